Background: an optimization exercise with open tools, aiming at small area. Do not read the settings as production practice. Where RTL was checked, it was by simulation tests only, not by an equivalence proof against the original. Runs are listed by start time; runs that overlapped did not see each other's results, and the first one shown may already differ from the original design. Some runs may be left out. An edit can pass the tests and still lose a function that they never use. No functional check of the RTL was part of runs 1 to 4. Power figures rest on the tool's default switching activity, not on a simulated workload.

==> design.v <==
package conv_pkg;
    localparam int IN_W  = 18;    
    localparam int ACC_W = 41;    
    localparam int XN    = 37;    
    localparam int WN    = 26;    
endpackage
module conv_top (
    input  logic        clk,
    input  logic        reset,
    input  logic [17:0] i_in_data,
    input  logic        i_in_valid,
    input  logic [3:0]  i_in_user,
    output logic        o_in_ready,
    output logic [40:0] o_out_data,
    output logic        o_out_valid,
    input  logic        i_out_ready
);
    localparam int XN = conv_pkg::XN;
    localparam int WN = conv_pkg::WN;
    logic [XN*18-1:0] xr;
    logic [WN*18-1:0] wr;
    logic x_wr, w_wr;
    always_ff @(posedge clk) begin
        xr <= {x_wr ? i_in_data : xr[17:0], xr[XN*18-1:18]};
        wr <= {w_wr ? i_in_data : wr[17:0], wr[WN*18-1:18]};
    end
    typedef enum logic [1:0] {L_HDR, L_W, L_X} lstate_t;
    typedef enum logic [1:0] {C_IDLE, C_CALC, C_OUT} cstate_t;
    lstate_t ls;
    cstate_t cs;
    logic [5:0]  u;           
    logic [2:0]  si, sj;      
    logic [2:0]  k;
    logic [6:0]  n_w;         
    logic [2:0]  r, c;        
    logic [3:0]  dig;         
    logic [5:0]  rev;         
    logic [6:0]  ahead;       
    logic        in_hs, go, last, last_c, last_pos, adv, frame_done;
    wire w0 = (si == 3'd0) && (sj == 3'd0);
    wire wb = si[2] && si[0];                 
    assign ahead = n_w - {1'b0, r, c};
    always_comb begin
        case (ls)
            L_HDR:   o_in_ready = w0 && (u == 6'd0);
            L_W:     o_in_ready = ({si, sj} == n_w[5:0]);
            default: o_in_ready = !n_w[6] && (ahead < 7'(XN)) && (u == ahead[5:0]);
        endcase
    end
    assign in_hs = i_in_valid && o_in_ready;
    assign w_wr  = in_hs && ((ls == L_HDR && i_in_user[0]) || ls == L_W);
    assign x_wr  = in_hs && ((ls == L_HDR && !i_in_user[0]) || ls == L_X);
    assign go       = (cs == C_IDLE) && (ls == L_X) && (ahead >= 7'({k, 3'b000}) + 7'(k) - 7'd8) && wb;
    assign last     = (cs == C_CALC) && wb && (rev == 6'(XN - 1));
    assign last_c   = (c == 3'(8 - k));
    assign last_pos = last_c && (r == 3'(8 - k));
    assign adv      = (cs == C_OUT) && i_out_ready;
    assign frame_done = adv && last_pos;
    logic [6:0] u_t;
    assign u_t = 7'(u) + 7'd1 + (!(adv && !last_pos) ? 7'd0 : last_c ? 7'(XN) - 7'(k) : 7'(XN - 1));
    always_ff @(posedge clk) begin
        if (reset) begin
            u  <= '0;
            si <= '0;
            sj <= '0;
        end else begin
            u  <= (u_t >= 7'(XN)) ? 6'(u_t - 7'(XN)) : u_t[5:0];
            if (wb || sj == 3'd4) begin
                sj <= '0;
                si <= wb ? 3'd0 : si + 3'd1;
            end else begin
                sj <= sj + 3'd1;
            end
        end
    end
    always_ff @(posedge clk) begin
        if (reset) begin
            ls  <= L_HDR;
        end else if (frame_done) begin
            ls  <= L_HDR;
        end else if (in_hs) begin
            case (ls)
                L_HDR: begin
                    if (i_in_user[0]) begin
                        k   <= i_in_user[3:1];
                        n_w <= (i_in_user[3:1] == 3'd1) ? 7'o50 : 7'd1;
                        ls  <= L_W;
                    end else begin
                        n_w <= 7'd1;
                        ls  <= L_X;
                    end
                end
                L_W: begin
                    if (n_w[5] && n_w[3]) begin
                        n_w <= '0;
                        ls  <= L_X;
                    end else if (n_w[2:0] == k - 3'd1) begin
                        n_w <= (n_w[5:3] == k - 3'd1) ? 7'o50 : {1'b0, n_w[5:3] + 3'd1, 3'd0};
                    end else begin
                        n_w <= n_w + 7'd1;
                    end
                end
                default: n_w <= n_w + 7'd1;
            endcase
        end
    end
    logic tap;
    assign tap = (cs == C_CALC) && (si < k) && (sj < k) && (u == {si, sj});
    logic signed [24:0] acc;
    logic [17:0] lo;
    logic [18:0] wx;
    logic [2:0]  bd;
    logic        neg, one, two;
    logic [17:0] xh;
    logic [18:0] mag;
    logic [24:0] addend;
    logic signed [24:0] sum;
    assign wx  = {wr[17:0], 1'b0};
    assign bd  = 3'(wx >> {dig, 1'b0});
    assign neg = bd[2] && !(bd[1] && bd[0]);
    assign one = bd[1] ^ bd[0];
    assign two = (bd == 3'b011) || (bd == 3'b100);
    assign xh  = xr[17:0];
    assign mag = two ? {xh, 1'b0} : one ? {xh[17], xh} : 19'd0;
    assign addend = tap ? ({{6{mag[18]}}, mag} ^ {25{neg}}) : 25'd0;
    logic [25:0] cy;
    assign cy[0] = tap && neg;
    for (genvar i = 0; i < 25; i++) begin : g_fa
        assign sum[i]  = acc[i] ^ addend[i] ^ cy[i];
        assign cy[i+1] = (acc[i] & addend[i]) | (acc[i] & cy[i]) | (addend[i] & cy[i]);
    end
    always_ff @(posedge clk) begin
        if (go)        acc <= 25'($signed(wr[17:0]));    
        else if (last) acc <= sum >>> 2;
        else           acc <= sum;
        if (last)      lo  <= {sum[1:0], lo[17:2]};
    end
    always_ff @(posedge clk) begin
        if (reset) begin
            cs  <= C_IDLE;
            r   <= '0;
            c   <= '0;
        end else begin
            case (cs)
                C_IDLE: if (go) begin
                    cs  <= C_CALC;
                    dig <= '0;
                    rev <= '0;
                end
                C_CALC: begin
                    if (wb) rev <= rev + 6'd1;
                    if (last) begin
                        dig <= dig + 4'd1;
                        rev <= '0;
                        if (dig == 4'd8) cs <= C_OUT;
                    end
                end
                default: if (adv) begin
                    cs <= C_IDLE;
                    if (last_c) begin
                        c <= '0;
                        r <= last_pos ? 3'd0 : r + 3'd1;
                    end else begin
                        c <= c + 3'd1;
                    end
                end
            endcase
        end
    end
    assign o_out_valid = (cs == C_OUT);
    assign o_out_data  = {acc[22:0], lo};
endmodule
==> run.sh <==
#!/bin/bash
# synth_recipe.tcl (not shown) runs the flow's synth.tcl, then flattens the netlist and writes it again
# the make line also repeats each setting of config.mk as NAME=value (left out here)
make -C /OpenROAD-flow-scripts/flow DESIGN_CONFIG=/design/flow/config.mk WORK_HOME=/design/flow/orfs CLKGATE_MAP_FILE= SYNTH_SCRIPT=/design/flow/synth_recipe.tcl finish
==> config.mk <==
export PLATFORM = sky130hd
export DESIGN_NAME = conv_top
export DESIGN_NICKNAME = conv_top
export VERILOG_FILES = /design/flow/design.v
export SDC_FILE = /design/flow/constraint.sdc
export NUM_CORES = 4
export LEC_CHECK = 0
export ABC_AREA = 1
export CAP_MARGIN = 20
export CORE_MARGIN = 2
export CORE_UTILIZATION = 70
export CTS_CLUSTER_DIAMETER = 80
export CTS_CLUSTER_SIZE = 30
export SLEW_MARGIN = 20
==> constraint.sdc <==
create_clock -name core_clock -period 9.0 [get_ports {clk}]
set_input_delay 1.8000 -clock core_clock [delete_from_list [all_inputs] [get_ports {clk}]]
set_output_delay 1.8000 -clock core_clock [all_outputs]
set_load 0.01 [all_outputs]
==> impl_metrics.csv, run 1 <==
group,metric,value,unit
pwr,total_power,0.008786,W
global_routing,grt_pass1_wl,86.17,mm
place,placement.io_buffers,68,
logic_synthesis,synth.top_cell.area_share,79.50,%
place,dp_worst_setup_slack,-2127,ps
timing,slew_headroom,44.14,%
layout,final_non_filler_cells,2785,
clock_tree,clkLatencyLatePin,640,ps
timing,hold_viol,0,
timing,finalCritPeriodShare,125.3,%
timing,unrepaired_setup_endpoints_after_global_routing,"yes",
timing,tightest_slew,835.8,ps
pwr,ir_worst_vdd,0.2575,mV
pwr,leakagePower,13.48,nW
timing,finalWorstSetupSlack,-2274,ps
logic_synthesis,cell_count_after_synthesis,2066,
logic_synthesis,synth_fp_nets,2161,
die,die_x,210.1,um
die,dieHeight,210.1,um
worst_setup_path,timing.critical_path.from_type,"flop",
timing,finClkSkew,33.15,ps
logic_synthesis,synthDominantAreaCellType,"sky130_fd_sc_hd__dfxtp_1",
place,placedCellCount,2722,
global_routing,grt_antenna_before_repair,1,
logic_synthesis,synth_cell_type_count,48,
logic_synthesis,syn_avg_cell_area,14.39,sq um
outcome,layout.failed_checks,"setup timing",
worst_setup_path,cp.arrival,11780,ps
timing,max_freq,88.70,MHz
logic_synthesis,synth.yosys.warnings,1,
timing,period_needed,11270,ps
pwr,power.density,266.3,nW/um^2
place,place.gp.congestion,0.8476,
logic_synthesis,ys_dominant_reg_cell,"sky130_fd_sc_hd__dfxtp_1",
layout,final.fill_count,2161,
global_routing,grt_util_all_layers,25.81,%
layout,area_of_combinational_cells_with_multiple_inputs,4244,sq um
worst_setup_path,critical_path_required,9500,ps
clock_tree,clk_path_buf_depth,3,
worst_setup_path,crit_path_frequent_cell,"sky130_fd_sc_hd__fa_2",
layout,diodes_inserted,0,
place,dp_hpwl,32.17,mm
logic_synthesis,synth-edff-count,38,
detailed_routing,drt-wirelength-per-cell,19.76,um
global_routing,overflow,0,
clock_tree,cts_inserted_buffers,47,
logic_synthesis,async_flop_share,0,%
worst_setup_path,critPathCaptureType,"flop",
detailed_routing,drt_wl_total,55.02,mm
layout,design_area,33000,sq um
detailed_routing,route.vias.total,14200,
logic_synthesis,synth-seq-cells,1219,
layout,fin_nets,2332,
layout,area_delta_synth_final,10.95,%
die,io-pin-count,69,
worst_setup_path,worst-path-max-fanout,8,
global_routing,busiest_layer,"met2",
worst_setup_path,timing.critical_path.buf_inv,2,
run,cap_viol_max_count,0,
die,floorplan.initialDensity,70.90,%
global_routing,maximum_number_of_pins_on_one_net_before_global_route_repair,45,
global_routing,grtUsageMet1,33.30,%
detailed_routing,avgViaCountPerCell,5.098,
worst_setup_path,critical-path-max-stage-delay,500,ps
logic_synthesis,synth-seq-area-share,83.34,%
timing,drv_slew,0,
detailed_routing,detail_route.drc_violations,0,
place,placed_cell_area,31580,sq um
outcome,run_status,"finished with violations",
global_routing,groute.layer.met2.usage,44.53,%
die,fp.coreArea,41950,sq um
timing,setup_viol_count_final,10,
layout,drive_gt1_share,10.73,%
clock_tree,holdBufCountCts,0,
global_routing,grt_pass1_vias,14990,
detailed_routing,drt_first_iter_violations,1212,
layout,ff_latch_area,24780,sq um
global_routing,global_route.usage.met3,3.382,%
detailed_routing,drt-pass1-iter-count,6,
clock_tree,htree_num_levels,2,
clock_tree,path_clk_slew,120,ps
logic_synthesis,yosys-top-cells-area,"sky130_fd_sc_hd__dfxtp_1 (79%), sky130_fd_sc_hd__edfxtp_1 (3.8%), sky130_fd_sc_hd__nand2_1 (2.7%)",
logic_synthesis,synthesis.area,29740,sq um
hold_path,min_path_type,"flop to flop",
clock_tree,clock_sinks,1219,
worst_setup_path,worst_path_dominant_cell_family,"adder cells",
clock_tree,clockRootBuffer,"sky130_fd_sc_hd__clkbuf_16",
worst_setup_path,cp_slowest_cell,"sky130_fd_sc_hd__edfxtp_1",
detailed_routing,post_route_ant_nets,0,
die,rows,75,
die,total_die_area,44150,sq um
clock_tree,clock_tree_from_tritoncts,"done",
worst_setup_path,setup.worst_path.class,"flop to flop",
[final timing paths]
check	from	depth (start not counted)	slack, ps	to
hold reg to reg	xr[240]	0	320	xr[222]
setup reg to reg	dig[0]	40	-2270	acc[23]
setup / recovery	dig[0]	40	-2270	acc[23]
hold / removal	xr[240]	0	320	xr[222]
[through the flow]
step | utilization (%) | hold WS (ps) | TNS, ps
floorplan | - | 309.6 | -9661
global placement | 75.30 | 309.6 | -11390
detailed placement | 75.30 | 312.1 | -12950
CTS | 78.54 | 317.6 | -13830
global route | 78.66 | 324.0 | -16970
finish | 78.66 | 316.6 | -14680
[cells in the final DEF, fill, tap and decap left out, types with 4 or more instances in the layout]
cell type,Yosys,layout
sky130_fd_sc_hd__inv_2,1,7
sky130_fd_sc_hd__o211ai_1,6,6
sky130_fd_sc_hd__inv_1,137,131
sky130_fd_sc_hd__o21ai_2,24,25
sky130_fd_sc_hd__nor3_1,16,15
sky130_fd_sc_hd__a22oi_1,15,15
sky130_fd_sc_hd__nand4_1,13,13
sky130_fd_sc_hd__edfxtp_1,38,38
sky130_fd_sc_hd__fa_2,0,24
sky130_fd_sc_hd__xor2_1,19,18
sky130_fd_sc_hd__o21a_1,6,6
sky130_fd_sc_hd__nand2_1,212,210
sky130_fd_sc_hd__clkdlybuf4s50_1,0,68
sky130_fd_sc_hd__a31oi_1,12,12
sky130_fd_sc_hd__dfxtp_1,1181,1181
sky130_fd_sc_hd__a21oi_1,58,57
sky130_fd_sc_hd__nand3_1,30,26
sky130_fd_sc_hd__buf_4,24,103
sky130_fd_sc_hd__nand3_2,0,4
sky130_fd_sc_hd__xnor2_1,9,9
sky130_fd_sc_hd__or2_2,4,4
sky130_fd_sc_hd__a21boi_0,4,4
sky130_fd_sc_hd__nor2_1,58,57
sky130_fd_sc_hd__o21ai_0,63,53
sky130_fd_sc_hd__clkbuf_16,0,48
sky130_fd_sc_hd__ha_1,43,41
sky130_fd_sc_hd__o21ai_1,13,22
[cell usage after synthesis, drive strengths merged (4+ instances only)]
cell type / instances
dfxtp: 1181
nand2: 213
inv: 138
o21ai: 100
nor2: 60
a21oi: 58
ha: 43
edfxtp: 38
buf: 34
nand3: 32
fa: 26
xor2: 20
nor3: 17
clkbuf: 16
a22oi: 15
nand4: 13
a31oi: 12
xnor2: 9
o211ai: 6
o21a: 6
or2: 5
a21boi: 4
nor4: 4
[repair_timing]
item | CTS | global route
setup buffers | 2 | 3
setup endpoints to repair | 10 | 10
hold endpoints to repair | 0 | 0
gates resized for setup | 10 | 9
pin swaps | 6 | 2
[metal layers]
layer,vias to the layer above,routed length [um]
li1,6836,-
met1,6848,23170
met2,384,27210
met3,130,2420
met4,0,2224
met5,-,0
[power breakdown]
part | leakage (nW) | switching, W | internal [W]
clock | 0.638 | 0.00156 | 0.000992
sequential | 9.94 | 0.000159 | 0.00585
combinational | 2.90 | 0.000134 | 0.0000921
total | 13.5 | 0.00185 | 0.00694
[logic make-up (layout without fill, tap and decap cells)]
| group | count (synthesis) | count (layout) | share of synthesized area (%) |
|---|---|---|---|
| xor gates and xnor gates | 29 | 29 | 0.8793 |
| DFF | 1219 | 1219 | 83.34 |
| buffers and inverters | 188 | 368 | 2.911 |
| and+or+nand+nor | 349 | 349 | 5.011 |
| adders and majority gates | 69 | 69 | 3.559 |
| AOI/OAI and AO/OA | 212 | 212 | 4.304 |
[layout make-up]
| class | instances | area share (%) |
|---|---|---|
| clock inverters | 7 | 0.2958 |
| well taps | 539 | 2.044 |
| clock buffers | 51 | 3.674 |
| inverters | 138 | 1.570 |
| flip-flops and latches | 1219 | 75.11 |
| multi-input cells | 659 | 12.86 |
| repair buffers | 172 | 4.440 |
[registers in the layout, indices dropped and copies added (netlist names)]
| signal | flops |
|---|---|
| acc | 25 |
| dig | 4 |
| xr | 666 |
| k | 3 |
| u | 6 |
| ls | 2 |
| lo | 18 |
| wr | 468 |
| sj | 3 |
| rev | 6 |
| cs | 2 |
| c | 3 |
| r | 3 |
| si | 3 |
| n_w | 7 |
==> run 2: changes to the inputs <==
--- a/config.mk
+++ b/config.mk
@@ -10,5 +10,5 @@
 export CORE_MARGIN = 2
 export CORE_UTILIZATION = 70
-export CTS_CLUSTER_DIAMETER = 80
-export CTS_CLUSTER_SIZE = 30
+export CTS_CLUSTER_DIAMETER = 60
+export CTS_CLUSTER_SIZE = 24
 export SLEW_MARGIN = 20
==> run 2 against run 1 <==
Still fails the layout checks on setup timing. Sequential power about the same. First-iteration DRC count down 3.1%. Clock-buffer cell count increased by 13. Worst setup slack worse by 35 ps. Total power is 3.7% higher. Fmax shrank 0.31%. Sequential share of layout area down 0.82 points. Critical path depth grew 2. Combinational power barely moved. Largest cell class unchanged.
==> impl_metrics.csv, run 2 <==
group,metric,value,unit
timing,finClkSkew,55.09,ps
place,placement.io_buffers,68,
worst_setup_path,cp_slowest_cell,"sky130_fd_sc_hd__edfxtp_1",
layout,final.fill_count,2116,
place,dp_worst_setup_slack,-2127,ps
clock_tree,clkLatencyLatePin,660,ps
layout,largest_register_ffs,666,
global_routing,grt_pass1_vias,14980,
place,dp_hpwl,32.17,mm
pwr,ir_worst_vdd,0.2933,mV
run,cap_viol_max_count,0,
die,floorplan.initialDensity,70.90,%
worst_setup_path,setup.worst_path.class,"flop to flop",
detailed_routing,detail_route.drc_violations,0,
clock_tree,htree_num_levels,2,
detailed_routing,drt-pass1-iter-count,6,
logic_synthesis,synth.yosys.warnings,1,
detailed_routing,avgViaCountPerCell,5.100,
timing,finalWorstSetupSlack,-2309,ps
worst_setup_path,timing.critical_path.buf_inv,5,
global_routing,grt_pass1_wl,86.28,mm
detailed_routing,route.vias.total,14280,
pwr,leakagePower,13.65,nW
die,die_x,210.1,um
worst_setup_path,critPathCaptureType,"flop",
timing,period_needed,11310,ps
outcome,layout.failed_checks,"setup timing",
die,rows,75,
die,total_die_area,44150,sq um
global_routing,overflow,0,
clock_tree,holdBufCountCts,0,
pwr,power.density,273.1,nW/um^2
global_routing,maximum_number_of_pins_on_one_net_before_global_route_repair,45,
clock_tree,clock_tree_from_tritoncts,"done",
timing,setup_total_negative_slack,-14760,ps
worst_setup_path,critical-path-max-stage-delay,490,ps
hold_path,min_path_type,"flop to flop",
logic_synthesis,synthesis.area,29740,sq um
die,fp.coreArea,41950,sq um
logic_synthesis,synth-seq-cells,1219,
worst_setup_path,cp.arrival,11860,ps
layout,final_non_filler_cells,2800,
outcome,run_status,"finished with violations",
logic_synthesis,synth-edff-count,38,
logic_synthesis,ys_dominant_reg_cell,"sky130_fd_sc_hd__dfxtp_1",
timing,drv_slew,0,
logic_synthesis,synthDominantAreaCellType,"sky130_fd_sc_hd__dfxtp_1",
global_routing,grt_antenna_before_repair,4,
place,place.gp.congestion,0.8476,
layout,leading_cell_type_in_the_layout_fill_and_taps_excluded,"sky130_fd_sc_hd__dfxtp_1",
logic_synthesis,synth_cell_type_count,48,
clock_tree,cts_inserted_buffers,59,
timing,finalCritPeriodShare,125.7,%
timing,setup_viol_count_final,10,
timing,slew_headroom,42.88,%
pwr,total_power,0.009109,W
logic_synthesis,synth.top_cell.area_share,79.50,%
layout,area_delta_synth_final,12.17,%
worst_setup_path,critical_path_required,9550,ps
logic_synthesis,synth_most_common_cell,"sky130_fd_sc_hd__dfxtp_1",
timing,max_freq,88.42,MHz
logic_synthesis,synth_fp_nets,2161,
worst_setup_path,worst-path-max-fanout,5,
logic_synthesis,synth-seq-area-share,83.34,%
detailed_routing,drt_wl_total,55.83,mm
logic_synthesis,yosys-top-cells-count,"sky130_fd_sc_hd__dfxtp_1 (1181), sky130_fd_sc_hd__nand2_1 (212), sky130_fd_sc_hd__inv_1 (137), sky130_fd_sc_hd__o21ai_0 (63)",
worst_setup_path,crit_path_frequent_cell,"sky130_fd_sc_hd__fa_2",
die,io-pin-count,69,
detailed_routing,drt-wirelength-per-cell,19.94,um
timing,tightest_slew,854.8,ps
logic_synthesis,syn_avg_cell_area,14.39,sq um
clock_tree,path_clk_slew,90,ps
worst_setup_path,timing.critical_path.from_type,"flop",
logic_synthesis,async_flop_share,0,%
layout,fin_nets,2344,
clock_tree,clock_sinks,1219,
logic_synthesis,cell_count_after_synthesis,2066,
detailed_routing,drt_first_iter_violations,1175,
global_routing,grt_util_all_layers,26.12,%
clock_tree,clk_path_buf_depth,3,
timing,hold_viol,0,
worst_setup_path,worst_path_dominant_cell_family,"adder cells",
timing,unrepaired_setup_endpoints_after_global_routing,"yes",
layout,largest-register,"xr",
die,dieHeight,210.1,um
layout,highest_count_cells_in_the_layout_ignoring_fill_and_taps,"sky130_fd_sc_hd__dfxtp_1 (1181), sky130_fd_sc_hd__nand2_1 (209), sky130_fd_sc_hd__inv_1 (132), sky130_fd_sc_hd__buf_4 (104), sky130_fd_sc_hd__clkdlybuf4s50_1 (68)",
logic_synthesis,yosys-top-cells-area,"sky130_fd_sc_hd__dfxtp_1 (79%), sky130_fd_sc_hd__edfxtp_1 (3.8%), sky130_fd_sc_hd__nand2_1 (2.7%)",
clock_tree,clockRootBuffer,"sky130_fd_sc_hd__clkbuf_16",
detailed_routing,post_route_ant_nets,0,
layout,largest_registers,"xr: 666 flops, wr: 468 flops, acc: 25 flops",
place,placedCellCount,2722,
layout,drive_gt1_share,11.24,%
run 2: cell types whose count changed in the layout (fill, tap and decap cells not counted), sizes merged:
cell / delta
clkinv: -1
inv: +2
clkbuf: +13
diode: +1
run 2: worst paths after layout:
path	startpoint	to	slack, ps	cells after the start
min reg2reg	wr[187]	wr[169]	300	0
max reg2reg	dig[0]	acc[23]	-2310	42
min	wr[187]	wr[169]	300	0
max	dig[0]	acc[23]	-2310	42
run 2: worst reg2reg max path, delay by kind of cell (launching register included):
kind | cells | cell delay [ps]
compound gates | 4 | 530
simple gates | 7 | 720
buf+inv | 5 | 440
xor+xnor | 1 | 170
fa+ha+maj | 25 | 8840
flops | 1 | 490
run 2: layout make-up:
cell class / instances / area (sq um) / area share, %
diodes: 1 / 2.502 / 0.007502
inverters: 138 / 518.0 / 1.553
flip-flops and latches: 1219 / 24780 / 74.30
well taps: 539 / 674.4 / 2.022
clock inverters: 8 / 140.1 / 0.4201
multi-input cells: 659 / 4262 / 12.78
repair buffers: 172 / 1461 / 4.381
clock buffers: 64 / 1516 / 4.546
run 2: kinds of logic (layout without fill, tap and decap cells):
logic type,after synthesis,in the layout,synth area share [%]
simple gates,349,349,5.011
xor+xnor,29,29,0.8793
flops,1219,1219,83.34
buf+inv,188,382,2.911
fa+ha+maj,69,69,3.559
other cells,0,1,0
compound gates,212,212,4.304
run 2: power breakdown:
| part | internal [W] | total, W | switching [W] | leakage, nW |
|---|---|---|---|---|
| Sequential | 0.00585 | 0.00601 | 0.000162 | 9.94 |
| Clock | 0.00123 | 0.00287 | 0.00164 | 0.810 |
| Combinational | 0.0000919 | 0.000225 | 0.000133 | 2.90 |
| Total | 0.00718 | 0.00911 | 0.00193 | 13.6 |
run 2: stage by stage:
step / util [%] / area (sq um) / hold slack, ps
after floorplan: - / 29850 / 309.6
after global placement: 75.30 / 31580 / 309.6
after detailed placement: 75.30 / 31580 / 312.1
after CTS: 79.29 / 33260 / 294.0
after global routing: 79.52 / 33360 / 306.9
final: 79.53 / 33360 / 299.9
run 2: what timing repair did:
| item | CTS | global route |
|---|---|---|
| pin swaps | 2 | 1 |
| resized for setup | 2 | 18 |
| setup endpoints to repair | 10 | 10 |
| setup buffers | 1 | 4 |
| gates cloned | 0 | 0 |
run 2: per-layer routing:
| metal | global-route usage, % | up-vias | routed length (um) |
|---|---|---|---|
| li1 | - | 6868 | - |
| met1 | 33.61 | 6839 | 23150 |
| met2 | 43.58 | 431 | 27100 |
| met3 | 4.827 | 138 | 3115 |
| met4 | 11.74 | 4 | 2439 |
| met5 | 0 | - | 23 |
==> run 3: changes to the inputs <==
--- a/design.v
+++ b/design.v
@@ -45,5 +45,5 @@
             L_HDR:   o_in_ready = w0 && (u == 6'd0);
             L_W:     o_in_ready = ({si, sj} == n_w[5:0]);
-            default: o_in_ready = !n_w[6] && (ahead < 7'(XN)) && (u == ahead[5:0]);
+            default: o_in_ready = !n_w[6] && !held && (ahead < 7'(XN)) && (u == ahead[5:0]);
         endcase
     end
@@ -51,5 +51,5 @@
     assign w_wr  = in_hs && ((ls == L_HDR && i_in_user[0]) || ls == L_W);
     assign x_wr  = in_hs && ((ls == L_HDR && !i_in_user[0]) || ls == L_X);
-    assign go       = (cs == C_IDLE) && (ls == L_X) && (ahead >= 7'({k, 3'b000}) + 7'(k) - 7'd8) && wb;
+    assign go       = (cs == C_IDLE) && (ls == L_X) && !held && (ahead >= 7'({k, 3'b000}) + 7'(k) - 7'd8) && wb;
     assign last     = (cs == C_CALC) && wb && (rev == 6'(XN - 1));
     assign last_c   = (c == 3'(8 - k));
@@ -57,13 +57,16 @@
     assign adv      = (cs == C_OUT) && i_out_ready;
     assign frame_done = adv && last_pos;
-    logic [6:0] u_t;
-    assign u_t = 7'(u) + 7'd1 + (!(adv && !last_pos) ? 7'd0 : last_c ? 7'(XN) - 7'(k) : 7'(XN - 1));
+    logic [2:0] hold;
+    wire        held = (hold != 3'd0);
     always_ff @(posedge clk) begin
         if (reset) begin
             u  <= '0;
+            hold <= '0;
             si <= '0;
             sj <= '0;
         end else begin
-            u  <= (u_t >= 7'(XN)) ? 6'(u_t - 7'(XN)) : u_t[5:0];
+            if (!held) u <= (u == 6'(XN - 1)) ? 6'd0 : u + 6'd1;
+            if (adv && !last_pos) hold <= last_c ? k : 3'd1;
+            else if (held) hold <= hold - 3'd1;
             if (wb || sj == 3'd4) begin
                 sj <= '0;
@@ -125,9 +128,17 @@
     assign addend = tap ? ({{6{mag[18]}}, mag} ^ {25{neg}}) : 25'd0;
     logic [25:0] cy;
-    assign cy[0] = tap && neg;
-    for (genvar i = 0; i < 25; i++) begin : g_fa
-        assign sum[i]  = acc[i] ^ addend[i] ^ cy[i];
-        assign cy[i+1] = (acc[i] & addend[i]) | (acc[i] & cy[i]) | (addend[i] & cy[i]);
+    logic        cy_lo, cy_q;
+    always_comb begin
+        cy[0] = tap && neg;
+        for (int i = 0; i < 25; i++) begin
+            sum[i]  = acc[i] ^ addend[i] ^ cy[i];
+            cy[i+1] = (acc[i] & addend[i]) | (acc[i] & cy[i]) | (addend[i] & cy[i]);
+            if (i == 11) begin
+                cy_lo   = cy[i+1];
+                cy[i+1] = cy_q;
+            end
+        end
     end
+    always_ff @(posedge clk) cy_q <= cy_lo;
     always_ff @(posedge clk) begin
         if (go)        acc <= 25'($signed(wr[17:0]));    
--- a/config.mk
+++ b/config.mk
@@ -10,5 +10,5 @@
 export CORE_MARGIN = 2
 export CORE_UTILIZATION = 70
-export CTS_CLUSTER_DIAMETER = 60
-export CTS_CLUSTER_SIZE = 24
+export CTS_CLUSTER_DIAMETER = 80
+export CTS_CLUSTER_SIZE = 30
 export SLEW_MARGIN = 20
==> run 3 against run 2 <==
The run now finishes clean. Non-clock buffer count fell by 99. Largest power group unchanged. Highest routed layer unchanged. Critical path type unchanged. Cell count fell by 5.2%. Total power rose by 12%. Hold slack improved by 15 ps. Critical endpoint is now acc[22]. Critical path depth fell by 10. Cell area fell by 3.9%. Worst setup slack improved by 2800 ps.
==> impl_metrics.csv, run 3 <==
group,metric,value,unit
pwr,total_power,0.01018,W
worst_setup_path,critical_path_required,9490,ps
detailed_routing,drt-pass1-iter-count,5,
logic_synthesis,synth-edff-count,38,
pwr,ir_worst_vdd,0.2901,mV
layout,drive_gt1_share,5.676,%
timing,setup_viol_count_final,0,
layout,largest_register_ffs,666,
die,floorplan.initialDensity,70.89,%
logic_synthesis,cell_count_after_synthesis,2036,
layout,ff_latch_area,24860,sq um
detailed_routing,detail_route.drc_violations,0,
pwr,cell_internal_pwr,0.007827,W
hold_path,min_path_type,"flop to flop",
logic_synthesis,synthesis.area,29740,sq um
logic_synthesis,synthDominantAreaCellType,"sky130_fd_sc_hd__dfxtp_1",
timing,finalCritPeriodShare,94.86,%
global_routing,grt_util_all_layers,25.64,%
worst_setup_path,worst-path-max-fanout,18,
place,placement.io_buffers,68,
timing,drv_slew,0,
worst_setup_path,critical-path-max-stage-delay,650,ps
detailed_routing,drt_first_iter_violations,1012,
global_routing,grt_pass1_vias,14250,
logic_synthesis,ys_dominant_reg_cell,"sky130_fd_sc_hd__dfxtp_1",
timing,hold_viol,0,
global_routing,overflow,0,
pwr,power.combinational.fraction,5.1,%
die,io-pin-count,69,
pwr,clock_power_share,24.8,%
pwr,seqPwrFrac,70.1,%
pwr,switching_share,23.15,%
clock_tree,clock_sinks,1223,
place,place.gp.congestion,0.8498,
pwr,leakagePower,12.97,nW
timing,period_needed,8537,ps
logic_synthesis,yosys-top-cells-area,"sky130_fd_sc_hd__dfxtp_1 (80%), sky130_fd_sc_hd__edfxtp_1 (3.8%), sky130_fd_sc_hd__nand2_1 (2.3%)",
clock_tree,clockRootBuffer,"sky130_fd_sc_hd__clkbuf_16",
layout,fin_nets,2194,
clock_tree,post_cts_buffers,0,
logic_synthesis,yosys-top-cells-count,"sky130_fd_sc_hd__dfxtp_1 (1185), sky130_fd_sc_hd__nand2_1 (184), sky130_fd_sc_hd__inv_1 (123), sky130_fd_sc_hd__nor2_1 (65), sky130_fd_sc_hd__a21oi_1 (47)",
worst_setup_path,cp_slowest_cell,"sky130_fd_sc_hd__edfxtp_1",
detailed_routing,post_route_ant_nets,0,
layout,largest_registers,"xr: 666 flops, wr: 468 flops, acc: 25 flops",
layout,final.fill_count,2262,
clock_tree,clk_path_buf_depth,3,
logic_synthesis,async_flop_share,0,%
global_routing,grt_antenna_before_repair,3,
run,cap_viol_max_count,0,
clock_tree,clkLatencyLatePin,630,ps
layout,layout.core_utilization,76.44,%
detailed_routing,avgViaCountPerCell,5.101,
timing,slew_headroom,47.67,%
logic_synthesis,synth.yosys.warnings,1,
clock_tree,clock_tree_from_tritoncts,"done",
timing,tightest_slew,784.0,ps
layout,leading_cell_type_in_the_layout_fill_and_taps_excluded,"sky130_fd_sc_hd__dfxtp_1",
logic_synthesis,synth_fp_nets,2123,
place,dp_hpwl,31.74,mm
detailed_routing,drt-wirelength-per-cell,20.70,um
logic_synthesis,synth-seq-cells,1223,
logic_synthesis,synth.top_cell.area_share,79.77,%
clock_tree,holdBufCountCts,0,
die,die_x,210.1,um
detailed_routing,route.vias.total,13540,
logic_synthesis,syn_avg_cell_area,14.61,sq um
layout,area_delta_synth_final,7.818,%
worst_setup_path,timing.critical_path.from_type,"flop",
clock_tree,path_clk_slew,120,ps
layout,largest-register,"xr",
clock_tree,cts_inserted_buffers,47,
die,fp.coreArea,41950,sq um
global_routing,maximum_number_of_pins_on_one_net_before_global_route_repair,45,
timing,setup_total_negative_slack,0,ps
worst_setup_path,critPathCaptureType,"flop",
timing,max_freq,117.1,MHz
outcome,run_status,"no timing/DRC/antenna violations",
detailed_routing,drt_wl_total,54.95,mm
timing,finClkSkew,32.66,ps
die,total_die_area,44150,sq um
clock_tree,htree_num_levels,2,
worst_setup_path,setup.worst_path.class,"flop to flop",
logic_synthesis,synth-seq-area-share,83.61,%
worst_setup_path,crit_path_frequent_cell,"sky130_fd_sc_hd__fa_1",
logic_synthesis,synth_cell_type_count,57,
logic_synthesis,synth_most_common_cell,"sky130_fd_sc_hd__dfxtp_1",
layout,highest_count_cells_in_the_layout_ignoring_fill_and_taps,"sky130_fd_sc_hd__dfxtp_1 (1185), sky130_fd_sc_hd__nand2_1 (184), sky130_fd_sc_hd__inv_1 (123), sky130_fd_sc_hd__clkdlybuf4s50_1 (68), sky130_fd_sc_hd__nor2_1 (64)",
pwr,power.switching,0.002357,W
pwr,power.density,317.6,nW/um^2
global_routing,grt_pass1_wl,84.51,mm
layout,area_of_combinational_cells_with_multiple_inputs,4049,sq um
clock_tree,cts_repair_resize_count,0,
timing,unrepaired_setup_endpoints_after_global_routing,"no",
worst_setup_path,cp.arrival,9030,ps
die,rows,75,
die,dieHeight,210.1,um
-- run 3: changes by cell type after synthesis, moves of 6 or more --
cell,before,now
sky130_fd_sc_hd__a21oi_1,58,47
sky130_fd_sc_hd__o21ai_1,13,29
sky130_fd_sc_hd__inv_2,1,8
sky130_fd_sc_hd__nor2_1,58,65
sky130_fd_sc_hd__o21ai_0,63,40
sky130_fd_sc_hd__ha_1,43,36
sky130_fd_sc_hd__o211ai_1,6,12
sky130_fd_sc_hd__buf_2,3,9
sky130_fd_sc_hd__a22oi_2,0,10
sky130_fd_sc_hd__a22oi_1,15,5
sky130_fd_sc_hd__nand2_1,212,184
sky130_fd_sc_hd__inv_1,137,123
-- run 3: routing by layer --
| layer | GRT usage, % | wire (um) | up-vias |
|---|---|---|---|
| li1 | - | - | 6552 |
| met1 | 34.38 | 24220 | 6535 |
| met3 | 4.529 | 2527 | 84 |
| met5 | 0 | 21 | - |
| met4 | 6.187 | 1160 | 4 |
| met2 | 43.89 | 27020 | 362 |
-- run 3: path summary, 6_finish.rpt --
check        startpoint       to  slack (ps)  cells after the start
max reg2reg      dig[0]  acc[22]         460                     32
min             xr[427]  xr[409]         320                      0
max              dig[0]  acc[22]         460                     32
min reg2reg     xr[427]  xr[409]         320                      0
-- run 3: per-stage QoR --
step                      area, sq um  setup WS (ps)  std cells  hold slack, ps
after CTS                       32060          493.8       2653           315.5
final                           32060          462.6       2654           315.1
after global routing            32060          67.13       2653           322.1
after detailed placement        30800          691.9       2597           312.1
after global placement          30800          908.3       2597           309.6
after floorplan                 29740           1671       2036           309.6
-- run 3: worst max-delay path: cells and delay by family (launching register included) --
| family | cells | cell delay (ps) |
|---|---|---|
| flops | 1 | 650 |
| xor+xnor | 1 | 190 |
| fa+ha+maj | 13 | 5120 |
| buf+inv | 2 | 290 |
| compound gates | 8 | 1060 |
| simple gates | 8 | 1090 |
-- run 3: cell families (layout without fill, tap and decap cells) --
kind of cell | count (synthesis) | after routing | share of synthesized area (%)
adders and majority gates | 61 | 61 | 3.198
buffers and inverters | 182 | 260 | 2.781
and+or+nand+nor | 344 | 344 | 5.247
xor gates and xnor gates | 29 | 29 | 0.8794
AOI/OAI and AO/OA | 197 | 197 | 4.283
other | 0 | 1 | 0
DFF | 1223 | 1223 | 83.61
-- run 3: power by group through the flow --
stage          sequential (W)  clock, W  combinational, W
2_1_floorplan         0.00697         0          0.000377
3_3_place_gp          0.00710         0          0.000486
3_5_place_dp          0.00719         0          0.000503
4_1_cts               0.00716   0.00256          0.000516
5_1_grt               0.00723   0.00273          0.000572
6_report              0.00714   0.00253          0.000515
-- run 3: final cells by class --
cell class	instances	share of cell area (%)
antenna	1	0.007805
clock buffer	50	3.703
clock inverter	6	0.2341
inverter	131	1.534
multi-input combinational	631	12.63
sequential	1223	77.55
tap	539	2.103
timing repair buffer	73	2.240
==> run 4: changes to the inputs <==
--- a/design.v
+++ b/design.v
@@ -35,5 +35,4 @@
     logic [2:0]  r, c;        
     logic [3:0]  dig;         
-    logic [5:0]  rev;         
     logic [6:0]  ahead;       
     logic        in_hs, go, last, last_c, last_pos, adv, frame_done;
@@ -51,6 +50,6 @@
     assign w_wr  = in_hs && ((ls == L_HDR && i_in_user[0]) || ls == L_W);
     assign x_wr  = in_hs && ((ls == L_HDR && !i_in_user[0]) || ls == L_X);
-    assign go       = (cs == C_IDLE) && (ls == L_X) && !held && (ahead >= 7'({k, 3'b000}) + 7'(k) - 7'd8) && wb;
-    assign last     = (cs == C_CALC) && wb && (rev == 6'(XN - 1));
+    assign go       = (cs == C_IDLE) && (ls == L_X) && !held && (ahead >= 7'({k, 3'b000}) + 7'(k) - 7'd8) && wb && (u == 6'(XN - 1));
+    assign last     = (cs == C_CALC) && wb && (u == 6'(XN - 1));
     assign last_c   = (c == 3'(8 - k));
     assign last_pos = last_c && (r == 3'(8 - k));
@@ -157,11 +156,8 @@
                     cs  <= C_CALC;
                     dig <= '0;
-                    rev <= '0;
                 end
                 C_CALC: begin
-                    if (wb) rev <= rev + 6'd1;
                     if (last) begin
                         dig <= dig + 4'd1;
-                        rev <= '0;
                         if (dig == 4'd8) cs <= C_OUT;
                     end
--- a/config.mk
+++ b/config.mk
@@ -10,5 +10,6 @@
 export CORE_MARGIN = 2
 export CORE_UTILIZATION = 70
-export CTS_CLUSTER_DIAMETER = 80
-export CTS_CLUSTER_SIZE = 30
+export CTS_BUF_LIST = sky130_fd_sc_hd__clkbuf_8
+export CTS_CLUSTER_DIAMETER = 50
+export CTS_CLUSTER_SIZE = 18
 export SLEW_MARGIN = 20
==> run 4 against run 3 <==
Global-route usage down 4.6 points. Sequential cell count decreased by 6. Hold slack worse by 2.7 ps. Clock skew is 3.3 ps higher. Clock-buffer cell count increased by 32. Largest cell class unchanged. Largest power group unchanged. Highest routed layer is now met4.
==> impl_metrics.csv, run 4 <==
group,metric,value,unit
outcome,run_status,"no timing/DRC/antenna violations",
logic_synthesis,synth_most_common_cell,"sky130_fd_sc_hd__dfxtp_1",
hold_path,min_path_type,"flop to flop",
clock_tree,cts_inserted_buffers,81,
layout,design_area,31650,sq um
timing,drv_slew,0,
logic_synthesis,yosys-top-cells-count,"sky130_fd_sc_hd__dfxtp_1 (1185), sky130_fd_sc_hd__nand2_1 (207), sky130_fd_sc_hd__inv_1 (110), sky130_fd_sc_hd__nor2_1 (75)",
worst_setup_path,critical-path-max-stage-delay,700,ps
worst_setup_path,worst-path-max-fanout,18,
timing,setup_total_negative_slack,0,ps
layout,diodes_inserted,0,
clock_tree,post_cts_buffers,0,
global_routing,grt_util_all_layers,21.01,%
detailed_routing,drt-pass1-iter-count,5,
die,floorplan.initialDensity,71.25,%
worst_setup_path,crit_path_frequent_cell,"sky130_fd_sc_hd__fa_1",
logic_synthesis,synth.yosys.warnings,1,
global_routing,grt_antenna_before_repair,3,
detailed_routing,avgViaCountPerCell,4.854,
layout,largest_registers,"xr: 666 flops, wr: 468 flops, acc: 25 flops",
logic_synthesis,synth_cell_type_count,47,
timing,fin_hold_ws,312.3,ps
layout,drive_gt1_share,6.017,%
logic_synthesis,yosys-top-cells-area,"sky130_fd_sc_hd__dfxtp_1 (81%), sky130_fd_sc_hd__edfxtp_1 (3.3%), sky130_fd_sc_hd__nand2_1 (2.7%)",
timing,finalCritPeriodShare,92.03,%
worst_setup_path,cp_slowest_cell,"sky130_fd_sc_hd__edfxtp_1",
place,dp_hpwl,28.78,mm
layout,largest_register_ffs,666,
layout,leading_cell_type_in_the_layout_fill_and_taps_excluded,"sky130_fd_sc_hd__dfxtp_1",
layout,area_delta_synth_final,8.065,%
layout,layout.core_utilization,77.00,%
logic_synthesis,syn_avg_cell_area,14.47,sq um
logic_synthesis,ys_dominant_reg_cell,"sky130_fd_sc_hd__dfxtp_1",
timing,tightest_slew,828.8,ps
pwr,cell_internal_pwr,0.007698,W
timing,unrepaired_setup_endpoints_after_global_routing,"no",
pwr,power.combinational.fraction,4.8,%
worst_setup_path,critPathCaptureType,"flop",
clock_tree,cts_repair_resize_count,0,
logic_synthesis,synthesis.area,29290,sq um
worst_setup_path,timing.critical_path.from_type,"flop",
die,rows,74,
timing,slew_headroom,44.24,%
pwr,leakagePower,13.00,nW
logic_synthesis,cell_count_after_synthesis,2024,
place,placement.io_buffers,68,
die,dieHeight,208.6,um
layout,largest-register,"xr",
global_routing,grt_pass1_wl,70.38,mm
clock_tree,htree_num_levels,3,
worst_setup_path,cp.arrival,8850,ps
clock_tree,clock_sinks,1217,
timing,period_needed,8283,ps
detailed_routing,detail_route.drc_violations,0,
timing,finClkSkew,35.96,ps
worst_setup_path,setup.worst_path.class,"flop to flop",
pwr,power.switching,0.002248,W
layout,highest_count_cells_in_the_layout_ignoring_fill_and_taps,"sky130_fd_sc_hd__dfxtp_1 (1185), sky130_fd_sc_hd__nand2_1 (207), sky130_fd_sc_hd__inv_1 (114), sky130_fd_sc_hd__clkbuf_8 (82), sky130_fd_sc_hd__nor2_1 (75)",
clock_tree,clockRootBuffer,"sky130_fd_sc_hd__clkbuf_8",
pwr,seqPwrFrac,70.8,%
logic_synthesis,synth-edff-count,32,
clock_tree,clkLatencyLatePin,690,ps
detailed_routing,drt_first_iter_violations,816,
die,io-pin-count,69,
pwr,power.density,314.2,nW/um^2
place,placed_cell_area,30340,sq um
timing,hold_viol,0,
timing,max_freq,120.7,MHz
run,cap_viol_max_count,0,
logic_synthesis,async_flop_share,0,%
layout,final.fill_count,2292,
pwr,total_power,0.009946,W
global_routing,overflow,0,
clock_tree,clock_tree_from_tritoncts,"done",
timing,setup_viol_count_final,0,
pwr,clock_power_share,24.4,%
detailed_routing,drt-wirelength-per-cell,16.57,um
logic_synthesis,synthDominantAreaCellType,"sky130_fd_sc_hd__dfxtp_1",
die,fp.coreArea,41110,sq um
clock_tree,clk_path_buf_depth,3,
pwr,ir_worst_vdd,0.2952,mV
global_routing,grt_pass1_vias,13100,
logic_synthesis,synth.top_cell.area_share,80.99,%
layout,fin_nets,2211,
pwr,switching_share,22.60,%
logic_synthesis,synth-seq-area-share,84.27,%
die,total_die_area,43500,sq um
clock_tree,path_clk_slew,100,ps
logic_synthesis,synth_fp_nets,2109,
detailed_routing,post_route_ant_nets,0,
detailed_routing,drt_wl_total,44.33,mm
global_routing,maximum_number_of_pins_on_one_net_before_global_route_repair,45,
clock_tree,holdBufCountCts,0,
die,die_x,208.6,um
logic_synthesis,synth-seq-cells,1217,
place,place.gp.congestion,0.8742,
detailed_routing,route.vias.total,12990,
worst_setup_path,critical_path_required,9570,ps
==> run 4: cell type report <==
cell class	count	area (sq um)	share of cell area, %
flip-flops and latches	1217	24680	77.98
clock inverters	19	186.4	0.5890
inverters	115	431.7	1.364
multi-input cells	638	3839	12.13
repair buffers	73	718.2	2.269
clock buffers	82	1129	3.565
well taps	532	665.6	2.103
==> run 4: kinds of logic after synthesis <==
group | synth area share [%]
buffers and inverters | 2.666
AND/OR/NAND/NOR | 5.353
adder cells (fa/ha/maj) | 3.161
AO/OA/AOI/OAI | 3.387
flip-flops | 84.27
XOR/XNOR | 1.162
==> run 4: metrics by stage <==
| stage | setup WS (ps) | instances |
|---|---|---|
| global route | 169.0 | 2676 |
| finish | 717.5 | 2676 |
| floorplan | 1543 | 2024 |
| detailed placement | 832.3 | 2575 |
| global placement | 1066 | 2575 |
| CTS | 765.8 | 2676 |
==> run 4: routing by layer <==
metal / up-vias / part of all wire [%] / track usage (%)
li1: 6531 / - / -
met1: 6119 / 47 / 29.32
met2: 250 / 46 / 33.25
met3: 90 / 4.1 / 4.242
met4: 0 / 2.9 / 7.340
met5: - / 0 / 0
==> run 4: worst max-delay path: cells and delay by family (launching register included) <==
| kind | cells | cell delay (ps) |
|---|---|---|
| adders and majority gates | 13 | 5350 |
| and+or+nand+nor | 8 | 760 |
| AOI/OAI and AO/OA | 6 | 750 |
| DFF | 1 | 700 |
| buffers and inverters | 2 | 410 |
| xor gates and xnor gates | 1 | 190 |
==> run 4: worst paths after layout <==
| path | start | to | slack (ps) | depth (start not counted) |
|---|---|---|---|---|
| worst min register to register | wr[440] | wr[422] | 310 | 0 |
| worst max register to register | dig[0] | acc[22] | 720 | 30 |
| worst min-delay path | wr[440] | wr[422] | 310 | 0 |
| worst max-delay path | dig[0] | acc[22] | 720 | 30 |
==> run 4: power by group through the flow <==
stage                     sequential [W]  combinational, W  clock, W
after floorplan                  0.00696          0.000360         0
after global placement           0.00708          0.000465         0
after detailed placement         0.00715          0.000476         0
after CTS                        0.00707          0.000482   0.00248
after global routing             0.00715          0.000539   0.00265
final                            0.00704          0.000478   0.00243
==> run 5: changes to the inputs <==
==> design.v (replaced) <==
package conv_pkg;
    localparam int IN_W  = 18;    
    localparam int ACC_W = 41;    
    localparam int XN    = 37;    
    localparam int WN    = 26;    
endpackage
module conv_top (
    input  logic        clk,
    input  logic        reset,
    input  logic [17:0] i_in_data,
    input  logic        i_in_valid,
    input  logic [3:0]  i_in_user,
    output logic        o_in_ready,
    output logic [40:0] o_out_data,
    output logic        o_out_valid,
    input  logic        i_out_ready
);
    localparam int XN = conv_pkg::XN;
    localparam int WN = conv_pkg::WN;
    typedef enum logic [1:0] {L_HDR, L_W, L_X} lstate_t;
    typedef enum logic [1:0] {C_IDLE, C_CALC, C_OUT} cstate_t;
    lstate_t ls;
    cstate_t cs;
    logic [5:0]  u;           
    logic [2:0]  ai, aj;      
    logic [2:0]  bi, bj;      
    logic [2:0]  k;
    logic [5:0]  lm1;         
    logic [6:0]  n_w;         
    logic [2:0]  r, c;        
    logic [3:0]  dig;         
    logic [6:0]  ahead;       
    logic [2:0]  hold;        
    logic        in_hs, go, last, last_c, last_pos, adv, frame_done;
    logic        x_wr, w_wr;
    wire held = (hold != 3'd0);
    wire a0   = (ai == 3'd0) && (aj == 3'd0);
    wire ab   = ai[2] && ai[0];               
    wire bb   = bi[2] && bi[0];               
    wire ul   = (u == lm1);
    always_comb begin
        case (k)
            3'd1:       lm1 = 6'd0;
            3'd2, 3'd3: lm1 = 6'd20;
            default:    lm1 = 6'(XN - 1);
        endcase
    end
    logic [XN*18-1:0] xr;
    logic [WN*18-1:0] wr;
    logic [17:0]      xh;     
    always_comb begin
        case (k)
            3'd1:       xh = xr[36*18 +: 18];
            3'd2, 3'd3: xh = xr[16*18 +: 18];
            default:    xh = xr[17:0];
        endcase
    end
    always_ff @(posedge clk) begin
        xr <= {x_wr ? i_in_data : xh, xr[XN*18-1:18]};
        wr <= {w_wr ? i_in_data : wr[17:0], wr[WN*18-1:18]};
    end
    assign ahead = n_w - {1'b0, r, c};
    always_comb begin
        case (ls)
            L_HDR:   o_in_ready = a0 && (u == 6'd0);
            L_W:     o_in_ready = ({ai, aj} == n_w[5:0]);
            default: o_in_ready = !n_w[6] && !held && (ahead <= 7'(lm1)) && (u == ahead[5:0]);
        endcase
    end
    assign in_hs = i_in_valid && o_in_ready;
    assign w_wr  = in_hs && ((ls == L_HDR && i_in_user[0]) || ls == L_W);
    assign x_wr  = in_hs && ((ls == L_HDR && !i_in_user[0]) || ls == L_X);
    always_ff @(posedge clk) begin
        if (reset) begin
            ls  <= L_HDR;
            k   <= 3'd5;          
        end else if (frame_done) begin
            ls  <= L_HDR;
        end else if (in_hs) begin
            case (ls)
                L_HDR: begin
                    if (i_in_user[0]) begin
                        k   <= i_in_user[3:1];
                        n_w <= (i_in_user[3:1] == 3'd1) ? 7'o50 : 7'd1;
                        ls  <= L_W;
                    end else begin
                        n_w <= 7'd1;
                        ls  <= L_X;
                    end
                end
                L_W: begin
                    if (n_w[5] && n_w[3]) begin
                        n_w <= '0;
                        ls  <= L_X;
                    end else if (n_w[2:0] == k - 3'd1) begin
                        n_w <= (n_w[5:3] == k - 3'd1) ? 7'o50 : {1'b0, n_w[5:3] + 3'd1, 3'd0};
                    end else begin
                        n_w <= n_w + 7'd1;
                    end
                end
                default: n_w <= n_w + 7'd1;
            endcase
        end
    end
    function automatic logic [5:0] w_next(input logic [2:0] i, input logic [2:0] j);
        if (i[2] && i[0])  w_next = 6'd0;
        else if (j == 3'd4) w_next = {i + 3'd1, 3'd0};
        else               w_next = {i, j + 3'd1};
    endfunction
    always_ff @(posedge clk) begin
        if (reset) begin
            u    <= '0;
            hold <= '0;
            ai   <= 3'd0;
            aj   <= 3'd0;
            bi   <= 3'd2;
            bj   <= 3'd3;
        end else begin
            if (!held) u <= ul ? 6'd0 : u + 6'd1;
            if (adv && !last_pos) hold <= last_c ? k : 3'd1;
            else if (held) hold <= hold - 3'd1;
            {ai, aj} <= w_next(ai, aj);
            {bi, bj} <= w_next(bi, bj);
        end
    end
    assign go       = (cs == C_IDLE) && (ls == L_X) && !held && (ahead >= 7'({k, 3'b000}) + 7'(k) - 7'd8) && bb && ul;
    assign last     = (cs == C_CALC) && (ab || bb) && ul;
    assign last_c   = (c == 3'(8 - k));
    assign last_pos = last_c && (r == 3'(8 - k));
    assign adv      = (cs == C_OUT) && i_out_ready;
    assign frame_done = adv && last_pos;
    logic tap_a, tap_b, tap;
    assign tap_a = (cs == C_CALC) && (ai < k) && (aj < k) && (u == {ai, aj});
    assign tap_b = (cs == C_CALC) && (bi < k) && (bj < k) && (u == {bi, bj});
    assign tap   = tap_a || tap_b;
    logic [23:0] acc;         
    logic [17:0] lo;
    logic [17:0] wh;
    logic [18:0] wx;
    logic [2:0]  bd;
    logic        neg, one, two;
    logic        neg_q, one_q, two_q;
    logic [17:0] xt;
    logic [18:0] mag;
    logic [23:0] addend;
    logic [23:0] sum;
    assign wh  = tap_b ? wr[13*18 +: 18] : wr[17:0];
    assign wx  = {wh, 1'b0};
    assign bd  = 3'(wx >> {dig, 1'b0});
    assign neg = tap && bd[2] && !(bd[1] && bd[0]);
    assign one = tap && (bd[1] ^ bd[0]);
    assign two = tap && ((bd == 3'b011) || (bd == 3'b100));
    always_ff @(posedge clk) begin
        neg_q <= neg;
        one_q <= one;
        two_q <= two;
    end
    assign xt  = xr[36*18 +: 18];
    assign mag = two_q ? {xt, 1'b0} : one_q ? {xt[17], xt} : 19'd0;
    assign addend = {{5{mag[18]}}, mag} ^ {24{neg_q}};
    logic [24:0] cy;          
    logic        cy_lo, cy_q;
    assign cy[0] = neg_q;
    for (genvar i = 0; i < 24; i++) begin : g_fa
        logic co;
        assign sum[i] = acc[i] ^ addend[i] ^ cy[i];
        assign co     = (acc[i] & addend[i]) | (acc[i] & cy[i]) | (addend[i] & cy[i]);
        if (i == 11) begin : g_split
            assign cy_lo   = co;
            assign cy[i+1] = cy_q;
        end else begin : g_chain
            assign cy[i+1] = co;
        end
    end
    always_ff @(posedge clk) cy_q <= cy_lo;
    always_ff @(posedge clk) begin
        if (go)        acc <= {{6{wr[13*18+17]}}, wr[13*18 +: 18]};    
        else if (last) acc <= {{2{sum[23]}}, sum[23:2]};
        else           acc <= sum;
        if (last)      lo  <= {sum[1:0], lo[17:2]};
    end
    always_ff @(posedge clk) begin
        if (reset) begin
            cs  <= C_IDLE;
            r   <= '0;
            c   <= '0;
        end else begin
            case (cs)
                C_IDLE: if (go) begin
                    cs  <= C_CALC;
                    dig <= '0;
                end
                C_CALC: begin
                    if (last) begin
                        dig <= dig + 4'd1;
                        if (dig == 4'd8) cs <= C_OUT;
                    end
                end
                default: if (adv) begin
                    cs <= C_IDLE;
                    if (last_c) begin
                        c <= '0;
                        r <= last_pos ? 3'd0 : r + 3'd1;
                    end else begin
                        c <= c + 3'd1;
                    end
                end
            endcase
        end
    end
    assign o_out_valid = (cs == C_OUT);
    assign o_out_data  = {acc[22:0], lo};
endmodule
--- a/config.mk
+++ b/config.mk
@@ -10,6 +10,5 @@
 export CORE_MARGIN = 2
 export CORE_UTILIZATION = 70
-export CTS_BUF_LIST = sky130_fd_sc_hd__clkbuf_8
-export CTS_CLUSTER_DIAMETER = 50
-export CTS_CLUSTER_SIZE = 18
+export CTS_CLUSTER_DIAMETER = 60
+export CTS_CLUSTER_SIZE = 30
 export SLEW_MARGIN = 20
==> run 5 against run 4 <==
Still clean. Clock-buffer cell count fell by 16. Core utilization increased by 0.051 points. Critical path type unchanged. Via count grew 9.1%. Sequential share of layout area down 3.0 points. Global-route usage rose by 2.7 points. Hold slack about the same. Worst setup slack better by 1600 ps.
==> impl_metrics.csv, run 5 <==
group,metric,value,unit
clock_tree,cts_repair_resize_count,0,
die,dieHeight,213.8,um
place,placement.io_buffers,68,
worst_setup_path,timing.critical_path.from_type,"flop",
logic_synthesis,synth_most_common_cell,"sky130_fd_sc_hd__dfxtp_1",
timing,drv_slew,0,
pwr,leakagePower,13.80,nW
clock_tree,cts_inserted_buffers,50,
global_routing,grt_util_all_layers,23.67,%
hold_path,min_path_type,"flop to flop",
logic_synthesis,synth-seq-area-share,81.15,%
global_routing,busiest_layer,"met2",
detailed_routing,detail_route.drc_violations,0,
logic_synthesis,yosys.area_share.adder,3.404,%
global_routing,maximum_number_of_pins_on_one_net_before_global_route_repair,43,
timing,unrepaired_setup_endpoints_after_global_routing,"no",
layout,largest-register,"xr",
detailed_routing,drt_wl_total,52.76,mm
die,io-pin-count,69,
run,cap_viol_max_count,0,
detailed_routing,drt-pass1-iter-count,5,
logic_synthesis,dominant_combinational_cell_family_by_area_after_synthesis,"simple AND/OR/NAND/NOR gates",
layout,highest_count_cells_in_the_layout_ignoring_fill_and_taps,"sky130_fd_sc_hd__dfxtp_1 (1178), sky130_fd_sc_hd__nand2_1 (246), sky130_fd_sc_hd__inv_1 (135), sky130_fd_sc_hd__nor2_1 (78), sky130_fd_sc_hd__clkdlybuf4s50_1 (68)",
logic_synthesis,synth_xor_xnor_area_share,1.633,%
layout,largest_register_ffs,666,
logic_synthesis,async_flop_share,0,%
detailed_routing,drt-wirelength-per-cell,18.49,um
worst_setup_path,cp.arrival,7180,ps
die,total_die_area,45690,sq um
worst_setup_path,critical_path_required,9490,ps
logic_synthesis,cell_count_after_synthesis,2180,
pwr,ir_worst_vdd,0.2840,mV
clock_tree,clock_tree_from_tritoncts,"done",
logic_synthesis,synth-edff-count,47,
die,die_x,213.8,um
worst_setup_path,critPathCaptureType,"flop",
place,place.gp.congestion,0.9294,
detailed_routing,drt_first_iter_violations,1163,
pwr,power.density,342.6,nW/um^2
global_routing,overflow,0,
clock_tree,htree_num_levels,2,
layout,area_delta_synth_final,8.234,%
worst_setup_path,worst-path-max-fanout,20,
die,fp.coreArea,43270,sq um
timing,finalCritPeriodShare,74.33,%
detailed_routing,avgViaCountPerCell,4.966,
layout,final_non_filler_cells,2853,
logic_synthesis,synth_fp_nets,2276,
layout,layout.core_utilization,77.05,%
clock_tree,clkLatencyLatePin,640,ps
place,dp_hpwl,33.08,mm
detailed_routing,route.vias.total,14170,
timing,finalWorstSetupSlack,2310,ps
clock_tree,holdBufCountCts,0,
logic_synthesis,yosys-top-cells-count,"sky130_fd_sc_hd__dfxtp_1 (1178), sky130_fd_sc_hd__nand2_1 (246), sky130_fd_sc_hd__inv_1 (135), sky130_fd_sc_hd__nor2_1 (78), sky130_fd_sc_hd__nand3_1 (57)",
logic_synthesis,synth.top_cell.area_share,76.57,%
clock_tree,clock_sinks,1225,
logic_synthesis,yosys-top-cells-area,"sky130_fd_sc_hd__dfxtp_1 (77%), sky130_fd_sc_hd__edfxtp_1 (4.6%), sky130_fd_sc_hd__nand2_1 (3.0%)",
logic_synthesis,syn_avg_cell_area,14.13,sq um
global_routing,grt_antenna_before_repair,0,
layout,largest_registers,"xr: 666 flops, wr: 468 flops, acc: 24 flops",
logic_synthesis,synth.mux.area_fraction,0.6906,%
timing,hold_viol,0,
place,placedCellCount,2777,
logic_synthesis,synth-compound-area-share,3.936,%
place,dp_worst_setup_slack,2442,ps
layout,fin_nets,2340,
timing,period_needed,6690,ps
global_routing,grt_pass1_wl,80.28,mm
timing,slew_headroom,29.92,%
logic_synthesis,synth_cell_type_count,58,
timing,setup_viol_count_final,0,
pwr,total_power,0.01142,W
logic_synthesis,synth_simple_gate_area_share,6.094,%
logic_synthesis,synthDominantAreaCellType,"sky130_fd_sc_hd__dfxtp_1",
timing,setup_total_negative_slack,0,ps
timing,finClkSkew,36.11,ps
logic_synthesis,synthesis.area,30800,sq um
clock_tree,path_clk_slew,100,ps
clock_tree,clockRootBuffer,"sky130_fd_sc_hd__clkbuf_16",
die,floorplan.initialDensity,71.19,%
logic_synthesis,synth-seq-cells,1225,
logic_synthesis,synth.yosys.warnings,1,
global_routing,groute.layer.met2.usage,38.86,%
logic_synthesis,ys_dominant_reg_cell,"sky130_fd_sc_hd__dfxtp_1",
layout,drive_gt1_share,7.146,%
layout,leading_cell_type_in_the_layout_fill_and_taps_excluded,"sky130_fd_sc_hd__dfxtp_1",
global_routing,grtUsageMet1,32.40,%
die,rows,76,
detailed_routing,post_route_ant_nets,0,
timing,max_freq,149.5,MHz
outcome,run_status,"no timing/DRC/antenna violations",
timing,tightest_slew,1049,ps
worst_setup_path,setup.worst_path.class,"flop to flop",
global_routing,grt_pass1_vias,14150,
clock_tree,post_cts_buffers,0,
global_routing,global_route.usage.met3,3.559,%
clock_tree,clk_path_buf_depth,3,
==> run 5: cell types whose count changed after synthesis, sizes merged, moves of 8 or more <==
cell,before,now
nand2,208,253
inv,113,145
xor2,25,45
a22oi,0,18
mux2,0,18
a31oi,17,1
edfxtp,32,47
ha,34,47
o211ai,3,12
o21ai,90,82
==> run 5: stage by stage <==
stage | cell area, sq um | hold WS, ps
final | 33340 | 312.2
after global routing | 33330 | 313.3
after CTS | 33330 | 314.0
after global placement | 31820 | 309.5
after detailed placement | 31820 | 312.1
after floorplan | 30800 | 309.6
==> run 5: power by group <==
| group | switching (W) | internal [W] | total, W |
|---|---|---|---|
| registers | 0.000611 | 0.00720 | 0.00781 |
| clock network | 0.00161 | 0.00110 | 0.00271 |
| logic | 0.000544 | 0.000357 | 0.000901 |
| total | 0.00277 | 0.00866 | 0.0114 |
==> run 5: path summary, 6_finish.rpt <==
| kind | from | endpoint | slack (ps) | cells past startpoint |
|---|---|---|---|---|
| max | two_q | acc[22] | 2310 | 23 |
| min | xr[630] | xr[612] | 310 | 0 |
| max reg2reg | two_q | acc[22] | 2310 | 23 |
| min reg2reg | xr[630] | xr[612] | 310 | 0 |
==> run 5: cells by family (layout without fill, tap and decap cells) <==
group	after synthesis	count (layout)
xor gates and xnor gates	55	55
and+or+nand+nor	431	431
muxes	19	19
other	0	1
AOI/OAI and AO/OA	175	175
DFF	1225	1225
adders and majority gates	70	70
buffers and inverters	205	292
==> run 5: per-layer routing <==
| layer | wire (um) | share of wire [%] |
|---|---|---|
| met5 | 0 | 0 |
| met4 | 1699 | 3.2 |
| met3 | 2550 | 4.8 |
| met2 | 24730 | 47 |
| met1 | 23780 | 45 |
==> run 5: critical path: stages (launching register included) <==
cell,delay (ps)
sky130_fd_sc_hd__dfxtp_1,730
sky130_fd_sc_hd__inv_1,90
sky130_fd_sc_hd__nand2_1,80
sky130_fd_sc_hd__clkinv_1,340
sky130_fd_sc_hd__a22oi_1,300
sky130_fd_sc_hd__xor2_1,220
sky130_fd_sc_hd__fa_1,230
sky130_fd_sc_hd__fa_1,170
sky130_fd_sc_hd__inv_1,50
sky130_fd_sc_hd__fa_1,380
sky130_fd_sc_hd__fa_1,390
sky130_fd_sc_hd__fa_1,420
sky130_fd_sc_hd__fa_1,390
sky130_fd_sc_hd__fa_1,390
sky130_fd_sc_hd__fa_1,400
sky130_fd_sc_hd__fa_1,420
sky130_fd_sc_hd__fa_1,430
sky130_fd_sc_hd__fa_1,390
sky130_fd_sc_hd__xor2_1,160
sky130_fd_sc_hd__xor2_1,170
sky130_fd_sc_hd__nand2_1,140
sky130_fd_sc_hd__o21ai_0,100
sky130_fd_sc_hd__nand2_1,110
sky130_fd_sc_hd__nand2_1,60
==> run 5: final cells by class <==
| type | instances | area, sq um |
|---|---|---|
| multi-input combinational | 750 | 4853 |
| timing repair buffer | 69 | 688.2 |
| sequential | 1225 | 24990 |
| clock inverter | 9 | 167.7 |
| antenna | 1 | 2.502 |
| fill | 2454 | 9931 |
| inverter | 148 | 555.5 |
| clock buffer | 66 | 1343 |
| tap | 585 | 732.0 |
==> run 6: changes to the inputs <==
==> flow/run.sh (new file) <==
#!/bin/bash
# The standard layout (standard.sh), with two changes: the port buffers are
# the smallest buffer cell, and clock tree synthesis adds no dummy loads.
set -euo pipefail
export BUFFER_PORTS_ARGS="-buffer_cell sky130_fd_sc_hd__buf_1"
export CTS_ARGS="-sink_clustering_enable -repair_clock_nets -sink_clustering_size 30 -sink_clustering_max_diameter 60 -dont_use_dummy_load"
bash standard.sh > standard.log 2>&1
==> standard.sh (new file) <==
#!/bin/bash
# synth_recipe.tcl (not shown) runs the flow's synth.tcl, then flattens the netlist and writes it again
# the make line also repeats each setting of config.mk as NAME=value (left out here)
make -C /OpenROAD-flow-scripts/flow DESIGN_CONFIG=/design/flow/config.mk WORK_HOME=/design/flow/orfs CLKGATE_MAP_FILE= SYNTH_SCRIPT=/design/flow/synth_recipe.tcl "${@:-finish}"
removed: run.sh
==> run 6 against run 5 <==
Largest power group unchanged. Highest routed layer unchanged. Cell area fell by 2.0%. Critical path type unchanged. Cell count fell by 0.84%. Fmax rose by 1.4%. Synthesized cell count did not move. Non-clock buffer count grew 1. Hold slack got worse by 52 ps. Register-to-register slack improved by 90 ps. Combinational power down 4.4%. Die area did not move.
==> impl_metrics.csv, run 6 <==
group,metric,value,unit
clock_tree,post_cts_buffers,0,
clock_tree,clockRootBuffer,"sky130_fd_sc_hd__clkbuf_16",
run,cap_viol_max_count,0,
pwr,total_power,0.01119,W
logic_synthesis,synth_fp_nets,2276,
timing,setup_total_negative_slack,0,ps
detailed_routing,avgViaCountPerCell,5.000,
timing,max_freq,151.6,MHz
layout,area_delta_synth_final,6.118,%
logic_synthesis,synth_cell_type_count,58,
global_routing,maximum_number_of_pins_on_one_net_before_global_route_repair,43,
die,fp.coreArea,43270,sq um
logic_synthesis,synth-seq-area-share,81.15,%
logic_synthesis,synth.yosys.warnings,1,
clock_tree,path_clk_slew,110,ps
worst_setup_path,timing.critical_path.from_type,"flop",
timing,finalCritPeriodShare,73.31,%
layout,final_non_filler_cells,2829,
logic_synthesis,yosys-top-cells-area,"sky130_fd_sc_hd__dfxtp_1 (77%), sky130_fd_sc_hd__edfxtp_1 (4.6%), sky130_fd_sc_hd__nand2_1 (3.0%)",
clock_tree,clock_tree_from_tritoncts,"done",
layout,final.fill_count,2567,
die,rows,76,
worst_setup_path,worst-path-max-fanout,20,
worst_setup_path,reg2regPathDepth,23,
logic_synthesis,syn_avg_cell_area,14.13,sq um
global_routing,grt_antenna_before_repair,0,
global_routing,grt_pass1_vias,14200,
worst_setup_path,setup.worst_path.class,"flop to flop",
die,floorplan.initialDensity,71.19,%
global_routing,grt_pass1_wl,81.32,mm
worst_setup_path,worst_r2r_endpoint,"acc[22]",
timing,period_needed,6598,ps
clock_tree,clock_sinks,1225,
worst_setup_path,reg2reg_slack,2400,ps
detailed_routing,drt_first_iter_violations,1193,
timing,slew_headroom,37.90,%
detailed_routing,drt_wl_total,53.51,mm
logic_synthesis,ys_dominant_reg_cell,"sky130_fd_sc_hd__dfxtp_1",
clock_tree,htree_num_levels,2,
layout,largest_register_ffs,666,
worst_setup_path,critical_path_required,9470,ps
layout,largest-register,"xr",
worst_setup_path,r2r_start,"two_q",
detailed_routing,post_route_ant_nets,0,
layout,largest_registers,"xr: 666 flops, wr: 468 flops, acc: 24 flops",
logic_synthesis,synthDominantAreaCellType,"sky130_fd_sc_hd__dfxtp_1",
layout,area_of_combinational_cells_with_multiple_inputs,4856,sq um
hold_path,min_path_type,"flop to flop",
worst_setup_path,cp.arrival,7070,ps
outcome,run_status,"no timing/DRC/antenna violations",
place,placedCellCount,2778,
pwr,ir_worst_vdd,0.2379,mV
layout,leading_cell_type_in_the_layout_fill_and_taps_excluded,"sky130_fd_sc_hd__dfxtp_1",
logic_synthesis,synthesis.area,30800,sq um
clock_tree,cts_repair_resize_count,0,
detailed_routing,detail_route.drc_violations,0,
timing,setup_viol_count_final,0,
logic_synthesis,synth_most_common_cell,"sky130_fd_sc_hd__dfxtp_1",
timing,unrepaired_setup_endpoints_after_global_routing,"no",
timing,drv_slew,0,
die,die_x,213.8,um
die,io-pin-count,69,
die,total_die_area,45690,sq um
logic_synthesis,synth.top_cell.area_share,76.57,%
pwr,leakagePower,13.51,nW
worst_setup_path,crit_start,"two_q",
logic_synthesis,yosys-top-cells-count,"sky130_fd_sc_hd__dfxtp_1 (1178), sky130_fd_sc_hd__nand2_1 (246), sky130_fd_sc_hd__inv_1 (135), sky130_fd_sc_hd__nor2_1 (78), sky130_fd_sc_hd__nand3_1 (57)",
detailed_routing,drt-pass1-iter-count,7,
logic_synthesis,async_flop_share,0,%
place,placement.io_buffers,68,
worst_setup_path,crit_end,"acc[22]",
timing,hold_viol,0,
clock_tree,clkLatencyLatePin,640,ps
detailed_routing,drt-wirelength-per-cell,18.92,um
layout,fin_nets,2342,
die,dieHeight,213.8,um
clock_tree,cts_inserted_buffers,51,
timing,tightest_slew,928.3,ps
place,dp_hpwl,33.03,mm
global_routing,overflow,0,
global_routing,grt_util_all_layers,24.10,%
place,place.gp.congestion,0.8842,
layout,diodes_inserted,0,
detailed_routing,route.vias.total,14150,
timing,finClkSkew,74.68,ps
layout,drive_gt1_share,6.863,%
clock_tree,clk_path_buf_depth,3,
logic_synthesis,synth-seq-cells,1225,
worst_setup_path,critPathCaptureType,"flop",
layout,highest_count_cells_in_the_layout_ignoring_fill_and_taps,"sky130_fd_sc_hd__dfxtp_1 (1178), sky130_fd_sc_hd__nand2_1 (245), sky130_fd_sc_hd__inv_1 (135), sky130_fd_sc_hd__nor2_1 (78), sky130_fd_sc_hd__buf_1 (68)",
layout,ff_latch_area,24990,sq um
logic_synthesis,cell_count_after_synthesis,2180,
pwr,power.density,342.2,nW/um^2
logic_synthesis,synth-edff-count,47,
clock_tree,holdBufCountCts,0,
-- run 6: cell types whose count changed in the layout (fill, tap and decap cells not counted), sizes merged --
| cell | change |
|---|---|
| buf | +69 |
| clkdlybuf4s50 | -68 |
| clkbuf | -15 |
| inv | -7 |
| clkinv | -2 |
| diode | -1 |
-- run 6: worst min path at each step --
stage                        from      end  slack (ps)  depth (start not counted)
after floorplan            wr[18]    wr[0]         310                          0
after global placement    wr[167]  wr[149]         310                          0
after detailed placement  wr[357]  wr[339]         310                          0
after CTS                 xr[647]  xr[629]         260                          0
after global routing      wr[443]  wr[425]         260                          0
final                     wr[206]  wr[188]         260                          0
-- run 6: metal layers --
metal | up-vias | share of wire (%) | GRT usage, %
met5 | - | 0 | 0
met4 | 0 | 3.2 | 8.597
met3 | 94 | 4.6 | 3.866
met2 | 346 | 47 | 40.06
met1 | 6758 | 45 | 32.41
li1 | 6947 | - | -
-- run 6: where the power goes --
group	switching (W)	total, W	internal, W
logic	0.000559	0.000861	0.000302
registers	0.000609	0.00781	0.00720
clock network	0.00150	0.00251	0.00102
total	0.00267	0.0112	0.00852
-- run 6: cell families (layout without fill, tap and decap cells) --
family          count (synthesis)  in the layout  share of synthesized area [%]
flops                        1225           1225                          81.15
mux                            19             19                         0.6906
fa+ha+maj                      70             70                          3.404
buf+inv                       205            269                          3.092
simple gates                  431            431                          6.094
xor+xnor                       55             55                          1.633
compound gates                175            175                          3.937
-- run 6: layout make-up --
cell class	instances	share of cell area [%]
multi-input combinational	750	14.86
timing repair buffer	70	0.8269
clock buffer	51	3.905
inverter	148	1.700
sequential	1225	76.47
tap	585	2.239
-- run 6: worst max-delay path: stages, from the launching register on --
cell and delay (ps):
sky130_fd_sc_hd__dfxtp_1 730, sky130_fd_sc_hd__inv_1 90, sky130_fd_sc_hd__nand2_1 90, sky130_fd_sc_hd__clkinv_1 370, sky130_fd_sc_hd__a22oi_1 310, sky130_fd_sc_hd__xor2_1 200
sky130_fd_sc_hd__fa_1 220, sky130_fd_sc_hd__fa_1 160, sky130_fd_sc_hd__inv_1 40, sky130_fd_sc_hd__fa_1 370, sky130_fd_sc_hd__fa_1 390, sky130_fd_sc_hd__fa_1 420
sky130_fd_sc_hd__fa_1 390, sky130_fd_sc_hd__fa_1 390, sky130_fd_sc_hd__fa_1 390, sky130_fd_sc_hd__fa_1 420, sky130_fd_sc_hd__fa_1 420, sky130_fd_sc_hd__fa_1 390
sky130_fd_sc_hd__xor2_1 160, sky130_fd_sc_hd__xor2_1 170, sky130_fd_sc_hd__nand2_1 130, sky130_fd_sc_hd__o21ai_0 100, sky130_fd_sc_hd__nand2_1 90, sky130_fd_sc_hd__nand2_1 70
-- run 6: stage by stage --
stage / setup WS [ps] / hold WS [ps] / instance area, sq um / utilization (%)
after floorplan: 3099 / 309.6 / 30800 / -
after global placement: 2602 / 309.8 / 31410 / 72.59
after detailed placement: 2443 / 312.1 / 31410 / 72.59
after CTS: 2435 / 261.7 / 32680 / 75.54
after global routing: 2026 / 263.5 / 32680 / 75.54
final: 2402 / 259.9 / 32680 / 75.54
==> run 7: changes to the inputs <==
--- a/config.mk
+++ b/config.mk
@@ -6,5 +6,5 @@
 export NUM_CORES = 4
 export LEC_CHECK = 0
-export ABC_AREA = 1
+export ABC_AREA = 0
 export CAP_MARGIN = 20
 export CORE_MARGIN = 2
==> run 7 against run 6 <==
Hold slack better by 8.0 ps. Clock power hardly changed. Non-clock buffer count is 7 higher. Critical endpoint is now acc[9]. Largest power group unchanged. Highest routed layer unchanged.
==> impl_metrics.csv, run 7 <==
group,metric,value,unit
outcome,run_status,"no timing/DRC/antenna violations",
logic_synthesis,ys_dominant_reg_cell,"sky130_fd_sc_hd__dfxtp_1",
die,total_die_area,45200,sq um
worst_setup_path,worst-path-max-fanout,20,
worst_setup_path,crit_start,"two_q",
clock_tree,clockRootBuffer,"sky130_fd_sc_hd__clkbuf_16",
clock_tree,post_cts_buffers,0,
clock_tree,holdBufCountCts,0,
global_routing,grt_util_all_layers,22.72,%
layout,largest_registers,"xr: 666 flops, wr: 468 flops, acc: 24 flops",
logic_synthesis,cell_count_after_synthesis,1923,
timing,finalCritPeriodShare,70.42,%
pwr,power.density,312.8,nW/um^2
global_routing,grt_antenna_before_repair,3,
detailed_routing,route.vias.total,12860,
worst_setup_path,critical_path_required,9470,ps
logic_synthesis,synthDominantAreaCellType,"sky130_fd_sc_hd__dfxtp_1",
timing,period_needed,6338,ps
layout,largest-register,"xr",
die,die_x,212.6,um
worst_setup_path,setup.worst_path.class,"flop to flop",
worst_setup_path,critical-path-max-stage-delay,770,ps
logic_synthesis,synth.yosys.warnings,1,
layout,fin_nets,2083,
clock_tree,cts_repair_resize_count,0,
die,fp.coreArea,42980,sq um
layout,drive_gt1_share,8.212,%
layout,largest_register_ffs,666,
detailed_routing,drt-wirelength-per-cell,19.43,um
timing,tightest_slew,1111,ps
detailed_routing,drt-pass1-iter-count,5,
global_routing,grt_pass1_wl,75.89,mm
timing,slew_headroom,25.66,%
timing,max_freq,157.8,MHz
logic_synthesis,yosys-top-cells-count,"sky130_fd_sc_hd__dfxtp_1 (1178), sky130_fd_sc_hd__mux2_2 (68), sky130_fd_sc_hd__nand2_1 (60), sky130_fd_sc_hd__inv_1 (56)",
clock_tree,clock_sinks,1225,
place,placement.io_buffers,68,
timing,hold_viol,0,
logic_synthesis,synth.top_cell.area_share,77.41,%
worst_setup_path,cp_slowest_cell,"sky130_fd_sc_hd__dfxtp_1",
detailed_routing,post_route_ant_nets,0,
logic_synthesis,synth_most_common_cell,"sky130_fd_sc_hd__dfxtp_1",
die,floorplan.initialDensity,70.88,%
die,io-pin-count,69,
clock_tree,htree_num_levels,2,
detailed_routing,drt_wl_total,50.00,mm
logic_synthesis,syn_avg_cell_area,15.84,sq um
clock_tree,clkLatencyLatePin,640,ps
worst_setup_path,timing.critical_path.buf_inv,3,
die,rows,76,
hold_path,min_from,"xr[181]",
timing,setup_viol_count_final,0,
timing,setup_total_negative_slack,0,ps
timing,finalWorstSetupSlack,2662,ps
worst_setup_path,crit_path_cell_trace,"nor2b_1, buf_4, a22oi_1, xnor2_1, fa_1, inv_1, fa_1, fa_1, fa_1, fa_1, fa_1, fa_1, fa_1, fa_1, fa_1, inv_1, fa_1, nor2_1, a21oi_1, mux2_2",
logic_synthesis,synth_fp_nets,2019,
logic_synthesis,synthesis.area,30460,sq um
worst_setup_path,cp.arrival,6810,ps
layout,highest_count_cells_in_the_layout_ignoring_fill_and_taps,"sky130_fd_sc_hd__dfxtp_1 (1178), sky130_fd_sc_hd__mux2_2 (68), sky130_fd_sc_hd__buf_1 (68), sky130_fd_sc_hd__nand2_1 (60), sky130_fd_sc_hd__inv_1 (56)",
timing,finClkSkew,91.27,ps
timing,drv_slew,0,
place,dp_worst_setup_slack,2681,ps
logic_synthesis,synth-seq-cells,1225,
logic_synthesis,synth_cell_type_count,67,
worst_setup_path,worst_path_dominant_cell_family,"adder cells",
global_routing,overflow,0,
detailed_routing,drt_first_iter_violations,876,
global_routing,grt_pass1_vias,13230,
global_routing,maximum_number_of_pins_on_one_net_before_global_route_repair,33,
timing,unrepaired_setup_endpoints_after_global_routing,"no",
die,dieHeight,212.6,um
place,place.gp.congestion,0.8362,
worst_setup_path,timing.critical_path.from_type,"flop",
layout,area_delta_synth_final,6.621,%
logic_synthesis,async_flop_share,0,%
worst_setup_path,critPathCaptureType,"flop",
logic_synthesis,synth-edff-count,47,
pwr,leakagePower,13.10,nW
worst_setup_path,r2r_start,"two_q",
detailed_routing,detail_route.drc_violations,0,
pwr,ir_worst_vdd,0.3015,mV
clock_tree,cts_inserted_buffers,52,
worst_setup_path,crit_path_frequent_cell,"sky130_fd_sc_hd__fa_1",
clock_tree,path_clk_slew,100,ps
layout,leading_cell_type_in_the_layout_fill_and_taps_excluded,"sky130_fd_sc_hd__dfxtp_1",
logic_synthesis,yosys-top-cells-area,"sky130_fd_sc_hd__dfxtp_1 (77%), sky130_fd_sc_hd__edfxtp_1 (4.6%), sky130_fd_sc_hd__mux2_2 (2.5%)",
hold_path,min_path_type,"flop to flop",
clock_tree,clk_path_buf_depth,3,
run,cap_viol_max_count,0,
clock_tree,clock_tree_from_tritoncts,"done",
place,dp_hpwl,30.94,mm
detailed_routing,avgViaCountPerCell,4.997,
logic_synthesis,synth-seq-area-share,82.05,%
[run 7: report_power, final]
group	internal (W)	switching [W]	total (W)	leakage, nW
Sequential	0.00674	0.000451	0.00720	10.1
Combinational	0.000199	0.000243	0.000443	2.33
Clock	0.00104	0.00149	0.00252	0.641
[run 7: kinds of logic after synthesis]
group / count (synthesis) / share of synthesized area, %
AO/OA/AOI/OAI: 131 / 3.089
adder cells (fa/ha/maj): 70 / 3.442
multiplexers: 106 / 4.214
buffers and inverters: 124 / 1.881
flip-flops: 1225 / 82.05
AND/OR/NAND/NOR: 186 / 2.953
XOR/XNOR: 81 / 2.374
[run 7: cell type report]
cell class / instances / area (sq um)
diodes: 3 / 7.507
clock buffers: 52 / 1301
fillers: 2512 / 10500
inverters: 57 / 214.0
multi-input cells: 574 / 4908
flip-flops and latches: 1225 / 24990
well taps: 585 / 732.0
repair buffers: 77 / 322.8
[run 7: worst paths after layout]
path              to  slack, ps  cells after the start
max           acc[9]       2660                     20
min          xr[163]        270                      0
max reg2reg   acc[9]       2660                     20
min reg2reg  xr[163]        270                      0
[run 7: metrics by stage]
step	power, W	area (sq um)	util (%)	hold slack, ps	instances
2_1_floorplan	0.007403	30460	-	309.6	1923
3_3_place_gp	0.007657	31170	72.51	309.6	2518
3_5_place_dp	0.007725	31170	72.51	312.1	2518
4_1_cts	0.01025	32470	75.54	270.8	2570
5_1_grt	0.01055	32470	75.56	274.5	2571
6_report	0.01016	32480	75.57	267.9	2573
[run 7: routing by layer]
metal  wire length, um  up-vias  GRT usage (%)
met1             23690     6209          32.17
li1                  -     6316              -
met3              2364       83          4.756
met5                 0        -              0
met4              1428        0          7.331
met2             22510      249          35.44
[run 7: worst reg2reg max path: cells and delay by family, from the launching register on]
| family | cells | cell delay (ps) |
|---|---|---|
| adder cells (fa/ha/maj) | 11 | 4110 |
| flip-flops | 1 | 770 |
| buffers and inverters | 3 | 350 |
| multiplexers | 1 | 290 |
| AO/OA/AOI/OAI | 2 | 270 |
| AND/OR/NAND/NOR | 2 | 220 |
| XOR/XNOR | 1 | 180 |
==> run 8: changes to the inputs <==
==> flow/run.sh (replaced) <==
#!/bin/bash
# The standard layout (standard.sh), with two changes: the port buffers are
# the smallest buffer cell, and clock tree synthesis adds no dummy loads.
set -euo pipefail
export BUFFER_PORTS_ARGS="-buffer_cell sky130_fd_sc_hd__buf_1"
export CTS_ARGS="-sink_clustering_enable -repair_clock_nets -sink_clustering_size 38 -sink_clustering_max_diameter 45 -dont_use_dummy_load"
bash standard.sh > standard.log 2>&1
--- a/config.mk
+++ b/config.mk
@@ -9,6 +9,7 @@
 export CAP_MARGIN = 20
 export CORE_MARGIN = 2
-export CORE_UTILIZATION = 70
+export CORE_UTILIZATION = 85
 export CTS_CLUSTER_DIAMETER = 60
 export CTS_CLUSTER_SIZE = 30
+export PLACE_DENSITY = 0.88
 export SLEW_MARGIN = 20
==> run 8 against run 7 <==
The flow now stops in 5_1_grt. Synthesized cell count unchanged. Area after synthesis is the same.
==> impl_metrics.csv, run 8 <==
group,metric,value,unit
outcome,run_status,"stopped before the end",
outcome,failed_stage,"5_1_grt",
outcome,first-error,"[ERROR DPL-0033] detailed placement checks failed during check placement.",
logic_synthesis,synth.yosys.warnings,1,
logic_synthesis,synth-seq-area-share,82.05,%
logic_synthesis,cell_count_after_synthesis,1923,
logic_synthesis,ys_dominant_reg_cell,"sky130_fd_sc_hd__dfxtp_1",
clock_tree,htree_num_levels,2,
place,placement.io_buffers,68,
logic_synthesis,synthDominantAreaCellType,"sky130_fd_sc_hd__dfxtp_1",
clock_tree,holdBufCountCts,0,
place,placedCellCount,2394,
die,dieHeight,193.3,um
place,dp_hpwl,43.33,mm
logic_synthesis,async_flop_share,0,%
global_routing,maximum_number_of_pins_on_one_net_before_global_route_repair,39,
logic_synthesis,synthesis.area,30460,sq um
die,rows,69,
logic_synthesis,syn_avg_cell_area,15.84,sq um
logic_synthesis,synth-edff-count,47,
global_routing,grt_antenna_before_repair,24,
die,floorplan.initialDensity,86.06,%
logic_synthesis,yosys-top-cells-area,"sky130_fd_sc_hd__dfxtp_1 (77%), sky130_fd_sc_hd__edfxtp_1 (4.6%), sky130_fd_sc_hd__mux2_2 (2.5%)",
place,placed_cell_area,31010,sq um
logic_synthesis,synth.top_cell.area_share,77.41,%
logic_synthesis,synth_fp_nets,2019,
clock_tree,cts_repair_resize_count,0,
logic_synthesis,synth_most_common_cell,"sky130_fd_sc_hd__dfxtp_1",
clock_tree,cts_inserted_buffers,57,
logic_synthesis,yosys-top-cells-count,"sky130_fd_sc_hd__dfxtp_1 (1178), sky130_fd_sc_hd__mux2_2 (68), sky130_fd_sc_hd__nand2_1 (60), sky130_fd_sc_hd__inv_1 (56)",
clock_tree,post_cts_buffers,0,
clock_tree,clk_path_buf_depth,3,
logic_synthesis,synth_cell_type_count,67,
clock_tree,clock_sinks,1225,
clock_tree,clockRootBuffer,"sky130_fd_sc_hd__clkbuf_16",
die,io-pin-count,69,
die,die_x,193.3,um
logic_synthesis,synth-seq-cells,1225,
place,place.gp.congestion,0.8622,
## run 8: cell counts after synthesis
No cell type changed its count.
## run 8: kinds of logic after synthesis
group                      count (synthesis)  synth area share (%)
AOI/OAI and AO/OA                        131                 3.089
xor gates and xnor gates                  81                 2.374
adders and majority gates                 70                 3.442
buffers and inverters                    124                 1.881
DFF                                     1225                 82.05
muxes                                    106                 4.214
and+or+nand+nor                          186                 2.953
## run 8: how the worst max path moves through the flow
stage	end	cells past startpoint	slack [ps]	from
after floorplan	acc[9]	19	3040	neg_q
after global placement	acc[9]	20	2870	two_q
after detailed placement	acc[9]	20	2390	two_q
after CTS	acc[22]	19	1950	two_q
## run 8: power groups by stage
stage	combinational, W	clock [W]	sequential [W]
2_1_floorplan	0.000349	0	0.00705
3_3_place_gp	0.000425	0	0.00722
3_5_place_dp	0.000476	0	0.00737
4_1_cts	0.000555	0.00273	0.00736
## run 8: per-stage QoR
step                setup slack, ps  power (W)
floorplan                      3041   0.007403
detailed placement             2388   0.007847
CTS                            1946    0.01065
global placement               2870   0.007643
==> run 9: changes to the inputs <==
==> flow/run.sh (replaced) <==
#!/bin/bash
# The standard layout (standard.sh), with two changes: the port buffers are
# the smallest buffer cell, and clock tree synthesis adds no dummy loads.
set -euo pipefail
export BUFFER_PORTS_ARGS="-buffer_cell sky130_fd_sc_hd__buf_1"
export CTS_ARGS="-sink_clustering_enable -repair_clock_nets -sink_clustering_size 35 -sink_clustering_max_diameter 50 -dont_use_dummy_load"
bash standard.sh > standard.log 2>&1
--- a/config.mk
+++ b/config.mk
@@ -9,7 +9,6 @@
 export CAP_MARGIN = 20
 export CORE_MARGIN = 2
-export CORE_UTILIZATION = 85
+export CORE_UTILIZATION = 70
 export CTS_CLUSTER_DIAMETER = 60
 export CTS_CLUSTER_SIZE = 30
-export PLACE_DENSITY = 0.88
 export SLEW_MARGIN = 20
==> run 9 against run 8 <==
Now clean on timing, DRC and antenna. Synthesized cell count unchanged. Area after synthesis did not move.
==> impl_metrics.csv, run 9 <==
group,metric,value,unit
outcome,run_status,"no timing/DRC/antenna violations",
die,floorplan.initialDensity,70.88,%
logic_synthesis,synth_fp_nets,2019,
pwr,ir_worst_vdd,0.2342,mV
place,dp_hpwl,30.94,mm
clock_tree,clockRootBuffer,"sky130_fd_sc_hd__clkbuf_16",
global_routing,grt_util_all_layers,23.23,%
pwr,total_power,0.01024,W
detailed_routing,drt-wirelength-per-cell,19.72,um
logic_synthesis,synthDominantAreaCellType,"sky130_fd_sc_hd__dfxtp_1",
clock_tree,clk_path_buf_depth,3,
detailed_routing,route.vias.total,12940,
detailed_routing,drt-pass1-iter-count,5,
timing,finalCritPeriodShare,70.00,%
die,die_x,212.6,um
logic_synthesis,dominant_combinational_cell_family_by_area_after_synthesis,"multiplexers",
layout,design_area,32530,sq um
worst_setup_path,crit_start,"two_q",
clock_tree,cts_inserted_buffers,54,
worst_setup_path,critical-path-max-stage-delay,760,ps
logic_synthesis,synth-seq-cells,1225,
logic_synthesis,yosys.area_share.adder,3.442,%
timing,setup_total_negative_slack,0,ps
clock_tree,holdBufCountCts,0,
timing,period_needed,6300,ps
clock_tree,clock_sinks,1225,
die,total_die_area,45200,sq um
clock_tree,htree_num_levels,2,
logic_synthesis,synth-compound-area-share,3.089,%
logic_synthesis,synthesis.area,30460,sq um
place,placed_cell_area,31170,sq um
worst_setup_path,worst-path-max-fanout,20,
clock_tree,cts_repair_resize_count,0,
place,place.gp.congestion,0.8362,
global_routing,grt_pass1_vias,13340,
worst_setup_path,critical_path_required,9470,ps
detailed_routing,drt_first_iter_violations,862,
logic_synthesis,cell_count_after_synthesis,1923,
timing,tightest_slew,1095,ps
logic_synthesis,synth-edff-count,47,
layout,largest_register_ffs,666,
layout,leading_cell_type_in_the_layout_fill_and_taps_excluded,"sky130_fd_sc_hd__dfxtp_1",
worst_setup_path,r2r_start,"two_q",
worst_setup_path,setup.worst_path.class,"flop to flop",
detailed_routing,detail_route.drc_violations,0,
detailed_routing,post_route_ant_nets,0,
clock_tree,path_clk_slew,110,ps
clock_tree,clock_tree_from_tritoncts,"done",
global_routing,grt_antenna_before_repair,3,
clock_tree,post_cts_buffers,0,
layout,highest_count_cells_in_the_layout_ignoring_fill_and_taps,"sky130_fd_sc_hd__dfxtp_1 (1178), sky130_fd_sc_hd__mux2_2 (68), sky130_fd_sc_hd__buf_1 (68), sky130_fd_sc_hd__nand2_1 (60), sky130_fd_sc_hd__inv_1 (56)",
worst_setup_path,crit_path_cell_trace,"nor2b_1, buf_4, a22oi_1, xnor2_1, fa_1, inv_1, fa_1, fa_1, fa_1, fa_1, fa_1, fa_1, fa_1, fa_1, fa_1, inv_1, fa_1, nor2_1, a21oi_1, mux2_2",
hold_path,min_from,"wr[438]",
logic_synthesis,yosys-top-cells-area,"sky130_fd_sc_hd__dfxtp_1 (77%), sky130_fd_sc_hd__edfxtp_1 (4.6%), sky130_fd_sc_hd__mux2_2 (2.5%)",
logic_synthesis,syn_avg_cell_area,15.84,sq um
hold_path,min_path_type,"flop to flop",
logic_synthesis,yosys-top-cells-count,"sky130_fd_sc_hd__dfxtp_1 (1178), sky130_fd_sc_hd__mux2_2 (68), sky130_fd_sc_hd__nand2_1 (60), sky130_fd_sc_hd__inv_1 (56)",
timing,slew_headroom,26.76,%
logic_synthesis,synth_cell_type_count,67,
worst_setup_path,cp_slowest_cell,"sky130_fd_sc_hd__dfxtp_1",
layout,area_delta_synth_final,6.785,%
run,cap_viol_max_count,0,
worst_setup_path,worst_path_dominant_cell_family,"adder cells",
timing,setup_viol_count_final,0,
layout,largest-register,"xr",
die,fp.coreArea,42980,sq um
pwr,leakagePower,13.12,nW
logic_synthesis,synth.yosys.warnings,1,
layout,final.fill_count,2521,
detailed_routing,avgViaCountPerCell,5.027,
logic_synthesis,synth.mux.area_fraction,4.214,%
logic_synthesis,synth_xor_xnor_area_share,2.374,%
global_routing,maximum_number_of_pins_on_one_net_before_global_route_repair,36,
timing,finClkSkew,74.93,ps
global_routing,overflow,0,
logic_synthesis,synth_most_common_cell,"sky130_fd_sc_hd__dfxtp_1",
die,dieHeight,212.6,um
clock_tree,clkLatencyLatePin,650,ps
timing,unrepaired_setup_endpoints_after_global_routing,"no",
logic_synthesis,synth-seq-area-share,82.05,%
timing,max_freq,158.7,MHz
layout,drive_gt1_share,8.304,%
logic_synthesis,synth_simple_gate_area_share,2.953,%
place,placement.io_buffers,68,
die,io-pin-count,69,
detailed_routing,drt_wl_total,50.79,mm
worst_setup_path,critPathCaptureType,"flop",
layout,ff_latch_area,24990,sq um
logic_synthesis,synth.top_cell.area_share,77.41,%
timing,hold_viol,0,
layout,fin_nets,2085,
die,rows,76,
pwr,power.density,314.7,nW/um^2
layout,area_of_combinational_cells_with_multiple_inputs,4908,sq um
layout,largest_registers,"xr: 666 flops, wr: 468 flops, acc: 24 flops",
worst_setup_path,crit_path_frequent_cell,"sky130_fd_sc_hd__fa_1",
logic_synthesis,async_flop_share,0,%
global_routing,grt_pass1_wl,77.34,mm
worst_setup_path,cp.arrival,6780,ps
timing,drv_slew,0,
logic_synthesis,ys_dominant_reg_cell,"sky130_fd_sc_hd__dfxtp_1",
worst_setup_path,timing.critical_path.from_type,"flop",
worst_setup_path,timing.critical_path.buf_inv,3,
## run 9: kinds of logic (layout without fill, tap and decap cells)
group           after synthesis  count (layout)
fa+ha+maj                    70              70
mux                         106             106
simple gates                186             186
buf+inv                     124             188
xor+xnor                     81              81
flops                      1225            1225
other cells                   0               3
compound gates              131             131
## run 9: metal layers
| metal | share of wire, % | vias up | GRT usage [%] |
|---|---|---|---|
| met5 | 0 | - | 0 |
| met4 | 2.3 | 0 | 6.535 |
| met3 | 4.4 | 78 | 4.727 |
| met2 | 46 | 241 | 36.50 |
| met1 | 48 | 6307 | 33.14 |
| li1 | - | 6318 | - |
## run 9: worst paths after layout
path | endpoint | slack (ps) | depth (start not counted)
max reg2reg | acc[9] | 2700 | 20
min reg2reg | wr[420] | 280 | 0
max | acc[9] | 2700 | 20
min | wr[420] | 280 | 0
## run 9: final cells by class
class | instances | share of cell area (%)
diodes | 3 | 0.02308
clock buffers | 54 | 4.154
inverters | 57 | 0.6577
multi-input cells | 574 | 15.09
flip-flops and latches | 1225 | 76.83
well taps | 585 | 2.250
repair buffers | 77 | 0.9923
## run 9: worst reg2reg max path, delay by kind of cell (launching register included)
family,cells,cell delay (ps)
adder cells (fa/ha/maj),11,4120
buffers and inverters,3,350
XOR/XNOR,1,180
AO/OA/AOI/OAI,2,260
AND/OR/NAND/NOR,2,220
multiplexers,1,290
flip-flops,1,760
## run 9: power by group
group          switching [W]  internal (W)  leakage, nW
clock                0.00151       0.00107        0.665
sequential          0.000461       0.00675         10.1
combinational       0.000244      0.000200         2.33
## run 9: metrics by stage
step	instances	worst slack, ps	hold slack (ps)	util [%]
2_1_floorplan	1923	3041	309.6	-
3_3_place_gp	2518	2860	309.6	72.51
3_5_place_dp	2518	2681	312.1	72.51
4_1_cts	2572	2680	284.7	75.66
5_1_grt	2573	2322	284.2	75.67
6_report	2575	2700	284.5	75.68
==> run 10: changes to the inputs <==
==> flow/run.sh (replaced) <==
#!/bin/bash
# The standard layout (standard.sh), with two changes: the port buffers are
# the smallest buffer cell, and clock tree synthesis adds no dummy loads.
set -euo pipefail
export BUFFER_PORTS_ARGS="-buffer_cell sky130_fd_sc_hd__buf_1"
export CTS_ARGS="-sink_clustering_enable -repair_clock_nets -buf_list sky130_fd_sc_hd__clkbuf_8 -sink_clustering_size 20 -sink_clustering_max_diameter 45 -dont_use_dummy_load"
bash standard.sh > standard.log 2>&1
==> run 10 against run 9 <==
Largest cell class unchanged. Clock-buffer cell count grew 30. Sequential power shrank 0.6%. Still clean. Global-route usage fell by 1.4 points. Critical endpoint unchanged. Via count down 0.23%. Critical path type unchanged. Wire length decreased by 6.3%. Hold slack got worse by 27 ps.
==> impl_metrics.csv, run 10 <==
group,metric,value,unit
outcome,run_status,"no timing/DRC/antenna violations",
hold_path,worst_hold_path.num_cells,0,
worst_setup_path,crit_start,"two_q",
detailed_routing,route.vias.total,12910,
detailed_routing,avgViaCountPerCell,4.957,
clock_tree,path_clk_slew,100,ps
global_routing,grt_pass1_vias,13120,
worst_setup_path,setup.worst_path.class,"flop to flop",
global_routing,groute.layer.met2.usage,32.53,%
logic_synthesis,cell_count_after_synthesis,1923,
timing,finalCritPeriodShare,69.84,%
die,total_die_area,45200,sq um
global_routing,grt_antenna_before_repair,3,
logic_synthesis,synthesis.area,30460,sq um
die,fp.coreArea,42980,sq um
pwr,ir_worst_vdd,0.2248,mV
logic_synthesis,async_flop_share,0,%
pwr,power.density,306.7,nW/um^2
logic_synthesis,synth_fp_nets,2019,
global_routing,overflow,0,
worst_setup_path,critical-path-max-stage-delay,760,ps
worst_setup_path,crit_path_cell_trace,"nor2b_1, buf_4, a22oi_1, xnor2_1, fa_1, inv_1, fa_1, fa_1, fa_1, fa_1, fa_1, fa_1, fa_1, fa_1, fa_1, inv_1, fa_1, nor2_1, a21oi_1, mux2_2",
timing,setup_total_negative_slack,0,ps
timing,drv_slew,0,
timing,setup_viol_count_final,0,
timing,hold_viol,0,
detailed_routing,drt-pass1-iter-count,5,
worst_setup_path,crit_path_frequent_cell,"sky130_fd_sc_hd__fa_1",
timing,finalWorstSetupSlack,2714,ps
worst_setup_path,cp_slowest_cell,"sky130_fd_sc_hd__dfxtp_1",
logic_synthesis,yosys-top-cells-count,"sky130_fd_sc_hd__dfxtp_1 (1178), sky130_fd_sc_hd__mux2_2 (68), sky130_fd_sc_hd__nand2_1 (60), sky130_fd_sc_hd__inv_1 (56)",
global_routing,busiest_layer,"met2",
logic_synthesis,synth_cell_type_count,67,
layout,largest-register,"xr",
worst_setup_path,cp.arrival,6800,ps
logic_synthesis,synth.yosys.warnings,1,
die,die_x,212.6,um
detailed_routing,drt_wl_total,47.59,mm
worst_setup_path,timing.critical_path.from_type,"flop",
logic_synthesis,synth-seq-area-share,82.05,%
layout,fin_nets,2115,
logic_synthesis,ys_dominant_reg_cell,"sky130_fd_sc_hd__dfxtp_1",
global_routing,maximum_number_of_pins_on_one_net_before_global_route_repair,33,
die,floorplan.initialDensity,70.88,%
timing,fin_hold_ws,257.1,ps
hold_path,min_path_type,"flop to flop",
logic_synthesis,synthDominantAreaCellType,"sky130_fd_sc_hd__dfxtp_1",
logic_synthesis,synth_most_common_cell,"sky130_fd_sc_hd__dfxtp_1",
timing,max_freq,159.1,MHz
global_routing,grt_util_all_layers,21.83,%
clock_tree,holdBufCountCts,0,
clock_tree,clock_sinks,1225,
clock_tree,clockRootBuffer,"sky130_fd_sc_hd__clkbuf_8",
detailed_routing,drt-wirelength-per-cell,18.27,um
clock_tree,post_cts_buffers,0,
worst_setup_path,r2r_start,"two_q",
timing,finClkSkew,85.18,ps
layout,largest_registers,"xr: 666 flops, wr: 468 flops, acc: 24 flops",
timing,unrepaired_setup_endpoints_after_global_routing,"no",
worst_setup_path,worst_r2r_endpoint,"acc[9]",
global_routing,grtUsageMet1,31.27,%
worst_setup_path,reg2regPathDepth,20,
worst_setup_path,critPathCaptureType,"flop",
timing,period_needed,6286,ps
place,place.gp.congestion,0.8362,
global_routing,global_route.usage.met3,5.214,%
timing,slew_headroom,26.25,%
logic_synthesis,synth-edff-count,47,
logic_synthesis,synth.top_cell.area_share,77.41,%
run,cap_viol_max_count,0,
pwr,leakagePower,13.06,nW
layout,layout.core_utilization,75.23,%
die,io-pin-count,69,
place,dp_worst_setup_slack,2681,ps
timing,tightest_slew,1102,ps
detailed_routing,drt_first_iter_violations,847,
worst_setup_path,critical_path_required,9520,ps
worst_setup_path,reg2reg_slack,2710,ps
die,dieHeight,212.6,um
hold_path,min_from,"xr[454]",
layout,highest_count_cells_in_the_layout_ignoring_fill_and_taps,"sky130_fd_sc_hd__dfxtp_1 (1178), sky130_fd_sc_hd__clkbuf_8 (84), sky130_fd_sc_hd__mux2_2 (68), sky130_fd_sc_hd__buf_1 (68), sky130_fd_sc_hd__nand2_1 (60)",
detailed_routing,post_route_ant_nets,0,
logic_synthesis,yosys-top-cells-area,"sky130_fd_sc_hd__dfxtp_1 (77%), sky130_fd_sc_hd__edfxtp_1 (4.6%), sky130_fd_sc_hd__mux2_2 (2.5%)",
worst_setup_path,worst-path-max-fanout,20,
detailed_routing,detail_route.drc_violations,0,
clock_tree,htree_num_levels,3,
layout,drive_gt1_share,9.668,%
logic_synthesis,synth-seq-cells,1225,
hold_path,hold_end,"xr[436]",
die,rows,76,
clock_tree,clk_path_buf_depth,3,
clock_tree,clkLatencyLatePin,700,ps
place,dp_hpwl,30.94,mm
layout,leading_cell_type_in_the_layout_fill_and_taps_excluded,"sky130_fd_sc_hd__dfxtp_1",
clock_tree,cts_inserted_buffers,84,
logic_synthesis,syn_avg_cell_area,15.84,sq um
place,placement.io_buffers,68,
global_routing,grt_pass1_wl,72.99,mm
layout,area_delta_synth_final,6.145,%
clock_tree,cts_repair_resize_count,0,
layout,largest_register_ffs,666,
clock_tree,clock_tree_from_tritoncts,"done",
[run 10: area by class of cell]
| class | instances | area (sq um) |
|---|---|---|
| Timing Repair Buffer | 77 | 322.8 |
| Inverter | 57 | 214.0 |
| Tap cell | 585 | 732.0 |
| Fill cell | 2609 | 10650 |
| Clock buffer | 84 | 1156 |
| Sequential cell | 1225 | 24990 |
| Multi-Input combinational cell | 574 | 4908 |
| Antenna cell | 3 | 7.507 |
[run 10: metrics by stage]
step           cell area (sq um)  cells  power, W
3_3_place_gp               31170   2518  0.007657
2_1_floorplan              30460   1923  0.007403
5_1_grt                    32330   2603   0.01033
4_1_cts                    32320   2602   0.01001
6_report                   32330   2605  0.009917
3_5_place_dp               31170   2518  0.007725
[run 10: worst max-delay path by stage]
stage | endpoint | slack (ps) | depth (start not counted)
6_report | acc[9] | 2710 | 20
2_1_floorplan | acc[9] | 3040 | 19
3_3_place_gp | acc[9] | 2860 | 20
3_5_place_dp | acc[9] | 2680 | 20
4_1_cts | acc[9] | 2690 | 20
5_1_grt | acc[22] | 2380 | 20
[run 10: critical path, delay by kind of cell (launching register included)]
kind                     cells  cell delay (ps)
AO/OA/AOI/OAI                2              250
XOR/XNOR                     1              180
adder cells (fa/ha/maj)     11             4120
buffers and inverters        3              360
flip-flops                   1              760
multiplexers                 1              290
AND/OR/NAND/NOR              2              220
[run 10: cell families (layout without fill, tap and decap cells)]
| logic type | count (synthesis) | in the layout | synth area share [%] |
|---|---|---|---|
| muxes | 106 | 106 | 4.214 |
| AOI/OAI and AO/OA | 131 | 131 | 3.089 |
| and+or+nand+nor | 186 | 186 | 2.953 |
| adders and majority gates | 70 | 70 | 3.442 |
| xor gates and xnor gates | 81 | 81 | 2.374 |
| DFF | 1225 | 1225 | 82.05 |
| buffers and inverters | 124 | 218 | 1.881 |
| other | 0 | 3 | 0 |
[run 10: layer usage]
layer	routed length (um)	vias up
met5	0	-
met4	1303	0
met3	2367	93
met2	20570	273
met1	23360	6186
li1	-	6362
[run 10: power breakdown]
group	internal, W	switching, W
logic	0.000199	0.000243
registers	0.00674	0.000423
clock network	0.000840	0.00147
==> run 11: changes to the inputs <==
==> flow/run.sh (replaced) <==
#!/bin/bash
# The standard layout (standard.sh), with two changes: the port buffers are
# the smallest buffer cell, and clock tree synthesis adds no dummy loads.
set -euo pipefail
export BUFFER_PORTS_ARGS="-buffer_cell sky130_fd_sc_hd__buf_1"
export CTS_ARGS="-sink_clustering_enable -repair_clock_nets -buf_list sky130_fd_sc_hd__clkbuf_8 -sink_clustering_size 21 -sink_clustering_max_diameter 38 -dont_use_dummy_load"
bash standard.sh > standard.log 2>&1
==> run 11 against run 10 <==
Synthesized cell count did not move. Combinational power barely moved. Die area did not move. Via count rose by 0.81%. First-iteration DRC count fell by 1.3%. Sequential power barely moved. Clock-buffer cell count rose by 27. Sequential share of layout area fell by 0.87 points. Fmax fell by 0.62%. Wire length fell by 0.66%. Hold slack improved by 21 ps. Critical path type unchanged. Largest cell class unchanged.
==> impl_metrics.csv, run 11 <==
group,metric,value,unit
logic_synthesis,async_flop_share,0,%
clock_tree,clk_path_buf_depth,3,
worst_setup_path,setup.worst_path.class,"flop to flop",
logic_synthesis,synth_most_common_cell,"sky130_fd_sc_hd__dfxtp_1",
layout,largest-register,"xr",
timing,tightest_slew,1099,ps
clock_tree,clock_sinks,1225,
detailed_routing,drt_first_iter_violations,836,
pwr,leakagePower,13.26,nW
timing,unrepaired_setup_endpoints_after_global_routing,"no",
layout,largest_registers,"xr: 666 flops, wr: 468 flops, acc: 24 flops",
logic_synthesis,synth_fp_nets,2019,
timing,setup_viol_count_final,0,
logic_synthesis,yosys-top-cells-count,"sky130_fd_sc_hd__dfxtp_1 (1178), sky130_fd_sc_hd__mux2_2 (68), sky130_fd_sc_hd__nand2_1 (60), sky130_fd_sc_hd__inv_1 (56)",
worst_setup_path,timing.critical_path.from_type,"flop",
logic_synthesis,cell_count_after_synthesis,1923,
timing,period_needed,6325,ps
layout,area_delta_synth_final,7.356,%
clock_tree,path_clk_slew,110,ps
place,placement.io_buffers,68,
clock_tree,clock_tree_from_tritoncts,"done",
timing,setup_total_negative_slack,0,ps
timing,hold_viol,0,
timing,fin_hold_ws,278.1,ps
timing,finalCritPeriodShare,70.28,%
hold_path,min_path_type,"flop to flop",
place,dp_worst_setup_slack,2681,ps
timing,max_freq,158.1,MHz
clock_tree,holdBufCountCts,0,
worst_setup_path,critical_path_required,9540,ps
die,floorplan.initialDensity,70.88,%
logic_synthesis,synth-seq-area-share,82.05,%
logic_synthesis,yosys-top-cells-area,"sky130_fd_sc_hd__dfxtp_1 (77%), sky130_fd_sc_hd__edfxtp_1 (4.6%), sky130_fd_sc_hd__mux2_2 (2.5%)",
detailed_routing,detail_route.drc_violations,0,
detailed_routing,post_route_ant_nets,0,
global_routing,grt_pass1_wl,73.40,mm
clock_tree,htree_num_levels,3,
detailed_routing,drt_wl_total,47.28,mm
place,dp_hpwl,30.94,mm
detailed_routing,avgViaCountPerCell,4.948,
layout,fin_nets,2142,
global_routing,grt_pass1_vias,13420,
pwr,ir_worst_vdd,0.2733,mV
die,io-pin-count,69,
logic_synthesis,synthesis.area,30460,sq um
logic_synthesis,ys_dominant_reg_cell,"sky130_fd_sc_hd__dfxtp_1",
run,cap_viol_max_count,0,
global_routing,maximum_number_of_pins_on_one_net_before_global_route_repair,33,
timing,slew_headroom,26.46,%
logic_synthesis,syn_avg_cell_area,15.84,sq um
logic_synthesis,synth-edff-count,47,
logic_synthesis,synth_cell_type_count,67,
layout,layout.core_utilization,76.09,%
global_routing,overflow,0,
global_routing,grt_util_all_layers,21.87,%
clock_tree,clkLatencyLatePin,710,ps
logic_synthesis,synth-seq-cells,1225,
die,dieHeight,212.6,um
timing,finalWorstSetupSlack,2675,ps
logic_synthesis,synth.yosys.warnings,1,
detailed_routing,drt-pass1-iter-count,6,
clock_tree,clockRootBuffer,"sky130_fd_sc_hd__clkbuf_8",
layout,drive_gt1_share,10.86,%
die,die_x,212.6,um
clock_tree,post_cts_buffers,0,
die,fp.coreArea,42980,sq um
place,place.gp.congestion,0.8362,
outcome,run_status,"no timing/DRC/antenna violations",
layout,largest_register_ffs,666,
timing,drv_slew,0,
pwr,power.density,312.6,nW/um^2
logic_synthesis,synth.top_cell.area_share,77.41,%
clock_tree,cts_repair_resize_count,0,
layout,final.fill_count,2530,
die,rows,76,
worst_setup_path,worst-path-max-fanout,20,
clock_tree,cts_inserted_buffers,111,
logic_synthesis,synthDominantAreaCellType,"sky130_fd_sc_hd__dfxtp_1",
layout,leading_cell_type_in_the_layout_fill_and_taps_excluded,"sky130_fd_sc_hd__dfxtp_1",
detailed_routing,route.vias.total,13020,
worst_setup_path,cp.arrival,6860,ps
timing,finClkSkew,86.09,ps
layout,highest_count_cells_in_the_layout_ignoring_fill_and_taps,"sky130_fd_sc_hd__dfxtp_1 (1178), sky130_fd_sc_hd__clkbuf_8 (111), sky130_fd_sc_hd__mux2_2 (68), sky130_fd_sc_hd__buf_1 (68), sky130_fd_sc_hd__nand2_1 (60)",
detailed_routing,drt-wirelength-per-cell,17.97,um
die,total_die_area,45200,sq um
worst_setup_path,critPathCaptureType,"flop",
global_routing,grt_antenna_before_repair,3,
[run 11: cell counts after synthesis]
No cell type changed its count.
[run 11: final cells by class]
cell class / instances / area, sq um / share of cell area (%)
Inverter: 57 / 214.0 / 0.6542
Clock buffer: 111 / 1528 / 4.671
Antenna cell: 2 / 5.005 / 0.01530
Sequential cell: 1225 / 24990 / 76.43
Multi-Input combinational cell: 574 / 4908 / 15.01
Timing Repair Buffer: 77 / 322.8 / 0.9871
Tap cell: 585 / 732.0 / 2.238
[run 11: critical path, cell delays in order (launching register included)]
cell and delay, ps:
sky130_fd_sc_hd__dfxtp_1 750, sky130_fd_sc_hd__nor2b_1 100, sky130_fd_sc_hd__buf_4 220, sky130_fd_sc_hd__a22oi_1 180
sky130_fd_sc_hd__xnor2_1 160, sky130_fd_sc_hd__fa_1 210, sky130_fd_sc_hd__fa_1 170, sky130_fd_sc_hd__inv_1 50
sky130_fd_sc_hd__fa_1 380, sky130_fd_sc_hd__fa_1 390, sky130_fd_sc_hd__fa_1 390, sky130_fd_sc_hd__fa_1 400
sky130_fd_sc_hd__fa_1 410, sky130_fd_sc_hd__fa_1 400, sky130_fd_sc_hd__fa_1 390, sky130_fd_sc_hd__fa_1 420
sky130_fd_sc_hd__fa_1 430, sky130_fd_sc_hd__xnor2_1 210, sky130_fd_sc_hd__xnor2_1 130, sky130_fd_sc_hd__a32oi_1 290
sky130_fd_sc_hd__a2bb2oi_1 130
[run 11: final timing paths]
path | startpoint | to | slack [ps] | cells past startpoint
max | two_q | acc[22] | 2680 | 20
min | wr[259] | wr[241] | 280 | 0
max reg2reg | two_q | acc[22] | 2680 | 20
min reg2reg | wr[259] | wr[241] | 280 | 0
[run 11: cells by family (layout without fill, tap and decap cells)]
| kind of cell | count (synthesis) | after routing | share of synthesized area, % |
|---|---|---|---|
| DFF | 1225 | 1225 | 82.05 |
| adders and majority gates | 70 | 70 | 3.442 |
| AOI/OAI and AO/OA | 131 | 131 | 3.089 |
| muxes | 106 | 106 | 4.214 |
| xor gates and xnor gates | 81 | 81 | 2.374 |
| other | 0 | 2 | 0 |
| and+or+nand+nor | 186 | 186 | 2.953 |
| buffers and inverters | 124 | 245 | 1.881 |
[run 11: per-stage QoR]
step                total power [W]  instances  area (sq um)
detailed placement         0.007725       2518         31170
global placement           0.007657       2518         31170
CTS                         0.01033       2629         32690
finish                      0.01022       2631         32700
floorplan                  0.007403       1923         30460
global route                0.01067       2630         32700
[run 11: layer usage]
| layer | up-vias | GRT usage, % | wire length [um] | share of wire (%) |
|---|---|---|---|---|
| met1 | 6242 | 31.32 | 23180 | 49 |
| met3 | 93 | 5.598 | 2339 | 4.9 |
| met5 | - | 0 | 0 | 0 |
| met2 | 269 | 32.31 | 20490 | 43 |
| li1 | 6415 | - | - | - |
| met4 | 0 | 8.416 | 1264 | 2.7 |
[run 11: power by group]
part	total [W]	internal [W]	switching [W]
logic	0.000441	0.000199	0.000242
clock network	0.00261	0.00109	0.00152
registers	0.00717	0.00675	0.000421
==> run 12: changes to the inputs <==
==> flow/run.sh (replaced) <==
#!/bin/bash
# The standard layout (standard.sh), with two changes: the port buffers are
# the smallest buffer cell, and clock tree synthesis adds no dummy loads.
set -euo pipefail
export BUFFER_PORTS_ARGS="-buffer_cell sky130_fd_sc_hd__buf_1"
export CTS_ARGS="-sink_clustering_enable -repair_clock_nets -buf_list sky130_fd_sc_hd__clkbuf_8 -sink_clustering_size 18 -sink_clustering_max_diameter 50 -dont_use_dummy_load"
bash standard.sh > standard.log 2>&1
==> run 12 against run 11 <==
Still clean on timing, DRC and antenna. Clock power down 13%. Area after synthesis unchanged. Cell area down 1.3%. Largest cell class unchanged. Highest routed layer unchanged.
==> impl_metrics.csv, run 12 <==
group,metric,value,unit
die,die_x,212.6,um
detailed_routing,drt_first_iter_violations,929,
worst_setup_path,crit_path_cell_trace,"nor2b_1, buf_4, a22oi_1, xnor2_1, fa_1, inv_1, fa_1, fa_1, fa_1, fa_1, fa_1, fa_1, fa_1, fa_1, fa_1, inv_1, fa_1, nor2_1, a21oi_1, mux2_2",
detailed_routing,drt-pass1-iter-count,5,
detailed_routing,avgViaCountPerCell,4.956,
layout,largest_register_ffs,666,
layout,area_delta_synth_final,6.009,%
clock_tree,clk_path_buf_depth,3,
worst_setup_path,worst_path_dominant_cell_family,"adder cells",
worst_setup_path,cp_slowest_cell,"sky130_fd_sc_hd__dfxtp_1",
logic_synthesis,synth.top_cell.area_share,77.41,%
timing,drv_slew,0,
logic_synthesis,yosys-top-cells-area,"sky130_fd_sc_hd__dfxtp_1 (77%), sky130_fd_sc_hd__edfxtp_1 (4.6%), sky130_fd_sc_hd__mux2_2 (2.5%)",
clock_tree,clockRootBuffer,"sky130_fd_sc_hd__clkbuf_8",
clock_tree,cts_inserted_buffers,81,
place,place.gp.congestion,0.8362,
clock_tree,clkLatencyLatePin,680,ps
worst_setup_path,timing.critical_path.buf_inv,3,
detailed_routing,drt-wirelength-per-cell,18.05,um
global_routing,grt_pass1_vias,13080,
global_routing,overflow,0,
die,fp.coreArea,42980,sq um
pwr,leakagePower,13.04,nW
timing,period_needed,6289,ps
clock_tree,post_cts_buffers,0,
logic_synthesis,syn_avg_cell_area,15.84,sq um
logic_synthesis,cell_count_after_synthesis,1923,
global_routing,grt_util_all_layers,21.62,%
timing,finalCritPeriodShare,69.88,%
logic_synthesis,ys_dominant_reg_cell,"sky130_fd_sc_hd__dfxtp_1",
logic_synthesis,synth-seq-area-share,82.05,%
logic_synthesis,synth_fp_nets,2019,
layout,largest-register,"xr",
logic_synthesis,synthesis.area,30460,sq um
timing,unrepaired_setup_endpoints_after_global_routing,"no",
layout,leading_cell_type_in_the_layout_fill_and_taps_excluded,"sky130_fd_sc_hd__dfxtp_1",
logic_synthesis,async_flop_share,0,%
timing,setup_viol_count_final,0,
logic_synthesis,synth-edff-count,47,
worst_setup_path,cp.arrival,6790,ps
die,rows,76,
layout,highest_count_cells_in_the_layout_ignoring_fill_and_taps,"sky130_fd_sc_hd__dfxtp_1 (1178), sky130_fd_sc_hd__clkbuf_8 (81), sky130_fd_sc_hd__mux2_2 (68), sky130_fd_sc_hd__buf_1 (68), sky130_fd_sc_hd__nand2_1 (60)",
worst_setup_path,critPathCaptureType,"flop",
timing,setup_total_negative_slack,0,ps
clock_tree,clock_tree_from_tritoncts,"done",
detailed_routing,post_route_ant_nets,0,
die,dieHeight,212.6,um
hold_path,min_path_type,"flop to flop",
logic_synthesis,synth_most_common_cell,"sky130_fd_sc_hd__dfxtp_1",
logic_synthesis,synthDominantAreaCellType,"sky130_fd_sc_hd__dfxtp_1",
logic_synthesis,synth_cell_type_count,67,
worst_setup_path,crit_path_frequent_cell,"sky130_fd_sc_hd__fa_1",
clock_tree,cts_repair_resize_count,0,
detailed_routing,route.vias.total,12900,
outcome,run_status,"no timing/DRC/antenna violations",
layout,fin_nets,2112,
die,total_die_area,45200,sq um
die,io-pin-count,69,
logic_synthesis,synth.yosys.warnings,1,
logic_synthesis,yosys-top-cells-count,"sky130_fd_sc_hd__dfxtp_1 (1178), sky130_fd_sc_hd__mux2_2 (68), sky130_fd_sc_hd__nand2_1 (60), sky130_fd_sc_hd__inv_1 (56)",
worst_setup_path,critical_path_required,9500,ps
logic_synthesis,synth-seq-cells,1225,
clock_tree,htree_num_levels,3,
worst_setup_path,worst-path-max-fanout,20,
timing,slew_headroom,25.60,%
timing,tightest_slew,1112,ps
detailed_routing,detail_route.drc_violations,0,
place,placement.io_buffers,68,
worst_setup_path,critical-path-max-stage-delay,770,ps
layout,drive_gt1_share,9.533,%
worst_setup_path,setup.worst_path.class,"flop to flop",
worst_setup_path,timing.critical_path.from_type,"flop",
run,cap_viol_max_count,0,
pwr,power.density,305.7,nW/um^2
global_routing,maximum_number_of_pins_on_one_net_before_global_route_repair,33,
die,floorplan.initialDensity,70.88,%
place,dp_hpwl,30.94,mm
clock_tree,path_clk_slew,100,ps
clock_tree,holdBufCountCts,0,
timing,finClkSkew,71.98,ps
global_routing,grt_antenna_before_repair,2,
detailed_routing,drt_wl_total,46.98,mm
clock_tree,clock_sinks,1225,
pwr,ir_worst_vdd,0.2611,mV
timing,max_freq,159.0,MHz
timing,fin_hold_ws,283.3,ps
layout,largest_registers,"xr: 666 flops, wr: 468 flops, acc: 24 flops",
timing,hold_viol,0,
global_routing,grt_pass1_wl,72.54,mm
[run 12: cell counts after synthesis]
No cell type changed its count.
[run 12: cell type report]
cell class | count | area (sq um)
antenna | 3 | 7.507
clock buffer | 81 | 1115
fill | 2615 | 10690
inverter | 57 | 214.0
multi-input combinational | 574 | 4908
sequential | 1225 | 24990
tap | 585 | 732.0
timing repair buffer | 77 | 322.8
[run 12: power breakdown]
part / switching, W / total, W / internal (W)
registers: 0.000420 / 0.00716 / 0.00674
clock network: 0.00146 / 0.00227 / 0.000812
logic: 0.000240 / 0.000439 / 0.000199
total: 0.00212 / 0.00987 / 0.00775
[run 12: path summary, 6_finish.rpt]
check | cells after the start | from | slack [ps] | to
worst max-delay path | 20 | two_q | 2710 | acc[9]
worst min-delay path | 0 | xr[604] | 280 | xr[586]
worst max register to register | 20 | two_q | 2710 | acc[9]
worst min register to register | 0 | xr[604] | 280 | xr[586]
[run 12: metrics by stage]
stage               total power (W)  util, %  setup WS (ps)  std cells  area [sq um]
CTS                        0.009961    75.10           2679       2599         32280
detailed placement         0.007725    72.51           2681       2518         31170
global route                0.01029    75.12           2344       2600         32290
global placement           0.007657    72.51           2860       2518         31170
finish                     0.009874    75.13           2711       2602         32290
floorplan                  0.007403        -           3041       1923         30460
[run 12: logic make-up (layout without fill, tap and decap cells)]
kind of cell | Yosys count | in the layout | share of synthesized area (%)
AOI/OAI and AO/OA | 131 | 131 | 3.089
xor gates and xnor gates | 81 | 81 | 2.374
adders and majority gates | 70 | 70 | 3.442
buffers and inverters | 124 | 215 | 1.881
DFF | 1225 | 1225 | 82.05
muxes | 106 | 106 | 4.214
other | 0 | 3 | 0
and+or+nand+nor | 186 | 186 | 2.953
[run 12: worst register-to-register path, delay by kind of cell, from the launching register on]
kind / cells / cell delay, ps
simple gates: 2 / 220
mux: 1 / 290
compound gates: 2 / 260
xor+xnor: 1 / 180
fa+ha+maj: 11 / 4100
buf+inv: 3 / 350
flops: 1 / 770
[run 12: metal layers]
metal / routed length (um) / share of wire (%) / global-route usage, % / up-vias
met1: 23130 / 49 / 31.28 / 6168
li1: - / - / - / 6351
met4: 1342 / 2.9 / 7.813 / 0
met2: 20200 / 43 / 32.26 / 278
met3: 2306 / 4.9 / 4.963 / 98
met5: 0 / 0 / 0 / -
==> run 13: changes to the inputs <==
==> flow/run.sh (replaced) <==
#!/bin/bash
# The standard layout (standard.sh), with two changes: the port buffers are
# the smallest buffer cell, and clock tree synthesis adds no dummy loads.
set -euo pipefail
export BUFFER_PORTS_ARGS="-buffer_cell sky130_fd_sc_hd__buf_1"
export CTS_ARGS="-sink_clustering_enable -repair_clock_nets -buf_list sky130_fd_sc_hd__clkbuf_8 -sink_clustering_size 19 -sink_clustering_max_diameter 45 -dont_use_dummy_load"
bash standard.sh > standard.log 2>&1
==> run 13 against run 12 <==
Fmax is 0.31% higher. Area after synthesis stayed put. Sequential power hardly changed. Global-route usage is 0.20 points higher. Via count is 0.19% higher. Synthesized cell count stayed put. Clock power is 3% higher. Critical path depth stayed put. Total power is 0.68% higher. Core utilization is 0.15 points higher. Clock-buffer cell count is 5 higher. First-iteration DRC count is 6.0% lower. Critical path type unchanged.
==> impl_metrics.csv, run 13 <==
group,metric,value,unit
timing,setup_total_negative_slack,0,ps
timing,tightest_slew,1098,ps
detailed_routing,avgViaCountPerCell,4.957,
die,io-pin-count,69,
logic_synthesis,synth-compound-area-share,3.089,%
clock_tree,holdBufCountCts,0,
logic_synthesis,synth-edff-count,47,
logic_synthesis,yosys-top-cells-area,"sky130_fd_sc_hd__dfxtp_1 (77%), sky130_fd_sc_hd__edfxtp_1 (4.6%), sky130_fd_sc_hd__mux2_2 (2.5%)",
clock_tree,clk_path_buf_depth,3,
layout,largest_register_ffs,666,
timing,period_needed,6270,ps
logic_synthesis,yosys-top-cells-count,"sky130_fd_sc_hd__dfxtp_1 (1178), sky130_fd_sc_hd__mux2_2 (68), sky130_fd_sc_hd__nand2_1 (60), sky130_fd_sc_hd__inv_1 (56)",
die,fp.coreArea,42980,sq um
detailed_routing,post_route_ant_nets,0,
logic_synthesis,synth_most_common_cell,"sky130_fd_sc_hd__dfxtp_1",
pwr,ir_worst_vdd,0.2684,mV
detailed_routing,drt-wirelength-per-cell,18.25,um
logic_synthesis,synth.mux.area_fraction,4.214,%
worst_setup_path,critical-path-max-stage-delay,760,ps
detailed_routing,detail_route.drc_violations,0,
worst_setup_path,critical_path_required,9520,ps
detailed_routing,drt-pass1-iter-count,5,
worst_setup_path,timing.critical_path.buf_inv,2,
worst_setup_path,worst-path-max-fanout,20,
die,total_die_area,45200,sq um
layout,final_non_filler_cells,2606,
detailed_routing,drt_first_iter_violations,873,
run,cap_viol_max_count,0,
clock_tree,post_cts_buffers,0,
place,dp_worst_setup_slack,2681,ps
layout,largest_registers,"xr: 666 flops, wr: 468 flops, acc: 24 flops",
timing,finalWorstSetupSlack,2730,ps
logic_synthesis,synth-seq-area-share,82.05,%
timing,hold_viol,0,
logic_synthesis,syn_avg_cell_area,15.84,sq um
timing,max_freq,159.5,MHz
place,dp_hpwl,30.94,mm
clock_tree,clkLatencyLatePin,690,ps
layout,largest-register,"xr",
timing,drv_slew,0,
place,place.gp.congestion,0.8362,
worst_setup_path,worst_path_dominant_cell_family,"adder cells",
timing,unrepaired_setup_endpoints_after_global_routing,"no",
die,dieHeight,212.6,um
logic_synthesis,synth.yosys.warnings,1,
worst_setup_path,critPathCaptureType,"flop",
timing,fin_hold_ws,277.7,ps
hold_path,min_from,"wr[416]",
clock_tree,clock_sinks,1225,
worst_setup_path,reg2regPathDepth,20,
hold_path,worst_hold_path.num_cells,0,
worst_setup_path,cp_slowest_cell,"sky130_fd_sc_hd__dfxtp_1",
clock_tree,clock_tree_from_tritoncts,"done",
global_routing,grt_pass1_wl,73.02,mm
logic_synthesis,ys_dominant_reg_cell,"sky130_fd_sc_hd__dfxtp_1",
worst_setup_path,setup.worst_path.class,"flop to flop",
timing,finClkSkew,79.80,ps
die,floorplan.initialDensity,70.88,%
place,placedCellCount,2518,
logic_synthesis,synth.top_cell.area_share,77.41,%
layout,area_delta_synth_final,6.227,%
worst_setup_path,cp.depth,20,
pwr,leakagePower,13.08,nW
logic_synthesis,synth_xor_xnor_area_share,2.374,%
logic_synthesis,synthDominantAreaCellType,"sky130_fd_sc_hd__dfxtp_1",
die,rows,76,
clock_tree,clockRootBuffer,"sky130_fd_sc_hd__clkbuf_8",
clock_tree,cts_inserted_buffers,86,
logic_synthesis,cell_count_after_synthesis,1923,
worst_setup_path,timing.critical_path.from_type,"flop",
global_routing,overflow,0,
hold_path,min_path_type,"flop to flop",
logic_synthesis,async_flop_share,0,%
clock_tree,cts_repair_resize_count,0,
layout,highest_count_cells_in_the_layout_ignoring_fill_and_taps,"sky130_fd_sc_hd__dfxtp_1 (1178), sky130_fd_sc_hd__clkbuf_8 (86), sky130_fd_sc_hd__mux2_2 (68), sky130_fd_sc_hd__buf_1 (68), sky130_fd_sc_hd__nand2_1 (60)",
logic_synthesis,synth-seq-cells,1225,
logic_synthesis,synthesis.area,30460,sq um
outcome,run_status,"no timing/DRC/antenna violations",
global_routing,grt_antenna_before_repair,2,
worst_setup_path,crit_path_frequent_cell,"sky130_fd_sc_hd__fa_1",
detailed_routing,route.vias.total,12920,
global_routing,grt_pass1_vias,13150,
detailed_routing,drt_wl_total,47.56,mm
layout,fin_nets,2117,
logic_synthesis,dominant_combinational_cell_family_by_area_after_synthesis,"multiplexers",
worst_setup_path,cp.arrival,6790,ps
worst_setup_path,reg2reg_slack,2730,ps
timing,slew_headroom,26.55,%
worst_setup_path,crit_path_cell_trace,"nor2b_1, buf_4, a22oi_1, xnor2_1, fa_1, fa_1, inv_1, fa_1, fa_1, fa_1, fa_1, fa_1, fa_1, fa_1, fa_1, fa_1, xnor2_1, xnor2_1, a32oi_1, a2bb2oi_1",
pwr,total_power,0.009941,W
hold_path,hold_end,"wr[398]",
worst_setup_path,worst_r2r_endpoint,"acc[22]",
layout,final.fill_count,2575,
layout,drive_gt1_share,9.757,%
logic_synthesis,yosys.area_share.adder,3.442,%
global_routing,grt_util_all_layers,21.83,%
timing,finalCritPeriodShare,69.66,%
layout,leading_cell_type_in_the_layout_fill_and_taps_excluded,"sky130_fd_sc_hd__dfxtp_1",
timing,setup_viol_count_final,0,
clock_tree,htree_num_levels,3,
place,placement.io_buffers,68,
layout,ff_latch_area,24990,sq um
logic_synthesis,synth_cell_type_count,67,
global_routing,maximum_number_of_pins_on_one_net_before_global_route_repair,33,
logic_synthesis,synth_fp_nets,2019,
clock_tree,path_clk_slew,100,ps
pwr,power.density,307.2,nW/um^2
worst_setup_path,r2r_start,"two_q",
die,die_x,212.6,um
layout,area_of_combinational_cells_with_multiple_inputs,4908,sq um
logic_synthesis,synth_simple_gate_area_share,2.953,%
[run 13: cell count changes in the layout (fill, tap and decap cells not counted), sizes merged]
cell | before | now
clkbuf | 81 | 86
diode | 3 | 2
[run 13: worst max path at each step]
stage,start,end,slack [ps]
3_5_place_dp,two_q,acc[9],2680
6_report,two_q,acc[22],2730
4_1_cts,two_q,acc[22],2700
3_3_place_gp,two_q,acc[9],2860
2_1_floorplan,neg_q,acc[9],3040
5_1_grt,two_q,acc[22],2320
[run 13: cell type report]
class,instances,share of cell area [%]
diodes,2,0.01547
flip-flops and latches,1225,77.24
well taps,585,2.262
multi-input cells,574,15.17
clock buffers,86,3.658
inverters,57,0.6612
repair buffers,77,0.9976
[run 13: metal layers]
metal	vias to the layer above	track usage [%]	routed length, um
met5	-	0	0
met3	97	5.362	2339
met2	260	32.36	20420
met4	0	8.319	1369
met1	6200	31.32	23430
li1	6362	-	-
[run 13: cells by family after synthesis]
family | after synthesis
xor gates and xnor gates | 81
adders and majority gates | 70
AOI/OAI and AO/OA | 131
buffers and inverters | 124
and+or+nand+nor | 186
DFF | 1225
muxes | 106
[run 13: where the power goes]
group / leakage [nW] / total (W) / switching [W] / internal (W)
registers: 10.1 / 0.00717 / 0.000426 / 0.00674
logic: 2.33 / 0.000440 / 0.000240 / 0.000199
clock network: 0.618 / 0.00233 / 0.00147 / 0.000859
total: 13.1 / 0.00994 / 0.00214 / 0.00780
[run 13: through the flow]
stage	area, sq um	utilization [%]
final	32360	75.29
after global routing	32360	75.28
after CTS	32350	75.26
after detailed placement	31170	72.51
after global placement	31170	72.51
after floorplan	30460	-
==> run 14: changes to the inputs <==
==> flow/run.sh (replaced) <==
#!/bin/bash
# The standard layout (standard.sh), with two changes: the port buffers are
# the smallest buffer cell, and clock tree synthesis adds no dummy loads.
set -euo pipefail
export BUFFER_PORTS_ARGS="-buffer_cell sky130_fd_sc_hd__buf_1"
export CTS_ARGS="-sink_clustering_enable -repair_clock_nets -buf_list sky130_fd_sc_hd__clkbuf_8 -sink_clustering_size 18 -sink_clustering_max_diameter 50 -dont_use_dummy_load"
bash standard.sh > standard.log 2>&1
--- a/config.mk
+++ b/config.mk
@@ -9,5 +9,5 @@
 export CAP_MARGIN = 20
 export CORE_MARGIN = 2
-export CORE_UTILIZATION = 70
+export CORE_UTILIZATION = 75
 export CTS_CLUSTER_DIAMETER = 60
 export CTS_CLUSTER_SIZE = 30
==> run 14 against run 13 <==
Non-clock buffer count shrank 2. Core utilization grew 5.4 points. Critical path type unchanged. Sequential share of layout area grew 0.38 points. Worst setup slack lost 74 ps. Wire length grew 1.3%. Combinational power grew 2%. Fmax shrank 1.2%. Critical path depth is the same. Sequential power is essentially flat. Cell area shrank 0.49%. Still clean. Largest cell class unchanged.
==> impl_metrics.csv, run 14 <==
group,metric,value,unit
logic_synthesis,synth_fp_nets,2019,
global_routing,grt_antenna_before_repair,1,
hold_path,min_path_type,"flop to flop",
detailed_routing,detail_route.drc_violations,0,
worst_setup_path,timing.critical_path.from_type,"flop",
clock_tree,holdBufCountCts,0,
worst_setup_path,critical_path_required,9490,ps
outcome,run_status,"no timing/DRC/antenna violations",
layout,largest_register_ffs,666,
logic_synthesis,synth_cell_type_count,67,
worst_setup_path,critPathCaptureType,"flop",
clock_tree,clock_sinks,1225,
clock_tree,cts_inserted_buffers,81,
clock_tree,htree_num_levels,3,
logic_synthesis,cell_count_after_synthesis,1923,
die,total_die_area,42240,sq um
worst_setup_path,worst-path-max-fanout,20,
detailed_routing,avgViaCountPerCell,5.180,
place,place.gp.congestion,0.8654,
timing,setup_total_negative_slack,0,ps
worst_setup_path,cp.arrival,6830,ps
logic_synthesis,yosys-top-cells-area,"sky130_fd_sc_hd__dfxtp_1 (77%), sky130_fd_sc_hd__edfxtp_1 (4.6%), sky130_fd_sc_hd__mux2_2 (2.5%)",
layout,drive_gt1_share,9.443,%
global_routing,maximum_number_of_pins_on_one_net_before_global_route_repair,33,
layout,largest-register,"xr",
timing,unrepaired_setup_endpoints_after_global_routing,"no",
place,placement.io_buffers,68,
clock_tree,cts_repair_resize_count,0,
die,io-pin-count,69,
layout,largest_registers,"xr: 666 flops, wr: 468 flops, acc: 24 flops",
timing,drv_slew,0,
timing,finClkSkew,71.56,ps
layout,highest_count_cells_in_the_layout_ignoring_fill_and_taps,"sky130_fd_sc_hd__dfxtp_1 (1178), sky130_fd_sc_hd__clkbuf_8 (81), sky130_fd_sc_hd__mux2_2 (68), sky130_fd_sc_hd__buf_1 (68), sky130_fd_sc_hd__nand2_1 (60)",
worst_setup_path,setup.worst_path.class,"flop to flop",
timing,hold_viol,0,
timing,tightest_slew,1118,ps
clock_tree,post_cts_buffers,0,
die,die_x,205.5,um
global_routing,grt_util_all_layers,23.68,%
detailed_routing,drt-wirelength-per-cell,18.97,um
detailed_routing,post_route_ant_nets,0,
die,dieHeight,205.5,um
global_routing,grt_pass1_vias,13470,
logic_synthesis,synth-edff-count,47,
global_routing,overflow,0,
timing,finalCritPeriodShare,70.48,%
logic_synthesis,synth-seq-area-share,82.05,%
logic_synthesis,yosys-top-cells-count,"sky130_fd_sc_hd__dfxtp_1 (1178), sky130_fd_sc_hd__mux2_2 (68), sky130_fd_sc_hd__nand2_1 (60), sky130_fd_sc_hd__inv_1 (56)",
layout,layout.core_utilization,80.67,%
clock_tree,clkLatencyLatePin,660,ps
detailed_routing,drt_first_iter_violations,819,
detailed_routing,route.vias.total,13150,
timing,max_freq,157.6,MHz
logic_synthesis,synthesis.area,30460,sq um
pwr,power.density,307.1,nW/um^2
layout,leading_cell_type_in_the_layout_fill_and_taps_excluded,"sky130_fd_sc_hd__dfxtp_1",
die,rows,73,
die,fp.coreArea,39910,sq um
logic_synthesis,synthDominantAreaCellType,"sky130_fd_sc_hd__dfxtp_1",
pwr,leakagePower,13.03,nW
logic_synthesis,synth.yosys.warnings,1,
run,cap_viol_max_count,0,
detailed_routing,drt_wl_total,48.17,mm
logic_synthesis,async_flop_share,0,%
logic_synthesis,synth.top_cell.area_share,77.41,%
place,dp_hpwl,32.35,mm
timing,slew_headroom,25.16,%
logic_synthesis,synth-seq-cells,1225,
detailed_routing,drt-pass1-iter-count,5,
global_routing,grt_pass1_wl,74.73,mm
pwr,ir_worst_vdd,0.2552,mV
clock_tree,clockRootBuffer,"sky130_fd_sc_hd__clkbuf_8",
clock_tree,path_clk_slew,100,ps
layout,fin_nets,2110,
clock_tree,clk_path_buf_depth,3,
timing,setup_viol_count_final,0,
timing,period_needed,6343,ps
logic_synthesis,synth_most_common_cell,"sky130_fd_sc_hd__dfxtp_1",
logic_synthesis,ys_dominant_reg_cell,"sky130_fd_sc_hd__dfxtp_1",
clock_tree,clock_tree_from_tritoncts,"done",
die,floorplan.initialDensity,76.32,%
logic_synthesis,syn_avg_cell_area,15.84,sq um
layout,area_delta_synth_final,5.705,%
-- run 14: final cells by class --
cell class,count,area [sq um]
sequential,1225,24990
fill,1990,7714
multi-input combinational,574,4908
clock buffer,81,1115
tap,525,656.9
timing repair buffer,75,307.8
inverter,57,214.0
antenna,2,5.005
-- run 14: power by group --
part / internal [W] / total [W] / switching (W)
registers: 0.00674 / 0.00718 / 0.000436
logic: 0.000200 / 0.000450 / 0.000250
clock network: 0.000812 / 0.00226 / 0.00145
-- run 14: logic make-up (layout without fill, tap and decap cells) --
kind of cell	after synthesis	in the layout	synth area share [%]
AOI/OAI and AO/OA	131	131	3.089
xor gates and xnor gates	81	81	2.374
adders and majority gates	70	70	3.442
buffers and inverters	124	213	1.881
DFF	1225	1225	82.05
muxes	106	106	4.214
other	0	2	0
and+or+nand+nor	186	186	2.953
-- run 14: worst max-delay path, stage by stage (launching register included) --
cell,delay (ps)
sky130_fd_sc_hd__dfxtp_1,770
sky130_fd_sc_hd__nor2b_1,100
sky130_fd_sc_hd__buf_4,230
sky130_fd_sc_hd__a22oi_1,200
sky130_fd_sc_hd__xnor2_1,180
sky130_fd_sc_hd__fa_1,240
sky130_fd_sc_hd__fa_1,180
sky130_fd_sc_hd__inv_1,80
sky130_fd_sc_hd__fa_1,380
sky130_fd_sc_hd__fa_1,390
sky130_fd_sc_hd__fa_1,390
sky130_fd_sc_hd__fa_1,400
sky130_fd_sc_hd__fa_1,400
sky130_fd_sc_hd__fa_1,410
sky130_fd_sc_hd__fa_1,400
sky130_fd_sc_hd__fa_1,400
sky130_fd_sc_hd__fa_1,390
sky130_fd_sc_hd__xnor2_1,200
sky130_fd_sc_hd__xnor2_1,120
sky130_fd_sc_hd__a32oi_1,250
sky130_fd_sc_hd__a2bb2oi_1,110
-- run 14: worst paths after layout --
path | startpoint | to | slack (ps) | cells past startpoint
min | wr[88] | wr[70] | 280 | 0
min reg2reg | wr[88] | wr[70] | 280 | 0
max | two_q | acc[21] | 2660 | 20
max reg2reg | two_q | acc[21] | 2660 | 20
-- run 14: through the flow --
step                cell area, sq um  hold slack (ps)  setup WS (ps)  std cells  total power, W
detailed placement             31080            312.1           2685       2456        0.007749
finish                         32200            281.8           2657       2539        0.009889
global placement               31080            309.8           2901       2456        0.007654
CTS                            32190            283.8           2700       2537        0.009967
global route                   32200            284.5           2290       2538         0.01028
floorplan                      30460            309.6           3041       1923        0.007403
-- run 14: metal layers --
metal  up-vias  global-route usage (%)  wire [um]
li1       6348                       -          -
met2       304                   37.16      22130
met3       101                   5.908       2683
met4         0                   8.428       1423
met1      6400                   32.38      21940
met5         -                       0          0
==> run 15: changes to the inputs <==
--- a/design.v
+++ b/design.v
@@ -30,5 +30,5 @@
     logic [2:0]  r, c;        
     logic [3:0]  dig;         
-    logic [6:0]  ahead;       
+    logic [5:0]  ahead;       
     logic [2:0]  hold;        
     logic        in_hs, go, last, last_c, last_pos, adv, frame_done;
@@ -60,10 +60,9 @@
         wr <= {w_wr ? i_in_data : wr[17:0], wr[WN*18-1:18]};
     end
-    assign ahead = n_w - {1'b0, r, c};
     always_comb begin
         case (ls)
             L_HDR:   o_in_ready = a0 && (u == 6'd0);
             L_W:     o_in_ready = ({ai, aj} == n_w[5:0]);
-            default: o_in_ready = !n_w[6] && !held && (ahead <= 7'(lm1)) && (u == ahead[5:0]);
+            default: o_in_ready = !n_w[6] && !held && (ahead <= lm1) && (u == ahead);
         endcase
     end
@@ -112,4 +111,5 @@
             u    <= '0;
             hold <= '0;
+            ahead <= '0;
             ai   <= 3'd0;
             aj   <= 3'd0;
@@ -118,4 +118,7 @@
         end else begin
             if (!held) u <= ul ? 6'd0 : u + 6'd1;
+            if (ls == L_HDR) ahead <= {5'd0, x_wr};
+            else if (x_wr)   ahead <= ahead + 6'd1;
+            else if (held)   ahead <= ahead - 6'd1;
             if (adv && !last_pos) hold <= last_c ? k : 3'd1;
             else if (held) hold <= hold - 3'd1;
@@ -124,5 +127,5 @@
         end
     end
-    assign go       = (cs == C_IDLE) && (ls == L_X) && !held && (ahead >= 7'({k, 3'b000}) + 7'(k) - 7'd8) && bb && ul;
+    assign go       = (cs == C_IDLE) && (ls == L_X) && !held && ({1'b0, ahead} >= 7'({k, 3'b000}) + 7'(k) - 7'd8) && bb && ul;
     assign last     = (cs == C_CALC) && (ab || bb) && ul;
     assign last_c   = (c == 3'(8 - k));
--- a/config.mk
+++ b/config.mk
@@ -9,5 +9,5 @@
 export CAP_MARGIN = 20
 export CORE_MARGIN = 2
-export CORE_UTILIZATION = 75
+export CORE_UTILIZATION = 70
 export CTS_CLUSTER_DIAMETER = 60
 export CTS_CLUSTER_SIZE = 30
==> run 15 against run 14 <==
Still clean. Sequential cell count increased by 6. First-iteration DRC count down 10%. Synthesized cell count grew 2.3%. Critical path type unchanged.
==> impl_metrics.csv, run 15 <==
group,metric,value,unit
timing,setup_viol_count_final,0,
logic_synthesis,synth-edff-count,47,
pwr,leakagePower,13.17,nW
worst_setup_path,crit_path_cell_trace,"nor2b_1, buf_4, a22oi_1, xnor2_1, fa_1, fa_1, inv_1, fa_1, fa_1, fa_1, fa_1, fa_1, fa_1, fa_1, fa_1, fa_1, xor2_1, xnor2_1, o21ai_0, a2bb2oi_1",
place,place.gp.congestion,0.8609,
global_routing,maximum_number_of_pins_on_one_net_before_global_route_repair,51,
layout,largest_register_ffs,666,
layout,final_non_filler_cells,2642,
worst_setup_path,setup.worst_path.class,"flop to flop",
timing,setup_total_negative_slack,0,ps
logic_synthesis,synth.top_cell.area_share,78.25,%
die,fp.coreArea,42890,sq um
hold_path,min_path_type,"flop to flop",
layout,area_delta_synth_final,6.002,%
timing,hold_viol,0,
logic_synthesis,synth_fp_nets,2060,
die,floorplan.initialDensity,70.63,%
detailed_routing,drt-pass1-iter-count,5,
detailed_routing,post_route_ant_nets,0,
hold_path,worst_hold_path.num_cells,0,
logic_synthesis,synth-seq-area-share,82.91,%
place,placed_cell_area,30980,sq um
logic_synthesis,ys_dominant_reg_cell,"sky130_fd_sc_hd__dfxtp_1",
logic_synthesis,cell_count_after_synthesis,1967,
timing,finClkSkew,92.64,ps
detailed_routing,route.vias.total,12980,
logic_synthesis,syn_avg_cell_area,15.40,sq um
worst_setup_path,cp_slowest_cell,"sky130_fd_sc_hd__dfxtp_1",
layout,final.fill_count,2580,
layout,ff_latch_area,25110,sq um
worst_setup_path,critical_path_required,9570,ps
layout,fin_nets,2152,
global_routing,grt_antenna_before_repair,0,
detailed_routing,avgViaCountPerCell,4.911,
worst_setup_path,reg2reg_slack,2860,ps
clock_tree,clockRootBuffer,"sky130_fd_sc_hd__clkbuf_8",
place,placedCellCount,2560,
clock_tree,post_cts_buffers,0,
logic_synthesis,synth-seq-cells,1231,
worst_setup_path,crit_path_frequent_cell,"sky130_fd_sc_hd__fa_1",
clock_tree,path_clk_slew,100,ps
layout,largest_registers,"xr: 666 flops, wr: 468 flops, acc: 24 flops",
clock_tree,clock_tree_from_tritoncts,"done",
run,cap_viol_max_count,0,
die,die_x,212.0,um
clock_tree,cts_inserted_buffers,82,
layout,diodes_inserted,0,
timing,drv_slew,0,
clock_tree,cts_repair_resize_count,0,
detailed_routing,drt_first_iter_violations,737,
timing,fin_hold_ws,273.7,ps
layout,area_of_combinational_cells_with_multiple_inputs,4594,sq um
logic_synthesis,yosys-top-cells-area,"sky130_fd_sc_hd__dfxtp_1 (78%), sky130_fd_sc_hd__edfxtp_1 (4.7%), sky130_fd_sc_hd__ha_1 (1.8%)",
worst_setup_path,timing.critical_path.from_type,"flop",
timing,period_needed,6138,ps
global_routing,grt_pass1_wl,71.04,mm
clock_tree,clkLatencyLatePin,670,ps
layout,highest_count_cells_in_the_layout_ignoring_fill_and_taps,"sky130_fd_sc_hd__dfxtp_1 (1184), sky130_fd_sc_hd__nand2_1 (90), sky130_fd_sc_hd__nor2_1 (83), sky130_fd_sc_hd__clkbuf_8 (82), sky130_fd_sc_hd__buf_1 (68)",
global_routing,overflow,0,
worst_setup_path,worst-path-max-fanout,20,
timing,tightest_slew,1009,ps
layout,layout.core_utilization,74.87,%
logic_synthesis,synth_cell_type_count,64,
timing,unrepaired_setup_endpoints_after_global_routing,"no",
global_routing,grt_util_all_layers,21.09,%
timing,finalCritPeriodShare,68.20,%
worst_setup_path,critical-path-max-stage-delay,710,ps
die,io-pin-count,69,
global_routing,grt_pass1_vias,13100,
die,rows,76,
timing,slew_headroom,32.66,%
clock_tree,htree_num_levels,3,
die,total_die_area,44950,sq um
detailed_routing,drt-wirelength-per-cell,17.20,um
layout,leading_cell_type_in_the_layout_fill_and_taps_excluded,"sky130_fd_sc_hd__dfxtp_1",
timing,max_freq,162.9,MHz
worst_setup_path,critPathCaptureType,"flop",
logic_synthesis,synth_most_common_cell,"sky130_fd_sc_hd__dfxtp_1",
logic_synthesis,synthDominantAreaCellType,"sky130_fd_sc_hd__dfxtp_1",
place,placement.io_buffers,68,
logic_synthesis,synth.yosys.warnings,1,
pwr,power.density,318.1,nW/um^2
outcome,run_status,"no timing/DRC/antenna violations",
pwr,ir_worst_vdd,0.2672,mV
layout,design_area,32110,sq um
logic_synthesis,async_flop_share,0,%
detailed_routing,detail_route.drc_violations,0,
worst_setup_path,cp.arrival,6710,ps
clock_tree,clock_sinks,1231,
layout,largest-register,"xr",
worst_setup_path,reg2regPathDepth,20,
logic_synthesis,synthesis.area,30290,sq um
layout,drive_gt1_share,6.709,%
clock_tree,holdBufCountCts,0,
die,dieHeight,212.0,um
place,dp_hpwl,29.67,mm
logic_synthesis,yosys-top-cells-count,"sky130_fd_sc_hd__dfxtp_1 (1184), sky130_fd_sc_hd__nand2_1 (90), sky130_fd_sc_hd__nor2_1 (83), sky130_fd_sc_hd__a21oi_1 (56), sky130_fd_sc_hd__inv_1 (54)",
clock_tree,clk_path_buf_depth,3,
detailed_routing,drt_wl_total,45.44,mm
run 15: critical path, delay by kind of cell (launching register included):
kind | cells | cell delay (ps)
simple gates | 1 | 100
compound gates | 3 | 630
fa+ha+maj | 11 | 3940
xor+xnor | 3 | 450
buf+inv | 2 | 280
flops | 1 | 710
run 15: area by class of cell:
cell class | instances | share of cell area (%)
flip-flops and latches | 1231 | 78.21
multi-input cells | 611 | 14.31
clock buffers | 82 | 3.515
well taps | 585 | 2.280
repair buffers | 79 | 1.052
inverters | 54 | 0.6313
run 15: cells by family (layout without fill, tap and decap cells):
logic type	Yosys count	count (layout)	share of synthesized area, %
adders and majority gates	67	67	3.337
muxes	64	64	2.544
and+or+nand+nor	263	263	4.122
AOI/OAI and AO/OA	135	135	2.755
DFF	1231	1231	82.91
buffers and inverters	125	215	1.962
xor gates and xnor gates	82	82	2.371
run 15: power by group:
part	switching, W	internal [W]	leakage [nW]
Sequential	0.000470	0.00687	10.2
Clock	0.00147	0.000821	0.590
Combinational	0.000346	0.000239	2.39
run 15: through the flow:
step | setup slack (ps) | total power [W]
final | 2862 | 0.01021
after global placement | 2990 | 0.007971
after CTS | 2872 | 0.01032
after detailed placement | 2846 | 0.008050
after floorplan | 3146 | 0.007684
after global routing | 2495 | 0.01067
run 15: routing by layer:
layer / GRT usage [%] / vias up / share of wire [%]
li1: - / 6430 / -
met1: 30.27 / 6237 / 49
met2: 32.10 / 222 / 44
met3: 4.417 / 87 / 4.2
met4: 7.674 / 0 / 2.9
met5: 0 / - / 0
run 15: worst paths after layout:
path / startpoint / endpoint
setup / recovery: two_q / acc[22]
hold / removal: wr[185] / wr[167]
hold reg to reg: wr[185] / wr[167]
setup reg to reg: two_q / acc[22]

-- static timing again, ports no longer ideal --
Ports are ideal in the flow. The routed layouts listed here were re-timed in OpenROAD. Step 1 sets driving cells, clkbuf_16 on the clock port and buf_2 on the other inputs (assumed; they add their load-dependent delay and slew). Step 2, shift: input delay + t, output delay - t, t = (earliest + latest rising clock arrival at the registers) / 2. This alone moves slack from input paths to output paths. Three values: ideal, step 1, step 2; two values: the first two.
run	t, ns	slack for setup (ns)	slew at the worst register clock pin (ns)	worst data-port slew with drivers (ns)	cell pins on the clock port's net
run 1	0.684	-2.274 / -2.274 / -2.274	0.12 / 0.12	0.05	1
run 2	0.697	-2.309 / -2.309 / -2.309	0.11 / 0.11	0.05	1
run 3	0.672	0.463 / 0.463 / 0.463	0.12 / 0.12	0.05	1
run 4	0.730	0.717 / 0.717 / 0.717	0.12 / 0.12	0.04	1
run 5	0.682	2.310 / 2.310 / 2.310	0.13 / 0.13	0.04	1
run 6	0.656	2.402 / 2.402 / 2.402	0.11 / 0.11	0.04	1
run 7	0.650	2.662 / 2.662 / 2.662	0.11 / 0.11	0.13	1
run 9	0.668	2.700 / 2.700 / 2.700	0.12 / 0.12	0.12	1
run 10	0.708	2.714 / 2.714 / 2.714	0.12 / 0.12	0.13	1
run 11	0.726	2.675 / 2.675 / 2.675	0.11 / 0.11	0.13	1
run 12	0.695	2.711 / 2.711 / 2.711	0.10 / 0.10	0.12	1
run 13	0.706	2.730 / 2.730 / 2.730	0.11 / 0.11	0.13	1
run 14	0.675	2.657 / 2.657 / 2.657	0.11 / 0.11	0.12	1
run 15	0.681	2.862 / 2.862 / 2.862	0.11 / 0.11	0.07	1
